Background: an optimization exercise with open tools, aiming at small area. Do not read the settings as production practice. The RTL was checked by simulation tests, not by an equivalence proof against the original design. The runs stand in the order in which they began. Some may have run side by side, so a run need not build on the results above it, and the first need not be the original design. The series may have gaps, and a smaller design here may also do less where the tests do not look. Power figures rest on the tool's default switching activity, not on a simulated workload. The clock port is modelled as an ideal driver; clocking choices that lean on that would not hold on a real chip.

$ cat constraint.sdc
create_clock -name core_clock -period 5.0 [get_ports {axi_aclk}]
set_input_delay 1.0000 -clock core_clock [delete_from_list [all_inputs] [get_ports {axi_aclk}]]
set_output_delay 1.0000 -clock core_clock [all_outputs]
set_load 0.01 [all_outputs]
$ cat design.v
package qdma_h2c_pkg;
   localparam int DATA_W          = 512;
   localparam int KEEP_W          = DATA_W / 8;
   localparam int MAX_PKT_LEN_DEF = 9600;
   typedef enum logic [1:0] {
      FIRST,
      PASS,
      DROP
   } h2c_state_t;
   typedef struct packed {
      logic [DATA_W-1:0] tdata;
      logic [KEEP_W-1:0] tkeep;
      logic              tlast;
      logic [15:0]       size;
      logic [15:0]       src;
      logic              err;
   } axis_pkt_beat_t;
   function automatic logic [KEEP_W-1:0] mty_to_keep(input logic [5:0] mty);
      mty_to_keep = {KEEP_W{1'b1}} >> mty;
   endfunction
endpackage
module axis_skid_buf #(
   parameter int W = 1
) (
   input  logic  clk_i,
   input  logic  rst_i,
   input  logic  in_valid_i,
   output logic  in_ready_o,
   input  logic [W-1:0] in_data_i,
   output logic  out_valid_o,
   input  logic  out_ready_i,
   output logic [W-1:0] out_data_o
);
   logic  out_valid_q, out_valid_d;
   logic  skid_valid_q, skid_valid_d;
   logic [W-1:0] out_data_q, out_data_d;
   logic [W-1:0] skid_data_q, skid_data_d;
   logic  push, pop;
   assign in_ready_o  = ~skid_valid_q;
   assign push        = in_valid_i & ~skid_valid_q;
   assign pop         = out_valid_q & out_ready_i;
   assign out_valid_o = out_valid_q;
   assign out_data_o  = out_data_q;
   always_comb begin
      out_valid_d  = out_valid_q;
      out_data_d   = out_data_q;
      skid_valid_d = skid_valid_q;
      skid_data_d  = skid_data_q;
      if (!out_valid_q || pop) begin
         if (skid_valid_q) begin
            out_valid_d  = 1'b1;
            out_data_d   = skid_data_q;
            skid_valid_d = 1'b0;
         end else begin
            out_valid_d = push;
            if (push) out_data_d = in_data_i;
         end
      end else if (push) begin
         skid_valid_d = 1'b1;
         skid_data_d  = in_data_i;
      end
   end
   always_ff @(posedge clk_i or posedge rst_i) begin
      if (rst_i) begin
         out_valid_q  <= 1'b0;
         skid_valid_q <= 1'b0;
         out_data_q   <= '0;
         skid_data_q  <= '0;
      end else begin
         out_valid_q  <= out_valid_d;
         skid_valid_q <= skid_valid_d;
         out_data_q   <= out_data_d;
         skid_data_q  <= skid_data_d;
      end
   end
endmodule
import qdma_h2c_pkg::*;
module qdma_h2c_adapter #(
   parameter int MAX_PKT_LEN = MAX_PKT_LEN_DEF,
   parameter int CNT_W       = 16
) (
   input  logic              axi_aclk,
   input  logic              axi_areset,
   input  logic              s_axis_h2c_tvalid,
   output logic              s_axis_h2c_tready,
   input  logic [DATA_W-1:0] s_axis_h2c_tdata,
   input  logic              s_axis_h2c_tlast,
   input  logic [10:0]       s_axis_h2c_tuser_qid,
   input  logic [5:0]        s_axis_h2c_tuser_mty,
   input  logic [31:0]       s_axis_h2c_tuser_mdata,
   output logic              m_axis_tvalid,
   input  logic              m_axis_tready,
   output logic [DATA_W-1:0] m_axis_tdata,
   output logic [KEEP_W-1:0] m_axis_tkeep,
   output logic              m_axis_tlast,
   output logic [15:0]       m_axis_tuser_size,
   output logic [15:0]       m_axis_tuser_src,
   output logic              m_axis_tuser_err,
   output logic [CNT_W-1:0]  stat_pkt_cnt,
   output logic [CNT_W-1:0]  stat_drop_cnt,
   output logic [CNT_W-1:0]  stat_err_cnt
);
   localparam logic [15:0] MAX_LEN = 16'(MAX_PKT_LEN);
   qdma_h2c_pkg::h2c_state_t state_q;
   qdma_h2c_pkg::h2c_state_t state_d;
   logic [15:0]    size_q;
   logic [10:0]    qid_q;
   logic [16:0]    bcnt_q;
   logic           qerr_q;
   logic [CNT_W-1:0] pkt_cnt_q, drop_cnt_q, err_cnt_q;
   logic           buf_ready, acc, first, bad, fwd, err;
   logic [15:0]    size_in, cur_size;
   logic [10:0]    cur_qid;
   logic [6:0]     beat_bytes;
   logic [17:0]    sum;
   logic [16:0]    cnt_nx;
   logic           qerr_nx;
   logic [15:0]    unused_mdata;
   qdma_h2c_pkg::axis_pkt_beat_t in_beat;
   qdma_h2c_pkg::axis_pkt_beat_t out_beat;
   assign unused_mdata = s_axis_h2c_tuser_mdata[31:16];
   assign size_in      = s_axis_h2c_tuser_mdata[15:0];
   assign first        = (state_q == FIRST);
   assign acc          = s_axis_h2c_tvalid & s_axis_h2c_tready;
   assign bad          = (size_in == 16'd0) || (size_in > MAX_LEN);
   assign cur_size     = first ? size_in : size_q;
   assign cur_qid      = first ? s_axis_h2c_tuser_qid : qid_q;
   assign beat_bytes = s_axis_h2c_tlast ? (7'(KEEP_W) - {1'b0, s_axis_h2c_tuser_mty}) : 7'(KEEP_W);
   assign sum        = {1'b0, (first ? 17'd0 : bcnt_q)} + 18'(beat_bytes);
   assign cnt_nx     = sum[17] ? 17'h1FFFF : sum[16:0];
   assign qerr_nx    = (first ? 1'b0 : qerr_q) | (s_axis_h2c_tuser_qid != cur_qid);
   assign err        = (cnt_nx != {1'b0, cur_size}) | qerr_nx;
   assign fwd        = acc & ((state_q == PASS) | (first & ~bad));
   always_comb begin
      in_beat       = '0;
      in_beat.tdata = s_axis_h2c_tdata;
      in_beat.tkeep = s_axis_h2c_tlast ? ({KEEP_W{1'b1}} >> s_axis_h2c_tuser_mty) : {KEEP_W{1'b1}};
      in_beat.tlast = s_axis_h2c_tlast;
      in_beat.size  = cur_size;
      in_beat.src   = {5'b0, cur_qid};
      in_beat.err   = s_axis_h2c_tlast & err;
   end
   always_comb begin
      state_d           = state_q;
      s_axis_h2c_tready = 1'b0;
      if (!axi_areset) s_axis_h2c_tready = (state_q == DROP) ? 1'b1 : buf_ready;
      unique case (state_q)
         FIRST:   if (acc && !s_axis_h2c_tlast) state_d = bad ? DROP : PASS;
         PASS:    if (acc && s_axis_h2c_tlast) state_d = FIRST;
         DROP:    if (acc && s_axis_h2c_tlast) state_d = FIRST;
         default: state_d = FIRST;
      endcase
   end
   always_ff @(posedge axi_aclk or posedge axi_areset) begin
      if (axi_areset) begin
         state_q    <= FIRST;
         size_q     <= '0;
         qid_q      <= '0;
         bcnt_q     <= '0;
         qerr_q     <= 1'b0;
         pkt_cnt_q  <= '0;
         drop_cnt_q <= '0;
         err_cnt_q  <= '0;
      end else begin
         state_q <= state_d;
         if (acc) begin
            size_q <= cur_size;
            qid_q  <= cur_qid;
            bcnt_q <= cnt_nx;
            qerr_q <= qerr_nx;
         end
         if (acc && first && bad && !(&drop_cnt_q)) drop_cnt_q <= drop_cnt_q + 1'b1;
         if (fwd && s_axis_h2c_tlast && !(&pkt_cnt_q)) pkt_cnt_q <= pkt_cnt_q + 1'b1;
         if (fwd && s_axis_h2c_tlast && err && !(&err_cnt_q)) err_cnt_q <= err_cnt_q + 1'b1;
      end
   end
   axis_skid_buf #(
      .W($bits(in_beat))
   ) u_skid (
      .clk_i      (axi_aclk),
      .rst_i      (axi_areset),
      .in_valid_i (fwd),
      .in_ready_o (buf_ready),
      .in_data_i  (in_beat),
      .out_valid_o(m_axis_tvalid),
      .out_ready_i(m_axis_tready),
      .out_data_o (out_beat)
   );
   assign m_axis_tdata      = out_beat.tdata;
   assign m_axis_tkeep      = out_beat.tkeep;
   assign m_axis_tlast      = out_beat.tlast;
   assign m_axis_tuser_size = out_beat.size;
   assign m_axis_tuser_src  = out_beat.src;
   assign m_axis_tuser_err  = out_beat.err;
   assign stat_pkt_cnt      = pkt_cnt_q;
   assign stat_drop_cnt     = drop_cnt_q;
   assign stat_err_cnt      = err_cnt_q;
endmodule
$ cat config.mk
export PLATFORM = sky130hd
export DESIGN_NAME = qdma_h2c_adapter
export DESIGN_NICKNAME = qdma_h2c_adapter
export VERILOG_FILES = /design/flow/design.v
export SDC_FILE = /design/flow/constraint.sdc
export NUM_CORES = 4
export LEC_CHECK = 0
export CAP_MARGIN = 20
export CORE_MARGIN = 2
export CORE_UTILIZATION = 40
export SLEW_MARGIN = 20
$ cat run.sh
#!/bin/bash
# synth_recipe.tcl (not shown) runs the flow's synth.tcl, then flattens the netlist and writes it again
# the make line also repeats each setting of config.mk as NAME=value (left out here)
make -C /OpenROAD-flow-scripts/flow DESIGN_CONFIG=/design/flow/config.mk WORK_HOME=/design/flow/orfs CLKGATE_MAP_FILE= SYNTH_SCRIPT=/design/flow/synth_recipe.tcl finish
==> results of run 1 <==
-- cell usage in the layout, fill, tap and decap left out, drive strengths merged, types with 4 or more instances in the layout --
master,count
a211oi,7
a21boi,5
a21oi,117
a31oi,15
and2,13
and3,14
and4,5
buf,150
bufinv,4
clkbuf,231
clkdlybuf4s50,1204
clkinv,17
conb,5
dfrtp,1307
diode,59
ha,17
inv,27
mux2,8
mux2i,554
nand2,2344
nand2b,10
nand3,21
nand4,16
nor2,139
nor2b,10
nor3,25
nor4,6
o21a,6
o21ai,744
o31ai,9
or3,7
xnor2,46
xor2,22
-- metal layers --
layer | wire [um] | vias up
li1 | - | 21700
met1 | 79000 | 22000
met2 | 98000 | 1343
met3 | 17200 | 375
met4 | 8450 | 28
met5 | 168 | -
-- cell families (layout without fill, tap and decap cells) --
| kind of cell | Yosys count | count (layout) |
|---|---|---|
| AO/OA/AOI/OAI | 931 | 931 |
| AND/OR/NAND/NOR | 2624 | 2624 |
| XOR/XNOR | 68 | 68 |
| multiplexers | 562 | 562 |
| flip-flops | 1307 | 1307 |
| buffers and inverters | 415 | 1634 |
| adder cells (fa/ha/maj) | 18 | 18 |
| other | 1 | 64 |
-- worst max-delay path: cells and delay by family --
| family | cells | cell delay [ns] |
|---|---|---|
| and+or+nand+nor | 6 | 1.71 |
| adders and majority gates | 3 | 0.82 |
| AOI/OAI and AO/OA | 3 | 0.67 |
| buffers and inverters | 4 | 1.05 |
| xor gates and xnor gates | 1 | 0.14 |
-- how the worst max path moves through the flow --
stage	end	depth (start not counted)	slack (ns)	startpoint
floorplan	u_skid.out_data_q[319]	14	-18.02	axi_areset
global placement	err_cnt_q[1]	16	-0.45	s_axis_h2c_tuser_mty[1]
detailed placement	err_cnt_q[7]	17	-0.48	s_axis_h2c_tuser_mty[1]
CTS	err_cnt_q[12]	17	0.35	s_axis_h2c_tuser_mty[1]
global route	err_cnt_q[12]	18	0.04	s_axis_h2c_tuser_mty[1]
finish	err_cnt_q[12]	17	0.30	s_axis_h2c_tuser_mty[1]
-- metrics by stage --
step	hold WS, ns	power, W	instances	setup TNS, ns	utilization
global route	0.466	0.0426	9076	0	0.542
CTS	0.446	0.0406	9025	0	0.541
finish	0.441	0.0403	9084	0	0.542
detailed placement	0.432	0.0297	8768	-7.84	0.507
floorplan	0.414	0.0213	5930	-	-
global placement	0.431	0.0294	8768	-7.21	0.507
-- report_power, final --
part | switching [W] | internal [W]
Combinational | 0.00683 | 0.00646
Clock | 0.00444 | 0.00633
Sequential | 0.00203 | 0.0142
-- flip-flops by register name (all words and copies together) (netlist names) --
signal / count
u_skid.skid_data_q: 605
qid_q: 11
drop_cnt_q: 16
state_q: 2
size_q: 16
err_cnt_q: 16
u_skid.out_data_q: 605
u_skid.skid_valid_q: 1
pkt_cnt_q: 16
u_skid.out_valid_q: 1
bcnt_q: 17
qerr_q: 1
-- area by class of cell --
class / instances / share of cell area
multi-input cells: 4208 / 0.286
flip-flops and latches: 1307 / 0.434
diodes: 59 / 0.00196
inverters: 23 / 0.00119
clock buffers: 231 / 0.0592
well taps: 1876 / 0.0311
repair buffers: 1354 / 0.182
clock inverters: 26 / 0.00418
==> impl_metrics.env, run 1 <==
export IMPL_antenna_found_initial=108
export IMPL_vias=45500
export IMPL_clockBufferDepth=3
export IMPL_r2r_cells=19
export IMPL_yosysSeqAreaShare=0.586
export IMPL_min_path_type="reg -> reg"
export IMPL_synthAdderAreaFrac=0.00417
export IMPL_grt_busiest_layer="met2"
export IMPL_multi_input_comb_area_um2=21600
export IMPL_critPathLaunchType="input pin"
export IMPL_cts_resized=0
export IMPL_core_area_um2=139000
export IMPL_relSlewSlack=0.302
export IMPL_post_route_min_period_ns=4.70
export IMPL_synth_mux_area_frac=0.101
export IMPL_power_density_nw_per_um2=534
export IMPL_cts_tree="built"
export IMPL_synthCells=5926
export IMPL_ctsHoldBuffers=0
export IMPL_r2r_setup_slack_ns=0.56
export IMPL_skew_ns=0.0224
export IMPL_synth_comb_area_leader="simple AND/OR/NAND/NOR gates"
export IMPL_whs_path_depth=2
export IMPL_async_flop_share=1.00
export IMPL_worst_setup_path_type="in -> reg"
export IMPL_worstPathRequired_ns=5.69
export IMPL_seqCellArea_um2=32700
export IMPL_ys_types=66
export IMPL_syn_avg_cell_area_um2=9.42
export IMPL_synth_compound_area_share=0.0873
export IMPL_finalNetCount=7626
export IMPL_worstPathMaxFanout=15
export IMPL_hold_violations=0
export IMPL_synth_edff_count=0
export IMPL_fmax_ghz=0.213
export IMPL_r2r_end="err_cnt_q[12]"
export IMPL_cts_sinks=1307
export IMPL_wl_mm=203
export IMPL_path_cells="clkdlybuf4s50_1 -> inv_1 -> ha_1 -> ha_1 -> and2_1 -> ha_1 -> o211ai_1 -> o211a_1 -> or3_1 -> buf_4 -> and3b_4 -> a2111oi_4 -> nand4_1 -> or4_1 -> buf_4 -> nand4b_1 -> xnor2_1"
export IMPL_synth_area_leader_cell="dfrtp_1"
export IMPL_max_stage_delay_ns=0.66
export IMPL_finalInstanceArea_um2=75400
export IMPL_place_area_um2=70500
export IMPL_synth_xor_area_frac=0.0107
export IMPL_final_antenna_net_count=0
export IMPL_met1_usage=0.334
export IMPL_rows=137
export IMPL_ys_flop_type="dfrtp_1"
export IMPL_gr_usage_met2=0.452
export IMPL_min_from="u_skid.skid_data_q[34]"
export IMPL_dp_hpwl_mm=147
export IMPL_synth_seq_cells=1307
export IMPL_post_place_ws_ns=-0.478
export IMPL_areaGrowthSynthToFinish_pct=35.0
export IMPL_leakage_nw=35.1
export IMPL_n_fill_cell=12500
export IMPL_setup_ws_ns=0.302
export IMPL_track_usage=0.278
export IMPL_maxSlewViolCount=0
export IMPL_grt_max_degree=169
export IMPL_htreeDepth=4
export IMPL_fp_dieH_um=378
export IMPL_routedWlPerCell_um=22.3
export IMPL_path_clk_slew_ns=0.06
export IMPL_ios=1226
export IMPL_max_cap_violations=0
export IMPL_final_layout_size_suffix_gt1_frac=0.0541
export IMPL_postCtsSetupBuffers=0
export IMPL_synth_area_leaders="dfrtp_1, nand2_1, mux2i_1"
export IMPL_die_area_um2=143000
export IMPL_io_buffers=1204
export IMPL_clk_latency_ns=0.78
export IMPL_grt_pass1_wl_mm=295
export IMPL_synthTopCellsByCount="nand2_1, dfrtp_1, o21ai_0, mux2i_1, clkbuf_1"
export IMPL_ir_drop_uv=276
export IMPL_avgViaCountPerCell=5.00
export IMPL_grt_pass1_vias=43700
export IMPL_worst_pin_slew_ns=1.05
export IMPL_drt_first_iter_violations=3031
export IMPL_cts_buffers=148
export IMPL_grt_use_met3=0.0932
export IMPL_root_buffer="clkbuf_16"
export IMPL_yosysMostFrequentCell="nand2_1"
export IMPL_cp_end_kind="flip-flop"
export IMPL_rsz0062_at_grt="false"
export IMPL_yosysWarnings=2
export IMPL_post_route_period_util=0.940
export IMPL_holdPathEnd="u_skid.skid_data_q[34]"
export IMPL_synthSimpleGateAreaFrac=0.183
export IMPL_start_util=0.402
export IMPL_die_w_um=378
export IMPL_crit_top_cell="ha_1"
export IMPL_reg2reg_from="state_q[0]"
export IMPL_drt_pre_antenna_iters=6
export IMPL_setup_viol=0
export IMPL_cpMaxStageDelayCell="or4_1"
export IMPL_crit_arrival_ns=5.39
export IMPL_synth_area_um2=55800
export IMPL_status="timing/DRC/antenna clean"
export IMPL_place_congestion=0.888
export IMPL_overflow=0
export IMPL_synth_top_area_share=0.586
export IMPL_route_detailed_drc=0
==> inputs of run 2 (changes only) <==
==> design.v (replaced) <==
package qdma_h2c_pkg;
   localparam int DATA_W          = 512;
   localparam int KEEP_W          = DATA_W / 8;
   localparam int MAX_PKT_LEN_DEF = 9600;
   typedef enum logic [1:0] {
      FIRST,
      PASS,
      DROP
   } h2c_state_t;
   typedef struct packed {
      logic [DATA_W-1:0] tdata;
      logic [5:0]        mty;
      logic              tlast;
      logic              err;
   } axis_pkt_beat_t;
   function automatic logic [KEEP_W-1:0] mty_to_keep(input logic [5:0] mty);
      mty_to_keep = {KEEP_W{1'b1}} >> mty;
   endfunction
endpackage
module axis_skid_buf #(
   parameter int W = 1
) (
   input  logic  clk_i,
   input  logic  rst_i,
   input  logic  in_valid_i,
   output logic  in_ready_o,
   input  logic [W-1:0] in_data_i,
   output logic  out_valid_o,
   input  logic  out_ready_i,
   output logic [W-1:0] out_data_o,
   output logic  skid_valid_o,
   output logic  out_load_o
);
   logic  out_valid_q, skid_valid_q;
   logic [W-1:0] out_data_q, skid_data_q, skid_data_d;
   logic  push, out_load;
   assign in_ready_o   = ~skid_valid_q;
   assign push         = in_valid_i & ~skid_valid_q;
   assign out_load     = ~out_valid_q | out_ready_i;
   assign out_valid_o  = out_valid_q;
   assign out_data_o   = out_data_q;
   assign skid_valid_o = skid_valid_q;
   assign out_load_o   = out_load;
   assign skid_data_d = skid_valid_q ? skid_data_q : in_data_i;
   always_ff @(posedge clk_i or posedge rst_i) begin
      if (rst_i) begin
         out_valid_q  <= 1'b0;
         skid_valid_q <= 1'b0;
      end else begin
         if (out_load) begin
            out_valid_q  <= skid_valid_q | push;
            skid_valid_q <= 1'b0;
         end else if (push) begin
            skid_valid_q <= 1'b1;
         end
      end
   end
   always_ff @(posedge clk_i) begin
      skid_data_q <= skid_data_d;
      if (out_load) out_data_q <= skid_data_d;
   end
endmodule
import qdma_h2c_pkg::*;
module qdma_h2c_adapter #(
   parameter int MAX_PKT_LEN = MAX_PKT_LEN_DEF,
   parameter int CNT_W       = 16
) (
   input  logic              axi_aclk,
   input  logic              axi_areset,
   input  logic              s_axis_h2c_tvalid,
   output logic              s_axis_h2c_tready,
   input  logic [DATA_W-1:0] s_axis_h2c_tdata,
   input  logic              s_axis_h2c_tlast,
   input  logic [10:0]       s_axis_h2c_tuser_qid,
   input  logic [5:0]        s_axis_h2c_tuser_mty,
   input  logic [31:0]       s_axis_h2c_tuser_mdata,
   output logic              m_axis_tvalid,
   input  logic              m_axis_tready,
   output logic [DATA_W-1:0] m_axis_tdata,
   output logic [KEEP_W-1:0] m_axis_tkeep,
   output logic              m_axis_tlast,
   output logic [15:0]       m_axis_tuser_size,
   output logic [15:0]       m_axis_tuser_src,
   output logic              m_axis_tuser_err,
   output logic [CNT_W-1:0]  stat_pkt_cnt,
   output logic [CNT_W-1:0]  stat_drop_cnt,
   output logic [CNT_W-1:0]  stat_err_cnt
);
   localparam logic [15:0] MAX_LEN = 16'(MAX_PKT_LEN);
   qdma_h2c_pkg::h2c_state_t state_q;
   qdma_h2c_pkg::h2c_state_t state_d;
   logic [15:0]    size_q;
   logic [10:0]    qid_q;
   logic [7:0]     nb_q;
   logic           qerr_q;
   logic [15:0]    osize_q;
   logic [10:0]    oqid_q;
   logic [CNT_W-1:0] pkt_cnt_q, drop_cnt_q, err_cnt_q;
   logic           buf_ready, acc, first, bad, fwd, err;
   logic           skid_valid, out_load;
   logic [15:0]    size_in, cur_size;
   logic [10:0]    cur_qid;
   logic [7:0]     nb;
   logic [14:0]    bytes;
   logic           qerr_nx;
   logic [15:0]    unused_mdata;
   qdma_h2c_pkg::axis_pkt_beat_t in_beat;
   qdma_h2c_pkg::axis_pkt_beat_t out_beat;
   assign unused_mdata = s_axis_h2c_tuser_mdata[31:16];
   assign size_in      = s_axis_h2c_tuser_mdata[15:0];
   assign first        = (state_q == FIRST);
   assign acc          = s_axis_h2c_tvalid & s_axis_h2c_tready;
   assign bad          = (size_in == 16'd0) || (size_in > MAX_LEN);
   assign cur_size     = first ? size_in : size_q;
   assign cur_qid      = first ? s_axis_h2c_tuser_qid : qid_q;
   assign nb      = first ? 8'd0 : nb_q;
   assign bytes   = {1'b0, nb, 6'd0} + 15'(7'(KEEP_W) - {1'b0, s_axis_h2c_tuser_mty});
   assign qerr_nx = ~first & (qerr_q | (s_axis_h2c_tuser_qid != qid_q));
   assign err     = ({1'b0, bytes} != cur_size) | qerr_nx;
   assign fwd     = acc & ((state_q == PASS) | (first & ~bad));
   always_comb begin
      in_beat       = '0;
      in_beat.tdata = s_axis_h2c_tdata;
      in_beat.mty   = s_axis_h2c_tlast ? s_axis_h2c_tuser_mty : 6'd0;
      in_beat.tlast = s_axis_h2c_tlast;
      in_beat.err   = s_axis_h2c_tlast & err;
   end
   always_comb begin
      state_d           = state_q;
      s_axis_h2c_tready = 1'b0;
      if (!axi_areset) s_axis_h2c_tready = (state_q == DROP) ? 1'b1 : buf_ready;
      unique case (state_q)
         FIRST:   if (acc && !s_axis_h2c_tlast) state_d = bad ? DROP : PASS;
         PASS:    if (acc && s_axis_h2c_tlast) state_d = FIRST;
         DROP:    if (acc && s_axis_h2c_tlast) state_d = FIRST;
         default: state_d = FIRST;
      endcase
   end
   always_ff @(posedge axi_aclk or posedge axi_areset) begin
      if (axi_areset) begin
         state_q    <= FIRST;
         pkt_cnt_q  <= '0;
         drop_cnt_q <= '0;
         err_cnt_q  <= '0;
      end else begin
         state_q <= state_d;
         if (acc && first && bad && !(&drop_cnt_q)) drop_cnt_q <= drop_cnt_q + 1'b1;
         if (fwd && s_axis_h2c_tlast && !(&pkt_cnt_q)) pkt_cnt_q <= pkt_cnt_q + 1'b1;
         if (fwd && s_axis_h2c_tlast && err && !(&err_cnt_q)) err_cnt_q <= err_cnt_q + 1'b1;
      end
   end
   always_ff @(posedge axi_aclk) begin
      if (fwd) begin
         size_q <= cur_size;
         qid_q  <= cur_qid;
         nb_q   <= first ? 8'd1 : (nb_q + {7'd0, ~(&nb_q)});
         qerr_q <= qerr_nx;
      end
      if (out_load) begin
         osize_q <= (skid_valid | ~first) ? size_q : size_in;
         oqid_q  <= (skid_valid | ~first) ? qid_q : s_axis_h2c_tuser_qid;
      end
   end
   axis_skid_buf #(
      .W($bits(in_beat))
   ) u_skid (
      .clk_i       (axi_aclk),
      .rst_i       (axi_areset),
      .in_valid_i  (fwd),
      .in_ready_o  (buf_ready),
      .in_data_i   (in_beat),
      .out_valid_o (m_axis_tvalid),
      .out_ready_i (m_axis_tready),
      .out_data_o  (out_beat),
      .skid_valid_o(skid_valid),
      .out_load_o  (out_load)
   );
   assign m_axis_tdata      = out_beat.tdata;
   assign m_axis_tkeep      = {KEEP_W{1'b1}} >> out_beat.mty;
   assign m_axis_tlast      = out_beat.tlast;
   assign m_axis_tuser_size = osize_q;
   assign m_axis_tuser_src  = {5'b0, oqid_q};
   assign m_axis_tuser_err  = out_beat.err;
   assign stat_pkt_cnt      = pkt_cnt_q;
   assign stat_drop_cnt     = drop_cnt_q;
   assign stat_err_cnt      = err_cnt_q;
endmodule
==> run 2 against run 1 <==
Effect of this change:
- the run now fails in 3_2_place_iop
- synthesized area down 24%
- synthesized cell count shrank 54%
==> impl_metrics.env, run 2 <==
export IMPL_status="did not finish"
export IMPL_failing_step="3_2_place_iop"
export IMPL_stop_error="[ERROR PPL-0024] Number of IO pins (1226) exceeds maximum number of available positions (1188). Increase the die perimeter from 1316.38um to 1667.36um."
export IMPL_synthCells=2731
export IMPL_ys_types=57
export IMPL_synthTopCellsByCount="edfxtp_1, mux2_2, buf_4, dfxtp_1, clkbuf_1"
export IMPL_ys_flop_type="edfxtp_1"
export IMPL_yosysWarnings=2
export IMPL_syn_avg_cell_area_um2=15.5
export IMPL_fp_dieH_um=329
export IMPL_synth_edff_count=583
export IMPL_yosysSeqAreaShare=0.691
export IMPL_synth_top_area_share=0.414
export IMPL_async_flop_share=0.0450
export IMPL_synth_seq_cells=1155
export IMPL_start_util=0.402
export IMPL_synth_area_leader_cell="edfxtp_1"
export IMPL_die_w_um=329
export IMPL_rows=119
export IMPL_synth_area_um2=42300
export IMPL_yosysMostFrequentCell="edfxtp_1"
export IMPL_synth_area_leaders="edfxtp_1, dfxtp_1, mux2_2"
## run 2: cell types whose count changed after synthesis, moves of 540 or more
cell	delta
edfxtp_1	+583
mux2i_1	-549
dfrtp_1	-1255
nand2_1	-2290
o21ai_0	-721
mux2_2	+540
## run 2: cells by family after synthesis
| logic type | Yosys count | synth area share |
|---|---|---|
| AOI/OAI and AO/OA | 77 | 0.0114 |
| xor gates and xnor gates | 76 | 0.0161 |
| adders and majority gates | 12 | 0.00349 |
| buffers and inverters | 631 | 0.102 |
| DFF | 1155 | 0.691 |
| muxes | 556 | 0.148 |
| other | 2 | 0.000178 |
| and+or+nand+nor | 222 | 0.0273 |
==> inputs of run 3 (changes only) <==
--- a/config.mk
+++ b/config.mk
@@ -6,6 +6,6 @@
 export NUM_CORES = 4
 export LEC_CHECK = 0
 export CAP_MARGIN = 20
-export CORE_MARGIN = 2
-export CORE_UTILIZATION = 40
+export CORE_AREA = 2 2 698 138
+export DIE_AREA = 0 0 700 140
 export SLEW_MARGIN = 20
==> run 3 against run 2 <==
Effect of this change:
- now clean on timing, DRC and antenna
- synthesized area stayed put
- synthesized cell count did not move
==> impl_metrics.env, run 3 <==
export IMPL_track_usage=0.228
export IMPL_overflow=0
export IMPL_post_route_period_util=0.886
export IMPL_die_area_um2=98000
export IMPL_place_congestion=0.908
export IMPL_worst_pin_slew_ns=0.970
export IMPL_syn_avg_cell_area_um2=15.5
export IMPL_synth_area_um2=42300
export IMPL_r2r_end="err_cnt_q[15]"
export IMPL_min_from="u_skid.skid_data_q[1]"
export IMPL_reg2reg_from="state_q[0]"
export IMPL_worst_path_stages=16
export IMPL_rows=49
export IMPL_fmax_ghz=0.226
export IMPL_worstPathMaxFanout=11
export IMPL_whs_path_depth=1
export IMPL_synth_area_leaders="edfxtp_1, dfxtp_1, mux2_2"
export IMPL_synth_seq_cells=1155
export IMPL_finalNetCount=4017
export IMPL_max_cap_violations=0
export IMPL_grt_pass1_wl_mm=164
export IMPL_drt_first_iter_violations=1466
export IMPL_areaGrowthSynthToFinish_pct=29.1
export IMPL_path_cells="clkdlybuf4s50_1 -> inv_1 -> ha_1 -> nor3b_1 -> nor3b_1 -> ha_1 -> ha_1 -> nand3_1 -> nor3_1 -> nand3_1 -> a31oi_1 -> nor4_4 -> buf_4 -> buf_4 -> nor4_1 -> xor2_1"
export IMPL_postCtsSetupBuffers=0
export IMPL_fp_dieH_um=140
export IMPL_vias=22900
export IMPL_ys_flop_type="edfxtp_1"
export IMPL_drt_pre_antenna_iters=5
export IMPL_final_cell_mix="clkdlybuf4s50_1, edfxtp_1, mux2_2"
export IMPL_post_place_ws_ns=0.0211
export IMPL_antenna_found_initial=8
export IMPL_ir_drop_uv=205
export IMPL_mostFrequentLayoutCell="clkdlybuf4s50_1"
export IMPL_setup_ws_ns=0.568
export IMPL_clk_latency_ns=0.65
export IMPL_clockBufferDepth=3
export IMPL_critPathLaunchType="input pin"
export IMPL_synth_top_area_share=0.414
export IMPL_power_w=0.0220
export IMPL_cp_startpoint="s_axis_h2c_tuser_mty[0]"
export IMPL_min_path_type="reg -> reg"
export IMPL_ios=1226
export IMPL_maxSlewViolCount=0
export IMPL_r2r_setup_slack_ns=1.23
export IMPL_ctsHoldBuffers=0
export IMPL_largest_registers="u_skid.out_data_q x520, u_skid.skid_data_q x520"
export IMPL_hold_violations=0
export IMPL_yosysMostFrequentCell="edfxtp_1"
export IMPL_r2r_cells=15
export IMPL_io_buffers=1203
export IMPL_route_detailed_drc=0
export IMPL_routedWlPerCell_um=24.1
export IMPL_cpMaxStageDelayCell="clkdlybuf4s50_1"
export IMPL_crit_family="simple AND/OR/NAND/NOR gates"
export IMPL_synthCells=2731
export IMPL_root_buffer="clkbuf_16"
export IMPL_relSlewSlack=0.354
export IMPL_final_layout_size_suffix_gt1_frac=0.201
export IMPL_grt_pass1_vias=23800
export IMPL_worst_setup_path_type="in -> reg"
export IMPL_ys_types=57
export IMPL_final_antenna_net_count=0
export IMPL_critPathBufInv=4
export IMPL_start_util=0.456
export IMPL_crit_top_cell="ha_1"
export IMPL_grt_max_degree=131
export IMPL_async_flop_share=0.0450
export IMPL_skew_ns=0.0234
export IMPL_cts_tree="built"
export IMPL_wl_mm=115
export IMPL_avgViaCountPerCell=4.77
export IMPL_path_clk_slew_ns=0.08
export IMPL_setup_viol=0
export IMPL_post_route_min_period_ns=4.43
export IMPL_cp_end_kind="flip-flop"
export IMPL_htreeDepth=3
export IMPL_cts_sinks=1155
export IMPL_power_density_nw_per_um2=402
export IMPL_synthTopCellsByCount="edfxtp_1, mux2_2, buf_4, dfxtp_1, clkbuf_1"
export IMPL_dp_hpwl_mm=87.5
export IMPL_core_area_um2=92700
export IMPL_synth_area_leader_cell="edfxtp_1"
export IMPL_die_w_um=700
export IMPL_rsz0062_at_grt="false"
export IMPL_yosysWarnings=2
export IMPL_holdPathEnd="u_skid.skid_data_q[1]"
export IMPL_leakage_nw=20.4
export IMPL_status="timing/DRC/antenna clean"
export IMPL_cts_buffers=80
export IMPL_max_stage_delay_ns=0.46
export IMPL_crit_arrival_ns=4.99
export IMPL_synth_edff_count=583
export IMPL_cts_resized=0
export IMPL_worstPathRequired_ns=5.56
export IMPL_yosysSeqAreaShare=0.691
[run 3: cell counts after synthesis]
No cell type changed its count.
[run 3: layer usage]
metal,vias up,track usage,part of all wire
met2,390,0.432,0.55
met1,11800,0.274,0.40
met5,-,0,0.00020
li1,10500,-,-
met4,4,0.0438,0.017
met3,142,0.0421,0.035
[run 3: logic make-up (layout without fill, tap and decap cells)]
kind of cell    count (synthesis)  count (layout)  share of synthesized area
compound gates                 77              77                     0.0114
xor+xnor                       76              76                     0.0161
fa+ha+maj                      12              12                    0.00349
buf+inv                       631            1402                      0.102
flops                        1155            1155                      0.691
mux                           556             556                      0.148
other cells                     2              12                   0.000178
simple gates                  222             222                     0.0273
[run 3: report_power, final]
group	switching, W	internal [W]	leakage (nW)	total (W)
Combinational	0.00180	0.00204	7.98	0.00384
Clock	0.00333	0.00345	1.26	0.00678
Sequential	0.000332	0.0110	11.2	0.0113
Total	0.00547	0.0165	20.4	0.0220
[run 3: area by class of cell]
| cell class | count | area [um^2] |
|---|---|---|
| Multi-Input combinational cell | 949 | 8750 |
| Tap cell | 1275 | 1600 |
| Clock inverter | 19 | 164 |
| Inverter | 26 | 98.8 |
| Clock buffer | 129 | 2410 |
| Timing Repair Buffer | 1228 | 12300 |
| Sequential cell | 1155 | 29200 |
| Fill cell | 7255 | 38100 |
| Antenna cell | 6 | 15.0 |
[run 3: worst max path at each step]
stage	end	slack, ns
after floorplan	oqid_q[0]	-0.29
after global placement	err_cnt_q[15]	0.16
after detailed placement	err_cnt_q[15]	0.02
after CTS	err_cnt_q[15]	0.69
after global routing	err_cnt_q[15]	0.25
final	err_cnt_q[15]	0.57
[run 3: worst register-to-register path, delay by kind of cell, from the launching register on]
kind                     cells  cell delay (ns)
AO/OA/AOI/OAI                3             0.54
XOR/XNOR                     2             0.31
AND/OR/NAND/NOR              4             0.89
adder cells (fa/ha/maj)      2             0.57
buffers and inverters        4             0.90
flip-flops                   1             0.42
[run 3: per-stage QoR]
stage / cells / setup TNS, ns / instance area, um^2 / hold WS (ns) / util
6_report: 4787 / 0 / 54600 / 0.469 / 0.589
5_1_grt: 4786 / 0 / 54600 / 0.487 / 0.589
4_1_cts: 4781 / 0 / 54600 / 0.464 / 0.589
3_5_place_dp: 4633 / 0 / 52000 / 0.445 / 0.561
3_3_place_gp: 4633 / 0 / 52000 / 0.434 / 0.561
2_1_floorplan: 2735 / -157.56 / 42300 / 0.423 / -
==> inputs of run 4 (changes only) <==
--- a/config.mk
+++ b/config.mk
@@ -6,6 +6,6 @@
 export NUM_CORES = 4
 export LEC_CHECK = 0
 export CAP_MARGIN = 20
-export CORE_AREA = 2 2 698 138
-export DIE_AREA = 0 0 700 140
+export CORE_AREA = 2 2 598 168
+export DIE_AREA = 0 0 600 170
 export SLEW_MARGIN = 20
==> run 4 against run 3 <==
Effect of this change:
- still clean on timing, DRC and antenna
- first-iteration DRC count up 34%
- register-to-register slack better by 0.08 ns
- critical path depth up 2
- synthesized area unchanged
- total power up 3.4%
- cell count up 1.8%
- flip-flop and latch count unchanged
- clock skew down 0.0031 ns
- critical path type unchanged
- largest cell class unchanged
- largest power group unchanged
==> impl_metrics.env, run 4 <==
export IMPL_max_cap_violations=0
export IMPL_leakage_nw=20.7
export IMPL_place_congestion=0.975
export IMPL_clk_latency_ns=0.65
export IMPL_crit_arrival_ns=4.83
export IMPL_grt_max_degree=150
export IMPL_synth_area_leaders="edfxtp_1, dfxtp_1, mux2_2"
export IMPL_worst_pin_slew_ns=1.05
export IMPL_grt_pass1_wl_mm=179
export IMPL_setup_ws_ns=0.686
export IMPL_synthCells=2731
export IMPL_avgViaCountPerCell=4.81
export IMPL_fmax_ghz=0.232
export IMPL_rsz0062_at_grt="false"
export IMPL_route_met2_wl_mm=66.2
export IMPL_syn_avg_cell_area_um2=15.5
export IMPL_synthTopCellsByCount="edfxtp_1, mux2_2, buf_4, dfxtp_1, clkbuf_1"
export IMPL_track_usage=0.253
export IMPL_cts_sinks=1155
export IMPL_max_stage_delay_ns=0.42
export IMPL_wl_met1_mm=59.8
export IMPL_overflow=0
export IMPL_synth_mux_area_frac=0.148
export IMPL_cp_end_kind="flip-flop"
export IMPL_cts_buffers=89
export IMPL_wl_mm=134
export IMPL_r2r_setup_slack_ns=1.31
export IMPL_clockBufferDepth=3
export IMPL_synth_top_area_share=0.414
export IMPL_worst_setup_path_type="in -> reg"
export IMPL_synth_area_um2=42300
export IMPL_areaGrowthSynthToFinish_pct=30.4
export IMPL_worstPathRequired_ns=5.52
export IMPL_root_buffer="clkbuf_16"
export IMPL_cts_resized=0
export IMPL_r2r_cells=16
export IMPL_post_route_min_period_ns=4.31
export IMPL_final_layout_size_suffix_gt1_frac=0.209
export IMPL_synthSimpleGateAreaFrac=0.0273
export IMPL_vias=23400
export IMPL_cts_tree="built"
export IMPL_htreeDepth=3
export IMPL_yosysMostFrequentCell="edfxtp_1"
export IMPL_status="timing/DRC/antenna clean"
export IMPL_grt_pass1_vias=22500
export IMPL_synth_compound_area_share=0.0114
export IMPL_die_w_um=600
export IMPL_drt_first_iter_violations=1966
export IMPL_start_util=0.435
export IMPL_setup_viol=0
export IMPL_ctsHoldBuffers=0
export IMPL_final_antenna_net_count=0
export IMPL_async_flop_share=0.0450
export IMPL_maxSlewViolCount=0
export IMPL_ir_drop_uv=288
export IMPL_post_place_ws_ns=0.0954
export IMPL_min_from="u_skid.skid_data_q[1]"
export IMPL_drt_pre_antenna_iters=5
export IMPL_relSlewSlack=0.299
export IMPL_postCtsSetupBuffers=0
export IMPL_synth_edff_count=583
export IMPL_ys_flop_type="edfxtp_1"
export IMPL_post_route_period_util=0.863
export IMPL_io_buffers=1203
export IMPL_synth_seq_cells=1155
export IMPL_synthAdderAreaFrac=0.00349
export IMPL_reg2reg_from="state_q[0]"
export IMPL_yosysSeqAreaShare=0.691
export IMPL_fp_dieH_um=170
export IMPL_yosysWarnings=2
export IMPL_highest_layer="met5"
export IMPL_rows=60
export IMPL_power_w=0.0227
export IMPL_dp_hpwl_mm=104
export IMPL_synth_area_leader_cell="edfxtp_1"
export IMPL_tns_ns=0
export IMPL_critPathLaunchType="input pin"
export IMPL_synth_xor_area_frac=0.0161
export IMPL_final_cell_mix="clkdlybuf4s50_1, edfxtp_1, mux2_2"
export IMPL_skew_ns=0.0203
export IMPL_path_clk_slew_ns=0.08
export IMPL_holdWs_ns=0.460
export IMPL_ys_types=57
export IMPL_min_path_type="reg -> reg"
export IMPL_r2r_end="err_cnt_q[1]"
export IMPL_antenna_found_initial=27
export IMPL_mostFrequentLayoutCell="clkdlybuf4s50_1"
export IMPL_path_cells="clkdlybuf4s50_1 -> inv_1 -> ha_1 -> nor3b_1 -> nor3b_1 -> buf_4 -> ha_1 -> ha_1 -> xnor2_1 -> a32oi_1 -> a21oi_1 -> nor4bb_1 -> buf_4 -> o2111ai_1 -> nor4_4 -> buf_4 -> nor2b_1 -> mux2_1"
export IMPL_cpMaxStageDelayCell="clkdlybuf4s50_1"
export IMPL_worstPathMaxFanout=7
export IMPL_die_area_um2=102000
export IMPL_synth_comb_area_leader="multiplexers"
export IMPL_holdPathEnd="u_skid.skid_data_q[1]"
export IMPL_largest_registers="u_skid.out_data_q x520, u_skid.skid_data_q x520"
export IMPL_finalNetCount=4038
export IMPL_hold_violations=0
export IMPL_stdcell_count=4873
export IMPL_route_detailed_drc=0
export IMPL_placed_cells=4703
export IMPL_ios=1226
export IMPL_routedWlPerCell_um=27.5
export IMPL_core_area_um2=97200
export IMPL_whs_path_depth=1
export IMPL_wl_met3_mm=6.01
export IMPL_power_density_nw_per_um2=412
## run 4: changes by cell type in the layout (fill, tap and decap cells not counted), moves of 2 or more
| cell | change |
|---|---|
| bufinv_16 | +3 |
| clkbuf_16 | +8 |
| buf_12 | +2 |
| buf_4 | +10 |
| clkbuf_8 | +2 |
| diode_2 | -2 |
| clkinv_2 | +4 |
| inv_6 | +2 |
| inv_4 | +2 |
| clkbuf_1 | -5 |
## run 4: report_power, final
part           leakage [nW]  internal [W]  total [W]  switching, W
clock                  1.45       0.00392    0.00738       0.00346
sequential             11.2        0.0110     0.0114      0.000373
combinational          8.04       0.00206    0.00396       0.00189
total                  20.7        0.0170     0.0227       0.00573
## run 4: logic make-up (layout without fill, tap and decap cells)
kind of cell,count (synthesis),in the layout
AO/OA/AOI/OAI,77,77
XOR/XNOR,76,76
adder cells (fa/ha/maj),12,12
buffers and inverters,631,1432
flip-flops,1155,1155
multiplexers,556,556
other,2,10
AND/OR/NAND/NOR,222,222
## run 4: worst max path at each step
stage          depth (start not counted)  slack, ns               startpoint       endpoint
2_1_floorplan                          1      -0.29            m_axis_tready      oqid_q[0]
3_3_place_gp                          18       0.19  s_axis_h2c_tuser_mty[0]  err_cnt_q[14]
3_5_place_dp                          18        0.1  s_axis_h2c_tuser_mty[0]   err_cnt_q[1]
4_1_cts                               18       0.74  s_axis_h2c_tuser_mty[0]   err_cnt_q[1]
5_1_grt                               18       0.42  s_axis_h2c_tuser_mty[0]   err_cnt_q[1]
6_report                              18       0.69  s_axis_h2c_tuser_mty[1]   err_cnt_q[1]
## run 4: area by class of cell
type	instances	area (um^2)
Timing Repair Buffer	1240	12400
Sequential cell	1155	29200
Inverter	26	100
Fill cell	7815	42100
Multi-Input combinational cell	949	8760
Tap cell	1333	1670
Antenna cell	4	10.0
Clock buffer	134	2620
Clock inverter	32	310
## run 4: metal layers
layer  up-vias  track usage
li1      10600            -
met1     12200        0.355
met2       538        0.422
met3       113       0.0403
met4         2       0.0425
met5         -            0
## run 4: critical path, delay by kind of cell
family                   cells  cell delay, ns
AO/OA/AOI/OAI                3            0.47
adder cells (fa/ha/maj)      3            0.60
AND/OR/NAND/NOR              5            1.25
multiplexers                 1            0.31
buffers and inverters        5            1.06
XOR/XNOR                     1            0.14
## run 4: metrics by stage
step | utilization | area, um^2
2_1_floorplan | - | 42300
3_3_place_gp | 0.537 | 52200
3_5_place_dp | 0.537 | 52200
4_1_cts | 0.567 | 55100
5_1_grt | 0.567 | 55100
6_report | 0.567 | 55100
==> inputs of run 5 (changes only) <==
==> flow/run.sh (new file) <==
#!/bin/bash
# Standard ORFS layout, with the smallest buffer on each port instead of the default port buffer.
set -euo pipefail
bash standard.sh BUFFER_PORTS_ARGS="-buffer_cell sky130_fd_sc_hd__buf_1" finish > standard_flow.log 2>&1
==> standard.sh (new file) <==
#!/bin/bash
# synth_recipe.tcl (not shown) runs the flow's synth.tcl, then flattens the netlist and writes it again
# the make line also repeats each setting of config.mk as NAME=value (left out here)
make -C /OpenROAD-flow-scripts/flow DESIGN_CONFIG=/design/flow/config.mk WORK_HOME=/design/flow/orfs CLKGATE_MAP_FILE= SYNTH_SCRIPT=/design/flow/synth_recipe.tcl "${@:-finish}"
--- a/config.mk
+++ b/config.mk
@@ -6,6 +6,8 @@
 export NUM_CORES = 4
 export LEC_CHECK = 0
 export CAP_MARGIN = 20
-export CORE_AREA = 2 2 598 168
-export DIE_AREA = 0 0 600 170
+export CORE_AREA = 2 2 698 138
+export CTS_BUF_LIST = sky130_fd_sc_hd__clkbuf_2 sky130_fd_sc_hd__clkbuf_4
+export CTS_CLUSTER_SIZE = 12
+export DIE_AREA = 0 0 700 140
 export SLEW_MARGIN = 20
removed: run.sh
==> run 5 against run 4 <==
Effect of this change:
- still clean
- clock skew is 0.11 ns higher
- clock-buffer cell count up 203
- utilization down 5.5 points
- worst hold slack worse by 0.29 ns
- total power decreased by 8.4%
- via count decreased by 1.3%
==> impl_metrics.env, run 5 <==
export IMPL_status="timing/DRC/antenna clean"
export IMPL_yosysSeqAreaShare=0.691
export IMPL_stdcell_count=5043
export IMPL_max_stage_delay_ns=0.61
export IMPL_r2r_cells=14
export IMPL_power_density_nw_per_um2=438
export IMPL_yosysWarnings=2
export IMPL_synthTopCellsByCount="edfxtp_1, mux2_2, buf_4, dfxtp_1, clkbuf_1"
export IMPL_synth_area_leaders="edfxtp_1, dfxtp_1, mux2_2"
export IMPL_skew_ns=0.126
export IMPL_grt_pass1_vias=23100
export IMPL_holdPathEnd="u_skid.skid_data_q[43]"
export IMPL_clk_latency_ns=1.08
export IMPL_critPathBufInv=1
export IMPL_vias=23100
export IMPL_ys_flop_type="edfxtp_1"
export IMPL_routedWlPerCell_um=20.1
export IMPL_r2r_end="err_cnt_q[1]"
export IMPL_maxSlewViolCount=0
export IMPL_worstPathMaxFanout=15
export IMPL_path_cells="or2_2 -> and2_1 -> o31ai_1 -> buf_1"
export IMPL_cpMaxStageDelayCell="o31ai_1"
export IMPL_place_congestion=0.854
export IMPL_yosysMostFrequentCell="edfxtp_1"
export IMPL_crit_arrival_ns=3.12
export IMPL_path_clk_slew_ns=0.09
export IMPL_ir_drop_uv=179
export IMPL_cp_end_kind="output port"
export IMPL_leakage_nw=17.6
export IMPL_synth_edff_count=583
export IMPL_rsz0062_at_grt="false"
export IMPL_ys_types=57
export IMPL_async_flop_share=0.0450
export IMPL_grt_max_degree=113
export IMPL_worst_setup_path_type="reg -> out"
export IMPL_whs_path_depth=2
export IMPL_dp_hpwl_mm=73.0
export IMPL_cts_resized=0
export IMPL_post_place_ws_ns=0.351
export IMPL_drt_pre_antenna_iters=5
export IMPL_holdWs_ns=0.171
export IMPL_start_util=0.456
export IMPL_htreeDepth=4
export IMPL_min_path_type="in -> reg"
export IMPL_synth_top_area_share=0.414
export IMPL_ios=1226
export IMPL_wl_met3_mm=4.04
export IMPL_critPathLaunchType="flip-flop"
export IMPL_core_area_um2=92700
export IMPL_placed_cells=4636
export IMPL_die_w_um=700
export IMPL_setup_viol=0
export IMPL_cts_buffers=215
export IMPL_synthCells=2731
export IMPL_r2r_setup_slack_ns=1.36
export IMPL_track_usage=0.200
export IMPL_worst_pin_slew_ns=0.913
export IMPL_root_buffer="clkbuf_4"
export IMPL_multi_input_comb_area_um2=8750
export IMPL_wl_mm=101
export IMPL_clockBufferDepth=4
export IMPL_rows=49
export IMPL_min_from="s_axis_h2c_tdata[35]"
export IMPL_finalNetCount=4163
export IMPL_route_detailed_drc=0
export IMPL_areaGrowthSynthToFinish_pct=12.3
export IMPL_n_fill_cell=8328
export IMPL_seqCellArea_um2=29200
export IMPL_syn_avg_cell_area_um2=15.5
export IMPL_cp_startpoint="u_skid.out_data_q[3]"
export IMPL_mostFrequentLayoutCell="buf_1"
export IMPL_worstPathRequired_ns=4.00
export IMPL_synth_area_um2=42300
export IMPL_route_met2_wl_mm=55.2
export IMPL_reg2reg_from="state_q[0]"
export IMPL_cts_sinks=1155
export IMPL_drt_first_iter_violations=1286
export IMPL_max_cap_violations=0
export IMPL_hold_violations=0
export IMPL_synth_seq_cells=1155
export IMPL_io_buffers=1203
export IMPL_final_antenna_net_count=0
export IMPL_setup_ws_ns=0.883
export IMPL_avgViaCountPerCell=4.58
export IMPL_final_core_util=0.512
export IMPL_grt_pass1_wl_mm=146
export IMPL_fmax_ghz=0.243
export IMPL_fp_dieH_um=140
export IMPL_final_cell_mix="buf_1, edfxtp_1, mux2_2"
export IMPL_highest_layer="met5"
export IMPL_final_layout_size_suffix_gt1_frac=0.250
export IMPL_post_route_period_util=0.823
export IMPL_largest_registers="u_skid.out_data_q x520, u_skid.skid_data_q x520"
export IMPL_antenna_found_initial=13
export IMPL_crit_family="simple AND/OR/NAND/NOR gates"
export IMPL_synth_area_leader_cell="edfxtp_1"
export IMPL_wl_met1_mm=40.1
export IMPL_cts_tree="built"
export IMPL_overflow=0
export IMPL_post_route_min_period_ns=4.12
export IMPL_die_area_um2=98000
export IMPL_relSlewSlack=0.391
## run 5: power breakdown
part           leakage [nW]  internal [W]  switching, W
clock                  1.69       0.00327       0.00362
sequential             11.2        0.0110      0.000313
combinational          4.75      0.000943       0.00166
total                  17.6        0.0152       0.00559
## run 5: final cells by class
class	instances	share of cell area
sequential	1155	0.615
tap	1275	0.0336
clock inverter	53	0.00667
clock buffer	337	0.0533
timing repair buffer	1239	0.104
antenna	9	0.000474
inverter	26	0.00206
multi-input combinational	949	0.184
## run 5: repair_timing
| action | CTS | global route |
|---|---|---|
| setup buffers | 0 | 0 |
| hold buffers | 7 | 1 |
| endpoints found under the hold margin | 24 | 1 |
## run 5: how the worst max path moves through the flow
stage                  endpoint  slack [ns]  depth (start not counted)
6_report       m_axis_tkeep[27]        0.88                          4
5_1_grt        m_axis_tkeep[27]        0.68                          4
4_1_cts        m_axis_tkeep[27]        0.81                          4
3_5_place_dp       err_cnt_q[1]        0.35                         16
3_3_place_gp       err_cnt_q[1]        0.44                         16
2_1_floorplan         oqid_q[0]       -0.29                          1
## run 5: cells by family after synthesis
kind of cell	Yosys count	share of synthesized area
flops	1155	0.691
mux	556	0.148
compound gates	77	0.0114
other cells	2	0.000178
buf+inv	631	0.102
simple gates	222	0.0273
xor+xnor	76	0.0161
fa+ha+maj	12	0.00349
## run 5: metal layers
layer | vias up | GRT usage
met5 | - | 0
met3 | 167 | 0.0499
met2 | 437 | 0.369
met4 | 2 | 0.0576
li1 | 11000 | -
met1 | 11600 | 0.233
## run 5: stage by stage
| step | TNS, ns | instance area [um^2] | total power [W] |
|---|---|---|---|
| 5_1_grt | 0 | 47500 | 0.0219 |
| 2_1_floorplan | -157.56 | 42300 | 0.0136 |
| 4_1_cts | 0 | 47400 | 0.0211 |
| 6_report | 0 | 47500 | 0.0208 |
| 3_3_place_gp | 0 | 44500 | 0.0141 |
| 3_5_place_dp | 0 | 44500 | 0.0142 |
## run 5: worst reg2reg max path: stages (launching register included)
cell	delay [ns]
dfrtp_1	0.41
inv_1	0.09
ha_1	0.16
buf_4	0.41
nor2b_1	0.10
ha_1	0.33
xnor2_1	0.14
a32oi_1	0.13
a21oi_1	0.16
nor4bb_1	0.42
o2111ai_1	0.24
nor4_4	0.24
buf_4	0.26
nor2b_1	0.10
mux2_1	0.32
==> inputs of run 6 (changes only) <==
--- a/config.mk
+++ b/config.mk
@@ -7,7 +7,6 @@
 export LEC_CHECK = 0
 export CAP_MARGIN = 20
 export CORE_AREA = 2 2 698 138
-export CTS_BUF_LIST = sky130_fd_sc_hd__clkbuf_2 sky130_fd_sc_hd__clkbuf_4
-export CTS_CLUSTER_SIZE = 12
+export CTS_BUF_LIST = sky130_fd_sc_hd__clkbuf_4
 export DIE_AREA = 0 0 700 140
 export SLEW_MARGIN = 20
==> run 6 against run 5 <==
Effect of this change:
- register-to-register slack is essentially flat
- setup slack improved by 0.044 ns
- combinational power hardly changed
- clock-buffer cell count fell by 2
- wire length down 0.12%
- maximum frequency increased by 1.1%
- via count about the same
- flip-flop and latch count unchanged
- global-route usage hardly changed
- clock power about the same
- cell count about the same
- worst hold slack improved by 0.0044 ns
==> impl_metrics.env, run 6 <==
export IMPL_final_antenna_net_count=0
export IMPL_cts_buffers=215
export IMPL_wl_mm=101
export IMPL_cp_end_kind="output port"
export IMPL_status="timing/DRC/antenna clean"
export IMPL_power_density_nw_per_um2=438
export IMPL_worst_setup_path_type="reg -> out"
export IMPL_track_usage=0.200
export IMPL_dp_hpwl_mm=73.0
export IMPL_setup_ws_ns=0.927
export IMPL_synth_area_leaders="edfxtp_1, dfxtp_1, mux2_2"
export IMPL_worstPathMaxFanout=15
export IMPL_synthTopCellsByCount="edfxtp_1, mux2_2, buf_4, dfxtp_1, clkbuf_1"
export IMPL_crit_arrival_ns=3.07
export IMPL_cts_tree="built"
export IMPL_routedWlPerCell_um=20.1
export IMPL_r2r_setup_slack_ns=1.35
export IMPL_drt_pre_antenna_iters=5
export IMPL_yosysWarnings=2
export IMPL_avgViaCountPerCell=4.59
export IMPL_mostFrequentLayoutCell="buf_1"
export IMPL_tns_ns=0
export IMPL_post_place_ws_ns=0.351
export IMPL_fp_dieH_um=140
export IMPL_crit_family="simple AND/OR/NAND/NOR gates"
export IMPL_power_w=0.0208
export IMPL_reg2reg_from="state_q[0]"
export IMPL_overflow=0
export IMPL_rows=49
export IMPL_grt_pass1_wl_mm=146
export IMPL_n_fill_cell=8316
export IMPL_place_congestion=0.854
export IMPL_maxSlewViolCount=0
export IMPL_relSlewSlack=0.408
export IMPL_rsz0062_at_grt="false"
export IMPL_synth_top_area_share=0.414
export IMPL_htreeDepth=4
export IMPL_areaGrowthSynthToFinish_pct=12.3
export IMPL_io_buffers=1203
export IMPL_grt_pass1_vias=23100
export IMPL_worstPathRequired_ns=4.00
export IMPL_worst_pin_slew_ns=0.888
export IMPL_finalNetCount=4163
export IMPL_r2r_cells=14
export IMPL_post_route_period_util=0.815
export IMPL_largest_registers="u_skid.out_data_q x520, u_skid.skid_data_q x520"
export IMPL_critPathBufInv=1
export IMPL_ys_flop_type="edfxtp_1"
export IMPL_final_core_util=0.512
export IMPL_min_from="s_axis_h2c_tdata[35]"
export IMPL_critPathLaunchType="flip-flop"
export IMPL_vias=23100
export IMPL_start_util=0.456
export IMPL_holdPathEnd="u_skid.skid_data_q[43]"
export IMPL_synthCells=2731
export IMPL_syn_avg_cell_area_um2=15.5
export IMPL_skew_ns=0.140
export IMPL_drt_first_iter_violations=1356
export IMPL_synth_area_leader_cell="edfxtp_1"
export IMPL_yosysSeqAreaShare=0.691
export IMPL_fmax_ghz=0.246
export IMPL_final_layout_size_suffix_gt1_frac=0.250
export IMPL_root_buffer="clkbuf_4"
export IMPL_clk_latency_ns=1.07
export IMPL_ir_drop_uv=180
export IMPL_whs_path_depth=2
export IMPL_setup_viol=0
export IMPL_route_detailed_drc=0
export IMPL_ys_types=57
export IMPL_path_cells="or2_2 -> and2_1 -> o31ai_1 -> buf_1"
export IMPL_hold_violations=0
export IMPL_die_area_um2=98000
export IMPL_final_cell_mix="buf_1, edfxtp_1, mux2_2"
export IMPL_synth_area_um2=42300
export IMPL_post_route_min_period_ns=4.07
export IMPL_path_clk_slew_ns=0.09
export IMPL_cts_resized=0
export IMPL_grt_max_degree=113
export IMPL_r2r_end="err_cnt_q[1]"
export IMPL_leakage_nw=17.6
export IMPL_cts_sinks=1155
export IMPL_die_w_um=700
export IMPL_core_area_um2=92700
export IMPL_ios=1226
export IMPL_clockBufferDepth=4
export IMPL_max_stage_delay_ns=0.61
export IMPL_min_path_type="in -> reg"
export IMPL_async_flop_share=0.0450
export IMPL_synth_seq_cells=1155
export IMPL_synth_edff_count=583
export IMPL_max_cap_violations=0
export IMPL_yosysMostFrequentCell="edfxtp_1"
export IMPL_cpMaxStageDelayCell="edfxtp_1"
export IMPL_antenna_found_initial=12
## run 6: cell types whose count changed in the layout (fill, tap and decap cells not counted), sizes merged
cell	previous run	this run
diode	9	8
clkinv	46	47
clkbuf	337	335
## run 6: cell families (layout without fill, tap and decap cells)
group	after synthesis	in the layout	share of synthesized area
DFF	1155	1155	0.691
buffers and inverters	631	1654	0.102
and+or+nand+nor	222	222	0.0273
AOI/OAI and AO/OA	77	77	0.0114
other	2	14	0.000178
xor gates and xnor gates	76	76	0.0161
muxes	556	556	0.148
adders and majority gates	12	12	0.00349
## run 6: metrics by stage
stage | hold slack, ns | area, um^2 | cells
after floorplan | 0.423 | 42300 | 2735
after global placement | 0.432 | 44500 | 4636
after detailed placement | 0.439 | 44500 | 4636
after CTS | 0.00580 | 47400 | 5032
after global routing | 0.00445 | 47500 | 5040
final | 0.176 | 47500 | 5041
## run 6: routing by layer
layer | track usage | part of all wire
met5 | 0 | 0.000079
met4 | 0.0573 | 0.021
met2 | 0.369 | 0.54
met3 | 0.0497 | 0.042
met1 | 0.233 | 0.39
## run 6: final cells by class
class	count	area [um^2]	area share
Sequential cell	1155	29200	0.616
Clock buffer	335	2510	0.0530
Antenna cell	8	20.0	0.000422
Timing Repair Buffer	1239	4940	0.104
Tap cell	1275	1600	0.0336
Clock inverter	54	322	0.00677
Inverter	26	97.6	0.00206
Multi-Input combinational cell	949	8750	0.184
## run 6: how the worst max path moves through the flow
stage,startpoint,endpoint,slack [ns],cells after the start
CTS,u_skid.out_data_q[3],m_axis_tkeep[27],0.81,4
global placement,s_axis_h2c_tuser_mty[0],err_cnt_q[1],0.44,16
detailed placement,s_axis_h2c_tuser_mty[0],err_cnt_q[1],0.35,16
finish,u_skid.out_data_q[3],m_axis_tkeep[27],0.93,4
global route,u_skid.out_data_q[3],m_axis_tkeep[27],0.69,4
floorplan,m_axis_tready,oqid_q[0],-0.29,1
## run 6: repair_timing
item,in CTS,in global routing
setup buffers,0,0
hold buffers,7,1
endpoints found under the hold margin,24,1
## run 6: power breakdown
| group | internal, W | total [W] | switching [W] | leakage, nW |
|---|---|---|---|---|
| Sequential | 0.0110 | 0.0113 | 0.000313 | 11.2 |
| Combinational | 0.000943 | 0.00260 | 0.00166 | 4.75 |
| Clock | 0.00325 | 0.00686 | 0.00361 | 1.69 |
==> inputs of run 7 (changes only) <==
--- a/config.mk
+++ b/config.mk
@@ -7,6 +7,5 @@
 export LEC_CHECK = 0
 export CAP_MARGIN = 20
 export CORE_AREA = 2 2 698 138
-export CTS_BUF_LIST = sky130_fd_sc_hd__clkbuf_4
 export DIE_AREA = 0 0 700 140
 export SLEW_MARGIN = 20
==> run 7 against run 6 <==
Effect of this change:
- still clean
- setup slack improved by 0.0071 ns
- design area down 0.17%
- flip-flop and latch count unchanged
- combinational power barely moved
- utilization is 0.089 points lower
- die area unchanged
- wire length fell by 2.7%
- cell count decreased by 4.7%
- synthesized cell count stayed put
- sequential share of layout area rose by 0.11 points
- via count fell by 3.6%
==> impl_metrics.env, run 7 <==
export IMPL_pwr_share_comb=0.123
export IMPL_worstPathMaxFanout=16
export IMPL_crit_arrival_ns=4.58
export IMPL_synth_edff_count=583
export IMPL_start_util=0.456
export IMPL_mostFrequentLayoutCell="buf_1"
export IMPL_gr_usage_met2=0.366
export IMPL_synthCells=2731
export IMPL_grt_pass1_vias=22100
export IMPL_path_cells="buf_1 -> inv_1 -> ha_1 -> nor3b_1 -> nor3b_1 -> ha_1 -> ha_1 -> xnor2_1 -> a32oi_1 -> a21oi_1 -> nor4bb_1 -> o2111ai_1 -> nor4_4 -> buf_4 -> nor2b_1 -> mux2_1"
export IMPL_final_antenna_net_count=0
export IMPL_grt_busiest_layer="met2"
export IMPL_p_clk_frac=0.340
export IMPL_dp_hpwl_mm=73.0
export IMPL_final_cell_mix="buf_1, edfxtp_1, mux2_2"
export IMPL_worstPathRequired_ns=5.51
export IMPL_finalNetCount=4021
export IMPL_io_buffers=1203
export IMPL_avgViaCountPerCell=4.64
export IMPL_routedWlPerCell_um=20.5
export IMPL_postCtsSetupBuffers=0
export IMPL_grt_max_degree=113
export IMPL_ctsHoldBuffers=0
export IMPL_largest_registers="u_skid.out_data_q x520, u_skid.skid_data_q x520"
export IMPL_vias=22300
export IMPL_drt_first_iter_violations=1346
export IMPL_post_route_min_period_ns=4.07
export IMPL_cts_sinks=1155
export IMPL_wl_mm=98.6
export IMPL_yosysSeqAreaShare=0.691
export IMPL_final_layout_size_suffix_gt1_frac=0.204
export IMPL_ios=1226
export IMPL_yosysWarnings=2
export IMPL_status="timing/DRC/antenna clean"
export IMPL_crit_top_cell="ha_1"
export IMPL_ys_flop_type="edfxtp_1"
export IMPL_synth_area_leaders="edfxtp_1, dfxtp_1, mux2_2"
export IMPL_syn_avg_cell_area_um2=15.5
export IMPL_placed_cells=4636
export IMPL_min_path_type="in -> async"
export IMPL_drt_pre_antenna_iters=5
export IMPL_cts_resized=0
export IMPL_finalInstanceArea_um2=47400
export IMPL_holdWs_ns=0.373
export IMPL_synth_area_um2=42300
export IMPL_post_route_period_util=0.813
export IMPL_grt_use_met3=0.0362
export IMPL_root_buffer="clkbuf_16"
export IMPL_antenna_found_initial=14
export IMPL_overflow=0
export IMPL_max_cap_violations=0
export IMPL_final_core_util=0.511
export IMPL_worst_setup_path_type="in -> reg"
export IMPL_p_int_w=0.0158
export IMPL_power_w=0.0211
export IMPL_fmax_ghz=0.246
export IMPL_pwr_share_seq=0.537
export IMPL_clockBufferDepth=3
export IMPL_max_stage_delay_ns=0.41
export IMPL_cp_end_kind="flip-flop"
export IMPL_track_usage=0.194
export IMPL_cts_buffers=81
export IMPL_die_w_um=700
export IMPL_areaGrowthSynthToFinish_pct=12.1
export IMPL_relSlewSlack=0.407
export IMPL_rows=49
export IMPL_skew_ns=0.0145
export IMPL_synth_seq_cells=1155
export IMPL_rsz0062_at_grt="false"
export IMPL_async_flop_share=0.0450
export IMPL_fp_dieH_um=140
export IMPL_leakage_nw=17.3
export IMPL_synthTopCellsByCount="edfxtp_1, mux2_2, buf_4, dfxtp_1, clkbuf_1"
export IMPL_htreeDepth=3
export IMPL_place_congestion=0.854
export IMPL_clk_latency_ns=0.64
export IMPL_path_clk_slew_ns=0.08
export IMPL_ir_drop_uv=224
export IMPL_power_density_nw_per_um2=445
export IMPL_sw_frac_of_total=0.251
export IMPL_critPathLaunchType="input pin"
export IMPL_met1_usage=0.224
export IMPL_maxSlewViolCount=0
export IMPL_hold_violations=0
export IMPL_stdcell_count=4802
export IMPL_cts_tree="built"
export IMPL_die_area_um2=98000
export IMPL_synth_area_leader_cell="edfxtp_1"
export IMPL_yosysMostFrequentCell="edfxtp_1"
export IMPL_n_fill_cell=8243
export IMPL_p_switching_w=0.00530
export IMPL_cpMaxStageDelayCell="nor4bb_1"
export IMPL_setup_viol=0
export IMPL_route_detailed_drc=0
export IMPL_worst_pin_slew_ns=0.889
export IMPL_grt_pass1_wl_mm=141
export IMPL_ys_types=57
export IMPL_synth_top_area_share=0.414
export IMPL_place_area_um2=44500
export IMPL_core_area_um2=92700
run 7: metrics by stage:
| stage | setup WS [ns] | setup TNS [ns] |
|---|---|---|
| floorplan | -0.287 | -157.56 |
| global placement | 0.444 | 0 |
| detailed placement | 0.351 | 0 |
| CTS | 1.04 | 0 |
| global route | 0.708 | 0 |
| finish | 0.934 | 0 |
run 7: kinds of logic (layout without fill, tap and decap cells):
logic type	count (synthesis)	in the layout	share of synthesized area
DFF	1155	1155	0.691
buffers and inverters	631	1407	0.102
muxes	556	556	0.148
and+or+nand+nor	222	222	0.0273
AOI/OAI and AO/OA	77	77	0.0114
xor gates and xnor gates	76	76	0.0161
adders and majority gates	12	12	0.00349
other	2	22	0.000178
run 7: worst max-delay path, delay by kind of cell:
kind	cells	cell delay, ns
fa+ha+maj	3	0.72
compound gates	3	0.52
xor+xnor	1	0.14
mux	1	0.32
simple gates	5	1.40
buf+inv	3	0.46
run 7: area by class of cell:
class                   instances  area, um^2  share of cell area
flip-flops and latches       1155       29200               0.617
multi-input cells             949        8750               0.185
repair buffers               1231        4860               0.103
clock buffers                 116        2310              0.0488
well taps                    1275        1600              0.0337
clock inverters                34         502              0.0106
inverters                      26        97.6             0.00206
diodes                         16        40.0            0.000845
run 7: power groups by stage:
stage	combinational [W]	sequential, W	clock (W)
after floorplan	0.00204	0.0116	0
after global placement	0.00262	0.0115	0
after detailed placement	0.00263	0.0115	0
after CTS	0.00264	0.0113	0.00737
after global routing	0.00281	0.0114	0.00777
final	0.00260	0.0113	0.00718
run 7: path summary, 6_finish.rpt:
path                                         start  slack (ns)               endpoint  depth (start not counted)
max                        s_axis_h2c_tuser_mty[0]        0.93           err_cnt_q[1]                         16
min                                     axi_areset        0.37          pkt_cnt_q[15]                          2
max reg2reg                             state_q[0]        1.36           err_cnt_q[1]                         14
min reg2reg                  u_skid.skid_data_q[1]        0.47  u_skid.skid_data_q[1]                          1
max in group asynchronous               axi_areset        3.84         drop_cnt_q[10]                          3
min in group core_clock      u_skid.skid_data_q[1]        0.47  u_skid.skid_data_q[1]                          1
run 7: per-layer routing:
| layer | part of all wire | wire length [um] |
|---|---|---|
| met1 | 0.39 | 38000 |
| met2 | 0.56 | 55200 |
| met3 | 0.033 | 3210 |
| met4 | 0.023 | 2230 |
| met5 | 0 | 0 |
==> inputs of run 8 (changes only) <==
==> flow/run.sh (replaced) <==
#!/bin/bash
# Standard ORFS layout, with the smallest buffer on each port instead of the default port buffer,
# and clock tree synthesis without dummy balancing loads.
set -euo pipefail
bash standard.sh BUFFER_PORTS_ARGS="-buffer_cell sky130_fd_sc_hd__buf_1" \
  CTS_ARGS="-sink_clustering_enable -repair_clock_nets -dont_use_dummy_load" finish > standard_flow.log 2>&1
==> run 8 against run 7 <==
Effect of this change:
- combinational power barely moved
- setup slack got worse by 0.042 ns
- global-route usage fell by 0.11 points
- synthesized cell count did not move
- sequential share of layout area rose by 1.0 points
- synthesized area did not move
- non-clock buffer count did not move
- clock-buffer cell count fell by 35
- critical path type unchanged
- critical endpoint unchanged
- largest power group unchanged
==> impl_metrics.env, run 8 <==
export IMPL_fmax_ghz=0.243
export IMPL_drt_pre_antenna_iters=5
export IMPL_max_stage_delay_ns=0.42
export IMPL_track_usage=0.193
export IMPL_critPathLaunchType="input pin"
export IMPL_grt_pass1_vias=22000
export IMPL_cts_resized=0
export IMPL_worst_setup_path_type="in -> reg"
export IMPL_final_layout_size_suffix_gt1_frac=0.196
export IMPL_route_detailed_drc=0
export IMPL_pwr_share_comb=0.131
export IMPL_synthCells=2731
export IMPL_grt_pass1_wl_mm=140
export IMPL_multi_input_comb_area_um2=8750
export IMPL_min_path_type="in -> async"
export IMPL_sw_frac_of_total=0.253
export IMPL_io_buffers=1203
export IMPL_largest_registers="u_skid.out_data_q x520, u_skid.skid_data_q x520"
export IMPL_place_area_um2=44500
export IMPL_postCtsSetupBuffers=0
export IMPL_max_cap_violations=0
export IMPL_clockBufferDepth=3
export IMPL_p_clk_frac=0.298
export IMPL_yosysSeqAreaShare=0.691
export IMPL_finalInstanceArea_um2=46600
export IMPL_n_fill_cell=8276
export IMPL_drt_first_iter_violations=1407
export IMPL_die_w_um=700
export IMPL_worstPathMaxFanout=16
export IMPL_avgViaCountPerCell=4.67
export IMPL_worst_pin_slew_ns=0.900
export IMPL_rows=49
export IMPL_wl_mm=98.2
export IMPL_synth_edff_count=583
export IMPL_power_w=0.0198
export IMPL_cts_tree="built"
export IMPL_crit_arrival_ns=4.59
export IMPL_skew_ns=0.0346
export IMPL_place_congestion=0.854
export IMPL_finalNetCount=4021
export IMPL_crit_top_cell="ha_1"
export IMPL_antenna_found_initial=15
export IMPL_hold_violations=0
export IMPL_synth_top_area_share=0.414
export IMPL_grt_max_degree=113
export IMPL_synth_seq_cells=1155
export IMPL_ir_drop_uv=241
export IMPL_fp_dieH_um=140
export IMPL_post_route_period_util=0.822
export IMPL_power_density_nw_per_um2=426
export IMPL_syn_avg_cell_area_um2=15.5
export IMPL_post_route_min_period_ns=4.11
export IMPL_synth_area_um2=42300
export IMPL_routedWlPerCell_um=20.8
export IMPL_final_antenna_net_count=0
export IMPL_p_switching_w=0.00501
export IMPL_synth_area_leader_cell="edfxtp_1"
export IMPL_ys_types=57
export IMPL_critPathBufInv=3
export IMPL_ios=1226
export IMPL_cts_sinks=1155
export IMPL_core_area_um2=92700
export IMPL_mostFrequentLayoutCell="buf_1"
export IMPL_leakage_nw=16.9
export IMPL_relSlewSlack=0.400
export IMPL_clk_latency_ns=0.61
export IMPL_seqCellArea_um2=29200
export IMPL_start_util=0.456
export IMPL_status="timing/DRC/antenna clean"
export IMPL_async_flop_share=0.0450
export IMPL_cpMaxStageDelayCell="nor4bb_1"
export IMPL_die_area_um2=98000
export IMPL_p_int_w=0.0148
export IMPL_cts_buffers=81
export IMPL_root_buffer="clkbuf_16"
export IMPL_maxSlewViolCount=0
export IMPL_path_cells="buf_1 -> inv_1 -> ha_1 -> nor3b_1 -> nor3b_1 -> ha_1 -> ha_1 -> xnor2_1 -> a32oi_1 -> a21oi_1 -> nor4bb_1 -> o2111ai_1 -> nor4_4 -> buf_4 -> nor2b_1 -> mux2_1"
export IMPL_path_clk_slew_ns=0.08
export IMPL_synthTopCellsByCount="edfxtp_1, mux2_2, buf_4, dfxtp_1, clkbuf_1"
export IMPL_cp_end_kind="flip-flop"
export IMPL_ctsHoldBuffers=0
export IMPL_dp_hpwl_mm=73.0
export IMPL_yosysWarnings=2
export IMPL_crit_family="simple AND/OR/NAND/NOR gates"
export IMPL_vias=22100
export IMPL_setup_viol=0
export IMPL_overflow=0
export IMPL_ys_flop_type="edfxtp_1"
export IMPL_yosysMostFrequentCell="edfxtp_1"
export IMPL_pwr_share_seq=0.571
export IMPL_areaGrowthSynthToFinish_pct=10.2
export IMPL_rsz0062_at_grt="false"
export IMPL_final_cell_mix="buf_1, edfxtp_1, mux2_2"
export IMPL_synth_area_leaders="edfxtp_1, dfxtp_1, mux2_2"
export IMPL_htreeDepth=3
export IMPL_worstPathRequired_ns=5.48
run 8: cell counts after synthesis:
Identical to the previous run, type by type.
run 8: worst register-to-register path: cells and delay by family, from the launching register on:
kind / cells / cell delay, ns
adder cells (fa/ha/maj): 2 / 0.49
AO/OA/AOI/OAI: 3 / 0.52
XOR/XNOR: 1 / 0.14
flip-flops: 1 / 0.41
buffers and inverters: 3 / 0.76
AND/OR/NAND/NOR: 4 / 0.88
multiplexers: 1 / 0.32
run 8: power by group through the flow:
stage	registers, W	logic [W]	clock network [W]
2_1_floorplan	0.0116	0.00204	0
3_3_place_gp	0.0115	0.00262	0
3_5_place_dp	0.0115	0.00263	0
4_1_cts	0.0113	0.00264	0.00609
5_1_grt	0.0114	0.00280	0.00648
6_report	0.0113	0.00259	0.00592
run 8: cells by family (layout without fill, tap and decap cells):
logic type / count (synthesis) / after routing / synth area share
flip-flops: 1155 / 1155 / 0.691
AND/OR/NAND/NOR: 222 / 222 / 0.0273
other: 2 / 21 / 0.000178
AO/OA/AOI/OAI: 77 / 77 / 0.0114
multiplexers: 556 / 556 / 0.148
adder cells (fa/ha/maj): 12 / 12 / 0.00349
XOR/XNOR: 76 / 76 / 0.0161
buffers and inverters: 631 / 1338 / 0.102
run 8: worst paths after layout:
kind                                    startpoint                     to  slack, ns  cells after the start
setup / recovery           s_axis_h2c_tuser_mty[0]           err_cnt_q[1]       0.89                     16
hold / removal                          axi_areset           pkt_cnt_q[9]       0.40                      2
setup reg to reg                        state_q[0]           err_cnt_q[1]       1.35                     14
hold reg to reg              u_skid.skid_data_q[1]  u_skid.skid_data_q[1]       0.46                      1
max in group asynchronous               axi_areset         drop_cnt_q[10]       3.80                      3
min in group core_clock      u_skid.skid_data_q[1]  u_skid.skid_data_q[1]       0.46                      1
run 8: cell type report:
type / instances / share of cell area
Timing Repair Buffer: 1231 / 0.104
Clock buffer: 81 / 0.0435
Antenna cell: 15 / 0.000806
Sequential cell: 1155 / 0.627
Multi-Input combinational cell: 949 / 0.188
Inverter: 26 / 0.00209
Tap cell: 1275 / 0.0342
run 8: per-layer routing:
| layer | global-route usage | wire length (um) |
|---|---|---|
| met5 | 0 | 13 |
| met4 | 0.0589 | 2360 |
| met3 | 0.0375 | 3300 |
| met2 | 0.364 | 54900 |
| met1 | 0.222 | 37700 |
run 8: metrics by stage:
step | TNS, ns | hold slack (ns) | utilization | worst slack, ns | std cells
global route | 0 | 0.384 | 0.503 | 0.676 | 4727
CTS | 0 | 0.373 | 0.502 | 1.01 | 4717
floorplan | -157.56 | 0.423 | - | -0.287 | 2735
detailed placement | 0 | 0.439 | 0.480 | 0.351 | 4636
global placement | 0 | 0.432 | 0.480 | 0.444 | 4636
finish | 0 | 0.403 | 0.503 | 0.892 | 4732
==> inputs of run 9 (changes only) <==
==> flow/run.sh (replaced) <==
#!/bin/bash
# Standard ORFS layout, with the smallest buffer on each port instead of the default port buffer,
# and clock tree synthesis with larger sink clusters and without dummy balancing loads.
set -euo pipefail
bash standard.sh BUFFER_PORTS_ARGS="-buffer_cell sky130_fd_sc_hd__buf_1" \
  CTS_ARGS="-sink_clustering_enable -repair_clock_nets -dont_use_dummy_load -sink_clustering_size 30 -sink_clustering_max_diameter 80" finish > standard_flow.log 2>&1
==> run 9 against run 8 <==
Effect of this change:
- combinational power is essentially flat
- clock skew grew 0.012 ns
- register-to-register slack gained 0.03 ns
- clock-buffer cell count shrank 37
- flip-flop and latch count is the same
- via count shrank 0.45%
- setup slack gained 0.014 ns
- total power shrank 7.8%
- design area shrank 2.0%
- worst hold slack lost 0.014 ns
- utilization shrank 1.0 points
==> impl_metrics.env, run 9 <==
export IMPL_grt_max_degree=113
export IMPL_dp_hpwl_mm=73.0
export IMPL_crit_top_cell="ha_1"
export IMPL_drt_first_iter_violations=1335
export IMPL_power_density_nw_per_um2=401
export IMPL_final_cell_mix="buf_1, edfxtp_1, mux2_2"
export IMPL_routedWlPerCell_um=20.7
export IMPL_worst_path_stages=15
export IMPL_min_path_type="in -> async"
export IMPL_core_area_um2=92700
export IMPL_grt_use_met3=0.0294
export IMPL_postCtsSetupBuffers=0
export IMPL_r2r_setup_slack_ns=1.38
export IMPL_skew_ns=0.0470
export IMPL_cts_tree="built"
export IMPL_rows=49
export IMPL_ctsHoldBuffers=0
export IMPL_final_antenna_net_count=0
export IMPL_finalNetCount=3984
export IMPL_worstPathMaxFanout=16
export IMPL_fmax_ghz=0.244
export IMPL_critPathLaunchType="input pin"
export IMPL_mostFrequentLayoutCell="buf_1"
export IMPL_vias=22000
export IMPL_synth_area_leaders="edfxtp_1, dfxtp_1, mux2_2"
export IMPL_stdcell_count=4687
export IMPL_post_route_period_util=0.819
export IMPL_route_detailed_drc=0
export IMPL_cts_buffers=44
export IMPL_ios=1226
export IMPL_worst_pin_slew_ns=0.897
export IMPL_synth_edff_count=583
export IMPL_ir_drop_uv=250
export IMPL_largest_registers="u_skid.out_data_q x520, u_skid.skid_data_q x520"
export IMPL_synthCells=2731
export IMPL_grt_busiest_layer="met2"
export IMPL_synth_top_area_share=0.414
export IMPL_hold_violations=0
export IMPL_relSlewSlack=0.402
export IMPL_grt_pass1_wl_mm=139
export IMPL_die_w_um=700
export IMPL_placed_cells=4636
export IMPL_grt_pass1_vias=21600
export IMPL_gr_usage_met2=0.373
export IMPL_path_clk_slew_ns=0.12
export IMPL_maxSlewViolCount=0
export IMPL_async_flop_share=0.0450
export IMPL_synth_seq_cells=1155
export IMPL_cp_end_kind="flip-flop"
export IMPL_max_stage_delay_ns=0.48
export IMPL_drt_pre_antenna_iters=7
export IMPL_final_layout_size_suffix_gt1_frac=0.187
export IMPL_crit_arrival_ns=4.59
export IMPL_yosysMostFrequentCell="edfxtp_1"
export IMPL_cts_resized=0
export IMPL_cpMaxStageDelayCell="nor3_1"
export IMPL_root_buffer="clkbuf_16"
export IMPL_place_congestion=0.854
export IMPL_yosysSeqAreaShare=0.691
export IMPL_overflow=0
export IMPL_status="timing/DRC/antenna clean"
export IMPL_wl_mm=97.1
export IMPL_io_buffers=1203
export IMPL_start_util=0.456
export IMPL_fp_dieH_um=140
export IMPL_r2r_cells=14
export IMPL_htreeDepth=2
export IMPL_synth_area_um2=42300
export IMPL_ys_flop_type="edfxtp_1"
export IMPL_rsz0062_at_grt="false"
export IMPL_syn_avg_cell_area_um2=15.5
export IMPL_path_cells="buf_1 -> inv_1 -> ha_1 -> nor3b_1 -> nor3b_1 -> ha_1 -> ha_1 -> nand3_1 -> nor3_1 -> nand3_1 -> a31oi_1 -> nor4_4 -> buf_4 -> nor4_1 -> mux2_1"
export IMPL_setup_viol=0
export IMPL_crit_family="simple AND/OR/NAND/NOR gates"
export IMPL_ys_types=57
export IMPL_synthTopCellsByCount="edfxtp_1, mux2_2, buf_4, dfxtp_1, clkbuf_1"
export IMPL_yosysWarnings=2
export IMPL_worstPathRequired_ns=5.50
export IMPL_areaGrowthSynthToFinish_pct=7.98
export IMPL_critPathBufInv=3
export IMPL_track_usage=0.190
export IMPL_power_w=0.0183
export IMPL_met1_usage=0.221
export IMPL_synth_area_leader_cell="edfxtp_1"
export IMPL_worst_setup_path_type="in -> reg"
export IMPL_n_fill_cell=8354
export IMPL_post_route_min_period_ns=4.09
export IMPL_avgViaCountPerCell=4.69
export IMPL_clk_latency_ns=0.63
export IMPL_clockBufferDepth=3
export IMPL_max_cap_violations=0
export IMPL_antenna_found_initial=9
export IMPL_cts_sinks=1155
export IMPL_die_area_um2=98000
export IMPL_leakage_nw=16.4
[run 9: path summary, 6_finish.rpt]
kind                                         start                    end
max                        s_axis_h2c_tuser_mty[0]          err_cnt_q[14]
min                                     axi_areset           pkt_cnt_q[9]
max reg2reg                             state_q[0]           err_cnt_q[1]
min reg2reg                  u_skid.skid_data_q[1]  u_skid.skid_data_q[1]
max in group asynchronous               axi_areset          err_cnt_q[15]
min in group core_clock      u_skid.skid_data_q[1]  u_skid.skid_data_q[1]
[run 9: power breakdown]
group / switching [W] / internal, W / leakage (nW)
Sequential: 0.000312 / 0.0110 / 11.2
Combinational: 0.00165 / 0.000939 / 4.72
Clock: 0.00277 / 0.00160 / 0.542
[run 9: cell type report]
class / instances / area, um^2 / area share
Antenna cell: 7 / 17.5 / 0.000384
Clock buffer: 44 / 1100 / 0.0241
Inverter: 26 / 97.6 / 0.00214
Multi-Input combinational cell: 949 / 8750 / 0.192
Sequential cell: 1155 / 29200 / 0.640
Tap cell: 1275 / 1600 / 0.0349
Timing Repair Buffer: 1231 / 4860 / 0.107
[run 9: stage by stage]
step                      cell area, um^2  setup slack [ns]  utilization  hold slack, ns  setup TNS (ns)
after floorplan                     42300            -0.287            -           0.423         -157.56
after global placement              44500             0.444        0.480           0.432               0
after detailed placement            44500             0.351        0.480           0.439               0
after CTS                           45600              1.04        0.492           0.359               0
after global routing                45600             0.697        0.492           0.364               0
final                               45600             0.906        0.492           0.389               0
[run 9: kinds of logic after synthesis]
family | synth area share
and+or+nand+nor | 0.0273
adders and majority gates | 0.00349
buffers and inverters | 0.102
DFF | 0.691
AOI/OAI and AO/OA | 0.0114
other | 0.000178
muxes | 0.148
xor gates and xnor gates | 0.0161
[run 9: worst register-to-register path: cells and delay by family (launching register included)]
family          cells  cell delay, ns
fa+ha+maj           2            0.49
flops               1            0.42
buf+inv             3            0.76
compound gates      3            0.52
mux                 1            0.32
xor+xnor            1            0.14
simple gates        4            0.86
[run 9: metal layers]
metal / vias to the layer above / wire length (um) / part of all wire
li1: 10400 / - / -
met1: 11300 / 37600 / 0.39
met2: 249 / 55200 / 0.57
met3: 121 / 2590 / 0.027
met4: 0 / 1770 / 0.018
met5: - / 0 / 0
==> inputs of run 10 (changes only) <==
==> flow/run.sh (replaced) <==
#!/bin/bash
# Standard ORFS layout, with the smallest buffer on each port instead of the default port buffer,
# and clock tree synthesis with larger sink clusters and without dummy balancing loads.
set -euo pipefail
bash standard.sh BUFFER_PORTS_ARGS="-buffer_cell sky130_fd_sc_hd__buf_1" \
  CTS_ARGS="-sink_clustering_enable -repair_clock_nets -dont_use_dummy_load -sink_clustering_size 25 -sink_clustering_max_diameter 60" finish > standard_flow.log 2>&1
==> run 10 against run 9 <==
Effect of this change:
- critical path depth did not move
- sequential power barely moved
- setup slack improved by 0.023 ns
- utilization up 0.22 points
- flip-flop and latch count did not move
- first-iteration DRC count increased by 3.3%
- clock power increased by 8.0%
- synthesized cell count is the same
- worst hold slack got worse by 0.015 ns
- critical path type unchanged
- critical endpoint unchanged
==> impl_metrics.env, run 10 <==
export IMPL_status="timing/DRC/antenna clean"
export IMPL_setup_viol=0
export IMPL_cts_resized=0
export IMPL_cts_sinks=1155
export IMPL_fp_dieH_um=140
export IMPL_drt_first_iter_violations=1379
export IMPL_crit_top_cell="ha_1"
export IMPL_vias=22000
export IMPL_pwr_share_comb=0.139
export IMPL_path_cells="buf_1 -> inv_1 -> ha_1 -> nor3b_1 -> nor3b_1 -> ha_1 -> ha_1 -> nand3_1 -> nor3_1 -> nand3_1 -> a31oi_1 -> nor4_4 -> buf_4 -> nor4_1 -> mux2_1"
export IMPL_postCtsSetupBuffers=0
export IMPL_cts_tree="built"
export IMPL_fmax_ghz=0.246
export IMPL_track_usage=0.191
export IMPL_cts_buffers=52
export IMPL_grt_pass1_wl_mm=140
export IMPL_final_core_util=0.495
export IMPL_final_cell_mix="buf_1, edfxtp_1, mux2_2"
export IMPL_pwr_share_seq=0.608
export IMPL_finalInstanceArea_um2=45800
export IMPL_crit_end="err_cnt_q[14]"
export IMPL_reg2reg_from="state_q[0]"
export IMPL_hold_violations=0
export IMPL_place_area_um2=44500
export IMPL_overflow=0
export IMPL_areaGrowthSynthToFinish_pct=8.46
export IMPL_maxSlewViolCount=0
export IMPL_sw_frac_of_total=0.259
export IMPL_yosysMostFrequentCell="edfxtp_1"
export IMPL_skew_ns=0.0584
export IMPL_rows=49
export IMPL_mostFrequentLayoutCell="buf_1"
export IMPL_ios=1226
export IMPL_p_switching_w=0.00482
export IMPL_max_cap_violations=0
export IMPL_synth_edff_count=583
export IMPL_yosysWarnings=2
export IMPL_synthTopCellsByCount="edfxtp_1, mux2_2, buf_4, dfxtp_1, clkbuf_1"
export IMPL_worstPathMaxFanout=16
export IMPL_critPathLaunchType="input pin"
export IMPL_p_clk_frac=0.253
export IMPL_largest_registers="u_skid.out_data_q x520, u_skid.skid_data_q x520"
export IMPL_final_layout_size_suffix_gt1_frac=0.189
export IMPL_final_antenna_net_count=0
export IMPL_post_route_min_period_ns=4.07
export IMPL_rsz0062_at_grt="false"
export IMPL_async_flop_share=0.0450
export IMPL_routedWlPerCell_um=20.8
export IMPL_post_route_period_util=0.814
export IMPL_route_detailed_drc=0
export IMPL_core_area_um2=92700
export IMPL_synth_seq_cells=1155
export IMPL_grt_max_degree=113
export IMPL_die_area_um2=98000
export IMPL_ys_types=57
export IMPL_holdWs_ns=0.373
export IMPL_cp_end_kind="flip-flop"
export IMPL_worst_pin_slew_ns=0.907
export IMPL_avgViaCountPerCell=4.68
export IMPL_r2r_end="err_cnt_q[1]"
export IMPL_leakage_nw=16.5
export IMPL_wl_mm=97.7
export IMPL_synth_top_area_share=0.414
export IMPL_die_w_um=700
export IMPL_drt_pre_antenna_iters=5
export IMPL_min_path_type="in -> async"
export IMPL_synth_area_um2=42300
export IMPL_synth_area_leader_cell="edfxtp_1"
export IMPL_ys_flop_type="edfxtp_1"
export IMPL_relSlewSlack=0.395
export IMPL_root_buffer="clkbuf_16"
export IMPL_synth_area_leaders="edfxtp_1, dfxtp_1, mux2_2"
export IMPL_max_stage_delay_ns=0.48
export IMPL_worst_setup_path_type="in -> reg"
export IMPL_clockBufferDepth=3
export IMPL_place_congestion=0.854
export IMPL_antenna_found_initial=10
export IMPL_p_int_w=0.0138
export IMPL_power_density_nw_per_um2=406
export IMPL_cpMaxStageDelayCell="nor3_1"
export IMPL_start_util=0.456
export IMPL_synthCells=2731
export IMPL_crit_arrival_ns=4.59
export IMPL_htreeDepth=2
export IMPL_ctsHoldBuffers=0
export IMPL_finalNetCount=3992
export IMPL_grt_pass1_vias=21700
export IMPL_yosysSeqAreaShare=0.691
export IMPL_r2r_setup_slack_ns=1.37
export IMPL_r2r_cells=14
export IMPL_dp_hpwl_mm=73.0
export IMPL_io_buffers=1203
export IMPL_syn_avg_cell_area_um2=15.5
export IMPL_cp_startpoint="s_axis_h2c_tuser_mty[0]"
export IMPL_worstPathRequired_ns=5.52
export IMPL_path_clk_slew_ns=0.11
export IMPL_clk_latency_ns=0.65
export IMPL_ir_drop_uv=264
run 10: layer usage:
| metal | global-route usage | routed length [um] | vias up |
|---|---|---|---|
| met2 | 0.373 | 55200 | 263 |
| met4 | 0.0378 | 1800 | 0 |
| met1 | 0.222 | 37800 | 11200 |
| met3 | 0.0314 | 2770 | 110 |
| li1 | - | - | 10400 |
| met5 | 0 | 0 | - |
run 10: worst min path at each step:
| stage | start | slack, ns | endpoint |
|---|---|---|---|
| finish | axi_areset | 0.37 | pkt_cnt_q[15] |
| global route | axi_areset | 0.36 | pkt_cnt_q[15] |
| CTS | axi_areset | 0.35 | pkt_cnt_q[1] |
| detailed placement | u_skid.skid_data_q[1] | 0.44 | u_skid.skid_data_q[1] |
| global placement | u_skid.skid_data_q[1] | 0.43 | u_skid.skid_data_q[1] |
| floorplan | u_skid.skid_data_q[0] | 0.42 | u_skid.skid_data_q[0] |
run 10: per-stage QoR:
step	std cells	total power, W	worst slack, ns	TNS, ns
final	4695	0.0186	0.929	0
after global routing	4694	0.0194	0.715	0
after CTS	4688	0.0189	1.05	0
after detailed placement	4636	0.0142	0.351	0
after global placement	4636	0.0141	0.444	0
after floorplan	2735	0.0136	-0.287	-157.56
run 10: cells by family (layout without fill, tap and decap cells):
family / Yosys count / after routing / share of synthesized area
DFF: 1155 / 1155 / 0.691
adders and majority gates: 12 / 12 / 0.00349
AOI/OAI and AO/OA: 77 / 77 / 0.0114
xor gates and xnor gates: 76 / 76 / 0.0161
muxes: 556 / 556 / 0.148
and+or+nand+nor: 222 / 222 / 0.0273
buffers and inverters: 631 / 1309 / 0.102
other: 2 / 13 / 0.000178
run 10: critical path: cells and delay by family:
kind                     cells  cell delay, ns
AND/OR/NAND/NOR              7            1.87
AO/OA/AOI/OAI                1            0.31
multiplexers                 1            0.36
adder cells (fa/ha/maj)      3            0.63
buffers and inverters        3            0.40
run 10: layout make-up:
cell class                      instances  area (um^2)
Fill cell                            8352        46800
Clock buffer                           52         1300
Inverter                               26         97.6
Tap cell                             1275         1600
Antenna cell                            7         17.5
Timing Repair Buffer                 1231         4860
Multi-Input combinational cell        949         8750
Sequential cell                      1155        29200
run 10: power groups by stage:
| stage | Combinational (W) | Clock [W] | Sequential, W |
|---|---|---|---|
| floorplan | 0.00204 | 0 | 0.0116 |
| global placement | 0.00262 | 0 | 0.0115 |
| detailed placement | 0.00263 | 0 | 0.0115 |
| CTS | 0.00264 | 0.00488 | 0.0113 |
| global route | 0.00280 | 0.00523 | 0.0114 |
| finish | 0.00259 | 0.00472 | 0.0113 |
==> inputs of run 11 (changes only) <==
==> flow/run.sh (replaced) <==
#!/bin/bash
# Standard ORFS layout, with the smallest buffer on each port instead of the default port buffer,
# and clock tree synthesis with larger sink clusters and without dummy balancing loads.
set -euo pipefail
bash standard.sh BUFFER_PORTS_ARGS="-buffer_cell sky130_fd_sc_hd__buf_1" \
  CTS_ARGS="-sink_clustering_enable -repair_clock_nets -dont_use_dummy_load -sink_clustering_size 30 -sink_clustering_max_diameter 80" finish > standard_flow.log 2>&1
--- a/config.mk
+++ b/config.mk
@@ -5,7 +5,7 @@
 export SDC_FILE = /design/flow/constraint.sdc
 export NUM_CORES = 4
 export LEC_CHECK = 0
-export CAP_MARGIN = 20
+export CAP_MARGIN = 0
 export CORE_AREA = 2 2 698 138
 export DIE_AREA = 0 0 700 140
-export SLEW_MARGIN = 20
+export SLEW_MARGIN = 0
==> run 11 against run 10 <==
Effect of this change:
- still clean
- clock-buffer cell count is 8 lower
- register-to-register slack hardly changed
- via count is 0.14% higher
- setup slack worse by 0.023 ns
- sequential power hardly changed
- worst hold slack better by 0.015 ns
- total power is 1.9% lower
- sequential share of layout area is 0.28 points higher
- first-iteration DRC count is 3.2% lower
- design area is 0.44% lower
- largest cell class unchanged
- highest routed layer unchanged
==> impl_metrics.env, run 11 <==
export IMPL_status="timing/DRC/antenna clean"
export IMPL_grt_max_degree=113
export IMPL_avgViaCountPerCell=4.69
export IMPL_mostFrequentLayoutCell="buf_1"
export IMPL_seqCellArea_um2=29200
export IMPL_ios=1226
export IMPL_synth_top_area_share=0.414
export IMPL_clockBufferDepth=3
export IMPL_core_area_um2=92700
export IMPL_n_fill_cell=8354
export IMPL_max_cap_violations=0
export IMPL_synth_edff_count=583
export IMPL_track_usage=0.190
export IMPL_synth_xor_area_frac=0.0161
export IMPL_synthAdderAreaFrac=0.00349
export IMPL_reg2reg_from="state_q[0]"
export IMPL_overflow=0
export IMPL_synth_mux_area_frac=0.148
export IMPL_worstPathRequired_ns=5.50
export IMPL_worstPathMaxFanout=16
export IMPL_path_cells="buf_1 -> inv_1 -> ha_1 -> nor3b_1 -> nor3b_1 -> ha_1 -> ha_1 -> nand3_1 -> nor3_1 -> nand3_1 -> a31oi_1 -> nor4_4 -> buf_4 -> nor4_1 -> mux2_1"
export IMPL_cp_startpoint="s_axis_h2c_tuser_mty[0]"
export IMPL_cts_buffers=44
export IMPL_synth_area_leader_cell="edfxtp_1"
export IMPL_synthSimpleGateAreaFrac=0.0273
export IMPL_place_congestion=0.854
export IMPL_cts_tree="built"
export IMPL_relSlewSlack=0.402
export IMPL_root_buffer="clkbuf_16"
export IMPL_synth_area_leaders="edfxtp_1, dfxtp_1, mux2_2"
export IMPL_finalInstanceArea_um2=45600
export IMPL_ys_flop_type="edfxtp_1"
export IMPL_synthTopCellsByCount="edfxtp_1, mux2_2, buf_4, dfxtp_1, clkbuf_1"
export IMPL_crit_family="simple AND/OR/NAND/NOR gates"
export IMPL_post_route_min_period_ns=4.09
export IMPL_hold_violations=0
export IMPL_dp_hpwl_mm=73.0
export IMPL_syn_avg_cell_area_um2=15.5
export IMPL_crit_top_cell="ha_1"
export IMPL_synthCells=2731
export IMPL_yosysWarnings=2
export IMPL_worst_pin_slew_ns=0.897
export IMPL_skew_ns=0.0470
export IMPL_cts_sinks=1155
export IMPL_final_antenna_net_count=0
export IMPL_rows=49
export IMPL_max_stage_delay_ns=0.48
export IMPL_fp_dieH_um=140
export IMPL_final_layout_size_suffix_gt1_frac=0.187
export IMPL_critPathLaunchType="input pin"
export IMPL_synth_compound_area_share=0.0114
export IMPL_fmax_ghz=0.244
export IMPL_min_path_type="in -> async"
export IMPL_synth_comb_area_leader="multiplexers"
export IMPL_grt_pass1_wl_mm=139
export IMPL_htreeDepth=2
export IMPL_place_area_um2=44500
export IMPL_worst_setup_path_type="in -> reg"
export IMPL_rsz0062_at_grt="false"
export IMPL_wl_mm=97.1
export IMPL_post_route_period_util=0.819
export IMPL_antenna_found_initial=9
export IMPL_areaGrowthSynthToFinish_pct=7.98
export IMPL_drt_first_iter_violations=1335
export IMPL_start_util=0.456
export IMPL_crit_arrival_ns=4.59
export IMPL_finalNetCount=3984
export IMPL_ctsHoldBuffers=0
export IMPL_largest_registers="u_skid.out_data_q x520, u_skid.skid_data_q x520"
export IMPL_cp_end_kind="flip-flop"
export IMPL_maxSlewViolCount=0
export IMPL_leakage_nw=16.4
export IMPL_synth_area_um2=42300
export IMPL_synth_seq_cells=1155
export IMPL_vias=22000
export IMPL_final_cell_mix="buf_1, edfxtp_1, mux2_2"
export IMPL_async_flop_share=0.0450
export IMPL_die_w_um=700
export IMPL_clk_latency_ns=0.63
export IMPL_drt_pre_antenna_iters=7
export IMPL_yosysSeqAreaShare=0.691
export IMPL_cts_resized=0
export IMPL_route_detailed_drc=0
export IMPL_critPathBufInv=3
export IMPL_routedWlPerCell_um=20.7
export IMPL_grt_pass1_vias=21600
export IMPL_power_density_nw_per_um2=401
export IMPL_cpMaxStageDelayCell="nor3_1"
export IMPL_final_core_util=0.492
export IMPL_io_buffers=1203
export IMPL_yosysMostFrequentCell="edfxtp_1"
export IMPL_ys_types=57
export IMPL_multi_input_comb_area_um2=8750
export IMPL_die_area_um2=98000
export IMPL_holdWs_ns=0.389
export IMPL_path_clk_slew_ns=0.12
export IMPL_ir_drop_uv=250
export IMPL_setup_viol=0
export IMPL_postCtsSetupBuffers=0
-- run 11: cell counts after synthesis --
No cell type changed its count.
-- run 11: path summary, 6_finish.rpt --
kind / to / slack, ns / cells after the start
max: err_cnt_q[14] / 0.91 / 15
min: pkt_cnt_q[9] / 0.39 / 2
max reg2reg: err_cnt_q[1] / 1.38 / 14
min reg2reg: u_skid.skid_data_q[1] / 0.47 / 1
max in group asynchronous: err_cnt_q[15] / 3.82 / 3
min in group core_clock: u_skid.skid_data_q[1] / 0.47 / 1
-- run 11: cell families after synthesis --
group,Yosys count
simple gates,222
compound gates,77
xor+xnor,76
mux,556
fa+ha+maj,12
flops,1155
buf+inv,631
other cells,2
-- run 11: where the power goes --
group / total (W) / internal, W / switching (W) / leakage, nW
logic: 0.00259 / 0.000939 / 0.00165 / 4.72
clock network: 0.00437 / 0.00160 / 0.00277 / 0.542
registers: 0.0113 / 0.0110 / 0.000312 / 11.2
total: 0.0183 / 0.0135 / 0.00474 / 16.4
-- run 11: area by class of cell --
cell class | count | share of cell area
Antenna cell | 7 | 0.000384
Sequential cell | 1155 | 0.640
Inverter | 26 | 0.00214
Multi-Input combinational cell | 949 | 0.192
Clock buffer | 44 | 0.0241
Tap cell | 1275 | 0.0349
Timing Repair Buffer | 1231 | 0.107
-- run 11: through the flow --
stage | instances | worst slack, ns | power, W | TNS [ns]
after floorplan | 2735 | -0.287 | 0.0136 | -157.56
after global placement | 4636 | 0.444 | 0.0141 | 0
after detailed placement | 4636 | 0.351 | 0.0142 | 0
after CTS | 4680 | 1.04 | 0.0185 | 0
after global routing | 4685 | 0.697 | 0.0191 | 0
final | 4687 | 0.906 | 0.0183 | 0
-- run 11: per-layer routing --
layer,share of wire,up-vias,track usage
met5,0,-,0
met1,0.39,11300,0.221
li1,-,10400,-
met3,0.027,121,0.0294
met2,0.57,249,0.373
met4,0.018,0,0.0368
==> inputs of run 12 (changes only) <==
==> flow/run.sh (replaced) <==
#!/bin/bash
# Standard ORFS layout, with the smallest buffer on each port instead of the default port buffer,
# and clock tree synthesis with larger sink clusters and without dummy balancing loads.
set -euo pipefail
bash standard.sh BUFFER_PORTS_ARGS="-buffer_cell sky130_fd_sc_hd__buf_1" \
  CTS_ARGS="-sink_clustering_enable -repair_clock_nets -dont_use_dummy_load -sink_clustering_size 25 -sink_clustering_max_diameter 60" finish > standard_flow.log 2>&1
==> config.mk (replaced) <==
export PLATFORM = sky130hd
export DESIGN_NAME = qdma_h2c_adapter
export DESIGN_NICKNAME = qdma_h2c_adapter
export VERILOG_FILES = /design/flow/design.v
export SDC_FILE = /design/flow/constraint.sdc
export NUM_CORES = 4
export LEC_CHECK = 0
export CAP_MARGIN = 20
export CORE_AREA = 2 2 598 118
export DIE_AREA = 0 0 600 120
export SLEW_MARGIN = 20
==> run 12 against run 11 <==
Effect of this change:
- still clean
- first-iteration DRC count down 2.0%
- clock-buffer cell count up 8
- clock power up 6.9%
- flip-flop and latch count unchanged
- cell count down 6.9%
- utilization up 17 points
==> impl_metrics.env, run 12 <==
export IMPL_yosysWarnings=2
export IMPL_path_cells="buf_1 -> inv_1 -> ha_1 -> nor3b_1 -> nor3b_1 -> ha_1 -> ha_1 -> xnor2_1 -> a32oi_1 -> a21oi_1 -> nor4bb_1 -> o2111ai_1 -> nor4_4 -> buf_4 -> o31ai_1"
export IMPL_min_from="u_skid.skid_data_q[0]"
export IMPL_r2r_cells=14
export IMPL_n_fill_cell=5085
export IMPL_rsz0062_at_grt="false"
export IMPL_cts_resized=0
export IMPL_largest_registers="u_skid.out_data_q x520, u_skid.skid_data_q x520"
export IMPL_antenna_found_initial=7
export IMPL_synth_edff_count=583
export IMPL_drt_first_iter_violations=1308
export IMPL_critPathLaunchType="input pin"
export IMPL_tns_ns=0
export IMPL_clk_latency_ns=0.62
export IMPL_cp_end_kind="flip-flop"
export IMPL_worstPathRequired_ns=5.35
export IMPL_path_clk_slew_ns=0.11
export IMPL_grt_busiest_layer="met2"
export IMPL_rows=42
export IMPL_ir_drop_uv=287
export IMPL_root_buffer="clkbuf_16"
export IMPL_placed_cells=4305
export IMPL_io_buffers=1203
export IMPL_gr_usage_met2=0.483
export IMPL_clockBufferDepth=3
export IMPL_cts_tree="built"
export IMPL_async_flop_share=0.0450
export IMPL_wl_mm=94.0
export IMPL_setup_viol=0
export IMPL_hold_violations=0
export IMPL_final_antenna_net_count=0
export IMPL_grt_pass1_vias=22900
export IMPL_vias=22300
export IMPL_synth_area_leaders="edfxtp_1, dfxtp_1, mux2_2"
export IMPL_skew_ns=0.0546
export IMPL_holdPathEnd="u_skid.skid_data_q[0]"
export IMPL_grt_use_met3=0.0457
export IMPL_stdcell_count=4365
export IMPL_fmax_ghz=0.258
export IMPL_ios=1226
export IMPL_max_stage_delay_ns=0.37
export IMPL_ys_types=57
export IMPL_crit_top_cell="ha_1"
export IMPL_reg2reg_from="state_q[0]"
export IMPL_holdWs_ns=0.473
export IMPL_cts_sinks=1155
export IMPL_r2r_setup_slack_ns=1.34
export IMPL_post_place_ws_ns=0.517
export IMPL_yosysMostFrequentCell="edfxtp_1"
export IMPL_yosysSeqAreaShare=0.691
export IMPL_start_util=0.621
export IMPL_maxSlewViolCount=0
export IMPL_post_route_period_util=0.775
export IMPL_min_path_type="reg -> reg"
export IMPL_synth_seq_cells=1155
export IMPL_r2r_end="u_skid.out_data_q[0]"
export IMPL_whs_path_depth=2
export IMPL_synth_top_area_share=0.414
export IMPL_ys_flop_type="edfxtp_1"
export IMPL_avgViaCountPerCell=5.11
export IMPL_fp_dieH_um=120
export IMPL_synth_area_leader_cell="edfxtp_1"
export IMPL_route_detailed_drc=0
export IMPL_drt_pre_antenna_iters=5
export IMPL_synthTopCellsByCount="edfxtp_1, mux2_2, buf_4, dfxtp_1, clkbuf_1"
export IMPL_power_density_nw_per_um2=409
export IMPL_synthCells=2731
export IMPL_cpMaxStageDelayCell="nor4_4"
export IMPL_leakage_nw=16.5
export IMPL_final_cell_mix="buf_1, edfxtp_1, mux2_2"
export IMPL_worst_pin_slew_ns=1.00
export IMPL_track_usage=0.254
export IMPL_htreeDepth=2
export IMPL_postCtsSetupBuffers=0
export IMPL_overflow=0
export IMPL_final_core_util=0.667
export IMPL_relSlewSlack=0.332
export IMPL_areaGrowthSynthToFinish_pct=7.39
export IMPL_core_area_um2=68100
export IMPL_die_area_um2=72000
export IMPL_die_w_um=600
export IMPL_crit_arrival_ns=4.22
export IMPL_grt_pass1_wl_mm=137
export IMPL_syn_avg_cell_area_um2=15.5
export IMPL_dp_hpwl_mm=69.8
export IMPL_synth_area_um2=42300
export IMPL_post_route_min_period_ns=3.88
export IMPL_met1_usage=0.303
export IMPL_setup_ws_ns=1.12
export IMPL_finalNetCount=3990
export IMPL_place_congestion=0.906
export IMPL_status="timing/DRC/antenna clean"
export IMPL_worst_setup_path_type="in -> reg"
export IMPL_routedWlPerCell_um=21.5
export IMPL_worstPathMaxFanout=12
export IMPL_final_layout_size_suffix_gt1_frac=0.189
export IMPL_ctsHoldBuffers=0
export IMPL_grt_max_degree=168
export IMPL_cts_buffers=52
export IMPL_max_cap_violations=0
export IMPL_mostFrequentLayoutCell="buf_1"
run 12: layout make-up:
class	count	area (um^2)	share of cell area
sequential	1155	29200	0.644
multi-input combinational	949	8750	0.193
timing repair buffer	1229	4820	0.106
clock buffer	52	1300	0.0287
tap	946	1180	0.0261
inverter	26	97.6	0.00215
antenna	8	20.0	0.000441
run 12: cell families (layout without fill, tap and decap cells):
logic type	Yosys count	count (layout)	share of synthesized area
compound gates	77	77	0.0114
mux	556	556	0.148
fa+ha+maj	12	12	0.00349
xor+xnor	76	76	0.0161
flops	1155	1155	0.691
other cells	2	14	0.000178
simple gates	222	222	0.0273
buf+inv	631	1307	0.102
run 12: metal layers:
metal,vias to the layer above,wire length (um)
met5,-,0
met1,11400,36600
met4,0,1670
met3,115,3960
li1,10400,-
met2,462,51800
run 12: worst max-delay path, delay by kind of cell:
| family | cells | cell delay (ns) |
|---|---|---|
| XOR/XNOR | 1 | 0.17 |
| adder cells (fa/ha/maj) | 3 | 0.68 |
| buffers and inverters | 3 | 0.49 |
| AND/OR/NAND/NOR | 4 | 1.24 |
| AO/OA/AOI/OAI | 4 | 0.63 |
run 12: stage by stage:
step / area [um^2] / power [W]
after floorplan: 42300 / 0.0136
after global placement: 44100 / 0.0141
after detailed placement: 44100 / 0.0141
after CTS: 45400 / 0.0187
after global routing: 45400 / 0.0194
final: 45400 / 0.0186
run 12: report_power, final:
| part | internal [W] | switching, W |
|---|---|---|
| clock network | 0.00186 | 0.00280 |
| logic | 0.000940 | 0.00162 |
| registers | 0.0110 | 0.000339 |
run 12: how the worst max path moves through the flow:
| stage | startpoint | to | slack (ns) | cells after the start |
|---|---|---|---|---|
| floorplan | m_axis_tready | oqid_q[0] | -0.29 | 1 |
| global placement | s_axis_h2c_tuser_mty[0] | u_skid.out_data_q[0] | 0.67 | 15 |
| detailed placement | s_axis_h2c_tuser_mty[0] | u_skid.out_data_q[0] | 0.52 | 15 |
| CTS | s_axis_h2c_tuser_mty[0] | u_skid.out_data_q[0] | 1.17 | 15 |
| global route | s_axis_h2c_tuser_mty[0] | err_cnt_q[11] | 0.79 | 15 |
| finish | s_axis_h2c_tuser_mty[0] | u_skid.out_data_q[0] | 1.12 | 15 |
==> inputs of run 13 (changes only) <==
--- a/config.mk
+++ b/config.mk
@@ -6,6 +6,6 @@
 export NUM_CORES = 4
 export LEC_CHECK = 0
 export CAP_MARGIN = 20
-export CORE_AREA = 2 2 598 118
-export DIE_AREA = 0 0 600 120
+export CORE_AREA = 2 2 498 148
+export DIE_AREA = 0 0 500 150
 export SLEW_MARGIN = 20
==> run 13 against run 12 <==
Effect of this change:
- clock skew decreased by 0.0057 ns
- utilization decreased by 3.1 points
- highest routed layer is now met5
- largest power group unchanged
- clock power decreased by 0.9%
- global-route usage increased by 1.9 points
- register-to-register slack got worse by 0.10 ns
- non-clock buffer count decreased by 6
- combinational power increased by 5%
- clock-buffer cell count unchanged
- design area increased by 0.14%
- via count increased by 1.1%
- flip-flop and latch count unchanged
- first-iteration DRC count increased by 31%
==> impl_metrics.env, run 13 <==
export IMPL_sw_frac_of_total=0.261
export IMPL_placed_cells=4315
export IMPL_largest_registers="u_skid.out_data_q x520, u_skid.skid_data_q x520"
export IMPL_grt_pass1_vias=21600
export IMPL_path_clk_slew_ns=0.10
export IMPL_ir_drop_uv=270
export IMPL_final_antenna_net_count=0
export IMPL_route_detailed_drc=0
export IMPL_reg2reg_from="state_q[0]"
export IMPL_status="timing/DRC/antenna clean"
export IMPL_p_clk_frac=0.248
export IMPL_synth_area_um2=42300
export IMPL_pwr_share_comb=0.145
export IMPL_path_cells="buf_1 -> inv_1 -> ha_1 -> nor3b_1 -> nor3b_1 -> ha_1 -> ha_1 -> nand3_1 -> nor3_1 -> nand3_1 -> a31oi_1 -> nor4_4 -> buf_4 -> nor4_1 -> mux2_1"
export IMPL_postCtsSetupBuffers=0
export IMPL_power_density_nw_per_um2=411
export IMPL_drt_pre_antenna_iters=6
export IMPL_finalNetCount=3984
export IMPL_cp_end_kind="flip-flop"
export IMPL_yosysWarnings=2
export IMPL_die_area_um2=75000
export IMPL_critPathLaunchType="input pin"
export IMPL_ys_flop_type="edfxtp_1"
export IMPL_place_congestion=0.950
export IMPL_overflow=0
export IMPL_maxSlewViolCount=0
export IMPL_gr_usage_met2=0.455
export IMPL_pwr_share_seq=0.608
export IMPL_critPathBufInv=3
export IMPL_cts_tree="built"
export IMPL_areaGrowthSynthToFinish_pct=7.55
export IMPL_synth_area_leaders="edfxtp_1, dfxtp_1, mux2_2"
export IMPL_synthTopCellsByCount="edfxtp_1, mux2_2, buf_4, dfxtp_1, clkbuf_1"
export IMPL_routedWlPerCell_um=24.4
export IMPL_final_core_util=0.637
export IMPL_met1_usage=0.332
export IMPL_fp_dieH_um=150
export IMPL_r2r_cells=14
export IMPL_fmax_ghz=0.236
export IMPL_clockBufferDepth=3
export IMPL_mostFrequentLayoutCell="buf_1"
export IMPL_tns_ns=0
export IMPL_stdcell_count=4405
export IMPL_min_path_type="reg -> reg"
export IMPL_crit_arrival_ns=4.74
export IMPL_hold_violations=0
export IMPL_dp_hpwl_mm=82.3
export IMPL_cts_buffers=52
export IMPL_worstPathRequired_ns=5.50
export IMPL_setup_viol=0
export IMPL_cpMaxStageDelayCell="nor3_1"
export IMPL_rsz0062_at_grt="false"
export IMPL_grt_pass1_wl_mm=147
export IMPL_final_cell_mix="buf_1, edfxtp_1, mux2_2"
export IMPL_track_usage=0.272
export IMPL_skew_ns=0.0489
export IMPL_worst_path_stages=15
export IMPL_max_cap_violations=0
export IMPL_start_util=0.592
export IMPL_worstPathMaxFanout=16
export IMPL_final_layout_size_suffix_gt1_frac=0.187
export IMPL_power_w=0.0187
export IMPL_synth_top_area_share=0.414
export IMPL_antenna_found_initial=37
export IMPL_root_buffer="clkbuf_16"
export IMPL_yosysMostFrequentCell="edfxtp_1"
export IMPL_p_switching_w=0.00488
export IMPL_min_from="u_skid.skid_data_q[0]"
export IMPL_whs_path_depth=2
export IMPL_io_buffers=1203
export IMPL_cts_sinks=1155
export IMPL_die_w_um=500
export IMPL_worst_pin_slew_ns=1.03
export IMPL_crit_family="simple AND/OR/NAND/NOR gates"
export IMPL_p_int_w=0.0138
export IMPL_async_flop_share=0.0450
export IMPL_drt_first_iter_violations=1713
export IMPL_ios=1226
export IMPL_core_area_um2=71400
export IMPL_worst_setup_path_type="in -> reg"
export IMPL_grt_use_met3=0.0886
export IMPL_leakage_nw=16.5
export IMPL_cts_resized=0
export IMPL_crit_top_cell="ha_1"
export IMPL_ctsHoldBuffers=0
export IMPL_relSlewSlack=0.316
export IMPL_max_stage_delay_ns=0.55
export IMPL_grt_busiest_layer="met2"
export IMPL_post_route_min_period_ns=4.24
export IMPL_post_route_period_util=0.848
export IMPL_synthCells=2731
export IMPL_synth_area_leader_cell="edfxtp_1"
export IMPL_avgViaCountPerCell=5.12
export IMPL_syn_avg_cell_area_um2=15.5
export IMPL_synth_edff_count=583
export IMPL_vias=22500
export IMPL_rows=53
export IMPL_synth_seq_cells=1155
export IMPL_cp_startpoint="s_axis_h2c_tuser_mty[0]"
export IMPL_grt_max_degree=165
export IMPL_clk_latency_ns=0.62
export IMPL_wl_mm=108
export IMPL_htreeDepth=2
export IMPL_ys_types=57
export IMPL_yosysSeqAreaShare=0.691
-- run 13: final timing paths --
check	endpoint	slack (ns)
max in group asynchronous	u_skid.skid_valid_q	4.02
worst max-delay path	err_cnt_q[14]	0.76
min in group asynchronous	u_skid.skid_valid_q	0.50
worst min-delay path	u_skid.skid_data_q[0]	0.47
worst max register to register	err_cnt_q[14]	1.24
worst min register to register	u_skid.skid_data_q[0]	0.47
-- run 13: logic make-up (layout without fill, tap and decap cells) --
logic type	count (synthesis)	in the layout	share of synthesized area
other cells	2	44	0.000178
xor+xnor	76	76	0.0161
simple gates	222	222	0.0273
compound gates	77	77	0.0114
buf+inv	631	1301	0.102
flops	1155	1155	0.691
mux	556	556	0.148
fa+ha+maj	12	12	0.00349
-- run 13: worst reg2reg max path, cell delays in order, from the launching register on --
cell and delay [ns]:
dfrtp_1 0.40, inv_1 0.08, ha_1 0.22, buf_4 0.22
nor2b_1 0.18, ha_1 0.21, ha_1 0.21, nand3_1 0.20
nor3_1 0.55, nand3_1 0.14, a31oi_1 0.29, nor4_4 0.08
buf_4 0.21, nor4_1 0.32, mux2_1 0.35
-- run 13: layer usage --
layer  vias to the layer above  wire length [um]
met4                        14              3010
li1                      10400                 -
met2                       655             54100
met1                     11300             41800
met5                         -               353
met3                       171              8340
-- run 13: layout make-up --
cell class	count	area, um^2
sequential	1155	29200
fill	5669	26000
multi-input combinational	949	8750
timing repair buffer	1223	4790
clock buffer	52	1300
tap	962	1200
inverter	26	100
antenna	38	95.1
-- run 13: per-stage QoR --
stage	hold WS, ns	cell area, um^2	setup WS [ns]
global placement	0.433	44100	0.264
finish	0.465	45500	0.758
CTS	0.464	45400	0.860
floorplan	0.423	42300	-0.287
global route	0.492	45400	0.607
detailed placement	0.441	44100	0.201
-- run 13: power by group through the flow --
stage | Sequential (W) | Combinational, W | Clock, W
after floorplan | 0.0116 | 0.00204 | 0
after detailed placement | 0.0116 | 0.00271 | 0
after global routing | 0.0114 | 0.00288 | 0.00507
after CTS | 0.0114 | 0.00272 | 0.00474
final | 0.0114 | 0.00270 | 0.00463
after global placement | 0.0115 | 0.00269 | 0
==> inputs of run 14 (changes only) <==
==> flow/run.sh (replaced) <==
#!/bin/bash
# Standard ORFS layout, with the smallest buffer on each port instead of the default port buffer,
# and clock tree synthesis with larger sink clusters and without dummy balancing loads.
set -euo pipefail
bash standard.sh BUFFER_PORTS_ARGS="-buffer_cell sky130_fd_sc_hd__buf_1" \
  CTS_ARGS="-sink_clustering_enable -repair_clock_nets -dont_use_dummy_load -sink_clustering_size 28 -sink_clustering_max_diameter 50" finish > standard_flow.log 2>&1
==> run 14 against run 13 <==
Effect of this change:
- flip-flop and latch count unchanged
- first-iteration DRC count down 0.29%
- wire length down 0.18%
- still clean on timing, DRC and antenna
- utilization down 0.24 points
- global-route usage about the same
- critical path type unchanged
- die area unchanged
- synthesized cell count unchanged
- critical endpoint unchanged
- total power down 1.0%
- clock skew up 0.0052 ns
==> impl_metrics.env, run 14 <==
export IMPL_rows=53
export IMPL_ir_drop_uv=319
export IMPL_fmax_ghz=0.236
export IMPL_final_antenna_net_count=0
export IMPL_synth_area_leaders="edfxtp_1, dfxtp_1, mux2_2"
export IMPL_relSlewSlack=0.281
export IMPL_maxSlewViolCount=0
export IMPL_grt_use_met3=0.0638
export IMPL_postCtsSetupBuffers=0
export IMPL_fp_dieH_um=150
export IMPL_ios=1226
export IMPL_whs_path_depth=1
export IMPL_r2r_setup_slack_ns=1.22
export IMPL_wl_mm=107
export IMPL_ys_flop_type="edfxtp_1"
export IMPL_ctsHoldBuffers=0
export IMPL_cts_resized=0
export IMPL_crit_top_cell="ha_1"
export IMPL_synth_top_area_share=0.414
export IMPL_n_fill_cell=5666
export IMPL_vias=22500
export IMPL_cts_buffers=47
export IMPL_largest_registers="u_skid.out_data_q x520, u_skid.skid_data_q x520"
export IMPL_drt_pre_antenna_iters=5
export IMPL_place_area_um2=44100
export IMPL_max_cap_violations=0
export IMPL_status="timing/DRC/antenna clean"
export IMPL_synthCells=2731
export IMPL_sw_frac_of_total=0.262
export IMPL_r2r_end="err_cnt_q[14]"
export IMPL_met1_usage=0.353
export IMPL_grt_busiest_layer="met2"
export IMPL_r2r_cells=14
export IMPL_pwr_share_seq=0.614
export IMPL_synth_area_um2=42300
export IMPL_stdcell_count=4382
export IMPL_holdWs_ns=0.465
export IMPL_holdPathEnd="u_skid.skid_data_q[1]"
export IMPL_synth_edff_count=583
export IMPL_post_route_min_period_ns=4.24
export IMPL_io_buffers=1203
export IMPL_final_core_util=0.634
export IMPL_core_area_um2=71400
export IMPL_clk_latency_ns=0.64
export IMPL_p_switching_w=0.00486
export IMPL_leakage_nw=16.4
export IMPL_root_buffer="clkbuf_16"
export IMPL_die_area_um2=75000
export IMPL_place_congestion=0.950
export IMPL_crit_arrival_ns=4.72
export IMPL_die_w_um=500
export IMPL_final_layout_size_suffix_gt1_frac=0.186
export IMPL_critPathBufInv=3
export IMPL_clockBufferDepth=3
export IMPL_min_from="u_skid.skid_data_q[1]"
export IMPL_placed_cells=4315
export IMPL_worstPathMaxFanout=16
export IMPL_yosysMostFrequentCell="edfxtp_1"
export IMPL_path_cells="buf_1 -> inv_1 -> ha_1 -> nor3b_1 -> nor3b_1 -> ha_1 -> ha_1 -> nand3_1 -> nor3_1 -> nand3_1 -> a31oi_1 -> nor4_4 -> buf_4 -> nor4_1 -> mux2_1"
export IMPL_route_detailed_drc=0
export IMPL_crit_family="simple AND/OR/NAND/NOR gates"
export IMPL_grt_pass1_wl_mm=148
export IMPL_cts_tree="built"
export IMPL_cpMaxStageDelayCell="nor3_1"
export IMPL_min_path_type="reg -> reg"
export IMPL_ys_types=57
export IMPL_p_clk_frac=0.241
export IMPL_avgViaCountPerCell=5.13
export IMPL_yosysSeqAreaShare=0.691
export IMPL_drt_first_iter_violations=1708
export IMPL_overflow=0
export IMPL_worstPathRequired_ns=5.48
export IMPL_antenna_found_initial=26
export IMPL_pwr_share_comb=0.145
export IMPL_reg2reg_from="state_q[0]"
export IMPL_critPathLaunchType="input pin"
export IMPL_yosysWarnings=2
export IMPL_synth_area_leader_cell="edfxtp_1"
export IMPL_path_clk_slew_ns=0.10
export IMPL_grt_max_degree=165
export IMPL_synthTopCellsByCount="edfxtp_1, mux2_2, buf_4, dfxtp_1, clkbuf_1"
export IMPL_start_util=0.592
export IMPL_cp_end_kind="flip-flop"
export IMPL_hold_violations=0
export IMPL_track_usage=0.273
export IMPL_worst_setup_path_type="in -> reg"
export IMPL_power_density_nw_per_um2=409
export IMPL_finalNetCount=3979
export IMPL_mostFrequentLayoutCell="buf_1"
export IMPL_synth_seq_cells=1155
export IMPL_syn_avg_cell_area_um2=15.5
export IMPL_rsz0062_at_grt="false"
export IMPL_grt_pass1_vias=21500
export IMPL_p_int_w=0.0136
export IMPL_worst_pin_slew_ns=1.08
export IMPL_async_flop_share=0.0450
export IMPL_max_stage_delay_ns=0.57
export IMPL_areaGrowthSynthToFinish_pct=7.14
export IMPL_skew_ns=0.0541
export IMPL_setup_viol=0
export IMPL_gr_usage_met2=0.473
export IMPL_htreeDepth=2
export IMPL_final_cell_mix="buf_1, edfxtp_1, mux2_2"
export IMPL_dp_hpwl_mm=82.3
export IMPL_cts_sinks=1155
export IMPL_post_route_period_util=0.849
export IMPL_power_w=0.0185
export IMPL_finalInstanceArea_um2=45300
export IMPL_routedWlPerCell_um=24.5
-- run 14: worst max-delay path by stage --
stage,from,end,cells after the start
6_report,s_axis_h2c_tuser_mty[0],err_cnt_q[14],15
2_1_floorplan,m_axis_tready,oqid_q[0],1
4_1_cts,s_axis_h2c_tuser_mty[0],err_cnt_q[14],15
5_1_grt,s_axis_h2c_tuser_mty[0],err_cnt_q[14],15
3_5_place_dp,s_axis_h2c_tuser_mty[0],err_cnt_q[14],15
3_3_place_gp,s_axis_h2c_tuser_mty[0],err_cnt_q[14],15
-- run 14: cell type report --
| cell class | instances | area, um^2 | area share |
|---|---|---|---|
| Tap cell | 962 | 1200 | 0.0266 |
| Multi-Input combinational cell | 949 | 8750 | 0.193 |
| Inverter | 26 | 100 | 0.00221 |
| Timing Repair Buffer | 1223 | 4790 | 0.106 |
| Antenna cell | 20 | 50.0 | 0.00110 |
| Clock buffer | 47 | 1180 | 0.0260 |
| Sequential cell | 1155 | 29200 | 0.645 |
-- run 14: cells by family after synthesis --
group	share of synthesized area
buffers and inverters	0.102
xor gates and xnor gates	0.0161
other	0.000178
AOI/OAI and AO/OA	0.0114
DFF	0.691
adders and majority gates	0.00349
and+or+nand+nor	0.0273
muxes	0.148
-- run 14: worst register-to-register path, delay by kind of cell, from the launching register on --
family | cells | cell delay [ns]
muxes | 1 | 0.35
DFF | 1 | 0.41
and+or+nand+nor | 6 | 1.49
adders and majority gates | 3 | 0.64
AOI/OAI and AO/OA | 1 | 0.30
buffers and inverters | 3 | 0.51
-- run 14: layer usage --
metal | part of all wire | up-vias
met1 | 0.41 | 11400
met4 | 0.018 | 12
met2 | 0.51 | 581
met5 | 0.00078 | -
li1 | - | 10400
met3 | 0.063 | 123
-- run 14: power by group through the flow --
| stage | Combinational, W | Sequential [W] | Clock [W] |
|---|---|---|---|
| after detailed placement | 0.00271 | 0.0116 | 0 |
| after global routing | 0.00288 | 0.0114 | 0.00489 |
| after floorplan | 0.00204 | 0.0116 | 0 |
| after global placement | 0.00269 | 0.0115 | 0 |
| final | 0.00269 | 0.0114 | 0.00445 |
| after CTS | 0.00272 | 0.0114 | 0.00456 |
-- run 14: stage by stage --
step	setup slack, ns	setup TNS (ns)
after floorplan	-0.287	-157.56
after global placement	0.264	0
after detailed placement	0.201	0
after CTS	0.840	0
after global routing	0.587	0
final	0.757	0
==> inputs of run 15 (changes only) <==
==> flow/run.sh (replaced) <==
#!/bin/bash
# Standard ORFS layout, with the smallest buffer on each port instead of the default port buffer,
# and clock tree synthesis with larger sink clusters and without dummy balancing loads.
set -euo pipefail
bash standard.sh BUFFER_PORTS_ARGS="-buffer_cell sky130_fd_sc_hd__buf_1" \
  CTS_ARGS="-sink_clustering_enable -repair_clock_nets -dont_use_dummy_load -sink_clustering_size 16 -sink_clustering_max_diameter 40 -buf_list sky130_fd_sc_hd__clkbuf_8" finish > standard_flow.log 2>&1
==> run 15 against run 14 <==
Effect of this change:
- clock skew is 0.00077 ns lower
- critical path type unchanged
- total power down 0.86%
- maximum frequency increased by 1.6%
- sequential share of layout area grew 0.071 points
- design area shrank 0.11%
- worst hold slack lost 0.046 ns
- register-to-register slack worse by 0.03 ns
- cell count is 0.78% higher
- sequential power about the same
==> impl_metrics.env, run 15 <==
export IMPL_synthCells=2731
export IMPL_cts_tree="built"
export IMPL_core_area_um2=71400
export IMPL_synth_top_area_share=0.414
export IMPL_synth_area_leaders="edfxtp_1, dfxtp_1, mux2_2"
export IMPL_tns_ns=0
export IMPL_cp_end_kind="flip-flop"
export IMPL_cts_sinks=1155
export IMPL_root_buffer="clkbuf_8"
export IMPL_reg2reg_from="state_q[0]"
export IMPL_status="timing/DRC/antenna clean"
export IMPL_die_w_um=500
export IMPL_synth_seq_cells=1155
export IMPL_yosysSeqAreaShare=0.691
export IMPL_io_buffers=1203
export IMPL_final_antenna_net_count=0
export IMPL_syn_avg_cell_area_um2=15.5
export IMPL_drt_first_iter_violations=1662
export IMPL_r2r_end="err_cnt_q[14]"
export IMPL_track_usage=0.276
export IMPL_areaGrowthSynthToFinish_pct=7.03
export IMPL_fp_dieH_um=150
export IMPL_postCtsSetupBuffers=0
export IMPL_largest_registers="u_skid.out_data_q x520, u_skid.skid_data_q x520"
export IMPL_dp_hpwl_mm=82.3
export IMPL_setup_viol=0
export IMPL_relSlewSlack=0.330
export IMPL_path_clk_slew_ns=0.11
export IMPL_synthTopCellsByCount="edfxtp_1, mux2_2, buf_4, dfxtp_1, clkbuf_1"
export IMPL_n_fill_cell=5708
export IMPL_mostFrequentLayoutCell="buf_1"
export IMPL_place_congestion=0.950
export IMPL_clockBufferDepth=3
export IMPL_grt_max_degree=165
export IMPL_ios=1226
export IMPL_cts_resized=0
export IMPL_worst_pin_slew_ns=1.01
export IMPL_rows=53
export IMPL_maxSlewViolCount=0
export IMPL_critPathLaunchType="input pin"
export IMPL_overflow=0
export IMPL_max_cap_violations=0
export IMPL_vias=22700
export IMPL_final_cell_mix="buf_1, edfxtp_1, mux2_2"
export IMPL_fmax_ghz=0.240
export IMPL_die_area_um2=75000
export IMPL_hold_violations=0
export IMPL_setup_ws_ns=0.825
export IMPL_yosysMostFrequentCell="edfxtp_1"
export IMPL_routedWlPerCell_um=24.5
export IMPL_start_util=0.592
export IMPL_crit_arrival_ns=4.76
export IMPL_cts_buffers=82
export IMPL_ir_drop_uv=237
export IMPL_power_density_nw_per_um2=406
export IMPL_synth_edff_count=583
export IMPL_async_flop_share=0.0450
export IMPL_route_detailed_drc=0
export IMPL_ys_flop_type="edfxtp_1"
export IMPL_final_layout_size_suffix_gt1_frac=0.194
export IMPL_htreeDepth=3
export IMPL_avgViaCountPerCell=5.13
export IMPL_post_route_period_util=0.835
export IMPL_skew_ns=0.0533
export IMPL_r2r_cells=14
export IMPL_worstPathMaxFanout=16
export IMPL_ctsHoldBuffers=0
export IMPL_clk_latency_ns=0.72
export IMPL_finalNetCount=4014
export IMPL_worstPathRequired_ns=5.58
export IMPL_rsz0062_at_grt="false"
export IMPL_drt_pre_antenna_iters=6
export IMPL_wl_mm=108
export IMPL_leakage_nw=16.5
export IMPL_synth_area_leader_cell="edfxtp_1"
export IMPL_min_path_type="in -> async"
export IMPL_r2r_setup_slack_ns=1.19
export IMPL_grt_pass1_wl_mm=149
export IMPL_post_route_min_period_ns=4.17
export IMPL_yosysWarnings=2
export IMPL_synth_area_um2=42300
export IMPL_post_place_ws_ns=0.201
export IMPL_holdWs_ns=0.420
export IMPL_grt_pass1_vias=21800
export IMPL_worst_setup_path_type="in -> reg"
export IMPL_antenna_found_initial=23
export IMPL_ys_types=57
-- run 15: worst max path at each step --
stage	slack (ns)	end	start	depth (start not counted)
5_1_grt	0.71	err_cnt_q[14]	s_axis_h2c_tuser_mty[0]	15
3_5_place_dp	0.20	err_cnt_q[14]	s_axis_h2c_tuser_mty[0]	15
3_3_place_gp	0.26	err_cnt_q[14]	s_axis_h2c_tuser_mty[0]	15
2_1_floorplan	-0.29	oqid_q[0]	m_axis_tready	1
4_1_cts	0.98	err_cnt_q[14]	s_axis_h2c_tuser_mty[0]	15
6_report	0.83	err_cnt_q[14]	s_axis_h2c_tuser_mty[0]	15
-- run 15: metrics by stage --
stage	instances	total power, W	util	instance area (um^2)
5_1_grt	4405	0.0191	0.633	45200
3_3_place_gp	4315	0.0142	0.617	44100
6_report	4416	0.0183	0.634	45200
4_1_cts	4397	0.0185	0.633	45200
3_5_place_dp	4315	0.0143	0.617	44100
2_1_floorplan	2735	0.0136	-	42300
-- run 15: final cells by class --
cell class	count	area, um^2	area share
sequential	1155	29200	0.646
multi-input combinational	949	8750	0.193
timing repair buffer	1223	4790	0.106
tap	962	1200	0.0266
clock buffer	82	1130	0.0249
inverter	26	100	0.00221
antenna	19	47.5	0.00105
-- run 15: per-layer routing --
layer	routed length, um	global-route usage	vias to the layer above
met5	53	0	-
met4	2000	0.0709	8
met3	7050	0.0664	132
met2	55600	0.475	623
met1	43500	0.355	11500
li1	-	-	10400
-- run 15: cell families (layout without fill, tap and decap cells) --
| kind of cell | Yosys count | count (layout) | share of synthesized area |
|---|---|---|---|
| AO/OA/AOI/OAI | 77 | 77 | 0.0114 |
| XOR/XNOR | 76 | 76 | 0.0161 |
| adder cells (fa/ha/maj) | 12 | 12 | 0.00349 |
| buffers and inverters | 631 | 1331 | 0.102 |
| flip-flops | 1155 | 1155 | 0.691 |
| multiplexers | 556 | 556 | 0.148 |
| other | 2 | 25 | 0.000178 |
| AND/OR/NAND/NOR | 222 | 222 | 0.0273 |
-- run 15: report_power, final --
part	leakage, nW	switching, W	total (W)	internal (W)
Sequential	11.2	0.000350	0.0114	0.0110
Combinational	4.68	0.00176	0.00269	0.000939
Clock	0.590	0.00281	0.00429	0.00148
-- run 15: critical path, cell delays in order --
cell and delay, ns:
buf_1 0.17, inv_1 0.15, ha_1 0.19, nor3b_1 0.27, nor3b_1 0.34, ha_1 0.25
ha_1 0.21, nand3_1 0.19, nor3_1 0.56, nand3_1 0.14, a31oi_1 0.30, nor4_4 0.08
buf_4 0.21, nor4_1 0.32, mux2_1 0.35
==> inputs of run 16 (changes only) <==
==> flow/run.sh (replaced) <==
#!/bin/bash
# Standard ORFS layout, with the smallest buffer on each port instead of the default port buffer,
# and clock tree synthesis with larger sink clusters and without dummy balancing loads.
set -euo pipefail
bash standard.sh BUFFER_PORTS_ARGS="-buffer_cell sky130_fd_sc_hd__buf_1" \
  CTS_ARGS="-sink_clustering_enable -repair_clock_nets -dont_use_dummy_load -sink_clustering_size 18 -sink_clustering_max_diameter 50 -buf_list sky130_fd_sc_hd__clkbuf_8" finish > standard_flow.log 2>&1
==> run 16 against run 15 <==
Effect of this change:
- wire length down 0.35%
- non-clock buffer count stayed put
- cell count fell by 0.16%
- via count is 0.20% higher
- sequential power about the same
- clock skew is 0.0079 ns higher
- clock-buffer cell count decreased by 8
- die area is the same
- largest power group unchanged
==> impl_metrics.env, run 16 <==
export IMPL_status="timing/DRC/antenna clean"
export IMPL_async_flop_share=0.0450
export IMPL_synth_seq_cells=1155
export IMPL_vias=22700
export IMPL_syn_avg_cell_area_um2=15.5
export IMPL_synth_area_leaders="edfxtp_1, dfxtp_1, mux2_2"
export IMPL_power_density_nw_per_um2=403
export IMPL_cp_end_kind="flip-flop"
export IMPL_post_route_min_period_ns=4.16
export IMPL_path_clk_slew_ns=0.12
export IMPL_worstPathRequired_ns=5.58
export IMPL_start_util=0.592
export IMPL_placed_cells=4315
export IMPL_grt_pass1_wl_mm=149
export IMPL_mostFrequentLayoutCell="buf_1"
export IMPL_maxSlewViolCount=0
export IMPL_fp_dieH_um=150
export IMPL_dp_hpwl_mm=82.3
export IMPL_skew_ns=0.0613
export IMPL_cts_resized=0
export IMPL_avgViaCountPerCell=5.15
export IMPL_min_path_type="in -> async"
export IMPL_place_congestion=0.950
export IMPL_final_cell_mix="buf_1, edfxtp_1, mux2_2"
export IMPL_n_fill_cell=5715
export IMPL_setup_ws_ns=0.842
export IMPL_sw_frac_of_total=0.268
export IMPL_hold_violations=0
export IMPL_largest_registers="u_skid.out_data_q x520, u_skid.skid_data_q x520"
export IMPL_cts_buffers=74
export IMPL_synthCells=2731
export IMPL_die_area_um2=75000
export IMPL_antenna_found_initial=25
export IMPL_max_cap_violations=0
export IMPL_r2r_end="err_cnt_q[14]"
export IMPL_ir_drop_uv=203
export IMPL_areaGrowthSynthToFinish_pct=6.77
export IMPL_synthTopCellsByCount="edfxtp_1, mux2_2, buf_4, dfxtp_1, clkbuf_1"
export IMPL_io_buffers=1203
export IMPL_pwr_share_seq=0.625
export IMPL_critPathLaunchType="input pin"
export IMPL_pwr_share_comb=0.148
export IMPL_p_clk_frac=0.227
export IMPL_clk_latency_ns=0.71
export IMPL_final_antenna_net_count=0
export IMPL_cts_sinks=1155
export IMPL_htreeDepth=3
export IMPL_worstPathMaxFanout=16
export IMPL_root_buffer="clkbuf_8"
export IMPL_yosysWarnings=2
export IMPL_worst_pin_slew_ns=1.12
export IMPL_relSlewSlack=0.255
export IMPL_ys_types=57
export IMPL_leakage_nw=16.4
export IMPL_overflow=0
export IMPL_crit_arrival_ns=4.73
export IMPL_finalNetCount=4006
export IMPL_yosysMostFrequentCell="edfxtp_1"
export IMPL_core_area_um2=71400
export IMPL_fmax_ghz=0.241
export IMPL_track_usage=0.276
export IMPL_synth_area_um2=42300
export IMPL_r2r_cells=14
export IMPL_die_w_um=500
export IMPL_post_place_ws_ns=0.201
export IMPL_p_int_w=0.0133
export IMPL_cts_tree="built"
export IMPL_clockBufferDepth=3
export IMPL_synth_edff_count=583
export IMPL_routedWlPerCell_um=24.5
export IMPL_setup_viol=0
export IMPL_synth_top_area_share=0.414
export IMPL_rows=53
export IMPL_worst_setup_path_type="in -> reg"
export IMPL_grt_pass1_vias=21800
export IMPL_reg2reg_from="state_q[0]"
export IMPL_yosysSeqAreaShare=0.691
export IMPL_synth_area_leader_cell="edfxtp_1"
export IMPL_stdcell_count=4409
export IMPL_ios=1226
export IMPL_ys_flop_type="edfxtp_1"
export IMPL_post_route_period_util=0.832
export IMPL_drt_first_iter_violations=1697
export IMPL_grt_max_degree=165
export IMPL_rsz0062_at_grt="false"
export IMPL_r2r_setup_slack_ns=1.19
export IMPL_postCtsSetupBuffers=0
export IMPL_drt_pre_antenna_iters=5
export IMPL_p_switching_w=0.00487
export IMPL_wl_mm=108
export IMPL_final_layout_size_suffix_gt1_frac=0.192
export IMPL_route_detailed_drc=0
export IMPL_ctsHoldBuffers=0
-- run 16: how the worst max path moves through the flow --
stage                     to  cells after the start  slack (ns)                     from
2_1_floorplan      oqid_q[0]                      1       -0.29            m_axis_tready
3_3_place_gp   err_cnt_q[14]                     15        0.26  s_axis_h2c_tuser_mty[0]
3_5_place_dp   err_cnt_q[14]                     15        0.20  s_axis_h2c_tuser_mty[0]
4_1_cts        err_cnt_q[14]                     15        0.98  s_axis_h2c_tuser_mty[0]
5_1_grt        err_cnt_q[14]                     15        0.71  s_axis_h2c_tuser_mty[0]
6_report       err_cnt_q[14]                     15        0.84  s_axis_h2c_tuser_mty[0]
-- run 16: critical path: stages --
cell and delay (ns):
buf_1 0.16, inv_1 0.15, ha_1 0.19, nor3b_1 0.27
nor3b_1 0.34, ha_1 0.25, ha_1 0.21, nand3_1 0.20
nor3_1 0.57, nand3_1 0.14, a31oi_1 0.30, nor4_4 0.08
buf_4 0.21, nor4_1 0.31, mux2_1 0.35
-- run 16: metal layers --
layer	share of wire	vias up	track usage
met3	0.064	168	0.0657
met4	0.023	10	0.0794
li1	-	10400	-
met5	0.00064	-	0
met2	0.51	652	0.472
met1	0.40	11500	0.355
-- run 16: kinds of logic (layout without fill, tap and decap cells) --
family	count (synthesis)	in the layout	share of synthesized area
multiplexers	556	556	0.148
AND/OR/NAND/NOR	222	222	0.0273
flip-flops	1155	1155	0.691
XOR/XNOR	76	76	0.0161
AO/OA/AOI/OAI	77	77	0.0114
buffers and inverters	631	1323	0.102
other	2	26	0.000178
adder cells (fa/ha/maj)	12	12	0.00349
-- run 16: final cells by class --
class,count,area [um^2],share of cell area
Sequential cell,1155,29200,0.647
Multi-Input combinational cell,949,8750,0.194
Timing Repair Buffer,1223,4790,0.106
Tap cell,962,1200,0.0267
Clock buffer,74,1020,0.0226
Inverter,26,100,0.00222
Antenna cell,20,50.0,0.00111
-- run 16: through the flow --
stage	power, W	TNS [ns]	hold WS [ns]	util	area, um^2
after CTS	0.0183	0	0.366	0.631	45100
after global placement	0.0142	0	0.433	0.617	44100
after detailed placement	0.0143	0	0.441	0.617	44100
after floorplan	0.0136	-157.56	0.423	-	42300
final	0.0182	0	0.415	0.632	45100
after global routing	0.0189	0	0.408	0.632	45100
-- run 16: power by group through the flow --
stage	clock, W	combinational (W)	sequential [W]
CTS	0.00423	0.00272	0.0114
global placement	0	0.00269	0.0115
global route	0.00459	0.00288	0.0114
finish	0.00412	0.00269	0.0114
detailed placement	0	0.00271	0.0116
floorplan	0	0.00204	0.0116
==> inputs of run 17 (changes only) <==
--- a/config.mk
+++ b/config.mk
@@ -8,4 +8,5 @@
 export CAP_MARGIN = 20
 export CORE_AREA = 2 2 498 148
 export DIE_AREA = 0 0 500 150
+export PLACE_DENSITY = 0.8
 export SLEW_MARGIN = 20
==> run 17 against run 16 <==
Effect of this change:
- flip-flop and latch count unchanged
- highest routed layer unchanged
- setup slack better by 0.11 ns
- clock power barely moved
- sequential power is essentially flat
- wire length increased by 12%
- utilization rose by 0.060 points
- worst hold slack got worse by 0.26 ns
- cell count hardly changed
- clock-buffer cell count is the same
==> impl_metrics.env, run 17 <==
export IMPL_synth_area_um2=42300
export IMPL_avgViaCountPerCell=5.43
export IMPL_synth_seq_cells=1155
export IMPL_final_antenna_net_count=0
export IMPL_cts_resized=0
export IMPL_synth_top_area_share=0.414
export IMPL_drt_first_iter_violations=2669
export IMPL_dp_hpwl_mm=94.2
export IMPL_post_route_min_period_ns=4.05
export IMPL_stdcell_count=4413
export IMPL_status="timing/DRC/antenna clean"
export IMPL_start_util=0.592
export IMPL_rows=53
export IMPL_ys_types=57
export IMPL_ios=1226
export IMPL_yosysMostFrequentCell="edfxtp_1"
export IMPL_syn_avg_cell_area_um2=15.5
export IMPL_rsz0062_at_grt="false"
export IMPL_wl_mm=120
export IMPL_die_area_um2=75000
export IMPL_areaGrowthSynthToFinish_pct=6.87
export IMPL_synth_area_leaders="edfxtp_1, dfxtp_1, mux2_2"
export IMPL_ys_flop_type="edfxtp_1"
export IMPL_drt_pre_antenna_iters=6
export IMPL_final_cell_mix="buf_1, edfxtp_1, mux2_2"
export IMPL_async_flop_share=0.0450
export IMPL_multi_input_comb_area_um2=8750
export IMPL_antenna_found_initial=39
export IMPL_post_route_period_util=0.810
export IMPL_setup_viol=0
export IMPL_n_fill_cell=5400
export IMPL_fp_dieH_um=150
export IMPL_place_congestion=0.975
export IMPL_cts_tree="built"
export IMPL_yosysWarnings=2
export IMPL_grt_max_degree=161
export IMPL_cp_end_kind="flip-flop"
export IMPL_core_area_um2=71400
export IMPL_power_density_nw_per_um2=405
export IMPL_clk_latency_ns=0.73
export IMPL_seqCellArea_um2=29200
export IMPL_grt_pass1_wl_mm=163
export IMPL_io_buffers=1203
export IMPL_cp_startpoint="s_axis_h2c_tuser_mty[0]"
export IMPL_holdWs_ns=0.157
export IMPL_cts_buffers=74
export IMPL_hold_violations=0
export IMPL_postCtsSetupBuffers=0
export IMPL_skew_ns=0.0546
export IMPL_synth_edff_count=583
export IMPL_cts_sinks=1155
export IMPL_track_usage=0.309
export IMPL_worst_pin_slew_ns=1.10
export IMPL_worstPathMaxFanout=16
export IMPL_crit_arrival_ns=4.67
export IMPL_die_w_um=500
export IMPL_ir_drop_uv=249
export IMPL_critPathLaunchType="input pin"
export IMPL_overflow=0
export IMPL_worst_setup_path_type="in -> reg"
export IMPL_reg2reg_from="state_q[1]"
export IMPL_mostFrequentLayoutCell="buf_1"
export IMPL_power_w=0.0183
export IMPL_vias=23900
export IMPL_synthCells=2731
export IMPL_largest_registers="u_skid.out_data_q x520, u_skid.skid_data_q x520"
export IMPL_min_path_type="in -> async"
export IMPL_htreeDepth=3
export IMPL_ctsHoldBuffers=0
export IMPL_max_cap_violations=0
export IMPL_route_detailed_drc=0
export IMPL_final_layout_size_suffix_gt1_frac=0.194
export IMPL_synthTopCellsByCount="edfxtp_1, mux2_2, buf_4, dfxtp_1, clkbuf_1"
export IMPL_finalNetCount=4014
export IMPL_fmax_ghz=0.247
export IMPL_relSlewSlack=0.266
export IMPL_maxSlewViolCount=0
export IMPL_placed_cells=4322
export IMPL_grt_pass1_vias=22800
export IMPL_root_buffer="clkbuf_8"
export IMPL_final_core_util=0.633
export IMPL_routedWlPerCell_um=27.3
export IMPL_worstPathRequired_ns=5.62
export IMPL_clockBufferDepth=3
export IMPL_synth_area_leader_cell="edfxtp_1"
export IMPL_yosysSeqAreaShare=0.691
export IMPL_leakage_nw=16.4
export IMPL_path_clk_slew_ns=0.11
## run 17: cell types whose count changed in the layout (fill, tap and decap cells not counted)
cell / before / now
inv_2: 0 / 1
diode_2: 20 / 16
buf_12: 10 / 8
buf_4: 10 / 19
inv_4: 1 / 0
buf_16: 0 / 1
## run 17: power breakdown
group,internal [W],switching (W),total [W]
clock,0.00134,0.00280,0.00414
sequential,0.0110,0.000370,0.0114
combinational,0.000944,0.00184,0.00279
total,0.0133,0.00501,0.0183
## run 17: logic make-up (layout without fill, tap and decap cells)
logic type / Yosys count / count (layout) / synth area share
DFF: 1155 / 1155 / 0.691
adders and majority gates: 12 / 12 / 0.00349
and+or+nand+nor: 222 / 222 / 0.0273
buffers and inverters: 631 / 1331 / 0.102
xor gates and xnor gates: 76 / 76 / 0.0161
other: 2 / 22 / 0.000178
muxes: 556 / 556 / 0.148
AOI/OAI and AO/OA: 77 / 77 / 0.0114
## run 17: worst paths after layout
| path | endpoint | slack (ns) | depth (start not counted) |
|---|---|---|---|
| worst max-delay path | err_cnt_q[14] | 0.95 | 15 |
| worst min-delay path | u_skid.skid_valid_q | 0.16 | 2 |
| worst max register to register | err_cnt_q[1] | 1.32 | 14 |
| worst min register to register | u_skid.skid_data_q[227] | 0.48 | 1 |
| max in group asynchronous | drop_cnt_q[12] | 4.03 | 3 |
| min in group core_clock | u_skid.skid_data_q[227] | 0.48 | 1 |
## run 17: stage by stage
| step | TNS (ns) | cell area (um^2) | setup slack, ns |
|---|---|---|---|
| after floorplan | -157.56 | 42300 | -0.287 |
| after global placement | 0 | 44100 | 0.387 |
| after detailed placement | 0 | 44100 | 0.294 |
| after CTS | 0 | 45100 | 1.10 |
| after global routing | 0 | 45200 | 0.734 |
| final | 0 | 45200 | 0.950 |
## run 17: final cells by class
class / count / area share
flip-flops and latches: 1155 / 0.647
multi-input cells: 949 / 0.194
repair buffers: 1231 / 0.107
well taps: 962 / 0.0266
clock buffers: 74 / 0.0225
inverters: 26 / 0.00216
diodes: 16 / 0.000886
## run 17: layer usage
metal,part of all wire,up-vias,track usage
met5,0.0020,-,0
met4,0.018,14,0.0697
met3,0.11,163,0.107
met2,0.45,1151,0.462
met1,0.42,12200,0.436
li1,-,10400,-
## run 17: critical path, stage by stage
cell     delay, ns
buf_1         0.12
inv_1         0.11
ha_1          0.19
nor3b_1       0.34
nor3b_1       0.33
ha_1          0.23
ha_1          0.23
nand3_1       0.22
nor3_1        0.49
nand3_1       0.13
a31oi_1       0.29
nor4_4        0.08
buf_4         0.21
nor4_1        0.34
mux2_1        0.35

## what the ideal ports hide
No port has a modelled driver above. Below, the same layouts with a new extraction and two added sets of constraints.
Step 1 sets driving cells, clkbuf_16 on the clock port and buf_2 on the other inputs (assumed; they add their load-dependent delay and slew).
Step 2 times the ports against the registers' clock, not the clock port: input delays grow and output delays shrink by t, the midpoint of the rising clock arrivals with the driver on.
Slacks: ideal ports / drivers / drivers and shift; pairs: ideal ports / drivers.
run | shift t [ns] | slack for setup (ns) | worst setup path at the end | worst slew at a driven data input, ns | cell pins on the clock port's net
run 1 | 0.843 | 0.302 / 0.300 / -0.542 | input to register | 0.21 | 1
run 3 | 0.726 | 0.568 / 0.614 / -0.112 | input to register | 0.14 | 1
run 4 | 0.720 | 0.686 / 0.719 / -0.001 | input to register | 0.19 | 1
run 5 | 1.081 | 0.883 / 0.814 / 0.203 | input to register | 0.10 | 1
run 6 | 1.071 | 0.927 / 0.861 / 0.189 | input to register | 0.10 | 1
run 7 | 0.700 | 0.934 / 0.956 / 0.257 | input to register | 0.10 | 1
run 8 | 0.675 | 0.892 / 0.915 / 0.239 | input to register | 0.10 | 1
run 9 | 0.687 | 0.906 / 0.929 / 0.242 | input to register | 0.10 | 1
run 10 | 0.694 | 0.929 / 0.951 / 0.257 | input to register | 0.11 | 1
run 11 | 0.687 | 0.906 / 0.929 / 0.242 | input to register | 0.10 | 1
run 12 | 0.693 | 1.124 / 1.174 / 0.481 | input to register | 0.13 | 1
run 13 | 0.693 | 0.758 / 0.812 / 0.119 | input to register | 0.22 | 1
run 14 | 0.686 | 0.757 / 0.801 / 0.115 | input to register | 0.19 | 1
run 15 | 0.763 | 0.825 / 0.865 / 0.102 | input to register | 0.21 | 1
run 16 | 0.755 | 0.842 / 0.880 / 0.125 | input to register | 0.19 | 1
run 17 | 0.774 | 0.950 / 1.003 / 0.230 | input to register | 0.25 | 1
With both steps, setup timing fails in run 1, run 3 and run 4, where it was met with ideal ports. For run 1, which loses most, drivers alone change the setup slack by -0.002 ns; drivers and shift together by -0.844 ns.
